Source: an optimization exercise on an open RTL-to-GDS flow (aim: small area). Production flows keep margins and buffers that such runs may drop.
RTL that was checked went through simulation tests only; none was proved equivalent to the original.
Runs are listed by start time; runs that overlapped did not see each other's results, and the first one shown may already differ from the original design.
Some runs may be left out. An edit can pass the tests and still lose a function that they never use.
Only the layout flow was run in runs 5 and 6; the RTL was not checked for function there.

<file path="flow/config.mk">
export PLATFORM = sky130hd
export DESIGN_NAME = pong_top
export DESIGN_NICKNAME = pong_top
export VERILOG_FILES = /design/flow/design.v
export SDC_FILE = /design/flow/constraint.sdc
export NUM_CORES = 4
export LEC_CHECK = 0
export CAP_MARGIN = 20
export CORE_MARGIN = 2
export CORE_UTILIZATION = 40
export SLEW_MARGIN = 20
</file>
<file path="flow/constraint.sdc">
create_clock -name core_clock -period 8.0 [get_ports {ball_clk}]
set_input_delay 1.6000 -clock core_clock [delete_from_list [all_inputs] [get_ports {ball_clk}]]
set_output_delay 1.6000 -clock core_clock [all_outputs]
set_load 0.01 [all_outputs]
</file>
<file path="flow/design.v">
package pong_geom_pkg;
  typedef logic signed [11:0] coord_t;
  localparam coord_t field_w      = 12'sd640;
  localparam coord_t field_h      = 12'sd480;
  localparam coord_t paddle_y_max = 12'sd555;  
  localparam coord_t wall_left   = 12'sd20;
  localparam coord_t wall_right  = field_w - 12'sd20;
  localparam coord_t wall_top    = 12'sd0;
  localparam coord_t wall_bottom = field_h;
  localparam coord_t goal_y_lo = 12'sd140;  
  localparam coord_t goal_y_hi = 12'sd340;
  localparam coord_t goal_x_lo = 12'sd21;   
  localparam coord_t goal_x_hi = 12'sd619;  
  localparam coord_t centre_x = field_w / 12'sd2;  
  localparam coord_t centre_y = field_h / 12'sd2;
  typedef struct packed {
    coord_t x;
    coord_t y;
  } point_t;
  localparam logic [143:0] paddle_home = {
    12'sd590, 12'sd240, 12'sd50, 12'sd240,
    12'sd490, 12'sd360, 12'sd150, 12'sd360,
    12'sd490, 12'sd120, 12'sd150, 12'sd120
  };  
endpackage
package pong_play_pkg;
  typedef enum logic [2:0] {
    dir_up_right   = 3'd0,
    dir_up_left    = 3'd1,
    dir_down_left  = 3'd2,
    dir_down_right = 3'd3,
    dir_right      = 3'd4,  
    dir_left       = 3'd5
  } dir_t;
  typedef enum logic {
    st_idle,  
    st_play
  } game_state_t;
  typedef enum logic [1:0] {
    zone_upper,
    zone_centre,
    zone_lower
  } zone_t;
  typedef struct packed {
    logic  valid;  
    logic  back;   
    zone_t zone;
  } hit_t;
endpackage
module paddle_bank (
  input  logic                    ball_clk,
  input  logic                    reset,
  input  logic [3:0]              direction_switch,
  output logic [143:0]            paddles
);
  logic [1:0] go_down;   
  logic [1:0] go_up;     
  logic [1:0] at_ceil;   
  logic [1:0] at_floor;  
  pong_geom_pkg::coord_t pad_y [6];  
  for (genvar i = 0; i < 6; i++) begin : g_pad
    assign pad_y[i] = paddles[24*i +: 12];
  end
  for (genvar t = 0; t < 2; t++) begin : g_team
    assign go_down[t] = direction_switch[2*t] & ~direction_switch[2*t+1];
    assign go_up[t]   = direction_switch[2*t+1] & ~direction_switch[2*t];
    assign at_ceil[t] = (pad_y[t] == pong_geom_pkg::paddle_y_max) ||
                        (pad_y[t+2] == pong_geom_pkg::paddle_y_max) ||
                        (pad_y[t+4] == pong_geom_pkg::paddle_y_max);
    assign at_floor[t] = (pad_y[t] == 12'sd0) ||
                         (pad_y[t+2] == 12'sd0) ||
                         (pad_y[t+4] == 12'sd0);
  end
  always_ff @(posedge ball_clk or negedge reset) begin
    if (!reset) begin
      paddles <= pong_geom_pkg::paddle_home;
    end else begin
      for (int i = 0; i < 6; i++) begin
        if (go_down[i % 2]) begin
          if (at_ceil[i % 2]) begin
            paddles[24*i +: 12] <= 12'sd0;
          end else begin
            paddles[24*i +: 12] <= pad_y[i] + 12'sd1;
          end
        end else if (go_up[i % 2]) begin
          if (at_floor[i % 2]) begin
            paddles[24*i +: 12] <= pong_geom_pkg::paddle_y_max;  
          end else begin
            paddles[24*i +: 12] <= pad_y[i] - 12'sd1;
          end
        end
      end
    end
  end
endmodule
module paddle_hit_detect #(
  parameter int paddle_w  = 15,
  parameter int paddle_h  = 60,
  parameter int ball_size = 50
) (
  input  logic [143:0]            paddles,
  input  pong_geom_pkg::point_t   ball,
  output pong_play_pkg::hit_t     hit
);
  localparam int third = paddle_h / 3;  
  logic [5:0]           front;  
  logic [5:0]           back;   
  pong_play_pkg::zone_t zone [6];
  for (genvar i = 0; i < 6; i++) begin : g_paddle
    pong_geom_pkg::coord_t pad_x;  
    pong_geom_pkg::coord_t pad_y;  
    logic               span_y;  
    logic signed [12:0] d;       
    assign pad_x = paddles[24*i+12 +: 12];
    assign pad_y = paddles[24*i +: 12];
    assign span_y = (ball.y + ball_size > pad_y - paddle_h) &&
                    (ball.y - ball_size < pad_y + paddle_h);
    assign front[i] = span_y &&
                      (ball.x + ball_size > pad_x - paddle_w) &&
                      (ball.x < pad_x);
    assign back[i] = span_y &&
                     (ball.x - ball_size < pad_x + paddle_w) &&
                     (ball.x > pad_x);
    assign d = ball.y - pad_y;
    assign zone[i] = (d > 0 && d < third)      ? pong_play_pkg::zone_upper :
                     (d < 0 && d > -third)     ? pong_play_pkg::zone_lower :
                                                 pong_play_pkg::zone_centre;
  end
  always_comb begin
    hit = {1'b0, 1'b0, pong_play_pkg::zone_centre};
    for (int i = 5; i >= 0; i--) begin  
      if (front[i] || back[i]) begin
        hit.valid = 1'b1;
        hit.back  = back[i];  
        hit.zone  = zone[i];
      end
    end
  end
endmodule
module ball_motion #(
  parameter int nudge = 5
) (
  input  logic                       ball_clk,
  input  logic                       reset,
  input  pong_play_pkg::game_state_t state,
  input  logic                       serve,
  input  pong_play_pkg::dir_t        serve_dir,
  input  pong_play_pkg::hit_t        hit,
  output pong_geom_pkg::point_t      ball,
  output pong_play_pkg::dir_t        ball_dir
);
  localparam pong_geom_pkg::coord_t nudge_c = pong_geom_pkg::coord_t'(nudge);
  localparam pong_geom_pkg::point_t centre =
    {pong_geom_pkg::centre_x, pong_geom_pkg::centre_y};
  pong_geom_pkg::point_t ball_nxt;
  pong_play_pkg::dir_t   dir_nxt;
  always_comb begin
    ball_nxt = ball;
    dir_nxt  = ball_dir;
    case (ball_dir)
      pong_play_pkg::dir_up_right:   ball_nxt = {ball.x + 12'sd1, ball.y - 12'sd1};
      pong_play_pkg::dir_up_left:    ball_nxt = {ball.x - 12'sd1, ball.y - 12'sd1};
      pong_play_pkg::dir_down_left:  ball_nxt = {ball.x - 12'sd1, ball.y + 12'sd1};
      pong_play_pkg::dir_down_right: ball_nxt = {ball.x + 12'sd1, ball.y + 12'sd1};
      pong_play_pkg::dir_right:      ball_nxt.x = ball.x + 12'sd1;
      pong_play_pkg::dir_left:       ball_nxt.x = ball.x - 12'sd1;
      default: ;  
    endcase
    if (ball.y == pong_geom_pkg::wall_top) begin
      if (ball_dir == pong_play_pkg::dir_up_right) dir_nxt = pong_play_pkg::dir_down_right;
      else if (ball_dir == pong_play_pkg::dir_up_left) dir_nxt = pong_play_pkg::dir_down_left;
    end
    if (ball.y == pong_geom_pkg::wall_bottom) begin
      if (ball_dir == pong_play_pkg::dir_down_left) dir_nxt = pong_play_pkg::dir_up_left;
      else if (ball_dir == pong_play_pkg::dir_down_right) dir_nxt = pong_play_pkg::dir_up_right;
    end
    if (ball.x == pong_geom_pkg::wall_left) begin
      if (ball_dir == pong_play_pkg::dir_up_left) dir_nxt = pong_play_pkg::dir_up_right;
      else if (ball_dir == pong_play_pkg::dir_down_left) dir_nxt = pong_play_pkg::dir_down_right;
      else if (ball_dir == pong_play_pkg::dir_left) dir_nxt = pong_play_pkg::dir_right;
    end
    if (ball.x == pong_geom_pkg::wall_right) begin
      if (ball_dir == pong_play_pkg::dir_up_right) dir_nxt = pong_play_pkg::dir_up_left;
      else if (ball_dir == pong_play_pkg::dir_down_right) dir_nxt = pong_play_pkg::dir_down_left;
      else if (ball_dir == pong_play_pkg::dir_right) dir_nxt = pong_play_pkg::dir_left;
    end
    if (hit.valid) begin
      if (hit.back) begin
        ball_nxt.x = ball.x + nudge_c;  
        case (hit.zone)
          pong_play_pkg::zone_upper: dir_nxt = pong_play_pkg::dir_up_right;
          pong_play_pkg::zone_lower: dir_nxt = pong_play_pkg::dir_down_left;
          default:                   dir_nxt = pong_play_pkg::dir_right;
        endcase
      end else begin
        ball_nxt.x = ball.x - nudge_c;
        case (hit.zone)
          pong_play_pkg::zone_upper: dir_nxt = pong_play_pkg::dir_up_left;
          pong_play_pkg::zone_lower: dir_nxt = pong_play_pkg::dir_down_right;
          default:                   dir_nxt = pong_play_pkg::dir_left;
        endcase
      end
    end
  end
  always_ff @(posedge ball_clk or negedge reset) begin
    if (!reset) begin
      ball     <= centre;
      ball_dir <= pong_play_pkg::dir_up_right;
    end else if (serve) begin  
      ball     <= centre;
      ball_dir <= serve_dir;
    end else if (state == pong_play_pkg::st_play) begin
      ball     <= ball_nxt;
      ball_dir <= dir_nxt;
    end
  end
endmodule
module game_fsm (
  input  logic                       ball_clk,
  input  logic                       reset,
  input  logic                       start_game,  
  input  pong_geom_pkg::point_t      ball,
  output pong_play_pkg::game_state_t state,
  output logic                       serve,       
  output pong_play_pkg::dir_t        serve_dir
);
  pong_play_pkg::dir_t serve_ptr;  
  logic                in_mouth;
  logic                goal;
  assign in_mouth = (ball.y > pong_geom_pkg::goal_y_lo) &&
                    (ball.y < pong_geom_pkg::goal_y_hi) &&
                    ((ball.x < pong_geom_pkg::goal_x_lo) ||
                     (ball.x > pong_geom_pkg::goal_x_hi));
  assign goal = (state == pong_play_pkg::st_play) && in_mouth;
  always_ff @(posedge ball_clk or negedge reset) begin
    if (!reset) begin
      state     <= pong_play_pkg::st_idle;
      serve     <= 1'b0;
      serve_ptr <= pong_play_pkg::dir_up_left;  
      serve_dir <= pong_play_pkg::dir_up_right;
    end else begin
      serve <= goal;
      case (state)
        pong_play_pkg::st_idle: if (!start_game) state <= pong_play_pkg::st_play;
        default:                if (goal) state <= pong_play_pkg::st_idle;
      endcase
      if (goal) begin
        serve_dir <= serve_ptr;  
        if (serve_ptr == pong_play_pkg::dir_left) begin
          serve_ptr <= pong_play_pkg::dir_up_right;
        end else begin
          serve_ptr <= pong_play_pkg::dir_t'(serve_ptr + 3'd1);
        end
      end
    end
  end
endmodule
module pong_top #(
  parameter int paddle_w  = 15,  
  parameter int paddle_h  = 60,
  parameter int ball_size = 50,
  parameter int nudge     = 5    
) (
  input  logic                       ball_clk,
  input  logic                       reset,
  input  logic [3:0]                 direction_switch,
  input  logic                       start_game,
  output logic [143:0]               paddles,
  output pong_geom_pkg::point_t      ball,
  output pong_play_pkg::dir_t        ball_dir,
  output pong_play_pkg::game_state_t state
);
  pong_play_pkg::hit_t hit;        
  logic                serve;
  pong_play_pkg::dir_t serve_dir;
  paddle_bank u_paddle_bank (
    .ball_clk         (ball_clk),
    .reset            (reset),
    .direction_switch (direction_switch),
    .paddles          (paddles)
  );
  paddle_hit_detect #(
    .paddle_w  (paddle_w),
    .paddle_h  (paddle_h),
    .ball_size (ball_size)
  ) u_paddle_hit_detect (
    .paddles (paddles),
    .ball    (ball),
    .hit     (hit)
  );
  ball_motion #(.nudge(nudge)) u_ball_motion (
    .ball_clk  (ball_clk),
    .reset     (reset),
    .state     (state),
    .serve     (serve),
    .serve_dir (serve_dir),
    .hit       (hit),
    .ball      (ball),
    .ball_dir  (ball_dir)
  );
  game_fsm u_game_fsm (
    .ball_clk   (ball_clk),
    .reset      (reset),
    .start_game (start_game),
    .ball       (ball),
    .state      (state),
    .serve      (serve),
    .serve_dir  (serve_dir)
  );
endmodule
</file>
<file path="flow/run.sh">
#!/bin/bash
# synth_recipe.tcl (not shown) runs the flow's synth.tcl, then flattens the netlist and writes it again
# the make line also repeats each setting of config.mk as NAME=value (left out here)
make -C /OpenROAD-flow-scripts/flow DESIGN_CONFIG=/design/flow/config.mk WORK_HOME=/design/flow/orfs CLKGATE_MAP_FILE= SYNTH_SCRIPT=/design/flow/synth_recipe.tcl finish
</file>
==> results.yml, run 1 <==
status:
  status: "complete, no violations"
yosys:
  avgSynthCellArea_um2: 7.38
  yosys_warnings: 6
  synth_comb_area_leader: "compound AO/OA/AOI/OAI gates"
  synth.area.top_cells: "ha_1 16%, dfrtp_1 10%, xnor2_1 7.5%, a21oi_1 5.7%, nor2_1 4.6%"
  synth_common_cells: "245 x ha_1, 231 x nor2_1, 215 x a21oi_1, 188 x nand2_1, 167 x o21ai_0"
  synth_top_area_share: 0.163
  netlist_instances: 2544
  yosysMostFrequentCell: "ha_1"
  yosysTopAreaCell: "ha_1"
  synth.mux.area_fraction: 0.00460
  synth_enable_flop_cells: 0
  synth_flop_cell: "dfrtp_1"
  ys_seq_area_frac: 0.145
  syn_area_um2: 18800
  synth-simple-area-share: 0.221
  synth_fa_ha_area_frac: 0.181
  ys_types: 107
  synth_xor_area_frac: 0.0901
  ys_async_sr_fraction: 1.00
  synth_compound_area_frac: 0.265
  ys_ff_latch: 107
floorplan:
  pin_count: 179
  die_w_um: 221
  initial_core_util: 0.404
  fp-row-count: 79
  die_area_um2: 48700
  dieHeight_um: 221
  core_um2: 46500
route:
  drc: 0
  routed_wl_um: 67500
  initialDrtViolationCount: 1922
  drtAntennaViolNets: 0
  dr.pass1.iters: 5
  vias: 19400
  vias_per_cell: 6.10
  wire_per_inst_um: 21.3
setup_path:
  crit_fanout: 18
  crit_path_start_kind: "flop"
  cpMostUsedCell: "ha_1"
  cpMaxStageDelayCell: "xnor2_1"
  timing.rr.start: "u_ball_motion.ball[1]"
  cp-end-kind: "flop"
  rrSetupSlack_ns: 0.97
  required_ns: 8.33
  crit_chain: "buf_4 > ha_1 > a211oi_4 > nand2b_1 > xnor2_1 > ha_1 > a2111oi_0 > a32oi_1 > maj3_1 > a211oi_1 > nor3_1 > a22oi_4 > nor2_2 > or4b_4 > nand2_1 > inv_1 > ha_1 > o21ai_0 > o21ai_0 > a311o_1 > a21oi_2 > nor4_1 > nor3_2"
  crit_family: "compound AO/OA/AOI/OAI gates"
  crit_start: "u_ball_motion.ball[1]"
  r2r_cells: 23
  reg2reg_to: "u_ball_motion.ball[23]"
  cp.depth: 23
  slowest_delay_ns: 0.80
  crit_end: "u_ball_motion.ball[23]"
  critPathKind: "flop to flop"
  worstPathArrival_ns: 7.37
  crit_buf_inv: 2
placement:
  detailed_place_hpwl_um: 51400
  placed_cell_area_um2: 20000
  io_buffers: 106
  dpl.cell_count: 3159
  dp_slack_ns: 1.17
  gp_congestion: 1.02
cells_and_area:
  instances_no_fill: 3175
  area_growth_pct: 8.25
  final_area_um2: 20300
  diodes: 0
  fin_nets: 2828
  layout-drive-gt1-share: 0.0557
global_routing:
  overflow: 0
  antenna_found_initial: 0
  grt_pass1_vias: 18200
  grt_start_max_net_pins: 67
  grt_pass1_wl_um: 105000
  grtUsageTotal: 0.275
timing:
  finalSetupViolCount: 0
  grt_setup_unrepaired: "no"
  drv_slew: 0
  period_share: 0.879
  clock.fmax_ghz: 0.142
  fin_ws_ns: 0.967
  hold_viol: 0
  worst_slew_pin_slew_ns: 1.12
  fin_skew_ns: 0.0171
  max_slew_margin: 0.249
  tns_ns: 0
  fin_crit_ns: 7.03
cts:
  cts_max_level: 3
  cts-root-buf: "clkbuf_16"
  cts_tree: "done"
  cts_buffer_depth: 2
  cts_setup_buffers: 0
  cts.sinks: 107
  path_clk_slew_ns: 0.09
  cts_hold_buf: 0
  worstSkewPairLatency_ns: 0.40
  cts_buffers: 9
  cts.repair.resized: 0
flow_run:
  cap_violations: 0
worst_hold_path:
  min_path_type: "flop to flop"
## cell usage in the layout, fill, tap and decap left out, types with 38 or more instances in the layout
master	Yosys	layout
nand2_1	188	188
conb_1	2	72
nor4_1	42	41
nor2_1	231	230
nand3_1	87	87
a21oi_1	215	215
dfrtp_1	76	76
o31ai_1	49	49
buf_4	78	38
inv_1	155	155
xnor2_1	160	160
ha_1	245	244
nor3_1	78	78
o21ai_0	167	167
nand4_1	43	43
clkdlybuf4s50_1	0	105
## how the worst min path moves through the flow
stage / from / cells past startpoint / endpoint / slack (ns)
after floorplan: u_game_fsm.serve_dir[0] / 2 / u_ball_motion.ball_dir[0] / 0.45
after global placement: u_game_fsm.serve_ptr[2] / 2 / u_game_fsm.serve_ptr[2] / 0.51
after detailed placement: u_game_fsm.serve_ptr[1] / 2 / u_game_fsm.serve_ptr[2] / 0.51
after CTS: u_game_fsm.serve_ptr[1] / 2 / u_game_fsm.serve_ptr[2] / 0.53
after global routing: u_game_fsm.serve_ptr[0] / 1 / u_game_fsm.serve_ptr[0] / 0.53
final: u_game_fsm.serve_ptr[1] / 2 / u_game_fsm.serve_ptr[2] / 0.52
## flip-flops by register name (all words and copies together) (netlist names)
| signal | cells |
|---|---|
| u_game_fsm.serve_ptr | 3 |
| u_ball_motion.ball | 24 |
| u_game_fsm.serve_dir | 3 |
| u_paddle_bank.paddles | 72 |
| u_game_fsm.state | 1 |
| u_ball_motion.ball_dir | 3 |
| u_game_fsm.serve | 1 |
## cell type report
class | instances | area (um^2)
Clock buffer | 10 | 239
Tap cell | 607 | 759
Timing Repair Buffer | 143 | 1340
Clock inverter | 6 | 65.1
Multi-Input combinational cell | 2138 | 14600
Sequential cell | 107 | 2720
Inverter | 164 | 621
Fill cell | 4672 | 26100
## worst reg2reg max path, cell delays in order (launching register included)
cell       delay (ns)
dfrtp_1          0.39
buf_4            0.37
ha_1             0.32
a211oi_4         0.11
nand2b_1         0.18
xnor2_1          0.80
ha_1             0.41
a2111oi_0        0.51
a32oi_1          0.19
maj3_1           0.38
a211oi_1         0.21
nor3_1           0.19
a22oi_4          0.23
nor2_2           0.05
or4b_4           0.57
nand2_1          0.21
inv_1            0.21
ha_1             0.38
o21ai_0          0.28
o21ai_0          0.18
a311o_1          0.40
a21oi_2          0.17
nor4_1           0.07
nor3_2           0.17
## metrics by stage
stage	util	hold WS (ns)
final	0.437	0.523
after global routing	0.437	0.533
after global placement	0.431	0.514
after detailed placement	0.431	0.512
after floorplan	-	0.453
after CTS	0.437	0.530
## metal layers
metal | vias to the layer above | GRT usage | part of all wire
met5 | - | 0 | 0
met4 | 0 | 0.108 | 0.041
met3 | 133 | 0.0331 | 0.066
met2 | 831 | 0.442 | 0.45
met1 | 9217 | 0.374 | 0.45
li1 | 9183 | - | -
## cells by family after synthesis
kind of cell,count (synthesis)
and+or+nand+nor,841
AOI/OAI and AO/OA,762
buffers and inverters,369
adders and majority gates,265
xor gates and xnor gates,190
DFF,107
muxes,8
other,2
Power of run 1 is left out: the tool's default activity adds up to more than one toggle a clock period on the data nets, which glitch-free logic cannot reach.
==> run 2: changes to the inputs <==
==> flow/design.v (replaced) <==
package pong_geom_pkg;
  typedef logic signed [11:0] coord_t;
  localparam coord_t field_w      = 12'sd640;
  localparam coord_t field_h      = 12'sd480;
  localparam coord_t paddle_y_max = 12'sd555;  
  localparam coord_t wall_left   = 12'sd20;
  localparam coord_t wall_right  = field_w - 12'sd20;
  localparam coord_t wall_top    = 12'sd0;
  localparam coord_t wall_bottom = field_h;
  localparam coord_t goal_y_lo = 12'sd140;  
  localparam coord_t goal_y_hi = 12'sd340;
  localparam coord_t goal_x_lo = 12'sd21;   
  localparam coord_t goal_x_hi = 12'sd619;  
  localparam coord_t centre_x = field_w / 12'sd2;  
  localparam coord_t centre_y = field_h / 12'sd2;
  typedef struct packed {
    coord_t x;
    coord_t y;
  } point_t;
  localparam logic [143:0] paddle_home = {
    12'sd590, 12'sd240, 12'sd50, 12'sd240,
    12'sd490, 12'sd360, 12'sd150, 12'sd360,
    12'sd490, 12'sd120, 12'sd150, 12'sd120
  };  
endpackage
package pong_play_pkg;
  typedef enum logic [2:0] {
    dir_up_right   = 3'd0,
    dir_up_left    = 3'd1,
    dir_down_left  = 3'd2,
    dir_down_right = 3'd3,
    dir_right      = 3'd4,  
    dir_left       = 3'd5
  } dir_t;
  typedef enum logic {
    st_idle,  
    st_play
  } game_state_t;
  typedef enum logic [1:0] {
    zone_upper,
    zone_centre,
    zone_lower
  } zone_t;
  typedef struct packed {
    logic  valid;  
    logic  back;   
    zone_t zone;
  } hit_t;
endpackage
module paddle_bank (
  input  logic         ball_clk,
  input  logic         reset,
  input  logic [3:0]   direction_switch,
  output logic [19:0]  base_y,   
  output logic [1:0]   merged,   
  output logic [143:0] paddles
);
  localparam logic [71:0] pad_x = {12'd590, 12'd50, 12'd490, 12'd150, 12'd490, 12'd150};
  for (genvar t = 0; t < 2; t++) begin : g_team
    logic [9:0] y;
    logic       m;
    logic       go_down, go_up, at_ceil, at_floor;
    assign go_down  = direction_switch[2*t] & ~direction_switch[2*t+1];
    assign go_up    = direction_switch[2*t+1] & ~direction_switch[2*t];
    assign at_ceil  = m ? (y == 10'd555) : (y == 10'd315);
    assign at_floor = (y == 10'd0);
    always_ff @(posedge ball_clk or negedge reset) begin
      if (!reset) begin
        y <= 10'd120;
        m <= 1'b0;
      end else if (go_down) begin
        if (at_ceil) begin
          y <= 10'd0;
          m <= 1'b1;
        end else begin
          y <= y + 10'd1;
        end
      end else if (go_up) begin
        if (at_floor) begin
          y <= 10'd555;
          m <= 1'b1;
        end else begin
          y <= y - 10'd1;
        end
      end
    end
    assign base_y[10*t +: 10] = y;
    assign merged[t]          = m;
    assign paddles[24*t +: 24]     = {pad_x[12*(t) +: 12], 2'b00, y};
    assign paddles[24*(t+2) +: 24] = {pad_x[12*(t+2) +: 12], 2'b00, m ? y : y + 10'd240};
    assign paddles[24*(t+4) +: 24] = {pad_x[12*(t+4) +: 12], 2'b00, m ? y : y + 10'd120};
  end
endmodule
module paddle_hit_detect (
  input  logic [19:0]           base_y,
  input  logic [1:0]            merged,
  input  pong_geom_pkg::point_t ball,
  output pong_play_pkg::hit_t   hit
);
  logic signed [11:0] bx, by;
  logic               team_b;
  logic [9:0]         ys;
  logic               ms;
  logic signed [12:0] ys_s, e;
  logic               yw0, yw2, yw4;
  logic               near_f, near_b, far_f, far_b;
  logic               h0, h2, h4;
  logic [7:0]         off, u;
  assign bx = ball.x;
  assign by = ball.y;
  assign team_b = ~bx[11] & (|bx[10:8]);
  assign ys     = team_b ? base_y[19:10] : base_y[9:0];
  assign ms     = team_b ? merged[1] : merged[0];
  assign ys_s   = {3'b000, ys};
  assign e      = by - ys_s;
  assign yw0 = (e > -13'sd110) && (e < 13'sd110);
  assign yw2 = ms ? yw0 : (e > 13'sd130) && (e < 13'sd350);
  assign yw4 = ms ? yw0 : (e > 13'sd10) && (e < 13'sd230);
  always_comb begin
    if (team_b) begin
      near_f = (bx > 12'sd425) && (bx < 12'sd490);
      near_b = (bx > 12'sd490) && (bx < 12'sd555);
      far_f  = (bx > 12'sd525) && (bx < 12'sd590);
      far_b  = (bx > 12'sd590) && (bx < 12'sd655);
    end else begin
      near_f = (bx > 12'sd85) && (bx < 12'sd150);
      near_b = (bx > 12'sd150) && (bx < 12'sd215);
      far_f  = (bx > -12'sd15) && (bx < 12'sd50);
      far_b  = (bx > 12'sd50) && (bx < 12'sd115);
    end
  end
  assign h0 = (near_f | near_b) & yw0;
  assign h2 = (near_f | near_b) & yw2;
  assign h4 = (far_f | far_b) & yw4;
  assign off = (h0 | ms) ? 8'd0 : h2 ? 8'd240 : 8'd120;
  assign u   = e[7:0] - off;
  always_comb begin
    hit.valid = h0 | h2 | h4;
    hit.back  = (h0 | h2) ? near_b : far_b;
    if (u >= 8'd1 && u <= 8'd19)        hit.zone = pong_play_pkg::zone_upper;
    else if (u >= 8'd237)               hit.zone = pong_play_pkg::zone_lower;
    else                                hit.zone = pong_play_pkg::zone_centre;
  end
endmodule
module ball_motion (
  input  logic                       ball_clk,
  input  logic                       reset,
  input  pong_play_pkg::game_state_t state,
  input  logic                       serve,
  input  pong_play_pkg::dir_t        serve_dir,
  input  pong_play_pkg::hit_t        hit,
  output pong_geom_pkg::point_t      ball,
  output pong_play_pkg::dir_t        ball_dir
);
  logic [2:0]  d;
  logic        left, up, down, xflip, yflip;
  logic [11:0] nx, ny;
  logic [2:0]  nd;
  assign d    = ball_dir;
  assign left = d[0] ^ d[1];
  assign down = d[1];
  assign up   = ~d[2] & ~d[1];
  assign xflip = left ? (ball.x == 12'sd20) : (ball.x == 12'sd620);
  assign yflip = (up & (ball.y == 12'sd0)) | (down & (ball.y == 12'sd480));
  always_comb begin
    if (hit.valid)  nx = ball.x + (hit.back ? 12'd5 : -12'd5);
    else            nx = ball.x + (left ? -12'd1 : 12'd1);
    ny = ball.y + (up ? -12'd1 : {11'd0, down});
    if (hit.valid)  nd = {hit.zone == pong_play_pkg::zone_centre,
                          hit.zone == pong_play_pkg::zone_lower, ~hit.back};
    else if (xflip) nd = d ^ 3'd1;
    else if (yflip) nd = d ^ 3'd3;
    else            nd = d;
  end
  always_ff @(posedge ball_clk or negedge reset) begin
    if (!reset) begin
      ball     <= {12'sd320, 12'sd240};
      ball_dir <= pong_play_pkg::dir_up_right;
    end else if (serve) begin
      ball     <= {12'sd320, 12'sd240};
      ball_dir <= serve_dir;
    end else if (state == pong_play_pkg::st_play) begin
      ball     <= {nx, ny};
      ball_dir <= pong_play_pkg::dir_t'(nd);
    end
  end
endmodule
module game_fsm (
  input  logic                       ball_clk,
  input  logic                       reset,
  input  logic                       start_game,  
  input  pong_geom_pkg::point_t      ball,
  output pong_play_pkg::game_state_t state,
  output logic                       serve,       
  output pong_play_pkg::dir_t        serve_dir
);
  logic goal;
  assign goal = (state == pong_play_pkg::st_play) &&
                (ball.y > pong_geom_pkg::goal_y_lo) &&
                (ball.y < pong_geom_pkg::goal_y_hi) &&
                ((ball.x < pong_geom_pkg::goal_x_lo) ||
                 (ball.x > pong_geom_pkg::goal_x_hi));
  always_ff @(posedge ball_clk or negedge reset) begin
    if (!reset) begin
      state     <= pong_play_pkg::st_idle;
      serve     <= 1'b0;
      serve_dir <= pong_play_pkg::dir_up_right;
    end else begin
      serve <= goal;
      case (state)
        pong_play_pkg::st_idle: if (!start_game) state <= pong_play_pkg::st_play;
        default:                if (goal) state <= pong_play_pkg::st_idle;
      endcase
      if (goal) begin
        if (serve_dir == pong_play_pkg::dir_left) serve_dir <= pong_play_pkg::dir_up_right;
        else serve_dir <= pong_play_pkg::dir_t'(serve_dir + 3'd1);
      end
    end
  end
endmodule
module pong_top (
  input  logic                       ball_clk,
  input  logic                       reset,
  input  logic [3:0]                 direction_switch,
  input  logic                       start_game,
  output logic [143:0]               paddles,
  output pong_geom_pkg::point_t      ball,
  output pong_play_pkg::dir_t        ball_dir,
  output pong_play_pkg::game_state_t state
);
  logic [19:0]         base_y;
  logic [1:0]          merged;
  pong_play_pkg::hit_t hit;
  logic                serve;
  pong_play_pkg::dir_t serve_dir;
  paddle_bank u_paddle_bank (
    .ball_clk         (ball_clk),
    .reset            (reset),
    .direction_switch (direction_switch),
    .base_y           (base_y),
    .merged           (merged),
    .paddles          (paddles)
  );
  paddle_hit_detect u_paddle_hit_detect (
    .base_y (base_y),
    .merged (merged),
    .ball   (ball),
    .hit    (hit)
  );
  ball_motion u_ball_motion (
    .ball_clk  (ball_clk),
    .reset     (reset),
    .state     (state),
    .serve     (serve),
    .serve_dir (serve_dir),
    .hit       (hit),
    .ball      (ball),
    .ball_dir  (ball_dir)
  );
  game_fsm u_game_fsm (
    .ball_clk   (ball_clk),
    .reset      (reset),
    .start_game (start_game),
    .ball       (ball),
    .state      (state),
    .serve      (serve),
    .serve_dir  (serve_dir)
  );
endmodule
==> results.yml, run 2 <==
status:
  status: "complete, no violations"
worst_hold_path:
  min_path_type: "flop to flop"
cells_and_area:
  final_common_cell: "clkdlybuf4s50_1"
  largest_register_ff_count: 24
  fin_nets: 1016
  diodes: 0
  top_register: "u_ball_motion.ball"
  layout-drive-gt1-share: 0.0513
  mostFrequentLayoutCells: "93 x clkdlybuf4s50_1, 89 x nor2_1, 84 x conb_1, 62 x a21oi_1, 52 x o21ai_0"
  area_growth_pct: 11.1
  reg.largest.list: "u_ball_motion.ball (24), u_paddle_bank.g_team.y (20)"
  nFillCells: 1758
global_routing:
  grt_start_max_net_pins: 55
  antenna_found_initial: 0
  grt_pass1_wl_um: 28800
  grt_pass1_vias: 5648
  grtUsageTotal: 0.192
  overflow: 0
timing:
  period_share: 0.856
  tns_ns: 0
  max_slew_margin: 0.455
  finalSetupViolCount: 0
  hold_viol: 0
  fin_crit_ns: 6.85
  worst_slew_pin_slew_ns: 0.817
  drv_slew: 0
  clock.fmax_ghz: 0.146
  fin_skew_ns: 0.00999
  grt_setup_unrepaired: "no"
yosys:
  ys_async_sr_fraction: 1.00
  ys_seq_area_frac: 0.195
  synth_top_area_share: 0.142
  yosysTopAreaCell: "dfrtp_1"
  synth.area.top_cells: "dfrtp_1 14%, buf_4 11%, ha_1 9.1%, dfstp_2 5.2%, nor2_1 4.7%"
  syn_area_um2: 7030
  ys_types: 84
  synth_flop_cell: "dfrtp_1"
  ys_ff_latch: 54
  netlist_instances: 913
  yosysMostFrequentCell: "buf_4"
  avgSynthCellArea_um2: 7.70
  yosys_warnings: 4
  synth_enable_flop_cells: 0
  synth_common_cells: "99 x buf_4, 89 x nor2_1, 62 x a21oi_1, 52 x o21ai_0, 51 x ha_1"
setup_path:
  crit_fanout: 16
  crit_family: "compound AO/OA/AOI/OAI gates"
  slowest_delay_ns: 0.54
  crit_buf_inv: 3
  crit_path_start_kind: "flop"
  critPathKind: "flop to flop"
  worstPathArrival_ns: 7.05
  cp-end-kind: "flop"
  required_ns: 8.20
  cpMaxStageDelayCell: "dfrtp_1"
route:
  routed_wl_um: 18300
  drc: 0
  wire_per_inst_um: 15.5
  dr.pass1.iters: 5
  initialDrtViolationCount: 369
  vias_per_cell: 5.47
  drtAntennaViolNets: 0
  vias: 6458
cts:
  cts-root-buf: "clkbuf_16"
  cts_buffer_depth: 2
  cts_max_level: 2
  cts_hold_buf: 0
  path_clk_slew_ns: 0.08
  cts_setup_buffers: 0
  cts.sinks: 54
  cts_buffers: 5
  cts_tree: "done"
  cts.repair.resized: 0
  worstSkewPairLatency_ns: 0.31
placement:
  detailed_place_hpwl_um: 13100
  io_buffers: 94
  gp_congestion: 0.902
floorplan:
  dieHeight_um: 137
  core_um2: 17200
  die_w_um: 137
  pin_count: 179
  initial_core_util: 0.408
  die_area_um2: 18700
  fp-row-count: 48
flow_run:
  cap_violations: 0
run 2: cell count changes in the layout (fill, tap and decap cells not counted), moves of 62 or more:
| cell | previous run | this run |
|---|---|---|
| a21oi_1 | 215 | 62 |
| ha_1 | 244 | 51 |
| inv_1 | 155 | 40 |
| nand2_1 | 188 | 44 |
| nand3_1 | 87 | 25 |
| nor2_1 | 230 | 89 |
| o21ai_0 | 167 | 52 |
| xnor2_1 | 160 | 37 |
run 2: worst paths after layout:
path | from | end | slack [ns] | cells after the start
worst max-delay path | u_ball_motion.ball[21] | u_ball_motion.ball[23] | 1.15 | 29
worst min-delay path | u_game_fsm.serve_dir[0] | u_game_fsm.serve_dir[0] | 0.48 | 1
worst max register to register | u_ball_motion.ball[21] | u_ball_motion.ball[23] | 1.15 | 29
worst min register to register | u_game_fsm.serve_dir[0] | u_game_fsm.serve_dir[0] | 0.48 | 1
max in group asynchronous | reset | u_paddle_bank.g_team[0].y[8] | 6.03 | 2
min in group asynchronous | reset | u_ball_motion.ball[13] | 1.45 | 2
run 2: cells by family after synthesis:
kind of cell	synth area share
XOR/XNOR	0.0658
AND/OR/NAND/NOR	0.211
AO/OA/AOI/OAI	0.231
flip-flops	0.195
buffers and inverters	0.155
other	0.00107
adder cells (fa/ha/maj)	0.102
multiplexers	0.0393
run 2: per-stage QoR:
stage	hold slack, ns	cell area [um^2]	instances	utilization	worst slack, ns
floorplan	0.446	7340	995	-	1.22
global placement	0.471	7670	1172	0.445	1.30
detailed placement	0.471	7670	1172	0.445	1.16
CTS	0.484	7810	1180	0.453	1.13
global route	0.508	7810	1180	0.453	0.568
finish	0.482	7810	1180	0.453	1.15
run 2: layer usage:
| metal | up-vias | track usage | routed length [um] |
|---|---|---|---|
| met2 | 209 | 0.306 | 8470 |
| met5 | - | 0 | 0 |
| met4 | 0 | 0.0556 | 265 |
| li1 | 3183 | - | - |
| met1 | 3047 | 0.269 | 8610 |
| met3 | 19 | 0.0263 | 920 |
run 2: area by class of cell:
class                   instances  area [um^2]  share of cell area
clock inverters                 2         13.8             0.00176
multi-input cells             752         4880               0.625
repair buffers                100          981               0.126
well taps                     225          282              0.0360
clock buffers                   6          129              0.0165
inverters                      41          154              0.0197
flip-flops and latches         54         1370               0.175
run 2: worst register-to-register path: cells and delay by family, from the launching register on:
family | cells | cell delay, ns
AOI/OAI and AO/OA | 14 | 3.06
and+or+nand+nor | 8 | 1.55
adders and majority gates | 3 | 0.93
DFF | 1 | 0.54
buffers and inverters | 3 | 0.36
muxes | 1 | 0.29
Power of run 2 is left out for the same reason.
==> run 3: changes to the inputs <==
--- a/flow/design.v
+++ b/flow/design.v
@@ -18,9 +18,50 @@
     coord_t y;
   } point_t;
-  localparam logic [143:0] paddle_home = {
-    12'sd590, 12'sd240, 12'sd50, 12'sd240,
-    12'sd490, 12'sd360, 12'sd150, 12'sd360,
-    12'sd490, 12'sd120, 12'sd150, 12'sd120
-  };  
+  function automatic logic [12:0] add13(input logic [12:0] a, input logic [12:0] b,
+                                        input logic cin);
+    logic [12:0] s;
+    logic        c;
+    c = cin;
+    for (int i = 0; i < 13; i++) begin
+      s[i] = a[i] ^ b[i] ^ c;
+      c    = (a[i] & b[i]) | (c & (a[i] ^ b[i]));
+    end
+    add13 = s;
+  endfunction
+  function automatic logic [11:0] step12(input logic [11:0] v, input logic en,
+                                         input logic dec);
+    logic [11:0] r;
+    logic        t;
+    t = en;
+    for (int i = 0; i < 12; i++) begin
+      r[i] = v[i] ^ t;
+      t    = t & (v[i] ^ dec);
+    end
+    step12 = r;
+  endfunction
+  function automatic logic ugt13(input logic [12:0] x, input logic [12:0] k);
+    logic r;
+    r = 1'b0;
+    for (int i = 0; i < 13; i++) r = k[i] ? (x[i] & r) : (x[i] | r);
+    ugt13 = r;
+  endfunction
+  function automatic logic ult13(input logic [12:0] x, input logic [12:0] k);
+    logic r;
+    r = 1'b0;
+    for (int i = 0; i < 13; i++) r = k[i] ? (~x[i] | r) : (~x[i] & r);
+    ult13 = r;
+  endfunction
+  function automatic logic sgt13(input logic [12:0] x, input logic [12:0] k);
+    sgt13 = ugt13(x ^ 13'h1000, k ^ 13'h1000);
+  endfunction
+  function automatic logic slt13(input logic [12:0] x, input logic [12:0] k);
+    slt13 = ult13(x ^ 13'h1000, k ^ 13'h1000);
+  endfunction
+  function automatic logic cgt(input coord_t x, input coord_t k);
+    cgt = sgt13({x[11], x}, {k[11], k});
+  endfunction
+  function automatic logic clt(input coord_t x, input coord_t k);
+    clt = slt13({x[11], x}, {k[11], k});
+  endfunction
 endpackage
 package pong_play_pkg;
@@ -58,29 +99,48 @@
   localparam logic [71:0] pad_x = {12'd590, 12'd50, 12'd490, 12'd150, 12'd490, 12'd150};
   for (genvar t = 0; t < 2; t++) begin : g_team
-    logic [9:0] y;
-    logic       m;
-    logic       go_down, go_up, at_ceil, at_floor;
+    logic [9:0]  y;
+    logic        m;
+    logic        go_down, go_up, at_ceil, at_floor;
+    logic [11:0] y_nxt;
     assign go_down  = direction_switch[2*t] & ~direction_switch[2*t+1];
     assign go_up    = direction_switch[2*t+1] & ~direction_switch[2*t];
     assign at_ceil  = m ? (y == 10'd555) : (y == 10'd315);
     assign at_floor = (y == 10'd0);
+    assign y_nxt = pong_geom_pkg::step12({2'b00, y}, go_up | go_down, go_up);
     always_ff @(posedge ball_clk or negedge reset) begin
       if (!reset) begin
         y <= 10'd120;
         m <= 1'b0;
-      end else if (go_down) begin
-        if (at_ceil) begin
-          y <= 10'd0;
-          m <= 1'b1;
-        end else begin
-          y <= y + 10'd1;
-        end
-      end else if (go_up) begin
-        if (at_floor) begin
-          y <= 10'd555;
-          m <= 1'b1;
-        end else begin
-          y <= y - 10'd1;
-        end
+      end else if (go_down & at_ceil) begin
+        y <= 10'd0;
+        m <= 1'b1;
+      end else if (go_up & at_floor) begin
+        y <= 10'd555;
+        m <= 1'b1;
+      end else begin
+        y <= y_nxt[9:0];
+      end
+    end
+    logic       s;
+    logic [9:0] y_240, y_120;
+    assign s = ~m;
+    for (genvar i = 0; i < 10; i++) begin : g_add
+      if (i < 4) begin : g_lo240
+        assign y_240[i] = y[i];
+      end else if (i == 4) begin : g_first240
+        assign y_240[i] = y[i] ^ s;
+      end else if (i < 8) begin : g_mid240
+        assign y_240[i] = y[i] ^ (s & ~(|y[i-1:4]));
+      end else begin : g_hi240
+        assign y_240[i] = y[i] ^ (s & (|y[7:4]) & (&y[i-1:8] | (i == 8)));
+      end
+      if (i < 3) begin : g_lo120
+        assign y_120[i] = y[i];
+      end else if (i == 3) begin : g_first120
+        assign y_120[i] = y[i] ^ s;
+      end else if (i < 7) begin : g_mid120
+        assign y_120[i] = y[i] ^ (s & ~(|y[i-1:3]));
+      end else begin : g_hi120
+        assign y_120[i] = y[i] ^ (s & (|y[6:3]) & (&y[i-1:7] | (i == 7)));
       end
     end
@@ -88,6 +148,6 @@
     assign merged[t]          = m;
     assign paddles[24*t +: 24]     = {pad_x[12*(t) +: 12], 2'b00, y};
-    assign paddles[24*(t+2) +: 24] = {pad_x[12*(t+2) +: 12], 2'b00, m ? y : y + 10'd240};
-    assign paddles[24*(t+4) +: 24] = {pad_x[12*(t+4) +: 12], 2'b00, m ? y : y + 10'd120};
+    assign paddles[24*(t+2) +: 24] = {pad_x[12*(t+2) +: 12], 2'b00, y_240};
+    assign paddles[24*(t+4) +: 24] = {pad_x[12*(t+4) +: 12], 2'b00, y_120};
   end
 endmodule
@@ -98,13 +158,14 @@
   output pong_play_pkg::hit_t   hit
 );
-  logic signed [11:0] bx, by;
-  logic               team_b;
-  logic [9:0]         ys;
-  logic               ms;
-  logic signed [12:0] ys_s, e;
-  logic               yw0, yw2, yw4;
-  logic               near_f, near_b, far_f, far_b;
-  logic               h0, h2, h4;
-  logic [7:0]         off, u;
+  pong_geom_pkg::coord_t      bx, by;
+  logic        team_b;
+  logic [9:0]  ys;
+  logic        ms;
+  logic [12:0] e;
+  logic        yw0, yw2, yw4;
+  logic        near_f, near_b, far_f, far_b;
+  logic        h0, h2, h4;
+  logic [7:0]  off;
+  logic [12:0] u;
   assign bx = ball.x;
   assign by = ball.y;
@@ -112,20 +173,19 @@
   assign ys     = team_b ? base_y[19:10] : base_y[9:0];
   assign ms     = team_b ? merged[1] : merged[0];
-  assign ys_s   = {3'b000, ys};
-  assign e      = by - ys_s;
-  assign yw0 = (e > -13'sd110) && (e < 13'sd110);
-  assign yw2 = ms ? yw0 : (e > 13'sd130) && (e < 13'sd350);
-  assign yw4 = ms ? yw0 : (e > 13'sd10) && (e < 13'sd230);
+  assign e      = pong_geom_pkg::add13({by[11], by}, ~{3'b000, ys}, 1'b1);
+  assign yw0 = pong_geom_pkg::sgt13(e, -13'sd110) & pong_geom_pkg::slt13(e, 13'sd110);
+  assign yw2 = ms ? yw0 : pong_geom_pkg::sgt13(e, 13'sd130) & pong_geom_pkg::slt13(e, 13'sd350);
+  assign yw4 = ms ? yw0 : pong_geom_pkg::sgt13(e, 13'sd10) & pong_geom_pkg::slt13(e, 13'sd230);
   always_comb begin
     if (team_b) begin
-      near_f = (bx > 12'sd425) && (bx < 12'sd490);
-      near_b = (bx > 12'sd490) && (bx < 12'sd555);
-      far_f  = (bx > 12'sd525) && (bx < 12'sd590);
-      far_b  = (bx > 12'sd590) && (bx < 12'sd655);
+      near_f = pong_geom_pkg::cgt(bx, 12'sd425) & pong_geom_pkg::clt(bx, 12'sd490);
+      near_b = pong_geom_pkg::cgt(bx, 12'sd490) & pong_geom_pkg::clt(bx, 12'sd555);
+      far_f  = pong_geom_pkg::cgt(bx, 12'sd525) & pong_geom_pkg::clt(bx, 12'sd590);
+      far_b  = pong_geom_pkg::cgt(bx, 12'sd590) & pong_geom_pkg::clt(bx, 12'sd655);
     end else begin
-      near_f = (bx > 12'sd85) && (bx < 12'sd150);
-      near_b = (bx > 12'sd150) && (bx < 12'sd215);
-      far_f  = (bx > -12'sd15) && (bx < 12'sd50);
-      far_b  = (bx > 12'sd50) && (bx < 12'sd115);
+      near_f = pong_geom_pkg::cgt(bx, 12'sd85) & pong_geom_pkg::clt(bx, 12'sd150);
+      near_b = pong_geom_pkg::cgt(bx, 12'sd150) & pong_geom_pkg::clt(bx, 12'sd215);
+      far_f  = pong_geom_pkg::cgt(bx, -12'sd15) & pong_geom_pkg::clt(bx, 12'sd50);
+      far_b  = pong_geom_pkg::cgt(bx, 12'sd50) & pong_geom_pkg::clt(bx, 12'sd115);
     end
   end
@@ -134,11 +194,14 @@
   assign h4 = (far_f | far_b) & yw4;
   assign off = (h0 | ms) ? 8'd0 : h2 ? 8'd240 : 8'd120;
-  assign u   = e[7:0] - off;
+  assign u   = pong_geom_pkg::add13({5'b00000, e[7:0]}, {5'b00000, ~off}, 1'b1);
   always_comb begin
     hit.valid = h0 | h2 | h4;
     hit.back  = (h0 | h2) ? near_b : far_b;
-    if (u >= 8'd1 && u <= 8'd19)        hit.zone = pong_play_pkg::zone_upper;
-    else if (u >= 8'd237)               hit.zone = pong_play_pkg::zone_lower;
-    else                                hit.zone = pong_play_pkg::zone_centre;
+    if (pong_geom_pkg::ugt13({5'b0, u[7:0]}, 13'd0) & pong_geom_pkg::ult13({5'b0, u[7:0]}, 13'd20))
+      hit.zone = pong_play_pkg::zone_upper;
+    else if (pong_geom_pkg::ugt13({5'b0, u[7:0]}, 13'd236))
+      hit.zone = pong_play_pkg::zone_lower;
+    else
+      hit.zone = pong_play_pkg::zone_centre;
   end
 endmodule
@@ -154,6 +217,6 @@
 );
   logic [2:0]  d;
-  logic        left, up, down, xflip, yflip;
-  logic [11:0] nx, ny;
+  logic        mv, left, up, down, xflip, yflip, neg;
+  logic [12:0] sx, sy;
   logic [2:0]  nd;
   assign d    = ball_dir;
@@ -161,10 +224,13 @@
   assign down = d[1];
   assign up   = ~d[2] & ~d[1];
+  assign mv   = (state == pong_play_pkg::st_play);
   assign xflip = left ? (ball.x == 12'sd20) : (ball.x == 12'sd620);
   assign yflip = (up & (ball.y == 12'sd0)) | (down & (ball.y == 12'sd480));
+  assign neg = mv & (hit.valid ? ~hit.back : left);
+  assign sx  = pong_geom_pkg::add13({1'b0, ball.x},
+                 {{10{neg}}, mv & (hit.valid ^ neg), neg, mv}, 1'b0);
+  assign sy  = pong_geom_pkg::add13({1'b0, ball.y},
+                 {{12{mv & up}}, mv & (up | down)}, 1'b0);
   always_comb begin
-    if (hit.valid)  nx = ball.x + (hit.back ? 12'd5 : -12'd5);
-    else            nx = ball.x + (left ? -12'd1 : 12'd1);
-    ny = ball.y + (up ? -12'd1 : {11'd0, down});
     if (hit.valid)  nd = {hit.zone == pong_play_pkg::zone_centre,
                           hit.zone == pong_play_pkg::zone_lower, ~hit.back};
@@ -177,10 +243,10 @@
       ball     <= {12'sd320, 12'sd240};
       ball_dir <= pong_play_pkg::dir_up_right;
-    end else if (serve) begin
+    end else if (serve) begin  
       ball     <= {12'sd320, 12'sd240};
       ball_dir <= serve_dir;
-    end else if (state == pong_play_pkg::st_play) begin
-      ball     <= {nx, ny};
-      ball_dir <= pong_play_pkg::dir_t'(nd);
+    end else begin
+      ball     <= {sx[11:0], sy[11:0]};
+      if (mv) ball_dir <= pong_play_pkg::dir_t'(nd);
     end
   end
@@ -196,9 +262,7 @@
 );
   logic goal;
-  assign goal = (state == pong_play_pkg::st_play) &&
-                (ball.y > pong_geom_pkg::goal_y_lo) &&
-                (ball.y < pong_geom_pkg::goal_y_hi) &&
-                ((ball.x < pong_geom_pkg::goal_x_lo) ||
-                 (ball.x > pong_geom_pkg::goal_x_hi));
+  assign goal = (state == pong_play_pkg::st_play) &
+                pong_geom_pkg::cgt(ball.y, pong_geom_pkg::goal_y_lo) & pong_geom_pkg::clt(ball.y, pong_geom_pkg::goal_y_hi) &
+                (pong_geom_pkg::clt(ball.x, pong_geom_pkg::goal_x_lo) | pong_geom_pkg::cgt(ball.x, pong_geom_pkg::goal_x_hi));
   always_ff @(posedge ball_clk or negedge reset) begin
     if (!reset) begin
@@ -213,6 +277,12 @@
       endcase
       if (goal) begin
-        if (serve_dir == pong_play_pkg::dir_left) serve_dir <= pong_play_pkg::dir_up_right;
-        else serve_dir <= pong_play_pkg::dir_t'(serve_dir + 3'd1);
+        case (serve_dir)
+          pong_play_pkg::dir_up_right:   serve_dir <= pong_play_pkg::dir_up_left;
+          pong_play_pkg::dir_up_left:    serve_dir <= pong_play_pkg::dir_down_left;
+          pong_play_pkg::dir_down_left:  serve_dir <= pong_play_pkg::dir_down_right;
+          pong_play_pkg::dir_down_right: serve_dir <= pong_play_pkg::dir_right;
+          pong_play_pkg::dir_right:      serve_dir <= pong_play_pkg::dir_left;
+          default:                       serve_dir <= pong_play_pkg::dir_up_right;
+        endcase
       end
     end
==> flow/flow/run.sh (new file) <==
#!/bin/bash
# The standard layout (standard.sh, unchanged synthesis), with two
# placement choices: ports buffered with the smallest buffer, and constant
# outputs left on the single tie cells that synthesis made.
set -euo pipefail
export BUFFER_PORTS_ARGS="-buffer_cell sky130_fd_sc_hd__buf_1"
export SKIP_REPAIR_TIE_FANOUT=1
bash standard.sh > standard.log 2>&1
==> flow/standard.sh (new file) <==
#!/bin/bash
# synth_recipe.tcl (not shown) runs the flow's synth.tcl, then flattens the netlist and writes it again
# the make line also repeats each setting of config.mk as NAME=value (left out here)
make -C /OpenROAD-flow-scripts/flow DESIGN_CONFIG=/design/flow/config.mk WORK_HOME=/design/flow/orfs CLKGATE_MAP_FILE= SYNTH_SCRIPT=/design/flow/synth_recipe.tcl "${@:-finish}"
--- a/flow/config.mk
+++ b/flow/config.mk
@@ -9,3 +9,4 @@
 export CORE_MARGIN = 2
 export CORE_UTILIZATION = 40
+export CTS_BUF_LIST = sky130_fd_sc_hd__clkbuf_2 sky130_fd_sc_hd__clkbuf_4 sky130_fd_sc_hd__clkbuf_8
 export SLEW_MARGIN = 20
removed: flow/run.sh
==> results.yml, run 3 <==
status:
  status: "failed layout checks"
  so.violations: "setup timing"
yosys:
  synth_fa_ha_area_frac: 0.155
  ys_async_sr_fraction: 1.00
  yosysMostFrequentCell: "buf_4"
  syn_area_um2: 5650
  synth_flop_cell: "dfrtp_1"
  synth.area.top_cells: "dfrtp_1 18%, buf_4 13%, fa_1 11%, dfstp_2 6.5%, xor2_1 4.5%"
  ys_ff_latch: 54
  netlist_instances: 647
  avgSynthCellArea_um2: 8.74
  ys_seq_area_frac: 0.242
  synth.mux.area_fraction: 0.0266
  yosys_warnings: 4
  synth_top_area_share: 0.177
  synth-simple-area-share: 0.176
  synth_enable_flop_cells: 0
  synth_compound_area_frac: 0.126
  yosysTopAreaCell: "dfrtp_1"
  ys_types: 72
  synth_common_cells: "101 x buf_4, 54 x inv_1, 51 x nor2_1, 40 x dfrtp_1, 38 x nand2_1"
  synth_xor_area_frac: 0.0744
  synth_comb_area_leader: "buffers and inverters"
timing:
  hold_viol: 0
  fin_crit_ns: 9.42
  period_share: 1.18
  fin_skew_ns: 0.0161
  worst_slew_pin_slew_ns: 1.18
  drv_slew: 0
  max_slew_margin: 0.206
  tns_ns: -4.35
  fin_ws_ns: -1.42
  clock.fmax_ghz: 0.106
  grt_setup_unrepaired: "yes"
  finalSetupViolCount: 6
floorplan:
  fp-row-count: 43
  core_um2: 13800
  die_w_um: 123
  pin_count: 179
  dieHeight_um: 123
  die_area_um2: 15100
  initial_core_util: 0.409
placement:
  detailed_place_hpwl_um: 10200
  dp_slack_ns: -1.63
  gp_congestion: 0.886
  io_buffers: 94
setup_path:
  crit_fanout: 5
  rrSetupSlack_ns: -1.42
  cpMostUsedCell: "fa_2"
  cpMaxStageDelayCell: "or4b_4"
  worstPathArrival_ns: 9.63
  crit_family: "adder cells"
  required_ns: 8.22
  slowest_delay_ns: 0.56
  timing.rr.start: "u_ball_motion.ball[20]"
  crit_buf_inv: 9
  cp-end-kind: "flop"
  critPathKind: "flop to flop"
  reg2reg_to: "u_ball_motion.ball[23]"
  crit_path_start_kind: "flop"
  cp.depth: 44
  r2r_cells: 44
cts:
  cts_buffers: 5
  cts_buffer_depth: 2
  cts_hold_buf: 0
  cts-root-buf: "clkbuf_8"
  worstSkewPairLatency_ns: 0.33
  cts.sinks: 54
  path_clk_slew_ns: 0.10
  cts_max_level: 2
  cts_tree: "done"
cells_and_area:
  mostFrequentLayoutCells: "93 x buf_1, 59 x buf_4, 50 x nor2_1, 45 x inv_1, 40 x dfrtp_1"
  top_register: "u_ball_motion.ball"
  layout-drive-gt1-share: 0.232
  final_common_cell: "buf_1"
  largest_register_ff_count: 24
  area_growth_pct: 7.59
  nFillCells: 1393
  fin_nets: 735
  diodes: 0
  reg.largest.list: "u_ball_motion.ball (24), u_paddle_bank.g_team.y (20)"
global_routing:
  grt_pass1_wl_um: 21700
  grtUsageTotal: 0.182
  overflow: 0
  antenna_found_initial: 0
  grt_pass1_vias: 4310
  grt_start_max_net_pins: 57
worst_hold_path:
  hold_depth: 2
  hold_start: "u_game_fsm.serve_dir[2]"
  holdPathEnd: "u_game_fsm.serve_dir[2]"
  min_path_type: "flop to flop"
route:
  vias: 4367
  vias_per_cell: 5.09
  initialDrtViolationCount: 256
  drtAntennaViolNets: 0
  dr.pass1.iters: 4
  drc: 0
  wire_per_inst_um: 15.4
  routed_wl_um: 13200
flow_run:
  cap_violations: 0
==> run 3: worst max path at each step <==
stage,startpoint,to,slack (ns)
2_1_floorplan,u_ball_motion.ball[20],u_ball_motion.ball[23],-1.85
4_1_cts,u_ball_motion.ball[20],u_ball_motion.ball[23],-1.46
5_1_grt,u_ball_motion.ball[20],u_ball_motion.ball[23],-1.76
6_report,u_ball_motion.ball[20],u_ball_motion.ball[23],-1.42
3_3_place_gp,u_ball_motion.ball[20],u_ball_motion.ball[23],-1.49
3_5_place_dp,u_ball_motion.ball[20],u_ball_motion.ball[23],-1.63
==> run 3: layout make-up <==
type,instances,area (um^2),area share
Clock buffer,6,82.6,0.0136
Clock inverter,2,16.3,0.00267
Inverter,55,209,0.0344
Multi-Input combinational cell,408,3380,0.556
Sequential cell,54,1370,0.225
Tap cell,180,225,0.0370
Timing Repair Buffer,153,797,0.131
==> run 3: worst register-to-register path, delay by kind of cell, from the launching register on <==
kind / cells / cell delay (ns)
compound gates: 5 / 0.78
xor+xnor: 1 / 0.14
fa+ha+maj: 22 / 5.74
buf+inv: 9 / 0.45
flops: 1 / 0.55
mux: 2 / 0.60
simple gates: 5 / 1.06
==> run 3: kinds of logic after synthesis <==
logic type,Yosys count
flip-flops,54
multiplexers,13
buffers and inverters,185
adder cells (fa/ha/maj),51
other,2
AO/OA/AOI/OAI,101
AND/OR/NAND/NOR,193
XOR/XNOR,48
==> run 3: routing by layer <==
| layer | vias up | GRT usage | share of wire |
|---|---|---|---|
| met3 | 14 | 0.0209 | 0.046 |
| met4 | 0 | 0.0474 | 0.014 |
| met2 | 101 | 0.307 | 0.48 |
| li1 | 2122 | - | - |
| met1 | 2130 | 0.249 | 0.46 |
| met5 | - | 0 | 0 |
==> run 3: repair_timing <==
| item | 4_1_cts | 5_1_grt |
|---|---|---|
| setup endpoints to repair | 7 | 9 |
| resized for setup | 13 | 6 |
| endpoints found under the hold margin | 0 | 0 |
| setup buffers | 6 | 1 |
| pin swaps | 6 | 3 |
==> run 3: metrics by stage <==
step                utilization  cells  area, um^2  hold slack, ns
detailed placement        0.424    843        5860           0.551
CTS                       0.436    857        6030           0.573
floorplan                     -    647        5820           0.496
global placement          0.424    843        5860           0.529
finish                    0.440    858        6080           0.567
global route              0.440    858        6080           0.643
Power of run 3 is left out for the same reason.
==> run 4: changes to the inputs <==
--- a/flow/design.v
+++ b/flow/design.v
@@ -32,9 +32,11 @@
                                          input logic dec);
     logic [11:0] r;
-    logic        t;
-    t = en;
+    logic        ones, zeros;
+    ones  = 1'b1;
+    zeros = 1'b1;
     for (int i = 0; i < 12; i++) begin
-      r[i] = v[i] ^ t;
-      t    = t & (v[i] ^ dec);
+      r[i]  = v[i] ^ (en & (dec ? zeros : ones));
+      ones  = ones & v[i];
+      zeros = zeros & ~v[i];
     end
     step12 = r;
@@ -166,6 +168,4 @@
   logic        near_f, near_b, far_f, far_b;
   logic        h0, h2, h4;
-  logic [7:0]  off;
-  logic [12:0] u;
   assign bx = ball.x;
   assign by = ball.y;
@@ -173,5 +173,5 @@
   assign ys     = team_b ? base_y[19:10] : base_y[9:0];
   assign ms     = team_b ? merged[1] : merged[0];
-  assign e      = pong_geom_pkg::add13({by[11], by}, ~{3'b000, ys}, 1'b1);
+  assign e      = {by[11], by} - {3'b000, ys};
   assign yw0 = pong_geom_pkg::sgt13(e, -13'sd110) & pong_geom_pkg::slt13(e, 13'sd110);
   assign yw2 = ms ? yw0 : pong_geom_pkg::sgt13(e, 13'sd130) & pong_geom_pkg::slt13(e, 13'sd350);
@@ -193,15 +193,27 @@
   assign h2 = (near_f | near_b) & yw2;
   assign h4 = (far_f | far_b) & yw4;
-  assign off = (h0 | ms) ? 8'd0 : h2 ? 8'd240 : 8'd120;
-  assign u   = pong_geom_pkg::add13({5'b00000, e[7:0]}, {5'b00000, ~off}, 1'b1);
+  logic [7:0] el;
+  logic       up0, lo0, up2, lo2, up4, lo4;
+  assign el  = e[7:0];
+  assign up0 = pong_geom_pkg::ugt13({5'b0, el}, 13'd0)   & pong_geom_pkg::ult13({5'b0, el}, 13'd20);
+  assign lo0 = pong_geom_pkg::ugt13({5'b0, el}, 13'd236);
+  assign up2 = pong_geom_pkg::ugt13({5'b0, el}, 13'd240) | pong_geom_pkg::ult13({5'b0, el}, 13'd4);
+  assign lo2 = pong_geom_pkg::ugt13({5'b0, el}, 13'd220) & pong_geom_pkg::ult13({5'b0, el}, 13'd240);
+  assign up4 = pong_geom_pkg::ugt13({5'b0, el}, 13'd120) & pong_geom_pkg::ult13({5'b0, el}, 13'd140);
+  assign lo4 = pong_geom_pkg::ugt13({5'b0, el}, 13'd100) & pong_geom_pkg::ult13({5'b0, el}, 13'd120);
   always_comb begin
+    logic up, lo;
     hit.valid = h0 | h2 | h4;
     hit.back  = (h0 | h2) ? near_b : far_b;
-    if (pong_geom_pkg::ugt13({5'b0, u[7:0]}, 13'd0) & pong_geom_pkg::ult13({5'b0, u[7:0]}, 13'd20))
-      hit.zone = pong_play_pkg::zone_upper;
-    else if (pong_geom_pkg::ugt13({5'b0, u[7:0]}, 13'd236))
-      hit.zone = pong_play_pkg::zone_lower;
-    else
-      hit.zone = pong_play_pkg::zone_centre;
+    if (h0 | ms) begin
+      up = up0; lo = lo0;
+    end else if (h2) begin
+      up = up2; lo = lo2;
+    end else begin
+      up = up4; lo = lo4;
+    end
+    if (up)      hit.zone = pong_play_pkg::zone_upper;
+    else if (lo) hit.zone = pong_play_pkg::zone_lower;
+    else         hit.zone = pong_play_pkg::zone_centre;
   end
 endmodule
@@ -227,9 +239,22 @@
   assign xflip = left ? (ball.x == 12'sd20) : (ball.x == 12'sd620);
   assign yflip = (up & (ball.y == 12'sd0)) | (down & (ball.y == 12'sd480));
-  assign neg = mv & (hit.valid ? ~hit.back : left);
-  assign sx  = pong_geom_pkg::add13({1'b0, ball.x},
-                 {{10{neg}}, mv & (hit.valid ^ neg), neg, mv}, 1'b0);
-  assign sy  = pong_geom_pkg::add13({1'b0, ball.y},
-                 {{12{mv & up}}, mv & (up | down)}, 1'b0);
+  logic [2:0] dlo;
+  logic [2:0] xlo;
+  logic       clo;
+  logic [11:0] xhi;
+  assign neg = hit.valid ? ~hit.back : left;
+  assign dlo = {hit.valid ^ neg, neg, 1'b1};
+  always_comb begin
+    logic c;
+    c = 1'b0;
+    for (int i = 0; i < 3; i++) begin
+      xlo[i] = ball.x[i] ^ dlo[i] ^ c;
+      c      = (ball.x[i] & dlo[i]) | (c & (ball.x[i] | dlo[i]));
+    end
+    clo = c;
+  end
+  assign xhi = pong_geom_pkg::step12({3'b000, ball.x[11:3]}, clo ^ neg, neg);
+  assign sx  = {1'b0, xhi[8:0], xlo};
+  assign sy  = {1'b0, pong_geom_pkg::step12(ball.y, up | down, up)};
   always_comb begin
     if (hit.valid)  nd = {hit.zone == pong_play_pkg::zone_centre,
@@ -247,6 +272,8 @@
       ball_dir <= serve_dir;
     end else begin
-      ball     <= {sx[11:0], sy[11:0]};
-      if (mv) ball_dir <= pong_play_pkg::dir_t'(nd);
+      if (mv) begin
+        ball     <= {sx[11:0], sy[11:0]};
+        ball_dir <= pong_play_pkg::dir_t'(nd);
+      end
     end
   end
==> results.yml, run 4 <==
yosys:
  synth_common_cells: "109 x nor2_1, 99 x buf_4, 51 x nand2_1, 49 x a21oi_1, 44 x clkbuf_1"
  syn_area_um2: 6130
  yosysMostFrequentCell: "nor2_1"
  ys_types: 81
  avgSynthCellArea_um2: 7.65
  synth_flop_cell: "dfrtp_1"
  synth.area.top_cells: "dfrtp_1 16%, buf_4 12%, nor2_1 6.7%, dfstp_2 6.0%, xor2_1 5.9%"
  yosys_warnings: 4
  synth_top_area_share: 0.163
  ys_seq_area_frac: 0.223
  yosysTopAreaCell: "dfrtp_1"
  synth_enable_flop_cells: 0
  ys_ff_latch: 54
  ys_async_sr_fraction: 1.00
  netlist_instances: 801
timing:
  whs_ns: 0.553
  clock.fmax_ghz: 0.142
  drv_slew: 0
  period_share: 0.881
  grt_setup_unrepaired: "no"
  worst_slew_pin_slew_ns: 0.932
  fin_crit_ns: 7.05
  finalSetupViolCount: 0
  max_slew_margin: 0.362
  fin_ws_ns: 0.954
  hold_viol: 0
  fin_skew_ns: 0.0160
  tns_ns: 0
setup_path:
  crit_fanout: 13
  cp-end-kind: "flop"
  worstPathArrival_ns: 7.27
  crit_path_start_kind: "flop"
  critPathKind: "flop to flop"
  required_ns: 8.22
floorplan:
  dieHeight_um: 128
  die_area_um2: 16300
  fp-row-count: 45
  core_um2: 15100
  die_w_um: 128
  pin_count: 179
  initial_core_util: 0.406
global_routing:
  antenna_found_initial: 0
  grt_use_met2: 0.282
  top_usage_layer: "met2"
  grtUsageMet3: 0.0321
  met1_usage: 0.271
  grt_pass1_vias: 4633
  overflow: 0
  grt_pass1_wl_um: 24500
  grtUsageTotal: 0.185
  grt_start_max_net_pins: 57
cts:
  cts.repair.resized: 0
  cts.sinks: 54
  cts_setup_buffers: 0
  cts-root-buf: "clkbuf_8"
  cts_buffers: 5
  worstSkewPairLatency_ns: 0.34
  cts_hold_buf: 0
  cts_max_level: 2
  cts_tree: "done"
  path_clk_slew_ns: 0.11
  cts_buffer_depth: 2
worst_hold_path:
  min_path_type: "flop to flop"
route:
  routed_wl_um: 15200
  vias: 5222
  wire_per_inst_um: 16.0
  initialDrtViolationCount: 327
  drc: 0
  dr.pass1.iters: 5
  vias_per_cell: 5.51
  drtAntennaViolNets: 0
cells_and_area:
  top_register: "u_ball_motion.ball"
  largest_register_ff_count: 24
  fin_nets: 792
  area_growth_pct: -3.55
  mostFrequentLayoutCells: "109 x nor2_1, 93 x buf_1, 51 x nand2_1, 49 x a21oi_1, 41 x xor2_1"
  final_common_cell: "nor2_1"
  layout-drive-gt1-share: 0.0658
  final_area_um2: 5910
  reg.largest.list: "u_ball_motion.ball (24), u_paddle_bank.g_team.y (20)"
  diodes: 0
placement:
  gp_congestion: 0.856
  placed_cell_area_um2: 5810
  dp_slack_ns: 1.04
  io_buffers: 94
  detailed_place_hpwl_um: 11200
status:
  status: "complete, no violations"
flow_run:
  cap_violations: 0
## run 4: cell count changes in the layout (fill, tap and decap cells not counted), moves of 11 or more
cell / before / now
nor2_1: 50 / 109
buf_4: 59 / 4
a21oi_1: 24 / 49
fa_2: 22 / 0
inv_1: 45 / 29
nor3_1: 12 / 28
o21ai_0: 20 / 35
mux2i_1: 5 / 19
nand2_1: 38 / 51
xor2_1: 29 / 41
xnor2_1: 18 / 29
## run 4: kinds of logic (layout without fill, tap and decap cells)
| group | Yosys count | in the layout | share of synthesized area |
|---|---|---|---|
| and+or+nand+nor | 288 | 288 | 0.228 |
| buffers and inverters | 176 | 135 | 0.170 |
| AOI/OAI and AO/OA | 159 | 159 | 0.177 |
| xor gates and xnor gates | 70 | 70 | 0.100 |
| DFF | 54 | 54 | 0.223 |
| adders and majority gates | 26 | 26 | 0.0568 |
| muxes | 26 | 26 | 0.0439 |
| other | 2 | 2 | 0.00123 |
## run 4: layout make-up
class / count / area (um^2)
Inverter: 29 / 109
Clock buffer: 7 / 90.1
Timing Repair Buffer: 98 / 384
Tap cell: 188 / 235
Clock inverter: 1 / 5.00
Multi-Input combinational cell: 571 / 3720
Sequential cell: 54 / 1370
Fill cell: 1621 / 9180
## run 4: path summary, 6_finish.rpt
path	start	end	cells after the start	slack, ns
setup reg to reg	u_ball_motion.ball[20]	u_ball_motion.ball[21]	26	0.95
min in group asynchronous	reset	u_ball_motion.ball[12]	2	1.39
hold reg to reg	u_game_fsm.serve_dir[1]	u_game_fsm.serve_dir[1]	1	0.55
hold / removal	u_game_fsm.serve_dir[1]	u_game_fsm.serve_dir[1]	1	0.55
max in group asynchronous	reset	u_paddle_bank.g_team[0].y[0]	2	6.11
setup / recovery	u_ball_motion.ball[20]	u_ball_motion.ball[21]	26	0.95
## run 4: stage by stage
stage,cells,utilization
after detailed placement,940,0.385
after global routing,948,0.392
final,948,0.392
after global placement,940,0.385
after CTS,948,0.392
after floorplan,801,-
## run 4: per-layer routing
metal,vias to the layer above,wire [um]
met5,-,0
met2,167,6870
met3,16,862
met4,0,231
li1,2595,-
met1,2444,7250
## run 4: worst max-delay path: stages (launching register included)
cell and delay, ns:
dfstp_2 0.68, nor3_1 0.08, nor2_1 0.10, buf_4 0.25, mux2_2 0.38, ha_1 0.19
fa_1 0.42, nand2b_1 0.20, a21oi_1 0.24, xor2_1 0.57, nor2_1 0.14, a311o_1 0.31
a211oi_2 0.39, o21a_1 0.30, o31a_1 0.47, inv_1 0.11, fa_1 0.37, inv_1 0.07
fa_1 0.21, nor2b_1 0.18, o21ai_0 0.16, nor4_1 0.44, nand2_1 0.15, nor3_1 0.16
a21oi_1 0.08, xnor2_1 0.15, nor2b_1 0.13
Power of run 4 is not shown: the default activity estimate is doubtful for this run.
==> run 5: changes to the inputs <==
--- a/flow/design.v
+++ b/flow/design.v
@@ -164,5 +164,5 @@
   logic [9:0]  ys;
   logic        ms;
-  logic [12:0] e;
+  logic [12:0] e;         
   logic        yw0, yw2, yw4;
   logic        near_f, near_b, far_f, far_b;
@@ -170,11 +170,36 @@
   assign bx = ball.x;
   assign by = ball.y;
-  assign team_b = ~bx[11] & (|bx[10:8]);
+  assign team_b = bx[9] ^ bx[8];
   assign ys     = team_b ? base_y[19:10] : base_y[9:0];
   assign ms     = team_b ? merged[1] : merged[0];
-  assign e      = {by[11], by} - {3'b000, ys};
-  assign yw0 = pong_geom_pkg::sgt13(e, -13'sd110) & pong_geom_pkg::slt13(e, 13'sd110);
-  assign yw2 = ms ? yw0 : pong_geom_pkg::sgt13(e, 13'sd130) & pong_geom_pkg::slt13(e, 13'sd350);
-  assign yw4 = ms ? yw0 : pong_geom_pkg::sgt13(e, 13'sd10) & pong_geom_pkg::slt13(e, 13'sd230);
+  logic [7:0] lo;    
+  logic [12:0] hd;
+  logic       bw;
+  logic [6:0] el7;
+  logic       hm1, hz, hp1, hp2;  
+  logic [5:0] hdeq;               
+  assign lo  = pong_geom_pkg::add13({6'b0, 1'b0, by[6:0]}, {6'b0, 1'b0, ~ys[6:0]}, 1'b1);
+  assign bw  = ~lo[7];
+  assign el7 = lo[6:0];
+  assign hd  = pong_geom_pkg::add13({{8{by[11]}}, by[11:7]}, ~{10'b0, ys[9:7]}, 1'b1);
+  for (genvar k = 0; k < 5; k++) begin : g_hd
+    assign hdeq[k] = (hd[5:0] == 6'(k - 1));
+  end
+  assign hdeq[5] = 1'b0;
+  assign hm1 = bw ? hdeq[1] : hdeq[0];
+  assign hz  = bw ? hdeq[2] : hdeq[1];
+  assign hp1 = bw ? hdeq[3] : hdeq[2];
+  assign hp2 = bw ? hdeq[4] : hdeq[3];
+  assign e   = {5'b0, hd[0] ^ bw, el7};
+  logic w0, w2, w4;
+  assign w0 = (hm1 & pong_geom_pkg::ugt13({6'b0, el7}, 13'd18)) |
+              (hz  & pong_geom_pkg::ult13({6'b0, el7}, 13'd110));
+  assign w2 = (hp1 & pong_geom_pkg::ugt13({6'b0, el7}, 13'd2)) |
+              (hp2 & pong_geom_pkg::ult13({6'b0, el7}, 13'd94));
+  assign w4 = (hz  & pong_geom_pkg::ugt13({6'b0, el7}, 13'd10)) |
+              (hp1 & pong_geom_pkg::ult13({6'b0, el7}, 13'd102));
+  assign yw0 = w0;
+  assign yw2 = ms ? w0 : w2;
+  assign yw4 = ms ? w0 : w4;
   always_comb begin
     if (team_b) begin
==> results.yml, run 5 <==
status:
  status: "complete, no violations"
global_routing:
  grt_start_max_net_pins: 57
  met1_usage: 0.250
  antenna_found_initial: 0
  grt_use_met2: 0.293
  grt_pass1_wl_um: 23600
  overflow: 0
  grtUsageMet3: 0.0212
  top_usage_layer: "met2"
  grtUsageTotal: 0.178
  grt_pass1_vias: 4571
timing:
  grt_setup_unrepaired: "no"
  tns_ns: 0
  hold_viol: 0
  fin_skew_ns: 0.00593
  finalSetupViolCount: 0
  fin_crit_ns: 7.57
  drv_slew: 0
  worst_slew_pin_slew_ns: 0.765
  max_slew_margin: 0.486
  clock.fmax_ghz: 0.132
  period_share: 0.946
setup_path:
  cp-end-kind: "flop"
  cpMostUsedCell: "fa_1"
  required_ns: 8.22
  crit_path_start_kind: "flop"
  crit_start: "u_ball_motion.ball[20]"
  cpMaxStageDelayCell: "dfstp_4"
  crit_buf_inv: 3
  slowest_delay_ns: 0.74
  crit_fanout: 16
  worstPathArrival_ns: 7.79
  critPathKind: "flop to flop"
  crit_family: "adder cells"
  timing.rr.start: "u_ball_motion.ball[20]"
cells_and_area:
  instances_no_fill: 908
  diodes: 0
  layout-drive-gt1-share: 0.0925
  area_growth_pct: -3.50
  reg.largest.list: "u_ball_motion.ball (24), u_paddle_bank.g_team.y (20)"
  top_register: "u_ball_motion.ball"
  final_common_cell: "nor2_1"
  fin_util: 0.395
  largest_register_ff_count: 24
  fin_nets: 756
  mostFrequentLayoutCells: "102 x nor2_1, 93 x buf_1, 49 x nand2_1, 40 x dfrtp_1, 39 x inv_1"
  final_area_um2: 5770
yosys:
  synth_flop_cell: "dfrtp_1"
  yosys_warnings: 4
  synth_enable_flop_cells: 0
  syn_area_um2: 5980
  synth_top_area_share: 0.167
  synth.area.top_cells: "dfrtp_1 17%, buf_4 13%, nor2_1 6.4%, dfstp_2 6.2%, xnor2_1 4.2%"
  ys_ff_latch: 54
  synth_common_cells: "102 x nor2_1, 100 x buf_4, 49 x nand2_1, 40 x dfrtp_1, 39 x inv_1"
  yosysTopAreaCell: "dfrtp_1"
  yosysMostFrequentCell: "nor2_1"
  ys_types: 83
  ys_seq_area_frac: 0.229
  ys_async_sr_fraction: 1.00
  avgSynthCellArea_um2: 7.80
  netlist_instances: 766
floorplan:
  pin_count: 179
  fp-row-count: 44
  die_w_um: 126
  die_area_um2: 15900
  dieHeight_um: 126
  core_um2: 14600
  initial_core_util: 0.410
placement:
  placed_cell_area_um2: 5640
  detailed_place_hpwl_um: 10300
  io_buffers: 94
  gp_congestion: 0.864
  dpl.cell_count: 900
route:
  vias: 4948
  wire_per_inst_um: 15.8
  initialDrtViolationCount: 377
  drc: 0
  drtAntennaViolNets: 0
  routed_wl_um: 14400
  vias_per_cell: 5.45
  dr.pass1.iters: 5
cts:
  path_clk_slew_ns: 0.11
  cts_tree: "done"
  cts_max_level: 2
  cts-root-buf: "clkbuf_8"
  cts_buffers: 5
  cts_buffer_depth: 2
  cts.sinks: 54
  cts_hold_buf: 0
  worstSkewPairLatency_ns: 0.32
worst_hold_path:
  min_path_type: "flop to flop"
  hold_start: "u_game_fsm.state"
flow_run:
  cap_violations: 0
==> run 5: cell types whose count changed after synthesis, sizes merged, moves of 7 or more <==
| cell | before | now |
|---|---|---|
| clkbuf | 45 | 36 |
| a21oi | 50 | 38 |
| fa | 3 | 10 |
| nand2b | 13 | 5 |
| ha | 23 | 16 |
| buf | 102 | 116 |
| xor2 | 41 | 32 |
| inv | 29 | 39 |
| nand3 | 11 | 18 |
==> run 5: worst paths after layout <==
| path | to | slack [ns] | cells past startpoint |
|---|---|---|---|
| setup / recovery | u_ball_motion.ball[19] | 0.43 | 25 |
| hold / removal | u_ball_motion.ball[13] | 0.55 | 1 |
| setup reg to reg | u_ball_motion.ball[19] | 0.43 | 25 |
| hold reg to reg | u_ball_motion.ball[13] | 0.55 | 1 |
| max in group asynchronous | u_ball_motion.ball[23] | 6.10 | 2 |
| min in group asynchronous | u_game_fsm.serve | 1.42 | 2 |
==> run 5: layout make-up <==
cell class / count / area, um^2
repair buffers: 102 / 414
flip-flops and latches: 54 / 1370
well taps: 184 / 230
clock buffers: 5 / 68.8
multi-input cells: 521 / 3500
inverters: 39 / 146
fillers: 1526 / 8820
clock inverters: 3 / 40.0
==> run 5: stage by stage <==
stage / hold WS (ns) / setup slack, ns
2_1_floorplan: 0.489 / 0.200
3_3_place_gp: 0.552 / 0.498
3_5_place_dp: 0.548 / 0.389
4_1_cts: 0.563 / 0.354
5_1_grt: 0.598 / 0.0189
6_report: 0.555 / 0.429
==> run 5: cell families (layout without fill, tap and decap cells) <==
logic type,count (synthesis),count (layout),synth area share
xor gates and xnor gates,61,61,0.0932
AOI/OAI and AO/OA,122,122,0.139
adders and majority gates,26,26,0.0670
and+or+nand+nor,282,282,0.230
DFF,54,54,0.229
other,2,2,0.00126
muxes,28,28,0.0519
buffers and inverters,191,149,0.189
==> run 5: routing by layer <==
layer  wire length (um)  vias up
met5                  0        -
met4                146        0
met3                523       10
met2               6890      120
met1               6820     2405
li1                   -     2413
==> run 5: what timing repair did <==
item,4_1_cts,5_1_grt
setup buffers,0,0
endpoints found under the setup margin,0,2
resized for setup,0,3
Power of run 5 is not shown: the default activity estimate is doubtful for this run.
==> run 6: changes to the inputs <==
--- a/flow/design.v
+++ b/flow/design.v
@@ -269,5 +269,5 @@
   logic [11:0] xhi;
   assign neg = hit.valid ? ~hit.back : left;
-  assign dlo = {hit.valid ^ neg, neg, 1'b1};
+  assign dlo = {mv & (hit.valid ^ neg), mv & neg, mv};
   always_comb begin
     logic c;
@@ -279,7 +279,7 @@
     clo = c;
   end
-  assign xhi = pong_geom_pkg::step12({3'b000, ball.x[11:3]}, clo ^ neg, neg);
+  assign xhi = pong_geom_pkg::step12({3'b000, ball.x[11:3]}, mv & (clo ^ neg), neg);
   assign sx  = {1'b0, xhi[8:0], xlo};
-  assign sy  = {1'b0, pong_geom_pkg::step12(ball.y, up | down, up)};
+  assign sy  = {1'b0, pong_geom_pkg::step12(ball.y, mv & (up | down), up)};
   always_comb begin
     if (hit.valid)  nd = {hit.zone == pong_play_pkg::zone_centre,
@@ -297,8 +297,6 @@
       ball_dir <= serve_dir;
     end else begin
-      if (mv) begin
-        ball     <= {sx[11:0], sy[11:0]};
-        ball_dir <= pong_play_pkg::dir_t'(nd);
-      end
+      ball     <= {sx[11:0], sy[11:0]};
+      ball_dir <= mv ? pong_play_pkg::dir_t'(nd) : ball_dir;
     end
   end
==> results.yml, run 6 <==
status:
  status: "complete, no violations"
cts:
  cts_buffer_depth: 2
  cts.repair.resized: 0
  cts_hold_buf: 0
  cts_setup_buffers: 0
  cts_buffers: 5
  worstSkewPairLatency_ns: 0.33
  cts_max_level: 2
  cts.sinks: 54
  path_clk_slew_ns: 0.11
  cts-root-buf: "clkbuf_8"
  cts_tree: "done"
yosys:
  syn_area_um2: 5840
  ys_async_sr_fraction: 1.00
  netlist_instances: 756
  synth_common_cells: "101 x buf_4, 89 x nor2_1, 49 x a21oi_1, 45 x nand2_1, 41 x inv_1"
  synth.area.top_cells: "dfrtp_1 17%, buf_4 13%, dfstp_2 6.3%, nor2_1 5.7%, xor2_1 4.3%"
  avgSynthCellArea_um2: 7.72
  synth_flop_cell: "dfrtp_1"
  synth_enable_flop_cells: 0
  yosysMostFrequentCell: "buf_4"
  yosys_warnings: 4
  yosysTopAreaCell: "dfrtp_1"
  ys_ff_latch: 54
  synth_top_area_share: 0.171
  ys_types: 72
  ys_seq_area_frac: 0.234
placement:
  detailed_place_hpwl_um: 9930
  dpl.cell_count: 898
  placed_cell_area_um2: 5540
  gp_congestion: 0.847
  io_buffers: 94
setup_path:
  crit_path_start_kind: "flop"
  required_ns: 8.23
  r2r_cells: 25
  critPathKind: "flop to flop"
  reg2reg_to: "u_ball_motion.ball[22]"
  rrSetupSlack_ns: 0.48
  worstPathArrival_ns: 7.75
  timing.rr.start: "u_ball_motion.ball[20]"
  cp-end-kind: "flop"
  crit_fanout: 13
cells_and_area:
  reg.largest.list: "u_ball_motion.ball (24), u_paddle_bank.g_team.y (20)"
  final_common_cell: "buf_1"
  area_growth_pct: -3.41
  largest_register_ff_count: 24
  top_register: "u_ball_motion.ball"
  mostFrequentLayoutCells: "93 x buf_1, 89 x nor2_1, 49 x a21oi_1, 45 x nand2_1, 41 x inv_1"
  diodes: 0
  final_area_um2: 5640
  fin_nets: 756
  layout-drive-gt1-share: 0.0719
  instances_no_fill: 907
floorplan:
  die_w_um: 125
  core_um2: 14400
  pin_count: 179
  fp-row-count: 44
  initial_core_util: 0.405
  dieHeight_um: 125
  die_area_um2: 15600
worst_hold_path:
  hold_start: "u_game_fsm.serve_dir[1]"
  hold_depth: 1
  holdPathEnd: "u_game_fsm.serve_dir[1]"
  min_path_type: "flop to flop"
timing:
  clock.fmax_ghz: 0.133
  finalSetupViolCount: 0
  period_share: 0.940
  tns_ns: 0
  fin_skew_ns: 0.00822
  drv_slew: 0
  worst_slew_pin_slew_ns: 0.720
  grt_setup_unrepaired: "no"
  fin_crit_ns: 7.52
  max_slew_margin: 0.516
  hold_viol: 0
route:
  drtAntennaViolNets: 0
  dr.pass1.iters: 7
  vias: 4906
  drc: 0
  wire_per_inst_um: 15.3
  routed_wl_um: 13900
  vias_per_cell: 5.41
  initialDrtViolationCount: 405
global_routing:
  grtUsageTotal: 0.176
  overflow: 0
  antenna_found_initial: 0
  grt_pass1_wl_um: 23100
  grt_start_max_net_pins: 57
  grt_pass1_vias: 4409
flow_run:
  cap_violations: 0
[run 6: final cells by class]
type / instances / area (um^2)
Fill cell: 1560 / 8780
Multi-Input combinational cell: 519 / 3390
Sequential cell: 54 / 1370
Timing Repair Buffer: 100 / 399
Tap cell: 184 / 230
Inverter: 42 / 158
Clock buffer: 5 / 68.8
Clock inverter: 3 / 22.5
[run 6: logic make-up (layout without fill, tap and decap cells)]
family | count (synthesis) | after routing | share of synthesized area
AND/OR/NAND/NOR | 268 | 268 | 0.225
buffers and inverters | 183 | 150 | 0.184
AO/OA/AOI/OAI | 142 | 142 | 0.155
XOR/XNOR | 55 | 55 | 0.0838
flip-flops | 54 | 54 | 0.234
adder cells (fa/ha/maj) | 27 | 27 | 0.0707
multiplexers | 25 | 25 | 0.0454
other | 2 | 2 | 0.00129
[run 6: critical path, stage by stage (launching register included)]
cell and delay [ns]:
dfstp_2 0.57, xor2_2 0.16, buf_4 0.22, mux2_2 0.36
fa_1 0.41, fa_1 0.39, fa_1 0.39, fa_1 0.39
fa_1 0.36, inv_1 0.07, fa_1 0.45, nor2b_1 0.23
o21ai_0 0.13, a22o_1 0.26, a21oi_1 0.23, a21oi_2 0.09
a2bb2o_1 0.42, nand3_1 0.14, fa_1 0.41, inv_1 0.07
fa_1 0.25, nand2_1 0.09, or3_1 0.43, or4_1 0.46
o41ai_2 0.07, mux2_1 0.34
[run 6: worst max-delay path by stage]
stage	endpoint	slack (ns)	cells past startpoint	from
floorplan	u_ball_motion.ball[22]	0.39	28	u_ball_motion.ball[20]
global placement	u_ball_motion.ball[22]	0.45	25	u_ball_motion.ball[20]
detailed placement	u_ball_motion.ball[22]	0.35	25	u_ball_motion.ball[20]
CTS	u_ball_motion.ball[22]	0.33	25	u_ball_motion.ball[20]
global route	u_ball_motion.ball[22]	0.05	25	u_ball_motion.ball[20]
finish	u_ball_motion.ball[22]	0.48	25	u_ball_motion.ball[20]
[run 6: metal layers]
layer  GRT usage  routed length, um
met1       0.261               6930
met2       0.274               6220
met3      0.0326                689
met4      0.0255                 64
met5           0                  0
[run 6: stage by stage]
stage	hold slack (ns)	setup WS [ns]	utilization
global route	0.589	0.0454	0.391
global placement	0.531	0.451	0.384
CTS	0.552	0.326	0.391
finish	0.558	0.477	0.391
detailed placement	0.531	0.352	0.384
floorplan	0.484	0.387	-
Power of run 6 is not shown: the default activity estimate is doubtful for this run.
==> run 7: changes to the inputs <==
--- a/flow/design.v
+++ b/flow/design.v
@@ -315,11 +315,11 @@
                 pong_geom_pkg::cgt(ball.y, pong_geom_pkg::goal_y_lo) & pong_geom_pkg::clt(ball.y, pong_geom_pkg::goal_y_hi) &
                 (pong_geom_pkg::clt(ball.x, pong_geom_pkg::goal_x_lo) | pong_geom_pkg::cgt(ball.x, pong_geom_pkg::goal_x_hi));
+  assign serve = (state == pong_play_pkg::st_idle) &
+                 ~(~ball.x[11] & ~ball.x[10] & ~ball.x[9] & ball.x[8]);
   always_ff @(posedge ball_clk or negedge reset) begin
     if (!reset) begin
       state     <= pong_play_pkg::st_idle;
-      serve     <= 1'b0;
       serve_dir <= pong_play_pkg::dir_up_right;
     end else begin
-      serve <= goal;
       case (state)
         pong_play_pkg::st_idle: if (!start_game) state <= pong_play_pkg::st_play;
==> results.yml, run 7 <==
yosys:
  yosys_warnings: 4
  synth_xor_area_frac: 0.0962
  synth.mux.area_fraction: 0.0458
  syn_area_um2: 5740
  synth_common_cells: "99 x buf_4, 82 x nor2_1, 46 x nand2_1, 45 x a21oi_1"
  yosysTopAreaCell: "dfrtp_1"
  ys_ff_latch: 53
  synth_flop_cell: "dfrtp_1"
  avgSynthCellArea_um2: 7.75
  synth.area.top_cells: "dfrtp_1 17%, buf_4 13%, dfstp_2 6.4%, nor2_1 5.4%, xnor2_1 4.9%"
  synth_compound_area_frac: 0.147
  synth_comb_area_leader: "simple AND/OR/NAND/NOR gates"
  synth_fa_ha_area_frac: 0.0720
  synth-simple-area-share: 0.213
  synth_enable_flop_cells: 0
  yosysMostFrequentCell: "buf_4"
  netlist_instances: 740
  ys_types: 69
  synth_top_area_share: 0.170
  ys_async_sr_fraction: 1.00
  ys_seq_area_frac: 0.234
status:
  status: "complete, no violations"
timing:
  hold_viol: 0
  worst_slew_pin_slew_ns: 0.917
  fin_skew_ns: 0.00528
  period_share: 0.940
  tns_ns: 0
  grt_setup_unrepaired: "no"
  drv_slew: 0
  finalSetupViolCount: 0
  max_slew_margin: 0.386
  clock.fmax_ghz: 0.133
  fin_crit_ns: 7.52
  fin_ws_ns: 0.476
  whs_ns: 0.578
global_routing:
  grt_start_max_net_pins: 57
  grt_pass1_wl_um: 22600
  grt_pass1_vias: 4445
  grtUsageTotal: 0.186
  antenna_found_initial: 0
  overflow: 0
route:
  vias_per_cell: 5.59
  wire_per_inst_um: 16.4
  drc: 0
  drtAntennaViolNets: 0
  vias: 4922
  dr.pass1.iters: 5
  initialDrtViolationCount: 494
  routed_wl_um: 14400
floorplan:
  dieHeight_um: 124
  fp-row-count: 43
  die_w_um: 124
  initial_core_util: 0.412
  core_um2: 13900
  die_area_um2: 15300
  pin_count: 179
setup_path:
  cp-end-kind: "flop"
  cpMaxStageDelayCell: "dfstp_2"
  slowest_delay_ns: 0.66
  crit_fanout: 14
  required_ns: 8.21
  cpMostUsedCell: "fa_1"
  crit_family: "adder cells"
  critPathKind: "flop to flop"
  crit_buf_inv: 3
  worstPathArrival_ns: 7.73
  crit_path_start_kind: "flop"
cts:
  cts_buffers: 5
  cts_buffer_depth: 2
  worstSkewPairLatency_ns: 0.32
  cts.sinks: 53
  path_clk_slew_ns: 0.10
  cts_hold_buf: 0
  cts_tree: "done"
  cts_max_level: 2
  cts.repair.resized: 0
  cts_setup_buffers: 0
  cts-root-buf: "clkbuf_8"
cells_and_area:
  fin_nets: 733
  largest_register_ff_count: 24
  fin_util: 0.396
  area_growth_pct: -3.73
  diodes: 0
  reg.largest.list: "u_ball_motion.ball (24), u_paddle_bank.g_team.y (20)"
  layout-drive-gt1-share: 0.0629
  top_register: "u_ball_motion.ball"
  mostFrequentLayoutCells: "93 x buf_1, 82 x nor2_1, 46 x nand2_1, 45 x a21oi_1, 41 x inv_1"
  final_common_cell: "buf_1"
placement:
  io_buffers: 94
  gp_congestion: 0.984
  dp_slack_ns: 0.522
  detailed_place_hpwl_um: 10700
worst_hold_path:
  min_path_type: "flop to flop"
flow_run:
  cap_violations: 0
[run 7: cell types whose count changed after synthesis, sizes merged, moves of 5 or more]
cell | previous run | this run
a21oi | 51 | 45
buf | 111 | 105
clkbuf | 30 | 41
mux2 | 12 | 7
mux2i | 13 | 18
nor2 | 89 | 82
nor2b | 13 | 7
nor4 | 17 | 12
xnor2 | 25 | 32
[run 7: per-layer routing]
metal  global-route usage  up-vias  part of all wire  wire length, um
li1                     -     2330                 -                -
met1                0.250     2363              0.44             6380
met2                0.308      209              0.48             6890
met3               0.0293       20             0.064              923
met4               0.0540        0             0.015              212
met5                    0        -                 0                0
[run 7: worst reg2reg max path: cells and delay by family, from the launching register on]
kind            cells  cell delay, ns
flops               1            0.66
buf+inv             3            0.40
mux                 2            0.53
simple gates        7            1.20
compound gates      5            1.09
fa+ha+maj           8            3.14
xor+xnor            2            0.40
[run 7: worst paths after layout]
check / endpoint / slack, ns / start / cells after the start
min: u_game_fsm.serve_dir[0] / 0.58 / u_game_fsm.serve_dir[0] / 1
max reg2reg: u_ball_motion.ball[23] / 0.48 / u_ball_motion.ball[20] / 27
min in group asynchronous: u_game_fsm.serve_dir[1] / 1.39 / reset / 2
max: u_ball_motion.ball[23] / 0.48 / u_ball_motion.ball[20] / 27
min reg2reg: u_game_fsm.serve_dir[0] / 0.58 / u_game_fsm.serve_dir[0] / 1
max in group asynchronous: u_paddle_bank.g_team[1].y[0] / 6.13 / reset / 2
[run 7: stage by stage]
stage / cells / area [um^2]
floorplan: 740 / 5740
global placement: 872 / 5410
detailed placement: 872 / 5410
CTS: 880 / 5520
global route: 880 / 5520
finish: 880 / 5520
[run 7: layout make-up]
cell class,instances,area (um^2)
Tap cell,180,225
Multi-Input combinational cell,500,3300
Fill cell,1412,8410
Inverter,41,154
Timing Repair Buffer,98,384
Sequential cell,53,1340
Clock buffer,6,76.3
Clock inverter,2,38.8
[run 7: cells by family after synthesis]
logic type	Yosys count
muxes	25
buffers and inverters	187
adders and majority gates	27
and+or+nand+nor	248
AOI/OAI and AO/OA	135
DFF	53
xor gates and xnor gates	63
other	2
Power of run 7 is not shown: the default activity estimate is doubtful for this run.
==> run 8: changes to the inputs <==
--- a/flow/config.mk
+++ b/flow/config.mk
@@ -8,5 +8,6 @@
 export CAP_MARGIN = 20
 export CORE_MARGIN = 2
-export CORE_UTILIZATION = 40
+export CORE_UTILIZATION = 65
 export CTS_BUF_LIST = sky130_fd_sc_hd__clkbuf_2 sky130_fd_sc_hd__clkbuf_4 sky130_fd_sc_hd__clkbuf_8
+export PLACE_DENSITY = 0.75
 export SLEW_MARGIN = 20
==> results.yml, run 8 <==
cts:
  cts-root-buf: "clkbuf_8"
  cts_hold_buf: 0
  cts_tree: "done"
  path_clk_slew_ns: 0.10
  cts_max_level: 2
  cts.repair.resized: 0
  worstSkewPairLatency_ns: 0.31
  cts_setup_buffers: 0
  cts.sinks: 53
  cts_buffer_depth: 2
  cts_buffers: 5
yosys:
  synth.area.top_cells: "dfrtp_1 17%, buf_4 13%, dfstp_2 6.4%, nor2_1 5.4%, xnor2_1 4.9%"
  yosys_warnings: 4
  yosysTopAreaCell: "dfrtp_1"
  synth_flop_cell: "dfrtp_1"
  ys_async_sr_fraction: 1.00
  synth_enable_flop_cells: 0
  syn_area_um2: 5740
  ys_ff_latch: 53
  avgSynthCellArea_um2: 7.75
  netlist_instances: 740
  ys_seq_area_frac: 0.234
  synth_top_area_share: 0.170
  synth_common_cells: "99 x buf_4, 82 x nor2_1, 46 x nand2_1, 45 x a21oi_1"
  ys_types: 69
  yosysMostFrequentCell: "buf_4"
placement:
  gp_congestion: 0.956
  io_buffers: 94
  dp_slack_ns: 0.658
  detailed_place_hpwl_um: 10200
cells_and_area:
  largest_register_ff_count: 24
  area_growth_pct: -5.37
  fin_nets: 733
  diodes: 0
  final_common_cell: "buf_1"
  reg.largest.list: "u_ball_motion.ball (24), u_paddle_bank.g_team.y (20)"
  top_register: "u_ball_motion.ball"
  layout-drive-gt1-share: 0.0629
  mostFrequentLayoutCells: "93 x buf_1, 82 x nor2_1, 46 x nand2_1, 45 x a21oi_1, 41 x inv_1"
global_routing:
  overflow: 0
  grt_pass1_wl_um: 22300
  grt_pass1_vias: 4606
  grtUsageTotal: 0.278
  grt_start_max_net_pins: 57
  antenna_found_initial: 0
setup_path:
  r2r_cells: 27
  cpMostUsedCell: "fa_1"
  rrSetupSlack_ns: 0.55
  required_ns: 8.19
  crit_start: "u_ball_motion.ball[20]"
  worstPathArrival_ns: 7.64
  timing.rr.start: "u_ball_motion.ball[20]"
  cp.depth: 27
  crit_fanout: 14
  cp-end-kind: "flop"
  cpMaxStageDelayCell: "dfstp_2"
  critPathKind: "flop to flop"
  crit_end: "u_ball_motion.ball[23]"
  crit_path_start_kind: "flop"
  reg2reg_to: "u_ball_motion.ball[23]"
  crit_buf_inv: 3
  crit_family: "adder cells"
  slowest_delay_ns: 0.65
route:
  wire_per_inst_um: 16.9
  initialDrtViolationCount: 293
  drc: 0
  vias_per_cell: 6.04
  wl_met2_um: 6700
  highest_layer: "met4"
  routedLengthMet1_um: 5940
  wl_met3_um: 755
  dr.pass1.iters: 5
  drtAntennaViolNets: 0
  vias: 4877
  routed_wl_um: 13600
timing:
  fin_ws_ns: 0.551
  tns_ns: 0
  period_share: 0.931
  hold_viol: 0
  max_slew_margin: 0.393
  fin_skew_ns: 0.00895
  grt_setup_unrepaired: "no"
  finalSetupViolCount: 0
  worst_slew_pin_slew_ns: 0.907
  drv_slew: 0
  clock.fmax_ghz: 0.134
  fin_crit_ns: 7.45
floorplan:
  pin_count: 179
  fp-row-count: 34
  die_area_um2: 9590
  core_um2: 8640
  die_w_um: 97.9
  dieHeight_um: 97.9
  initial_core_util: 0.664
flow_run:
  cap_violations: 0
status:
  status: "complete, no violations"
worst_hold_path:
  min_path_type: "flop to flop"
-- run 8: cell counts after synthesis --
Identical to the previous run, type by type.
-- run 8: how the worst min path moves through the flow --
stage / startpoint / end / slack (ns) / cells after the start
2_1_floorplan: u_game_fsm.serve_dir[1] / u_game_fsm.serve_dir[1] / 0.51 / 1
3_5_place_dp: u_game_fsm.serve_dir[0] / u_game_fsm.serve_dir[0] / 0.56 / 1
3_3_place_gp: u_game_fsm.serve_dir[0] / u_game_fsm.serve_dir[0] / 0.55 / 1
6_report: u_game_fsm.serve_dir[0] / u_game_fsm.serve_dir[0] / 0.58 / 1
5_1_grt: u_game_fsm.serve_dir[0] / u_game_fsm.serve_dir[0] / 0.61 / 1
4_1_cts: u_game_fsm.serve_dir[0] / u_game_fsm.serve_dir[0] / 0.58 / 1
-- run 8: cell type report --
class,count,area (um^2)
fillers,801,3210
clock buffers,6,76.3
repair buffers,98,384
inverters,41,154
well taps,108,135
clock inverters,2,35.0
flip-flops and latches,53,1340
multi-input cells,500,3300
-- run 8: routing by layer --
layer,track usage,vias up
met2,0.474,169
met1,0.375,2348
met3,0.0315,22
li1,-,2338
met5,0,-
met4,0.0769,0
-- run 8: stage by stage --
| stage | hold slack, ns | util | cell area [um^2] | std cells |
|---|---|---|---|---|
| after floorplan | 0.514 | - | 5740 | 740 |
| after global placement | 0.552 | 0.616 | 5320 | 800 |
| after detailed placement | 0.556 | 0.616 | 5320 | 800 |
| after CTS | 0.580 | 0.629 | 5430 | 808 |
| after global routing | 0.612 | 0.629 | 5430 | 808 |
| final | 0.581 | 0.629 | 5430 | 808 |
-- run 8: logic make-up after synthesis --
logic type	after synthesis	synth area share
AND/OR/NAND/NOR	248	0.213
buffers and inverters	187	0.190
AO/OA/AOI/OAI	135	0.147
XOR/XNOR	63	0.0962
flip-flops	53	0.234
adder cells (fa/ha/maj)	27	0.0720
multiplexers	25	0.0458
other	2	0.00131
Power of run 8 is not shown: the default activity estimate is doubtful for this run.
==> run 9: changes to the inputs <==
--- a/flow/flow/run.sh
+++ b/flow/flow/run.sh
@@ -6,3 +6,4 @@
 export BUFFER_PORTS_ARGS="-buffer_cell sky130_fd_sc_hd__buf_1"
 export SKIP_REPAIR_TIE_FANOUT=1
+export RECOVER_POWER=100
 bash standard.sh > standard.log 2>&1
--- a/flow/config.mk
+++ b/flow/config.mk
@@ -8,6 +8,5 @@
 export CAP_MARGIN = 20
 export CORE_MARGIN = 2
-export CORE_UTILIZATION = 65
+export CORE_UTILIZATION = 40
 export CTS_BUF_LIST = sky130_fd_sc_hd__clkbuf_2 sky130_fd_sc_hd__clkbuf_4 sky130_fd_sc_hd__clkbuf_8
-export PLACE_DENSITY = 0.75
 export SLEW_MARGIN = 20
==> results.yml, run 9 <==
yosys:
  synth_common_cells: "99 x buf_4, 82 x nor2_1, 46 x nand2_1, 45 x a21oi_1"
  avgSynthCellArea_um2: 7.75
  ys_seq_area_frac: 0.234
  ys_async_sr_fraction: 1.00
  yosysTopAreaCell: "dfrtp_1"
  synth_flop_cell: "dfrtp_1"
  synth.area.top_cells: "dfrtp_1 17%, buf_4 13%, dfstp_2 6.4%, nor2_1 5.4%, xnor2_1 4.9%"
  yosysMostFrequentCell: "buf_4"
  yosys_warnings: 4
  netlist_instances: 740
  synth_top_area_share: 0.170
  ys_ff_latch: 53
  synth_enable_flop_cells: 0
  syn_area_um2: 5740
  ys_types: 69
timing:
  tns_ns: 0
  grt_setup_unrepaired: "no"
  drv_slew: 54
  finalSetupViolCount: 0
  max_slew_margin: -0.966
  period_share: 0.940
  hold_viol: 0
  clock.fmax_ghz: 0.133
  fin_crit_ns: 7.52
  fin_skew_ns: 0.00731
  worst_slew_pin_slew_ns: 2.95
route:
  routed_wl_um: 14400
  dr.pass1.iters: 5
  vias: 4898
  drtAntennaViolNets: 0
  initialDrtViolationCount: 464
  wire_per_inst_um: 16.4
  drc: 0
  vias_per_cell: 5.57
setup_path:
  crit_family: "adder cells"
  crit_fanout: 14
  slowest_delay_ns: 0.66
  cp-end-kind: "flop"
  cpMostUsedCell: "fa_1"
  cpMaxStageDelayCell: "dfstp_2"
  critPathKind: "flop to flop"
  crit_path_start_kind: "flop"
  crit_buf_inv: 3
  worstPathArrival_ns: 7.73
  required_ns: 8.21
cells_and_area:
  diodes: 0
  multi_input_area_um2: 3300
  top_register: "u_ball_motion.ball"
  layout-drive-gt1-share: 0.0414
  layout.area.seq_um2: 1340
  nFillCells: 1410
  area_growth_pct: -3.86
  largest_register_ff_count: 24
  reg.largest.list: "u_ball_motion.ball (24), u_paddle_bank.g_team.y (20)"
  final_common_cell: "buf_1"
  mostFrequentLayoutCells: "93 x buf_1, 82 x nor2_1, 46 x nand2_1, 45 x a21oi_1, 41 x inv_1"
  fin_nets: 733
floorplan:
  fp-row-count: 43
  core_um2: 13900
  initial_core_util: 0.412
  die_w_um: 124
  die_area_um2: 15300
  pin_count: 179
  dieHeight_um: 124
cts:
  cts_buffers: 5
  cts_hold_buf: 0
  worstSkewPairLatency_ns: 0.32
  path_clk_slew_ns: 0.10
  cts_tree: "done"
  cts_buffer_depth: 2
  cts.sinks: 53
  cts-root-buf: "clkbuf_8"
  cts_setup_buffers: 0
  cts.repair.resized: 0
  cts_max_level: 2
global_routing:
  grt_pass1_vias: 4445
  grt_start_max_net_pins: 57
  antenna_found_initial: 0
  overflow: 0
  grt_pass1_wl_um: 22600
  grtUsageTotal: 0.186
status:
  so.violations: "capacitance limit, slew limit"
  status: "failed layout checks"
placement:
  io_buffers: 94
  detailed_place_hpwl_um: 10700
  gp_congestion: 0.984
flow_run:
  cap_violations: 1
worst_hold_path:
  min_path_type: "flop to flop"
run 9: cell type report:
type                            count  share of cell area
Tap cell                          180              0.0408
Timing Repair Buffer               98              0.0690
Inverter                           41              0.0279
Sequential cell                    53               0.244
Clock buffer                        6              0.0138
Clock inverter                      2             0.00703
Multi-Input combinational cell    500               0.598
run 9: through the flow:
stage | setup slack [ns] | util | cells | cell area (um^2) | hold slack (ns)
5_1_grt | 0.0176 | 0.396 | 880 | 5510 | 0.603
4_1_cts | 0.481 | 0.396 | 880 | 5520 | 0.582
2_1_floorplan | 0.540 | - | 740 | 5740 | 0.514
6_report | 0.481 | 0.396 | 880 | 5510 | 0.578
3_5_place_dp | 0.522 | 0.388 | 872 | 5410 | 0.563
3_3_place_gp | 0.852 | 0.388 | 872 | 5410 | 0.554
run 9: final timing paths:
check	cells after the start	slack (ns)	to	from
max	27	0.48	u_ball_motion.ball[23]	u_ball_motion.ball[20]
min	1	0.58	u_game_fsm.serve_dir[0]	u_game_fsm.serve_dir[0]
max reg2reg	27	0.48	u_ball_motion.ball[23]	u_ball_motion.ball[20]
min reg2reg	1	0.58	u_game_fsm.serve_dir[0]	u_game_fsm.serve_dir[0]
max in group asynchronous	2	4.01	u_paddle_bank.g_team[1].y[0]	reset
min in group asynchronous	2	2.32	u_game_fsm.serve_dir[1]	reset
run 9: per-layer routing:
metal	share of wire	up-vias	track usage
met1	0.44	2351	0.250
met5	0	-	0
met4	0.012	0	0.0540
li1	-	2325	-
met3	0.071	16	0.0293
met2	0.48	206	0.308
run 9: cells by family after synthesis:
group,Yosys count,synth area share
buffers and inverters,187,0.190
adders and majority gates,27,0.0720
muxes,25,0.0458
xor gates and xnor gates,63,0.0962
DFF,53,0.234
AOI/OAI and AO/OA,135,0.147
other,2,0.00131
and+or+nand+nor,248,0.213
run 9: worst register-to-register path, cell delays in order (launching register included):
cell	delay, ns
dfstp_2	0.66
xor2_1	0.26
buf_4	0.25
mux2_2	0.37
fa_1	0.41
fa_1	0.39
fa_1	0.40
fa_1	0.39
fa_1	0.37
inv_1	0.07
fa_1	0.46
nor2b_1	0.26
o21ai_0	0.16
a32oi_1	0.33
o21a_1	0.22
a21oi_1	0.08
o32ai_2	0.30
nand2_1	0.11
fa_1	0.41
inv_1	0.07
fa_1	0.31
nand3_1	0.14
nor3_1	0.35
and3_1	0.23
nand2_1	0.06
mux2i_1	0.16
xnor2_1	0.14
nor2_1	0.05
Power of run 9 is not shown: the default activity estimate is doubtful for this run.
==> run 10: changes to the inputs <==
--- a/flow/design.v
+++ b/flow/design.v
@@ -109,5 +109,5 @@
     assign at_ceil  = m ? (y == 10'd555) : (y == 10'd315);
     assign at_floor = (y == 10'd0);
-    assign y_nxt = pong_geom_pkg::step12({2'b00, y}, go_up | go_down, go_up);
+    assign y_nxt = go_up ? pong_geom_pkg::step12({2'b00, y}, 1'b1, 1'b1) : pong_geom_pkg::step12({2'b00, y}, go_down, 1'b0);
     always_ff @(posedge ball_clk or negedge reset) begin
       if (!reset) begin
--- a/flow/flow/run.sh
+++ b/flow/flow/run.sh
@@ -6,4 +6,3 @@
 export BUFFER_PORTS_ARGS="-buffer_cell sky130_fd_sc_hd__buf_1"
 export SKIP_REPAIR_TIE_FANOUT=1
-export RECOVER_POWER=100
 bash standard.sh > standard.log 2>&1
==> results.yml, run 10 <==
status:
  status: "complete, no violations"
yosys:
  avgSynthCellArea_um2: 7.95
  ys_async_sr_fraction: 1.00
  synth_top_area_share: 0.176
  ys_types: 69
  synth_common_cells: "99 x buf_4, 74 x nor2_1, 39 x dfrtp_1, 39 x inv_1, 37 x nand2_1"
  synth_flop_cell: "dfrtp_1"
  synth.area.top_cells: "dfrtp_1 18%, buf_4 13%, dfstp_2 6.6%, nor2_1 5.0%, xnor2_1 4.6%"
  synth_enable_flop_cells: 0
  yosysTopAreaCell: "dfrtp_1"
  netlist_instances: 697
  ys_seq_area_frac: 0.242
  syn_area_um2: 5540
  ys_ff_latch: 53
  yosys_warnings: 4
  yosysMostFrequentCell: "buf_4"
timing:
  tns_ns: 0
  finalSetupViolCount: 0
  hold_viol: 0
  worst_slew_pin_slew_ns: 0.951
  grt_setup_unrepaired: "no"
  whs_ns: 0.562
  max_slew_margin: 0.360
  fin_skew_ns: 0.0131
  fin_crit_ns: 7.49
  clock.fmax_ghz: 0.133
  period_share: 0.936
  fin_ws_ns: 0.508
  drv_slew: 0
setup_path:
  worstPathArrival_ns: 7.69
  crit_fanout: 5
  cp.depth: 27
  crit_buf_inv: 2
  rrSetupSlack_ns: 0.51
  cp-end-kind: "flop"
  r2r_cells: 27
  required_ns: 8.20
  crit_family: "adder cells"
  cpMaxStageDelayCell: "dfstp_4"
  cpMostUsedCell: "fa_1"
  crit_start: "u_ball_motion.ball[20]"
  reg2reg_to: "u_ball_motion.ball[23]"
  crit_path_start_kind: "flop"
  slowest_delay_ns: 0.67
  critPathKind: "flop to flop"
  timing.rr.start: "u_ball_motion.ball[20]"
route:
  vias_per_cell: 5.48
  vias: 4654
  wire_per_inst_um: 15.7
  drtAntennaViolNets: 0
  initialDrtViolationCount: 321
  drc: 0
  routed_wl_um: 13400
  dr.pass1.iters: 4
floorplan:
  pin_count: 179
  initial_core_util: 0.404
  die_area_um2: 14800
  dieHeight_um: 122
  core_um2: 13700
  fp-row-count: 43
  die_w_um: 122
cts:
  cts_hold_buf: 0
  path_clk_slew_ns: 0.11
  cts_buffer_depth: 2
  cts_max_level: 2
  cts.sinks: 53
  cts-root-buf: "clkbuf_8"
  worstSkewPairLatency_ns: 0.34
  cts_tree: "done"
  cts_buffers: 5
flow_run:
  cap_violations: 0
global_routing:
  antenna_found_initial: 0
  grt_pass1_wl_um: 21700
  overflow: 0
  grt_start_max_net_pins: 57
  grt_pass1_vias: 4277
  grtUsageTotal: 0.185
worst_hold_path:
  min_path_type: "flop to flop"
  hold_depth: 2
  holdPathEnd: "u_ball_motion.ball[5]"
  hold_start: "u_ball_motion.ball[5]"
cells_and_area:
  final_common_cell: "buf_1"
  largest_register_ff_count: 24
  final_area_um2: 5420
  layout-drive-gt1-share: 0.0927
  mostFrequentLayoutCells: "93 x buf_1, 74 x nor2_1, 39 x inv_1, 39 x dfrtp_1, 37 x nand2_1"
  area_growth_pct: -2.12
  diodes: 0
  top_register: "u_ball_motion.ball"
  fin_nets: 700
  reg.largest.list: "u_ball_motion.ball (24), u_paddle_bank.g_team.y (20)"
placement:
  io_buffers: 94
  detailed_place_hpwl_um: 9780
  placed_cell_area_um2: 5260
  dp_slack_ns: 0.200
  gp_congestion: 0.834
## run 10: cells by family (layout without fill, tap and decap cells)
group	count (synthesis)	count (layout)	share of synthesized area
and+or+nand+nor	236	236	0.215
buffers and inverters	180	152	0.191
AOI/OAI and AO/OA	119	119	0.139
xor gates and xnor gates	55	55	0.0896
DFF	53	53	0.242
muxes	27	27	0.0515
adders and majority gates	25	25	0.0700
other	2	2	0.00136
## run 10: timing repair
item,in CTS,in global routing
gates resized for setup,0,9
setup endpoints to repair,0,2
endpoints found under the hold margin,0,0
setup buffers,0,4
## run 10: per-stage QoR
step	cells	utilization
2_1_floorplan	697	-
3_3_place_gp	837	0.383
3_5_place_dp	837	0.383
4_1_cts	845	0.390
5_1_grt	849	0.395
6_report	849	0.395
## run 10: layer usage
metal  vias to the layer above  part of all wire  global-route usage
met5                         -                 0                   0
met1                      2232              0.45               0.242
li1                       2227                 -                   -
met3                        30             0.051              0.0304
met2                       165              0.48               0.301
met4                         0             0.027              0.0819
## run 10: worst max-delay path by stage
stage                        endpoint  slack (ns)
2_1_floorplan  u_ball_motion.ball[22]        0.34
3_3_place_gp   u_ball_motion.ball[23]        0.43
3_5_place_dp   u_ball_motion.ball[23]        0.20
4_1_cts        u_ball_motion.ball[23]        0.16
5_1_grt        u_ball_motion.ball[23]        0.02
6_report       u_ball_motion.ball[23]        0.51
## run 10: final cells by class
| class | instances | area [um^2] |
|---|---|---|
| Clock buffer | 5 | 68.8 |
| Clock inverter | 3 | 22.5 |
| Fill cell | 1420 | 8300 |
| Inverter | 40 | 150 |
| Multi-Input combinational cell | 464 | 3180 |
| Sequential cell | 53 | 1350 |
| Tap cell | 180 | 225 |
| Timing Repair Buffer | 104 | 433 |
## run 10: worst min-delay path: stages, from the launching register on
cell	delay [ns]
dfstp_2	0.41
o21ai_0	0.08
nand3_1	0.07
Power of run 10 is not shown: the default activity estimate is doubtful for this run.
==> run 11: changes to the inputs <==
==> flow/flow/run.sh (replaced) <==
#!/bin/bash
# The standard layout (standard.sh, unchanged synthesis), with
# three placement choices: ports buffered with the smallest buffer, constant
# outputs left on the single tie cells that synthesis made, and gates sized
# down to drive 1 after floorplanning (repair sizes them up where needed).
set -euo pipefail
export BUFFER_PORTS_ARGS="-buffer_cell sky130_fd_sc_hd__buf_1"
export SKIP_REPAIR_TIE_FANOUT=1
export POST_FLOORPLAN_TCL="$PWD/flow/downsize.tcl"
bash standard.sh > standard.log 2>&1
==> flow/flow/downsize.tcl (new file) <==
# After floorplan: give every combinational cell the smallest drive strength
# of its own function. Synthesis sized some gates for loads they no longer
# see; the later repair steps size up again wherever timing needs it.
set lib_cells {}
foreach inst [get_cells *] {
  set master [get_property $inst ref_name]
  if { ![regexp {^(sky130_fd_sc_hd__)([a-z0-9]+)_([0-9]+)$} $master -> pfx base drive] } { continue }
  if { [string match "df*" $base] || [string match "sdf*" $base] || $base eq "conb"
       || [string match "tap*" $base] || [string match "clkbuf" $base] || [string match "clkinv*" $base] } { continue }
  set best ""
  set best_area 1e9
  foreach cand [get_lib_cells "*/${pfx}${base}_*"] {
    set cname [get_property $cand name]
    if { ![regexp "^${pfx}${base}_\[0-9\]+\$" $cname] } { continue }
    set a [get_property $cand area]
    if { $a < $best_area } { set best_area $a; set best $cname }
  }
  if { $best ne "" && $best ne $master } {
    puts "downsize [get_property $inst full_name] $master -> $best"
    replace_cell $inst $best
  }
}
==> results.yml, run 11 <==
yosys:
  synth_compound_area_frac: 0.139
  synth_flop_cell: "dfrtp_1"
  synth_top_area_share: 0.176
  synth_common_cells: "99 x buf_4, 74 x nor2_1, 39 x dfrtp_1, 39 x inv_1, 37 x nand2_1"
  avgSynthCellArea_um2: 7.95
  synth.mux.area_fraction: 0.0515
  ys_seq_area_frac: 0.242
  synth_fa_ha_area_frac: 0.0700
  ys_async_sr_fraction: 1.00
  synth-simple-area-share: 0.215
  synth_enable_flop_cells: 0
  syn_area_um2: 5540
  synth.area.top_cells: "dfrtp_1 18%, buf_4 13%, dfstp_2 6.6%, nor2_1 5.0%, xnor2_1 4.6%"
  netlist_instances: 697
  ys_types: 69
  yosysTopAreaCell: "dfrtp_1"
  synth_xor_area_frac: 0.0896
  synth_comb_area_leader: "simple AND/OR/NAND/NOR gates"
  yosysMostFrequentCell: "buf_4"
  yosys_warnings: 4
  ys_ff_latch: 53
floorplan:
  initial_core_util: 0.404
  die_area_um2: 14800
  fp-row-count: 43
  core_um2: 13700
  die_w_um: 122
  pin_count: 179
  dieHeight_um: 122
worst_hold_path:
  min_path_type: "flop to flop"
  hold_depth: 2
  holdPathEnd: "u_ball_motion.ball[5]"
  hold_start: "u_ball_motion.ball[5]"
route:
  vias_per_cell: 5.54
  drtAntennaViolNets: 0
  dr.pass1.iters: 5
  initialDrtViolationCount: 305
  vias: 4688
  routed_wl_um: 13400
  wire_per_inst_um: 15.8
  drc: 0
cts:
  path_clk_slew_ns: 0.10
  cts.sinks: 53
  worstSkewPairLatency_ns: 0.33
  cts_max_level: 2
  cts_tree: "done"
  cts-root-buf: "clkbuf_8"
  cts_buffer_depth: 2
  cts_buffers: 5
setup_path:
  crit_fanout: 16
  slowest_delay_ns: 0.75
  crit_path_start_kind: "flop"
  r2r_cells: 27
  reg2reg_to: "u_ball_motion.ball[23]"
  critPathKind: "flop to flop"
  rrSetupSlack_ns: 0.35
  cpMaxStageDelayCell: "dfstp_4"
  cpMostUsedCell: "fa_1"
  cp-end-kind: "flop"
  worstPathArrival_ns: 7.84
  required_ns: 8.18
  timing.rr.start: "u_ball_motion.ball[20]"
global_routing:
  antenna_found_initial: 0
  grtUsageTotal: 0.183
  grt_pass1_vias: 4293
  overflow: 0
  grt_start_max_net_pins: 57
  grt_pass1_wl_um: 21800
cells_and_area:
  layout-drive-gt1-share: 0.0526
  diodes: 0
  area_growth_pct: -3.43
  final_common_cell: "buf_1"
  multi_input_area_um2: 3120
  nFillCells: 1456
  top_register: "u_ball_motion.ball"
  final_area_um2: 5350
  largest_register_ff_count: 24
  reg.largest.list: "u_ball_motion.ball (24), u_paddle_bank.g_team.y (20)"
  layout.area.seq_um2: 1350
  fin_nets: 697
  mostFrequentLayoutCells: "93 x buf_1, 75 x nor2_1, 40 x inv_1, 39 x dfrtp_1, 37 x nand2_1"
timing:
  drv_slew: 0
  clock.fmax_ghz: 0.131
  finalSetupViolCount: 0
  period_share: 0.957
  tns_ns: 0
  worst_slew_pin_slew_ns: 0.931
  fin_skew_ns: 0.0122
  hold_viol: 0
  max_slew_margin: 0.379
  fin_crit_ns: 7.65
placement:
  gp_congestion: 0.905
  detailed_place_hpwl_um: 9910
  io_buffers: 94
  placed_cell_area_um2: 5220
flow_run:
  cap_violations: 0
status:
  status: "complete, no violations"
[run 11: cell counts after synthesis]
Identical to the previous run, type by type.
[run 11: what timing repair did]
item                                    CTS  global route
endpoints found under the setup margin    0             2
hold buffers                              0             0
setup buffers                             0             0
resized for setup                         0             6
[run 11: metrics by stage]
stage               std cells  hold slack (ns)  worst slack, ns  utilization
floorplan                 697            0.496            0.335            -
global placement          838            0.524            0.356        0.380
detailed placement        838            0.550            0.168        0.380
CTS                       846            0.568            0.142        0.388
global route              846            0.601          -0.0137        0.390
finish                    846            0.560            0.347        0.390
[run 11: kinds of logic after synthesis]
kind of cell               Yosys count
AOI/OAI and AO/OA                  119
xor gates and xnor gates            55
adders and majority gates           25
buffers and inverters              180
DFF                                 53
muxes                               27
other                                2
and+or+nand+nor                    236
[run 11: per-layer routing]
metal,global-route usage,vias to the layer above,wire length [um]
met5,0,-,0
met4,0.0481,0,189
met3,0.0360,21,679
met2,0.299,163,6380
met1,0.248,2271,6130
li1,-,2233,-
[run 11: cell type report]
cell class	instances	area share
Clock buffer	6	0.0154
Sequential cell	53	0.252
Tap cell	180	0.0421
Inverter	40	0.0281
Timing Repair Buffer	101	0.0760
Multi-Input combinational cell	464	0.583
Clock inverter	2	0.00327
[run 11: worst max path at each step]
stage                      startpoint                endpoint  slack [ns]
4_1_cts        u_ball_motion.ball[20]  u_ball_motion.ball[23]        0.14
3_3_place_gp   u_ball_motion.ball[20]  u_ball_motion.ball[23]        0.36
2_1_floorplan  u_ball_motion.ball[20]  u_ball_motion.ball[22]        0.34
6_report       u_ball_motion.ball[20]  u_ball_motion.ball[23]        0.35
5_1_grt        u_ball_motion.ball[20]  u_ball_motion.ball[23]       -0.01
3_5_place_dp   u_ball_motion.ball[20]  u_ball_motion.ball[23]        0.17
[run 11: critical path, delay by kind of cell, from the launching register on]
family | cells | cell delay [ns]
XOR/XNOR | 2 | 0.36
multiplexers | 3 | 0.62
buffers and inverters | 2 | 0.12
adder cells (fa/ha/maj) | 9 | 3.18
AO/OA/AOI/OAI | 4 | 0.69
flip-flops | 1 | 0.75
AND/OR/NAND/NOR | 7 | 1.78
Power of run 11 is not shown: the default activity estimate is doubtful for this run.
==> run 12: changes to the inputs <==
--- a/flow/design.v
+++ b/flow/design.v
@@ -107,5 +107,5 @@
     assign go_down  = direction_switch[2*t] & ~direction_switch[2*t+1];
     assign go_up    = direction_switch[2*t+1] & ~direction_switch[2*t];
-    assign at_ceil  = m ? (y == 10'd555) : (y == 10'd315);
+    assign at_ceil  = y[5] & y[3] & y[1] & y[0] & (m ? y[9] : y[8] & y[4]);
     assign at_floor = (y == 10'd0);
     assign y_nxt = go_up ? pong_geom_pkg::step12({2'b00, y}, 1'b1, 1'b1) : pong_geom_pkg::step12({2'b00, y}, go_down, 1'b0);
@@ -247,5 +247,4 @@
   input  logic                       reset,
   input  pong_play_pkg::game_state_t state,
-  input  logic                       serve,
   input  pong_play_pkg::dir_t        serve_dir,
   input  pong_play_pkg::hit_t        hit,
@@ -269,5 +268,5 @@
   logic [11:0] xhi;
   assign neg = hit.valid ? ~hit.back : left;
-  assign dlo = {mv & (hit.valid ^ neg), mv & neg, mv};
+  assign dlo = {hit.valid ^ neg, neg, 1'b1};
   always_comb begin
     logic c;
@@ -279,7 +278,7 @@
     clo = c;
   end
-  assign xhi = pong_geom_pkg::step12({3'b000, ball.x[11:3]}, mv & (clo ^ neg), neg);
+  assign xhi = pong_geom_pkg::step12({3'b000, ball.x[11:3]}, clo ^ neg, neg);
   assign sx  = {1'b0, xhi[8:0], xlo};
-  assign sy  = {1'b0, pong_geom_pkg::step12(ball.y, mv & (up | down), up)};
+  assign sy  = {1'b0, up ? pong_geom_pkg::step12(ball.y, 1'b1, 1'b1) : pong_geom_pkg::step12(ball.y, down, 1'b0)};
   always_comb begin
     if (hit.valid)  nd = {hit.zone == pong_play_pkg::zone_centre,
@@ -293,10 +292,10 @@
       ball     <= {12'sd320, 12'sd240};
       ball_dir <= pong_play_pkg::dir_up_right;
-    end else if (serve) begin  
+    end else if (mv) begin
+      ball     <= {sx[11:0], sy[11:0]};
+      ball_dir <= pong_play_pkg::dir_t'(nd);
+    end else begin
       ball     <= {12'sd320, 12'sd240};
       ball_dir <= serve_dir;
-    end else begin
-      ball     <= {sx[11:0], sy[11:0]};
-      ball_dir <= mv ? pong_play_pkg::dir_t'(nd) : ball_dir;
     end
   end
@@ -308,5 +307,4 @@
   input  pong_geom_pkg::point_t      ball,
   output pong_play_pkg::game_state_t state,
-  output logic                       serve,       
   output pong_play_pkg::dir_t        serve_dir
 );
@@ -315,6 +313,4 @@
                 pong_geom_pkg::cgt(ball.y, pong_geom_pkg::goal_y_lo) & pong_geom_pkg::clt(ball.y, pong_geom_pkg::goal_y_hi) &
                 (pong_geom_pkg::clt(ball.x, pong_geom_pkg::goal_x_lo) | pong_geom_pkg::cgt(ball.x, pong_geom_pkg::goal_x_hi));
-  assign serve = (state == pong_play_pkg::st_idle) &
-                 ~(~ball.x[11] & ~ball.x[10] & ~ball.x[9] & ball.x[8]);
   always_ff @(posedge ball_clk or negedge reset) begin
     if (!reset) begin
@@ -352,5 +348,4 @@
   logic [1:0]          merged;
   pong_play_pkg::hit_t hit;
-  logic                serve;
   pong_play_pkg::dir_t serve_dir;
   paddle_bank u_paddle_bank (
@@ -372,5 +367,4 @@
     .reset     (reset),
     .state     (state),
-    .serve     (serve),
     .serve_dir (serve_dir),
     .hit       (hit),
@@ -384,5 +378,4 @@
     .ball       (ball),
     .state      (state),
-    .serve      (serve),
     .serve_dir  (serve_dir)
   );
==> results.yml, run 12 <==
status:
  status: "complete, no violations"
yosys:
  synth_comb_area_leader: "simple AND/OR/NAND/NOR gates"
  ys_seq_area_frac: 0.247
  synth_enable_flop_cells: 0
  synth.mux.area_fraction: 0.0510
  yosys_warnings: 4
  ys_async_sr_fraction: 1.00
  yosysTopAreaCell: "dfrtp_1"
  synth_xor_area_frac: 0.101
  synth_common_cells: "99 x buf_4, 83 x nor2_1, 56 x nand2_1, 39 x dfrtp_1, 33 x clkbuf_1"
  synth.area.top_cells: "dfrtp_1 18%, buf_4 14%, dfstp_2 6.8%, nor2_1 5.7%, xor2_1 5.0%"
  ys_types: 66
  synth_fa_ha_area_frac: 0.0713
  ys_ff_latch: 53
  synth_compound_area_frac: 0.120
  netlist_instances: 689
  syn_area_um2: 5440
  synth-simple-area-share: 0.218
  synth_flop_cell: "dfrtp_1"
  synth_top_area_share: 0.179
  yosysMostFrequentCell: "buf_4"
  avgSynthCellArea_um2: 7.90
cts:
  worstSkewPairLatency_ns: 0.33
  cts.sinks: 53
  cts_buffer_depth: 2
  cts_max_level: 2
  cts.repair.resized: 0
  cts-root-buf: "clkbuf_8"
  cts_setup_buffers: 0
  cts_buffers: 5
  cts_tree: "done"
  cts_hold_buf: 0
  path_clk_slew_ns: 0.11
timing:
  tns_ns: 0
  fin_crit_ns: 7.52
  drv_slew: 0
  period_share: 0.940
  max_slew_margin: 0.342
  grt_setup_unrepaired: "no"
  fin_skew_ns: 0.0125
  worst_slew_pin_slew_ns: 0.974
  hold_viol: 0
  finalSetupViolCount: 0
  clock.fmax_ghz: 0.133
cells_and_area:
  diodes: 0
  top_register: "u_ball_motion.ball"
  final_common_cell: "buf_1"
  final_area_um2: 5200
  area_growth_pct: -4.39
  largest_register_ff_count: 24
  reg.largest.list: "u_ball_motion.ball (24), u_paddle_bank.g_team.y (20)"
  layout-drive-gt1-share: 0.0397
  nFillCells: 1408
  mostFrequentLayoutCells: "93 x buf_1, 84 x nor2_1, 56 x nand2_1, 39 x dfrtp_1, 33 x inv_1"
  fin_nets: 686
setup_path:
  cp-end-kind: "flop"
  required_ns: 8.25
  cpMostUsedCell: "fa_1"
  crit_fanout: 14
  crit_path_start_kind: "flop"
  slowest_delay_ns: 0.69
  critPathKind: "flop to flop"
  cpMaxStageDelayCell: "dfstp_2"
  r2r_cells: 28
  worstPathArrival_ns: 7.77
floorplan:
  pin_count: 179
  core_um2: 13200
  die_area_um2: 14600
  dieHeight_um: 121
  initial_core_util: 0.411
  die_w_um: 121
  fp-row-count: 42
placement:
  placed_cell_area_um2: 5090
  gp_congestion: 0.859
  detailed_place_hpwl_um: 9970
  io_buffers: 94
global_routing:
  grt_pass1_vias: 4083
  top_usage_layer: "met2"
  grt_start_max_net_pins: 57
  grtUsageMet3: 0.0245
  grtUsageTotal: 0.182
  grt_pass1_wl_um: 21300
  grt_use_met2: 0.322
  overflow: 0
  antenna_found_initial: 0
  met1_usage: 0.236
route:
  vias_per_cell: 5.28
  drtAntennaViolNets: 0
  routed_wl_um: 13200
  dr.pass1.iters: 5
  wire_per_inst_um: 15.9
  initialDrtViolationCount: 253
  drc: 0
  vias: 4387
worst_hold_path:
  min_path_type: "flop to flop"
  hold_depth: 1
flow_run:
  cap_violations: 0
[run 12: cell count changes in the layout (fill, tap and decap cells not counted), sizes merged, moves of 6 or more]
cell | before | now
a21oi | 36 | 23
and2 | 1 | 8
inv | 41 | 33
nand2 | 37 | 56
nand4 | 14 | 5
nor2 | 75 | 84
nor3 | 17 | 25
xor2 | 26 | 32
[run 12: cell families (layout without fill, tap and decap cells)]
logic type | Yosys count | after routing
mux | 26 | 26
buf+inv | 173 | 139
xor+xnor | 62 | 62
other cells | 2 | 2
compound gates | 99 | 99
flops | 53 | 53
simple gates | 249 | 249
fa+ha+maj | 25 | 25
[run 12: critical path, delay by kind of cell (launching register included)]
kind / cells / cell delay, ns
xor gates and xnor gates: 2 / 0.43
buffers and inverters: 4 / 0.49
adders and majority gates: 8 / 3.00
muxes: 2 / 0.45
AOI/OAI and AO/OA: 4 / 1.00
and+or+nand+nor: 8 / 1.37
DFF: 1 / 0.69
[run 12: stage by stage]
stage,hold WS (ns),util,setup WS (ns),cells
2_1_floorplan,0.481,-,0.765,689
3_3_place_gp,0.519,0.384,0.708,823
3_5_place_dp,0.552,0.384,0.555,823
4_1_cts,0.578,0.393,0.482,831
5_1_grt,0.632,0.393,0.0241,831
6_report,0.570,0.393,0.479,831
[run 12: path summary, 6_finish.rpt]
kind,startpoint,endpoint,slack (ns)
worst max-delay path,u_ball_motion.ball[20],u_ball_motion.ball[23],0.48
min in group asynchronous,reset,u_ball_motion.ball[16],1.39
worst max register to register,u_ball_motion.ball[20],u_ball_motion.ball[23],0.48
worst min register to register,u_game_fsm.serve_dir[1],u_game_fsm.serve_dir[1],0.57
worst min-delay path,u_game_fsm.serve_dir[1],u_game_fsm.serve_dir[1],0.57
max in group asynchronous,reset,u_paddle_bank.g_team[0].y[8],6.13
[run 12: area by class of cell]
type	instances	area, um^2	area share
inverter	34	128	0.0245
clock inverter	3	46.3	0.00890
sequential	53	1340	0.258
timing repair buffer	97	377	0.0724
multi-input combinational	463	3020	0.580
tap	176	220	0.0423
clock buffer	5	68.8	0.0132
[run 12: metal layers]
layer | up-vias | share of wire
met4 | 0 | 0.0083
met3 | 13 | 0.046
met2 | 141 | 0.51
met1 | 2089 | 0.44
met5 | - | 0
li1 | 2144 | -
Power of run 12 is not shown: the default activity estimate is doubtful for this run.
==> run 13: changes to the inputs <==
==> flow/flow/run.sh (replaced) <==
#!/bin/bash
# The standard layout (standard.sh, unchanged synthesis), with these
# layout choices: ports buffered with the smallest buffer; constant outputs
# left on the single tie cells that synthesis made; gates sized down to drive
# 1 after floorplanning (later repair sizes them up where timing needs it);
# no dummy clock loads in the clock tree; no timing-driven buffering in global
# placement (repair_design still fixes slew and capacitance afterwards).
set -euo pipefail
export BUFFER_PORTS_ARGS="-buffer_cell sky130_fd_sc_hd__buf_1"
export SKIP_REPAIR_TIE_FANOUT=1
export POST_FLOORPLAN_TCL="$PWD/flow/downsize.tcl"
export CTS_ARGS="-sink_clustering_enable -repair_clock_nets -dont_use_dummy_load -buf_list {sky130_fd_sc_hd__clkbuf_2 sky130_fd_sc_hd__clkbuf_4 sky130_fd_sc_hd__clkbuf_8}"
bash standard.sh > standard.log 2>&1
--- a/flow/config.mk
+++ b/flow/config.mk
@@ -10,3 +10,4 @@
 export CORE_UTILIZATION = 40
 export CTS_BUF_LIST = sky130_fd_sc_hd__clkbuf_2 sky130_fd_sc_hd__clkbuf_4 sky130_fd_sc_hd__clkbuf_8
+export GPL_TIMING_DRIVEN = 0
 export SLEW_MARGIN = 20
==> results.yml, run 13 <==
global_routing:
  grt_pass1_wl_um: 21200
  grt_start_max_net_pins: 57
  grtUsageTotal: 0.182
  antenna_found_initial: 0
  grt_pass1_vias: 4256
  overflow: 0
yosys:
  yosys_warnings: 4
  ys_async_sr_fraction: 1.00
  synth_common_cells: "99 x buf_4, 83 x nor2_1, 56 x nand2_1, 39 x dfrtp_1, 33 x clkbuf_1"
  ys_ff_latch: 53
  yosysMostFrequentCell: "buf_4"
  ys_types: 66
  netlist_instances: 689
  yosysTopAreaCell: "dfrtp_1"
  synth_enable_flop_cells: 0
  synth.area.top_cells: "dfrtp_1 18%, buf_4 14%, dfstp_2 6.8%, nor2_1 5.7%, xor2_1 5.0%"
  synth_top_area_share: 0.179
  synth_flop_cell: "dfrtp_1"
  ys_seq_area_frac: 0.247
  syn_area_um2: 5440
  avgSynthCellArea_um2: 7.90
placement:
  io_buffers: 94
  detailed_place_hpwl_um: 10700
  gp_congestion: 0.887
cts:
  cts-root-buf: "clkbuf_8"
  cts_max_level: 2
  cts_tree: "done"
  cts_buffers: 5
  cts_buffer_depth: 2
  cts_hold_buf: 0
  worstSkewPairLatency_ns: 0.33
  path_clk_slew_ns: 0.11
  cts.sinks: 53
cells_and_area:
  layout-drive-gt1-share: 0.0390
  multi_input_area_um2: 3050
  final_common_cell: "buf_1"
  diodes: 0
  layout.area.seq_um2: 1340
  largest_register_ff_count: 24
  top_register: "u_ball_motion.ball"
  nFillCells: 1425
  mostFrequentLayoutCells: "198 x buf_1, 84 x nor2_1, 56 x nand2_1, 39 x dfrtp_1, 33 x inv_1"
  fin_nets: 828
  area_growth_pct: 6.23
  fin_util: 0.437
  reg.largest.list: "u_ball_motion.ball (24), u_paddle_bank.g_team.y (20)"
timing:
  max_slew_margin: 0.306
  grt_setup_unrepaired: "no"
  fin_crit_ns: 7.50
  period_share: 0.937
  drv_slew: 0
  fin_skew_ns: 0.0318
  finalSetupViolCount: 0
  worst_slew_pin_slew_ns: 1.03
  clock.fmax_ghz: 0.133
  hold_viol: 0
floorplan:
  core_um2: 13200
  fp-row-count: 42
  die_w_um: 121
  pin_count: 179
  initial_core_util: 0.411
  die_area_um2: 14600
  dieHeight_um: 121
setup_path:
  cpMostUsedCell: "fa_1"
  crit_family: "adder cells"
  worstPathArrival_ns: 7.73
  crit_path_start_kind: "flop"
  required_ns: 8.23
  cpMaxStageDelayCell: "dfstp_2"
  cp-end-kind: "flop"
  crit_buf_inv: 5
  slowest_delay_ns: 0.63
  crit_fanout: 10
  critPathKind: "flop to flop"
route:
  drc: 0
  initialDrtViolationCount: 253
  routed_wl_um: 13300
  wire_per_inst_um: 13.7
  vias: 4772
  vias_per_cell: 4.92
  drtAntennaViolNets: 0
  dr.pass1.iters: 4
worst_hold_path:
  min_path_type: "flop to flop"
status:
  status: "complete, no violations"
flow_run:
  cap_violations: 0
-- run 13: cell families (layout without fill, tap and decap cells) --
kind of cell / after synthesis / count (layout) / share of synthesized area
mux: 26 / 26 / 0.0510
xor+xnor: 62 / 62 / 0.101
fa+ha+maj: 25 / 25 / 0.0713
buf+inv: 173 / 278 / 0.190
compound gates: 99 / 99 / 0.120
flops: 53 / 53 / 0.247
simple gates: 249 / 249 / 0.218
other cells: 2 / 2 / 0.00138
-- run 13: timing repair --
| item | 4_1_cts | 5_1_grt |
|---|---|---|
| hold endpoints to repair | 0 | 0 |
| setup endpoints to repair | 8 | 6 |
| setup buffers | 0 | 4 |
| resized for setup | 3 | 8 |
-- run 13: path summary, 6_finish.rpt --
check | from | to | slack [ns] | depth (start not counted)
min in group asynchronous | reset | u_ball_motion.ball[17] | 1.18 | 1
worst min register to register | u_game_fsm.serve_dir[1] | u_game_fsm.serve_dir[1] | 0.55 | 1
worst min-delay path | u_game_fsm.serve_dir[1] | u_game_fsm.serve_dir[1] | 0.55 | 1
worst max register to register | u_ball_motion.ball[20] | u_ball_motion.ball[23] | 0.50 | 30
max in group asynchronous | reset | u_paddle_bank.g_team[0].y[5] | 6.25 | 2
worst max-delay path | u_ball_motion.ball[20] | u_ball_motion.ball[23] | 0.50 | 30
-- run 13: final cells by class --
cell class              count  area share
inverters                  34      0.0221
repair buffers            100      0.0760
multi-input cells         463       0.528
plain buffers             139      0.0916
well taps                 176      0.0381
clock buffers               5      0.0119
flip-flops and latches     53       0.232
-- run 13: routing by layer --
metal	vias up	GRT usage	share of wire
met3	11	0.0236	0.046
met5	-	0	0
met4	0	0.0501	0.014
li1	2414	-	-
met1	2197	0.242	0.46
met2	150	0.311	0.48
-- run 13: through the flow --
stage | TNS (ns) | cell area, um^2 | hold WS, ns | instances | setup WS [ns]
6_report | 0 | 5780 | 0.546 | 970 | 0.504
3_5_place_dp | -2.44 | 5640 | 0.524 | 961 | -0.562
2_1_floorplan | 0 | 5440 | 0.481 | 689 | 0.765
3_3_place_gp | -1.90 | 5590 | 0.523 | 959 | -0.472
5_1_grt | 0 | 5780 | 0.600 | 970 | 0.00286
4_1_cts | 0 | 5720 | 0.543 | 966 | 0.00670
Power of run 13 is not shown: the default activity estimate is doubtful for this run.
==> run 14: changes to the inputs <==
--- a/flow/flow/run.sh
+++ b/flow/flow/run.sh
@@ -4,6 +4,5 @@
 # left on the single tie cells that synthesis made; gates sized down to drive
 # 1 after floorplanning (later repair sizes them up where timing needs it);
-# no dummy clock loads in the clock tree; no timing-driven buffering in global
-# placement (repair_design still fixes slew and capacitance afterwards).
+# and no dummy clock loads in the clock tree.
 set -euo pipefail
 export BUFFER_PORTS_ARGS="-buffer_cell sky130_fd_sc_hd__buf_1"
--- a/flow/config.mk
+++ b/flow/config.mk
@@ -10,4 +10,3 @@
 export CORE_UTILIZATION = 40
 export CTS_BUF_LIST = sky130_fd_sc_hd__clkbuf_2 sky130_fd_sc_hd__clkbuf_4 sky130_fd_sc_hd__clkbuf_8
-export GPL_TIMING_DRIVEN = 0
 export SLEW_MARGIN = 20
==> results.yml, run 14 <==
setup_path:
  crit_path_start_kind: "flop"
  required_ns: 8.25
  crit_family: "adder cells"
  reg2reg_to: "u_ball_motion.ball[23]"
  timing.rr.start: "u_ball_motion.ball[20]"
  cpMostUsedCell: "fa_1"
  cpMaxStageDelayCell: "dfstp_2"
  r2r_cells: 28
  rrSetupSlack_ns: 0.51
  worstPathArrival_ns: 7.75
  slowest_delay_ns: 0.68
  cp-end-kind: "flop"
  critPathKind: "flop to flop"
  crit_buf_inv: 4
  crit_fanout: 14
placement:
  io_buffers: 94
  gp_congestion: 0.859
  detailed_place_hpwl_um: 9970
cts:
  cts-root-buf: "clkbuf_8"
  cts_max_level: 2
  cts_setup_buffers: 0
  cts_tree: "done"
  cts.repair.resized: 0
  cts_buffers: 5
  cts_buffer_depth: 2
  path_clk_slew_ns: 0.11
  cts_hold_buf: 0
  cts.sinks: 53
  worstSkewPairLatency_ns: 0.33
route:
  wl_met2_um: 6690
  routed_wl_um: 13100
  wl_met3_um: 575
  drc: 0
  routedLengthMet1_um: 5770
  wire_per_inst_um: 15.9
  initialDrtViolationCount: 235
  highest_layer: "met4"
  vias_per_cell: 5.31
  vias: 4399
  dr.pass1.iters: 5
  drtAntennaViolNets: 0
yosys:
  ys_seq_area_frac: 0.247
  netlist_instances: 689
  synth.area.top_cells: "dfrtp_1 18%, buf_4 14%, dfstp_2 6.8%, nor2_1 5.7%, xor2_1 5.0%"
  ys_types: 66
  synth_flop_cell: "dfrtp_1"
  synth_top_area_share: 0.179
  ys_async_sr_fraction: 1.00
  yosys_warnings: 4
  avgSynthCellArea_um2: 7.90
  ys_ff_latch: 53
  syn_area_um2: 5440
  yosysMostFrequentCell: "buf_4"
  yosysTopAreaCell: "dfrtp_1"
  synth_common_cells: "99 x buf_4, 83 x nor2_1, 56 x nand2_1, 39 x dfrtp_1, 33 x clkbuf_1"
  synth_enable_flop_cells: 0
floorplan:
  die_area_um2: 14600
  die_w_um: 121
  core_um2: 13200
  initial_core_util: 0.411
  dieHeight_um: 121
  pin_count: 179
  fp-row-count: 42
cells_and_area:
  final_common_cell: "buf_1"
  nFillCells: 1412
  reg.largest.list: "u_ball_motion.ball (24), u_paddle_bank.g_team.y (20)"
  area_growth_pct: -5.24
  layout-drive-gt1-share: 0.0353
  mostFrequentLayoutCells: "93 x buf_1, 84 x nor2_1, 56 x nand2_1, 39 x dfrtp_1, 33 x inv_1"
  fin_nets: 686
  top_register: "u_ball_motion.ball"
  diodes: 0
  largest_register_ff_count: 24
timing:
  tns_ns: 0
  period_share: 0.937
  fin_crit_ns: 7.49
  finalSetupViolCount: 0
  fin_skew_ns: 0.0252
  worst_slew_pin_slew_ns: 1.02
  clock.fmax_ghz: 0.133
  grt_setup_unrepaired: "no"
  max_slew_margin: 0.312
  drv_slew: 0
  hold_viol: 0
global_routing:
  grtUsageTotal: 0.181
  grt_pass1_vias: 4062
  grt_start_max_net_pins: 57
  antenna_found_initial: 0
  grt_pass1_wl_um: 21200
  overflow: 0
worst_hold_path:
  min_path_type: "flop to flop"
  holdPathEnd: "u_game_fsm.serve_dir[1]"
  hold_depth: 1
  hold_start: "u_game_fsm.serve_dir[1]"
flow_run:
  cap_violations: 0
status:
  status: "complete, no violations"
[run 14: worst reg2reg max path: cells and delay by family, from the launching register on]
kind | cells | cell delay, ns
adder cells (fa/ha/maj) | 8 | 2.97
AND/OR/NAND/NOR | 8 | 1.39
AO/OA/AOI/OAI | 4 | 1.01
flip-flops | 1 | 0.68
buffers and inverters | 4 | 0.48
multiplexers | 2 | 0.45
XOR/XNOR | 2 | 0.43
[run 14: through the flow]
| step | instances | area [um^2] | hold slack [ns] | util | setup WS (ns) |
|---|---|---|---|---|---|
| 3_5_place_dp | 823 | 5090 | 0.552 | 0.384 | 0.555 |
| 3_3_place_gp | 823 | 5090 | 0.519 | 0.384 | 0.708 |
| 6_report | 828 | 5160 | 0.568 | 0.389 | 0.506 |
| 5_1_grt | 828 | 5160 | 0.630 | 0.389 | 0.0395 |
| 2_1_floorplan | 689 | 5440 | 0.481 | - | 0.765 |
| 4_1_cts | 828 | 5160 | 0.576 | 0.389 | 0.536 |
[run 14: worst max path at each step]
stage	start	end	slack, ns	cells past startpoint
floorplan	u_ball_motion.ball[20]	u_ball_motion.ball[22]	0.76	29
global placement	u_ball_motion.ball[20]	u_ball_motion.ball[23]	0.71	28
detailed placement	u_ball_motion.ball[20]	u_ball_motion.ball[23]	0.55	28
CTS	u_ball_motion.ball[20]	u_ball_motion.ball[23]	0.54	28
global route	u_ball_motion.ball[21]	u_ball_motion.ball[22]	0.04	27
finish	u_ball_motion.ball[20]	u_ball_motion.ball[23]	0.51	28
[run 14: area by class of cell]
type                       count  area [um^2]  area share
sequential                    53         1340       0.261
tap                          176          220      0.0427
multi-input combinational    463         3020       0.586
clock buffer                   5         68.8      0.0133
inverter                      34          128      0.0248
timing repair buffer          97          377      0.0730
[run 14: layer usage]
metal,GRT usage,vias to the layer above
li1,-,2137
met1,0.237,2107
met2,0.319,142
met3,0.0245,13
met4,0.0371,0
met5,0,-
[run 14: cell families (layout without fill, tap and decap cells)]
group / Yosys count / after routing / synth area share
adder cells (fa/ha/maj): 25 / 25 / 0.0713
AO/OA/AOI/OAI: 99 / 99 / 0.120
multiplexers: 26 / 26 / 0.0510
XOR/XNOR: 62 / 62 / 0.101
flip-flops: 53 / 53 / 0.247
buffers and inverters: 173 / 136 / 0.190
AND/OR/NAND/NOR: 249 / 249 / 0.218
other: 2 / 2 / 0.00138
Power of run 14 is not shown: the default activity estimate is doubtful for this run.
==> run 15: changes to the inputs <==
==> flow/flow/run.sh (replaced) <==
#!/bin/bash
# The standard layout (standard.sh, unchanged synthesis), with these
# layout choices: ports buffered with the smallest buffer; constant outputs
# left on the single tie cells that synthesis made; after floorplanning, the
# combinational logic re-mapped for area by OpenROAD's restructure and every
# gate sized down to drive 1 (later repair sizes up where timing needs it);
# and no dummy clock loads in the clock tree.
set -euo pipefail
# restructure's ABC run reads a liberty file; give it one without the
# platform's don't-use cells
python3 flow/filter_lib.py "$FLOW_HOME/platforms/$FLOW_PLATFORM/lib/sky130_fd_sc_hd__tt_025C_1v80.lib" \
  "$PWD/restructure.lib" > filter_lib.log 2>&1
export RESTRUCTURE_LIB="$PWD/restructure.lib"
export BUFFER_PORTS_ARGS="-buffer_cell sky130_fd_sc_hd__buf_1"
export SKIP_REPAIR_TIE_FANOUT=1
export POST_FLOORPLAN_TCL="$PWD/flow/resynth.tcl"
export CTS_ARGS="-sink_clustering_enable -repair_clock_nets -dont_use_dummy_load -buf_list {sky130_fd_sc_hd__clkbuf_2 sky130_fd_sc_hd__clkbuf_4 sky130_fd_sc_hd__clkbuf_8}"
bash standard.sh > standard.log 2>&1
==> flow/flow/filter_lib.py (new file) <==
"""Copy a liberty file without the cells the platform marks don't-use
(sky130hd: the lpflow_* and probe* cells), for restructure's ABC run.
usage: python3 filter_lib.py IN.lib OUT.lib"""
import re
import sys

src = open(sys.argv[1]).read()
out = []
pos = 0
for m in re.finditer(r'\n\s*cell\s*\(\s*"?([\w]+)"?\s*\)\s*\{', src):
    if m.start() < pos:
        continue
    name = m.group(1)
    # find the end of this cell's block by brace matching
    depth = 0
    i = m.end() - 1
    while True:
        ch = src[i]
        if ch == '{':
            depth += 1
        elif ch == '}':
            depth -= 1
            if depth == 0:
                break
        i += 1
    if re.search(r'lpflow|probe', name):
        out.append(src[pos:m.start()])
        pos = i + 1
out.append(src[pos:])
open(sys.argv[2], 'w').write(''.join(out))
==> flow/flow/resynth.tcl (new file) <==
# After floorplan: drop synthesis's buffers, let OpenROAD's restructure
# re-map the combinational logic for area (registers are left as they are),
# then give every gate the smallest drive strength of its function. The
# later repair steps size up or buffer wherever timing or slew need it.
set_dont_use $::env(DONT_USE_CELLS)
remove_buffers
set work_dir [file join $::env(OBJECTS_DIR) restructure]
file mkdir $work_dir
restructure -target area \
  -liberty_file $::env(RESTRUCTURE_LIB) \
  -tielo_port [join $::env(TIELO_CELL_AND_PORT) /] \
  -tiehi_port [join $::env(TIEHI_CELL_AND_PORT) /] \
  -work_dir $work_dir \
  -abc_logfile [file join $work_dir abc.log]
source [file join [file dirname [info script]] downsize.tcl]
==> results.yml, run 15 <==
status:
  status: "complete, no violations"
cts:
  worstSkewPairLatency_ns: 0.31
  cts-root-buf: "clkbuf_8"
  cts_hold_buf: 0
  cts_tree: "done"
  cts_buffers: 5
  cts.sinks: 53
  cts_max_level: 2
  cts_buffer_depth: 2
  path_clk_slew_ns: 0.09
yosys:
  synth.area.top_cells: "dfrtp_1 18%, buf_4 14%, dfstp_2 6.8%, nor2_1 5.7%, xor2_1 5.0%"
  netlist_instances: 689
  yosys_warnings: 4
  synth_common_cells: "99 x buf_4, 83 x nor2_1, 56 x nand2_1, 39 x dfrtp_1, 33 x clkbuf_1"
  synth_top_area_share: 0.179
  ys_types: 66
  ys_async_sr_fraction: 1.00
  ys_ff_latch: 53
  ys_seq_area_frac: 0.247
  synth_flop_cell: "dfrtp_1"
  synth_enable_flop_cells: 0
  avgSynthCellArea_um2: 7.90
  yosysTopAreaCell: "dfrtp_1"
  yosysMostFrequentCell: "buf_4"
  syn_area_um2: 5440
route:
  wire_per_inst_um: 14.9
  initialDrtViolationCount: 418
  routed_wl_um: 13200
  highest_layer: "met4"
  routedLengthMet1_um: 6350
  wl_met2_um: 6080
  vias: 4838
  drtAntennaViolNets: 0
  drc: 0
  vias_per_cell: 5.46
  dr.pass1.iters: 5
  wl_met3_um: 692
setup_path:
  crit_end: "u_ball_motion.ball[23]"
  critPathKind: "flop to flop"
  r2r_cells: 38
  crit_path_start_kind: "flop"
  timing.rr.start: "u_ball_motion.ball[20]"
  crit_start: "u_ball_motion.ball[20]"
  cpMaxStageDelayCell: "dfstp_2"
  required_ns: 8.21
  crit_fanout: 10
  worstPathArrival_ns: 7.26
  slowest_delay_ns: 0.62
  rrSetupSlack_ns: 0.95
  cp-end-kind: "flop"
  cp.depth: 38
  crit_buf_inv: 7
  cpMostUsedCell: "nor2_1"
  reg2reg_to: "u_ball_motion.ball[23]"
  crit_family: "compound AO/OA/AOI/OAI gates"
flow_run:
  cap_violations: 0
cells_and_area:
  mostFrequentLayoutCells: "109 x clkinv_1, 99 x nor2_1, 93 x buf_1, 63 x o21ai_0, 43 x nand2_1"
  layout-drive-gt1-share: 0.0465
  top_register: "u_ball_motion.ball"
  final_common_cell: "clkinv_1"
  nFillCells: 1459
  reg.largest.list: "u_ball_motion.ball (24), u_paddle_bank.g_team.y (20)"
  diodes: 0
  area_growth_pct: -8.99
  fin_nets: 719
  largest_register_ff_count: 24
floorplan:
  core_um2: 13200
  die_area_um2: 14600
  initial_core_util: 0.411
  fp-row-count: 42
  die_w_um: 121
  pin_count: 179
  dieHeight_um: 121
global_routing:
  antenna_found_initial: 0
  grt_pass1_vias: 4219
  grtUsageTotal: 0.180
  overflow: 0
  grt_pass1_wl_um: 21400
  grt_start_max_net_pins: 57
timing:
  worst_slew_pin_slew_ns: 0.706
  period_share: 0.881
  clock.fmax_ghz: 0.142
  finalSetupViolCount: 0
  fin_crit_ns: 7.05
  grt_setup_unrepaired: "no"
  hold_viol: 0
  drv_slew: 0
  max_slew_margin: 0.529
  fin_skew_ns: 0.0222
  tns_ns: 0
placement:
  io_buffers: 94
  detailed_place_hpwl_um: 10100
  gp_congestion: 0.894
worst_hold_path:
  min_path_type: "flop to flop"
-- run 15: worst register-to-register path, delay by kind of cell, from the launching register on --
kind | cells | cell delay [ns]
compound gates | 16 | 3.17
flops | 1 | 0.62
simple gates | 15 | 1.99
buf+inv | 7 | 1.16
-- run 15: timing repair --
action,in CTS,in global routing
setup buffers,0,0
gates resized for setup,0,8
setup endpoints to repair,0,5
-- run 15: kinds of logic (layout without fill, tap and decap cells) --
| family | Yosys count | count (layout) | share of synthesized area |
|---|---|---|---|
| XOR/XNOR | 62 | 1 | 0.101 |
| multiplexers | 26 | 0 | 0.0510 |
| adder cells (fa/ha/maj) | 25 | 0 | 0.0713 |
| other | 2 | 2 | 0.00138 |
| AND/OR/NAND/NOR | 249 | 208 | 0.218 |
| flip-flops | 53 | 53 | 0.247 |
| buffers and inverters | 173 | 215 | 0.190 |
| AO/OA/AOI/OAI | 99 | 231 | 0.120 |
-- run 15: how the worst min path moves through the flow --
stage | start | endpoint | slack [ns] | cells past startpoint
after floorplan | u_game_fsm.serve_dir[1] | u_game_fsm.serve_dir[1] | 0.48 | 1
after global placement | u_game_fsm.serve_dir[0] | u_ball_motion.ball_dir[0] | 0.49 | 1
after detailed placement | u_game_fsm.serve_dir[0] | u_ball_motion.ball_dir[0] | 0.50 | 1
after CTS | u_game_fsm.serve_dir[0] | u_ball_motion.ball_dir[0] | 0.53 | 1
after global routing | u_ball_motion.ball[12] | u_ball_motion.ball[12] | 0.57 | 1
final | u_game_fsm.serve_dir[0] | u_ball_motion.ball_dir[0] | 0.52 | 1
-- run 15: per-layer routing --
layer,GRT usage,up-vias
met2,0.290,158
met4,0.0392,0
met3,0.0241,5
li1,-,2455
met5,0,-
met1,0.258,2220
-- run 15: metrics by stage --
stage / cell area (um^2) / util / hold slack, ns / instances / setup slack, ns
after floorplan: 5440 / - / 0.481 / 689 / 0.765
after global placement: 4850 / 0.366 / 0.495 / 881 / 0.601
after detailed placement: 4850 / 0.366 / 0.501 / 881 / 0.426
after CTS: 4920 / 0.372 / 0.526 / 886 / 0.375
after global routing: 4950 / 0.374 / 0.567 / 886 / 0.0608
final: 4950 / 0.374 / 0.522 / 886 / 0.953
-- run 15: area by class of cell --
class / count / area [um^2] / share of cell area
inverters: 109 / 409 / 0.0826
clock buffers: 5 / 68.8 / 0.0139
well taps: 176 / 220 / 0.0445
multi-input cells: 442 / 2500 / 0.506
repair buffers: 101 / 407 / 0.0821
flip-flops and latches: 53 / 1340 / 0.271
Power of run 15 is not shown: the default activity estimate is doubtful for this run.
==> run 16: changes to the inputs <==
--- a/flow/design.v
+++ b/flow/design.v
@@ -218,27 +218,17 @@
   assign h2 = (near_f | near_b) & yw2;
   assign h4 = (far_f | far_b) & yw4;
-  logic [7:0] el;
-  logic       up0, lo0, up2, lo2, up4, lo4;
-  assign el  = e[7:0];
-  assign up0 = pong_geom_pkg::ugt13({5'b0, el}, 13'd0)   & pong_geom_pkg::ult13({5'b0, el}, 13'd20);
-  assign lo0 = pong_geom_pkg::ugt13({5'b0, el}, 13'd236);
-  assign up2 = pong_geom_pkg::ugt13({5'b0, el}, 13'd240) | pong_geom_pkg::ult13({5'b0, el}, 13'd4);
-  assign lo2 = pong_geom_pkg::ugt13({5'b0, el}, 13'd220) & pong_geom_pkg::ult13({5'b0, el}, 13'd240);
-  assign up4 = pong_geom_pkg::ugt13({5'b0, el}, 13'd120) & pong_geom_pkg::ult13({5'b0, el}, 13'd140);
-  assign lo4 = pong_geom_pkg::ugt13({5'b0, el}, 13'd100) & pong_geom_pkg::ult13({5'b0, el}, 13'd120);
+  logic [7:0]  off;
+  logic [12:0] u;
+  assign off = (h0 | ms) ? 8'd0 : h2 ? 8'd240 : 8'd120;
+  assign u   = pong_geom_pkg::add13({5'b00000, e[7:0]}, {5'b00000, ~off}, 1'b1);
   always_comb begin
-    logic up, lo;
     hit.valid = h0 | h2 | h4;
     hit.back  = (h0 | h2) ? near_b : far_b;
-    if (h0 | ms) begin
-      up = up0; lo = lo0;
-    end else if (h2) begin
-      up = up2; lo = lo2;
-    end else begin
-      up = up4; lo = lo4;
-    end
-    if (up)      hit.zone = pong_play_pkg::zone_upper;
-    else if (lo) hit.zone = pong_play_pkg::zone_lower;
-    else         hit.zone = pong_play_pkg::zone_centre;
+    if (pong_geom_pkg::ugt13({5'b0, u[7:0]}, 13'd0) & pong_geom_pkg::ult13({5'b0, u[7:0]}, 13'd20))
+      hit.zone = pong_play_pkg::zone_upper;
+    else if (pong_geom_pkg::ugt13({5'b0, u[7:0]}, 13'd236))
+      hit.zone = pong_play_pkg::zone_lower;
+    else
+      hit.zone = pong_play_pkg::zone_centre;
   end
 endmodule
--- a/flow/flow/resynth.tcl
+++ b/flow/flow/resynth.tcl
@@ -7,9 +7,12 @@
 set work_dir [file join $::env(OBJECTS_DIR) restructure]
 file mkdir $work_dir
-restructure -target area \
-  -liberty_file $::env(RESTRUCTURE_LIB) \
-  -tielo_port [join $::env(TIELO_CELL_AND_PORT) /] \
-  -tiehi_port [join $::env(TIEHI_CELL_AND_PORT) /] \
-  -work_dir $work_dir \
-  -abc_logfile [file join $work_dir abc.log]
+# Two passes: the second still finds a little more
+for {set pass 0} {$pass < 2} {incr pass} {
+  restructure -target area \
+    -liberty_file $::env(RESTRUCTURE_LIB) \
+    -tielo_port [join $::env(TIELO_CELL_AND_PORT) /] \
+    -tiehi_port [join $::env(TIEHI_CELL_AND_PORT) /] \
+    -work_dir $work_dir \
+    -abc_logfile [file join $work_dir abc_$pass.log]
+}
 source [file join [file dirname [info script]] downsize.tcl]
--- a/flow/config.mk
+++ b/flow/config.mk
@@ -10,3 +10,4 @@
 export CORE_UTILIZATION = 40
 export CTS_BUF_LIST = sky130_fd_sc_hd__clkbuf_2 sky130_fd_sc_hd__clkbuf_4 sky130_fd_sc_hd__clkbuf_8
+export GPL_TIMING_DRIVEN = 0
 export SLEW_MARGIN = 20
==> results.yml, run 16 <==
status:
  status: "complete, no violations"
route:
  dr.pass1.iters: 5
  drc: 0
  routed_wl_um: 12300
  vias_per_cell: 5.37
  wire_per_inst_um: 14.1
  drtAntennaViolNets: 0
  vias: 4669
  initialDrtViolationCount: 354
placement:
  gp_congestion: 0.847
  detailed_place_hpwl_um: 9520
  dp_slack_ns: -0.794
  io_buffers: 94
  dpl.cell_count: 864
global_routing:
  grtUsageTotal: 0.169
  grt_pass1_vias: 4097
  grt_pass1_wl_um: 20200
  grt_start_max_net_pins: 57
  antenna_found_initial: 0
  overflow: 0
cells_and_area:
  nFillCells: 1453
  largest_register_ff_count: 24
  mostFrequentLayoutCells: "103 x nor2_1, 93 x buf_1, 92 x clkinv_1, 61 x o21ai_0, 42 x nand2_1"
  final_common_cell: "nor2_1"
  top_register: "u_ball_motion.ball"
  layout-drive-gt1-share: 0.0490
  instances_no_fill: 870
  fin_util: 0.367
  fin_nets: 703
  diodes: 0
  reg.largest.list: "u_ball_motion.ball (24), u_paddle_bank.g_team.y (20)"
  area_growth_pct: -10.9
yosys:
  ys_seq_area_frac: 0.245
  synth_common_cells: "99 x buf_4, 60 x nor2_1, 47 x nand2_1, 39 x dfrtp_1, 38 x inv_1"
  synth_enable_flop_cells: 0
  ys_ff_latch: 53
  netlist_instances: 679
  yosys_warnings: 4
  yosysTopAreaCell: "dfrtp_1"
  synth_flop_cell: "dfrtp_1"
  avgSynthCellArea_um2: 8.06
  syn_area_um2: 5480
  ys_async_sr_fraction: 1.00
  yosysMostFrequentCell: "buf_4"
  synth.area.top_cells: "dfrtp_1 18%, buf_4 14%, dfstp_2 6.7%, xor2_1 4.5%, fa_1 4.4%"
  synth_top_area_share: 0.178
  ys_types: 62
setup_path:
  cp-end-kind: "flop"
  slowest_delay_ns: 0.65
  critPathKind: "flop to flop"
  r2r_cells: 37
  crit_fanout: 11
  worstPathArrival_ns: 7.26
  reg2reg_to: "u_ball_motion.ball[21]"
  cpMaxStageDelayCell: "dfstp_2"
  timing.rr.start: "u_ball_motion.ball[20]"
  rrSetupSlack_ns: 0.93
  crit_start: "u_ball_motion.ball[20]"
  crit_path_start_kind: "flop"
  required_ns: 8.19
  cpMostUsedCell: "nor2_1"
floorplan:
  die_w_um: 121
  dieHeight_um: 121
  die_area_um2: 14600
  core_um2: 13300
  initial_core_util: 0.412
  pin_count: 179
  fp-row-count: 42
cts:
  path_clk_slew_ns: 0.08
  cts_max_level: 2
  cts-root-buf: "clkbuf_8"
  cts_buffer_depth: 2
  cts_hold_buf: 0
  cts_tree: "done"
  cts.sinks: 53
  worstSkewPairLatency_ns: 0.32
  cts_buffers: 5
flow_run:
  cap_violations: 0
timing:
  drv_slew: 0
  fin_ws_ns: 0.930
  period_share: 0.884
  max_slew_margin: 0.422
  fin_skew_ns: 0.0213
  grt_setup_unrepaired: "no"
  clock.fmax_ghz: 0.141
  fin_crit_ns: 7.07
  finalSetupViolCount: 0
  worst_slew_pin_slew_ns: 0.846
  hold_viol: 0
worst_hold_path:
  hold_depth: 2
  min_path_type: "flop to flop"
  holdPathEnd: "u_game_fsm.serve_dir[2]"
  hold_start: "u_game_fsm.serve_dir[2]"
-- run 16: cell count changes after synthesis, sizes merged, moves of 5 or more --
| cell | previous run | this run |
|---|---|---|
| and3 | 8 | 13 |
| inv | 33 | 39 |
| nand2 | 56 | 47 |
| a211oi | 1 | 7 |
| nor2 | 84 | 61 |
| o31ai | 6 | 0 |
| a21oi | 23 | 34 |
-- run 16: through the flow --
step	hold slack, ns	cell area, um^2	TNS (ns)
3_3_place_gp	0.507	4720	-3.07
3_5_place_dp	0.519	4740	-3.97
6_report	0.533	4880	0
2_1_floorplan	0.504	5480	0
4_1_cts	0.539	4830	0
5_1_grt	0.579	4880	0
-- run 16: final cells by class --
class | instances | area (um^2) | area share
Multi-Input combinational cell | 446 | 2500 | 0.513
Inverter | 94 | 358 | 0.0734
Clock buffer | 5 | 68.8 | 0.0141
Timing Repair Buffer | 96 | 382 | 0.0782
Sequential cell | 53 | 1350 | 0.276
Tap cell | 176 | 220 | 0.0451
-- run 16: cells by family after synthesis --
| family | Yosys count | share of synthesized area |
|---|---|---|
| XOR/XNOR | 55 | 0.0880 |
| AO/OA/AOI/OAI | 100 | 0.116 |
| flip-flops | 53 | 0.245 |
| other | 2 | 0.00137 |
| adder cells (fa/ha/maj) | 29 | 0.0827 |
| buffers and inverters | 175 | 0.190 |
| AND/OR/NAND/NOR | 239 | 0.224 |
| multiplexers | 26 | 0.0519 |
-- run 16: how the worst max path moves through the flow --
stage	end	cells after the start
2_1_floorplan	u_ball_motion.ball_dir[2]	26
3_5_place_dp	u_ball_motion.ball[21]	36
6_report	u_ball_motion.ball[21]	37
5_1_grt	u_ball_motion.ball[20]	39
4_1_cts	u_ball_motion.ball[21]	37
3_3_place_gp	u_ball_motion.ball[21]	36
-- run 16: repair_timing --
action                     4_1_cts  5_1_grt
resized for setup                4       15
setup buffers                    1        0
pin swaps                        1        0
setup endpoints to repair        9        9
-- run 16: per-layer routing --
metal,track usage,wire (um)
met1,0.242,5830
met2,0.256,5620
met3,0.0367,661
met4,0.0451,147
met5,0,0
-- run 16: critical path: cells and delay by family, from the launching register on --
family | cells | cell delay (ns)
AOI/OAI and AO/OA | 15 | 3.26
buffers and inverters | 4 | 0.60
DFF | 1 | 0.65
and+or+nand+nor | 18 | 2.43
Power of run 16 is not shown: the default activity estimate is doubtful for this run.
==> run 17: changes to the inputs <==
--- a/flow/config.mk
+++ b/flow/config.mk
@@ -10,4 +10,3 @@
 export CORE_UTILIZATION = 40
 export CTS_BUF_LIST = sky130_fd_sc_hd__clkbuf_2 sky130_fd_sc_hd__clkbuf_4 sky130_fd_sc_hd__clkbuf_8
-export GPL_TIMING_DRIVEN = 0
 export SLEW_MARGIN = 20
==> results.yml, run 17 <==
status:
  status: "complete, no violations"
yosys:
  yosysTopAreaCell: "dfrtp_1"
  synth_flop_cell: "dfrtp_1"
  syn_area_um2: 5480
  synth-simple-area-share: 0.224
  synth_xor_area_frac: 0.0880
  ys_types: 62
  ys_async_sr_fraction: 1.00
  ys_seq_area_frac: 0.245
  yosysMostFrequentCell: "buf_4"
  yosys_warnings: 4
  synth.area.top_cells: "dfrtp_1 18%, buf_4 14%, dfstp_2 6.7%, xor2_1 4.5%, fa_1 4.4%"
  ys_ff_latch: 53
  synth_comb_area_leader: "simple AND/OR/NAND/NOR gates"
  synth_fa_ha_area_frac: 0.0827
  synth.mux.area_fraction: 0.0519
  synth_compound_area_frac: 0.116
  synth_top_area_share: 0.178
  avgSynthCellArea_um2: 8.06
  netlist_instances: 679
  synth_common_cells: "99 x buf_4, 60 x nor2_1, 47 x nand2_1, 39 x dfrtp_1, 38 x inv_1"
  synth_enable_flop_cells: 0
cells_and_area:
  reg.largest.list: "u_ball_motion.ball (24), u_paddle_bank.g_team.y (20)"
  area_growth_pct: -11.6
  multi_input_area_um2: 2480
  final_common_cell: "nor2_1"
  mostFrequentLayoutCells: "103 x nor2_1, 93 x buf_1, 92 x clkinv_1, 61 x o21ai_0, 42 x nand2_1"
  nFillCells: 1430
  largest_register_ff_count: 24
  fin_nets: 703
  diodes: 0
  instances_no_fill: 870
  layout-drive-gt1-share: 0.0432
  layout.area.seq_um2: 1350
  top_register: "u_ball_motion.ball"
cts:
  path_clk_slew_ns: 0.09
  cts_max_level: 2
  cts-root-buf: "clkbuf_8"
  cts_buffers: 5
  cts.sinks: 53
  cts_hold_buf: 0
  cts_buffer_depth: 2
  cts.repair.resized: 0
  worstSkewPairLatency_ns: 0.33
  cts_setup_buffers: 0
  cts_tree: "done"
timing:
  drv_slew: 0
  grt_setup_unrepaired: "no"
  worst_slew_pin_slew_ns: 0.923
  fin_skew_ns: 0.0162
  period_share: 0.867
  fin_crit_ns: 6.93
  whs_ns: 0.531
  clock.fmax_ghz: 0.144
  finalSetupViolCount: 0
  hold_viol: 0
  tns_ns: 0
  max_slew_margin: 0.369
flow_run:
  cap_violations: 0
setup_path:
  crit_path_start_kind: "flop"
  slowest_delay_ns: 0.61
  critPathKind: "flop to flop"
  crit_fanout: 11
  required_ns: 8.21
  cpMaxStageDelayCell: "dfstp_2"
  cp-end-kind: "flop"
  cpMostUsedCell: "nor2_1"
  worstPathArrival_ns: 7.15
floorplan:
  initial_core_util: 0.412
  pin_count: 179
  dieHeight_um: 121
  die_area_um2: 14600
  fp-row-count: 42
  core_um2: 13300
  die_w_um: 121
global_routing:
  grt_start_max_net_pins: 57
  grt_pass1_wl_um: 20600
  antenna_found_initial: 0
  overflow: 0
  grt_pass1_vias: 4127
  grtUsageTotal: 0.172
worst_hold_path:
  min_path_type: "flop to flop"
placement:
  dpl.cell_count: 865
  gp_congestion: 0.881
  io_buffers: 94
  detailed_place_hpwl_um: 9680
route:
  drtAntennaViolNets: 0
  drc: 0
  routed_wl_um: 12600
  vias_per_cell: 5.43
  dr.pass1.iters: 5
  initialDrtViolationCount: 335
  wire_per_inst_um: 14.5
  vias: 4722
## run 17: cell counts after synthesis
Identical to the previous run, type by type.
## run 17: layout make-up
type,count,share of cell area
Tap cell,176,0.0455
Inverter,94,0.0737
Clock buffer,5,0.0142
Multi-Input combinational cell,446,0.512
Timing Repair Buffer,96,0.0763
Sequential cell,53,0.278
## run 17: final timing paths
path,from,to,slack [ns],depth (start not counted)
worst max-delay path,u_ball_motion.ball[20],u_ball_motion.ball[21],1.07,37
worst min-delay path,u_game_fsm.serve_dir[2],u_game_fsm.serve_dir[2],0.53,2
min in group asynchronous,reset,u_paddle_bank.g_team[1].y[2],1.39,2
max in group asynchronous,reset,u_ball_motion.ball[21],6.11,2
worst min register to register,u_game_fsm.serve_dir[2],u_game_fsm.serve_dir[2],0.53,2
worst max register to register,u_ball_motion.ball[20],u_ball_motion.ball[21],1.07,37
## run 17: cells by family after synthesis
logic type,count (synthesis)
other cells,2
simple gates,239
mux,26
xor+xnor,55
buf+inv,175
compound gates,100
flops,53
fa+ha+maj,29
## run 17: metrics by stage
| step | util | setup slack [ns] | area [um^2] |
|---|---|---|---|
| 2_1_floorplan | - | 0.506 | 5480 |
| 3_3_place_gp | 0.356 | 0.593 | 4740 |
| 3_5_place_dp | 0.356 | 0.325 | 4740 |
| 4_1_cts | 0.361 | 0.272 | 4800 |
| 5_1_grt | 0.364 | 0.0539 | 4840 |
| 6_report | 0.364 | 1.07 | 4840 |
## run 17: worst max-delay path: cells and delay by family (launching register included)
kind	cells	cell delay [ns]
AOI/OAI and AO/OA	16	3.51
and+or+nand+nor	16	1.97
buffers and inverters	5	0.75
DFF	1	0.61
## run 17: routing by layer
| metal | GRT usage | wire [um] | vias to the layer above |
|---|---|---|---|
| met4 | 0.0625 | 272 | 0 |
| met1 | 0.247 | 5990 | 2144 |
| met3 | 0.0258 | 800 | 22 |
| met5 | 0 | 0 | - |
| met2 | 0.259 | 5560 | 155 |
| li1 | - | - | 2401 |
Power of run 17 is not shown: the default activity estimate is doubtful for this run.
==> run 18: changes to the inputs <==
--- a/flow/config.mk
+++ b/flow/config.mk
@@ -6,7 +6,7 @@
 export NUM_CORES = 4
 export LEC_CHECK = 0
-export CAP_MARGIN = 20
+export CAP_MARGIN = 0
 export CORE_MARGIN = 2
 export CORE_UTILIZATION = 40
 export CTS_BUF_LIST = sky130_fd_sc_hd__clkbuf_2 sky130_fd_sc_hd__clkbuf_4 sky130_fd_sc_hd__clkbuf_8
-export SLEW_MARGIN = 20
+export SLEW_MARGIN = 0
==> results.yml, run 18 <==
status:
  status: "complete, no violations"
yosys:
  syn_area_um2: 5480
  synth-simple-area-share: 0.224
  synth_fa_ha_area_frac: 0.0827
  yosysMostFrequentCell: "buf_4"
  yosys_warnings: 4
  synth_compound_area_frac: 0.116
  netlist_instances: 679
  synth.area.top_cells: "dfrtp_1 18%, buf_4 14%, dfstp_2 6.7%, xor2_1 4.5%, fa_1 4.4%"
  yosysTopAreaCell: "dfrtp_1"
  ys_ff_latch: 53
  synth_enable_flop_cells: 0
  ys_types: 62
  synth_common_cells: "99 x buf_4, 60 x nor2_1, 47 x nand2_1, 39 x dfrtp_1, 38 x inv_1"
  synth_flop_cell: "dfrtp_1"
  synth.mux.area_fraction: 0.0519
  ys_async_sr_fraction: 1.00
  synth_top_area_share: 0.178
  ys_seq_area_frac: 0.245
  synth_xor_area_frac: 0.0880
  synth_comb_area_leader: "simple AND/OR/NAND/NOR gates"
  avgSynthCellArea_um2: 8.06
setup_path:
  crit_path_start_kind: "flop"
  cp-end-kind: "flop"
  rrSetupSlack_ns: 1.07
  cpMaxStageDelayCell: "dfstp_2"
  crit_start: "u_ball_motion.ball[20]"
  worstPathArrival_ns: 7.15
  crit_fanout: 11
  timing.rr.start: "u_ball_motion.ball[20]"
  cpMostUsedCell: "nor2_1"
  critPathKind: "flop to flop"
  required_ns: 8.21
  slowest_delay_ns: 0.61
timing:
  grt_setup_unrepaired: "no"
  fin_crit_ns: 6.93
  worst_slew_pin_slew_ns: 0.923
  finalSetupViolCount: 0
  clock.fmax_ghz: 0.144
  period_share: 0.867
  hold_viol: 0
  max_slew_margin: 0.369
  drv_slew: 0
  tns_ns: 0
  fin_skew_ns: 0.0162
cts:
  path_clk_slew_ns: 0.09
  cts_hold_buf: 0
  cts_setup_buffers: 0
  worstSkewPairLatency_ns: 0.33
  cts_buffer_depth: 2
  cts.sinks: 53
  cts-root-buf: "clkbuf_8"
  cts_max_level: 2
  cts_tree: "done"
  cts_buffers: 5
global_routing:
  grt_pass1_vias: 4127
  grt_start_max_net_pins: 57
  grtUsageTotal: 0.172
  overflow: 0
  antenna_found_initial: 0
  grt_pass1_wl_um: 20600
cells_and_area:
  diodes: 0
  multi_input_area_um2: 2480
  fin_nets: 703
  largest_register_ff_count: 24
  layout.area.seq_um2: 1350
  layout-drive-gt1-share: 0.0432
  final_common_cell: "nor2_1"
  nFillCells: 1430
  mostFrequentLayoutCells: "103 x nor2_1, 93 x buf_1, 92 x clkinv_1, 61 x o21ai_0, 42 x nand2_1"
  top_register: "u_ball_motion.ball"
  area_growth_pct: -11.6
  reg.largest.list: "u_ball_motion.ball (24), u_paddle_bank.g_team.y (20)"
floorplan:
  die_w_um: 121
  dieHeight_um: 121
  initial_core_util: 0.412
  die_area_um2: 14600
  core_um2: 13300
  pin_count: 179
  fp-row-count: 42
route:
  vias_per_cell: 5.43
  drtAntennaViolNets: 0
  dr.pass1.iters: 5
  vias: 4722
  drc: 0
  routed_wl_um: 12600
  initialDrtViolationCount: 335
  wire_per_inst_um: 14.5
placement:
  gp_congestion: 0.881
  io_buffers: 94
  detailed_place_hpwl_um: 9680
worst_hold_path:
  min_path_type: "flop to flop"
  hold_start: "u_game_fsm.serve_dir[2]"
flow_run:
  cap_violations: 0
==> run 18: cell counts in the layout (fill, tap and decap cells not counted) <==
No cell type changed its count.
==> run 18: metrics by stage <==
step            util  instance area (um^2)  instances  hold WS [ns]  setup slack (ns)
3_3_place_gp   0.356                  4740        865         0.511             0.593
5_1_grt        0.364                  4840        870         0.562            0.0539
4_1_cts        0.361                  4800        870         0.539             0.272
2_1_floorplan      -                  5480        679         0.504             0.506
3_5_place_dp   0.356                  4740        865         0.518             0.325
6_report       0.364                  4840        870         0.531              1.07
==> run 18: metal layers <==
| layer | GRT usage | share of wire | up-vias | wire length (um) |
|---|---|---|---|---|
| li1 | - | - | 2401 | - |
| met1 | 0.247 | 0.47 | 2144 | 5990 |
| met2 | 0.259 | 0.44 | 155 | 5560 |
| met3 | 0.0258 | 0.063 | 22 | 800 |
| met4 | 0.0625 | 0.022 | 0 | 272 |
| met5 | 0 | 0 | - | 0 |
==> run 18: worst max-delay path, delay by kind of cell, from the launching register on <==
kind / cells / cell delay, ns
AND/OR/NAND/NOR: 16 / 1.97
flip-flops: 1 / 0.61
buffers and inverters: 5 / 0.75
AO/OA/AOI/OAI: 16 / 3.51
==> run 18: cell families (layout without fill, tap and decap cells) <==
family / Yosys count / after routing
simple gates: 239 / 214
mux: 26 / 1
flops: 53 / 53
compound gates: 100 / 228
other cells: 2 / 2
fa+ha+maj: 29 / 0
xor+xnor: 55 / 1
buf+inv: 175 / 195
==> run 18: path summary, 6_finish.rpt <==
path	to	depth (start not counted)
max in group asynchronous	u_ball_motion.ball[21]	2
worst min-delay path	u_game_fsm.serve_dir[2]	2
min in group asynchronous	u_paddle_bank.g_team[1].y[2]	2
worst max register to register	u_ball_motion.ball[21]	37
worst min register to register	u_game_fsm.serve_dir[2]	2
worst max-delay path	u_ball_motion.ball[21]	37
==> run 18: layout make-up <==
cell class / count / area share
repair buffers: 96 / 0.0763
clock buffers: 5 / 0.0142
flip-flops and latches: 53 / 0.278
multi-input cells: 446 / 0.512
inverters: 94 / 0.0737
well taps: 176 / 0.0455
==> run 18: timing repair <==
item / 4_1_cts / 5_1_grt
resized for setup: 0 / 14
endpoints found under the hold margin: 0 / 0
endpoints found under the setup margin: 0 / 12
Power of run 18 is not shown: the default activity estimate is doubtful for this run.

==> port drivers added, routing unchanged <==
How much do the figures lean on ideal ports? The routed layouts below were timed once more, with nothing changed but the port constraints.
Step 1 sets driving cells, clkbuf_16 on the clock port and buf_2 on the other inputs (assumed; they add their load-dependent delay and slew).
Step 2, shift: input delay + t, output delay - t, t = (earliest + latest rising clock arrival at the registers) / 2. This alone moves slack from input paths to output paths.
a / b / c = no drivers / after step 1 / after step 2; a / b = the first two.
| run | t, ns | setup slack, ns | hold WS [ns] | latest minus earliest clock arrival (ns) |
|---|---|---|---|---|
| run 1 | 0.455 | 0.967 / 0.967 / 0.967 | 0.523 / 0.523 / 0.523 | 0.023 / 0.023 |
| run 2 | 0.351 | 1.150 / 1.150 / 1.150 | 0.482 / 0.482 / 0.482 | 0.010 / 0.010 |
| run 3 | 0.356 | -1.417 / -1.417 / -1.417 | 0.567 / 0.567 / 0.567 | 0.016 / 0.016 |
| run 4 | 0.366 | 0.954 / 0.954 / 0.954 | 0.553 / 0.553 / 0.553 | 0.016 / 0.015 |
| run 5 | 0.359 | 0.429 / 0.429 / 0.429 | 0.555 / 0.555 / 0.555 | 0.006 / 0.006 |
| run 6 | 0.361 | 0.477 / 0.477 / 0.477 | 0.558 / 0.558 / 0.558 | 0.008 / 0.008 |
| run 7 | 0.350 | 0.476 / 0.476 / 0.476 | 0.578 / 0.578 / 0.578 | 0.005 / 0.006 |
| run 8 | 0.342 | 0.551 / 0.551 / 0.551 | 0.581 / 0.581 / 0.581 | 0.009 / 0.010 |
| run 9 | 0.350 | 0.481 / 0.481 / 0.481 | 0.578 / 0.578 / 0.578 | 0.007 / 0.007 |
| run 10 | 0.361 | 0.508 / 0.508 / 0.508 | 0.562 / 0.562 / 0.562 | 0.013 / 0.013 |
| run 11 | 0.362 | 0.347 / 0.347 / 0.347 | 0.560 / 0.560 / 0.560 | 0.012 / 0.012 |
| run 12 | 0.355 | 0.479 / 0.479 / 0.479 | 0.570 / 0.570 / 0.570 | 0.013 / 0.013 |
| run 13 | 0.352 | 0.504 / 0.504 / 0.504 | 0.546 / 0.546 / 0.546 | 0.031 / 0.031 |
| run 14 | 0.349 | 0.506 / 0.506 / 0.506 | 0.568 / 0.568 / 0.568 | 0.025 / 0.025 |
| run 15 | 0.335 | 0.953 / 0.953 / 0.953 | 0.522 / 0.522 / 0.522 | 0.022 / 0.022 |
| run 16 | 0.339 | 0.930 / 0.930 / 0.930 | 0.533 / 0.533 / 0.533 | 0.021 / 0.022 |
| run 17 | 0.356 | 1.067 / 1.067 / 1.067 | 0.531 / 0.531 / 0.531 | 0.016 / 0.016 |
| run 18 | 0.356 | 1.067 / 1.067 / 1.067 | 0.531 / 0.531 / 0.531 | 0.016 / 0.016 |
